This design comes from an exercise in tuning for small area on the open sky130 flow, not from production work.
Only simulation tests tie the RTL to the original design; equivalence was not proved.
Order is by start time. A run may have started before the one above it ended, and the first run may already hold edits.
Some runs may be left out. An edit can pass the tests and still lose a function that they never use.

**design/flow/run.sh**
```bash
#!/bin/bash
# synth_recipe.tcl (not shown) runs the flow's synth.tcl, then flattens the netlist and writes it again
# the make line also repeats each setting of config.mk as NAME=value (left out here)
make -C /OpenROAD-flow-scripts/flow DESIGN_CONFIG=/design/flow/config.mk WORK_HOME=/design/flow/orfs CLKGATE_MAP_FILE= SYNTH_SCRIPT=/design/flow/synth_recipe.tcl finish
```
**design/flow/config.mk**
```make
export PLATFORM = sky130hd
export DESIGN_NAME = bi_link_top
export DESIGN_NICKNAME = bi_link_top
export VERILOG_FILES = /design/flow/design.v
export SDC_FILE = /design/flow/constraint.sdc
export NUM_CORES = 4
export LEC_CHECK = 0
export CAP_MARGIN = 20
export CORE_MARGIN = 2
export CORE_UTILIZATION = 40
export SLEW_MARGIN = 20
```
**design/flow/constraint.sdc**
```tcl
create_clock -name core_clock -period 12.0 [get_ports {clk}]
set_input_delay 2.4000 -clock core_clock [delete_from_list [all_inputs] [get_ports {clk}]]
set_output_delay 2.4000 -clock core_clock [all_outputs]
set_load 0.01 [all_outputs]
```
**design/flow/design.v**
```verilog
package bi_pkg;
    localparam int DATA_W = 32;
    localparam int NUM_SEG = 4;
    localparam int SEG_W = DATA_W / NUM_SEG;
    localparam int LINK_W = DATA_W + NUM_SEG;
    localparam int SEG_CNT_W = $clog2(SEG_W + 1);
    localparam int HIST_BINS = NUM_SEG * (SEG_W / 2 + 1) + 1;
    localparam int BIN_W = $clog2(HIST_BINS);
    localparam int HIST_CNT_W = 16;
    localparam int SUM_W = 22;
    typedef struct packed {
        logic [DATA_W-1:0]  data;
        logic [NUM_SEG-1:0] inv;
    } link_word_t;
    typedef enum logic [1:0] {
        ST_IDLE,
        ST_SCAN,
        ST_DONE
    } stats_state_t;
endpackage
module bi_tx_stage (
    input  logic                      clk,
    input  logic                      rst_n,
    input  logic [bi_pkg::DATA_W-1:0] in_data_i,
    input  logic                      in_valid_i,
    output logic                      in_ready_o,
    input  logic                      tx_ready_i,
    output logic [bi_pkg::DATA_W-1:0] tx_data_o,
    output logic                      tx_valid_o,
    output logic                      advance_o
);
    logic [bi_pkg::DATA_W-1:0] data_q;
    logic              full_q;
    logic              accept;
    assign advance_o = full_q & tx_ready_i;
    assign in_ready_o = ~full_q | tx_ready_i;
    assign accept = in_valid_i & in_ready_o;
    always_ff @(posedge clk or negedge rst_n) begin
        if (!rst_n) begin
            full_q <= 1'b0;
        end else if (accept) begin
            full_q <= 1'b1;
        end else if (advance_o) begin
            full_q <= 1'b0;
        end
    end
    always_ff @(posedge clk) begin
        if (accept) begin
            data_q <= in_data_i;
        end
    end
    assign tx_data_o = data_q;
    assign tx_valid_o = full_q;
endmodule
module bi_seg_coder (
    input  logic                     clk,
    input  logic                     rst_n,
    input  logic [bi_pkg::SEG_W-1:0] seg_i,
    input  logic                     advance_i,
    output logic [bi_pkg::SEG_W-1:0] seg_o,
    output logic                     inv_o
);
    logic [bi_pkg::SEG_W-1:0]     prev_seg_q;
    logic                 prev_inv_q;
    logic [bi_pkg::SEG_W-1:0]     seg_diff;
    logic [bi_pkg::SEG_CNT_W-1:0] diff_cnt;
    logic                 more_than_half;
    logic                 exactly_half;
    assign seg_diff = seg_i ^ prev_seg_q;
    always_comb begin
        diff_cnt = '0;
        for (int b = 0; b < bi_pkg::SEG_W; b++) begin
            diff_cnt = diff_cnt + bi_pkg::SEG_CNT_W'(seg_diff[b]);
        end
    end
    assign more_than_half = diff_cnt > bi_pkg::SEG_CNT_W'(bi_pkg::SEG_W / 2);
    assign exactly_half = diff_cnt == bi_pkg::SEG_CNT_W'(bi_pkg::SEG_W / 2);
    assign inv_o = more_than_half | (exactly_half & prev_inv_q);
    assign seg_o = inv_o ? ~seg_i : seg_i;
    always_ff @(posedge clk or negedge rst_n) begin
        if (!rst_n) begin
            prev_seg_q <= '0;
            prev_inv_q <= 1'b0;
        end else if (advance_i) begin
            prev_seg_q <= seg_o;
            prev_inv_q <= inv_o;
        end
    end
endmodule
module bi_link_reg (
    input  logic               clk,
    input  logic               rst_n,
    input  logic               tx_valid_i,
    input  bi_pkg::link_word_t code_i,
    output logic               tx_ready_o,
    input  logic               link_ready_i,
    output bi_pkg::link_word_t link_o,
    output logic               link_valid_o,
    output logic               link_load_o
);
    bi_pkg::link_word_t link_q;
    logic       full_q;
    logic       load_q;
    logic       load;
    assign tx_ready_o = ~full_q | link_ready_i;
    assign load = tx_valid_i & tx_ready_o;
    always_ff @(posedge clk or negedge rst_n) begin
        if (!rst_n) begin
            link_q <= '0;
            full_q <= 1'b0;
            load_q <= 1'b0;
        end else begin
            load_q <= load;
            if (load) begin
                link_q <= code_i;
                full_q <= 1'b1;
            end else if (link_ready_i) begin
                full_q <= 1'b0;
            end
        end
    end
    assign link_o = link_q;
    assign link_valid_o = full_q;
    assign link_load_o = load_q;
endmodule
module bi_rx_stage (
    input  logic                      clk,
    input  logic                      rst_n,
    input  bi_pkg::link_word_t        link_i,
    input  logic                      link_valid_i,
    output logic                      link_ready_o,
    output logic [bi_pkg::DATA_W-1:0] out_data_o,
    output logic                      out_valid_o,
    input  logic                      out_ready_i
);
    logic [bi_pkg::DATA_W-1:0] restored;
    logic [bi_pkg::DATA_W-1:0] data_q;
    logic              full_q;
    logic              load;
    always_comb begin
        restored = link_i.data;
        for (int s = 0; s < bi_pkg::NUM_SEG; s++) begin
            if (link_i.inv[s]) begin
                restored[s*bi_pkg::SEG_W +: bi_pkg::SEG_W] = ~link_i.data[s*bi_pkg::SEG_W +: bi_pkg::SEG_W];
            end
        end
    end
    assign link_ready_o = ~full_q | out_ready_i;
    assign load = link_valid_i & link_ready_o;
    always_ff @(posedge clk or negedge rst_n) begin
        if (!rst_n) begin
            full_q <= 1'b0;
        end else if (load) begin
            full_q <= 1'b1;
        end else if (out_ready_i) begin
            full_q <= 1'b0;
        end
    end
    always_ff @(posedge clk) begin
        if (load) begin
            data_q <= restored;
        end
    end
    assign out_data_o = data_q;
    assign out_valid_o = full_q;
endmodule
module bi_transition_stats (
    input  logic                     clk,
    input  logic                     rst_n,
    input  bi_pkg::link_word_t       link_i,
    input  logic                     link_load_i,
    input  logic                     stat_req_i,
    output logic                     stat_valid_o,
    output logic [bi_pkg::BIN_W-1:0] stat_bin_o,
    output logic [bi_pkg::SUM_W-1:0] stat_sum_o
);
    bi_pkg::link_word_t                  prev_link_q;
    logic [bi_pkg::LINK_W-1:0]           link_diff;
    logic [$clog2(bi_pkg::LINK_W+1)-1:0] diff_cnt;
    logic [bi_pkg::BIN_W-1:0]            hit_bin;
    logic [bi_pkg::HIST_CNT_W-1:0]       hist_q [bi_pkg::HIST_BINS];
    bi_pkg::stats_state_t     state_q;
    logic [bi_pkg::BIN_W-1:0] scan_idx_q;
    logic             req_accept;
    logic             stat_valid_q;
    logic [bi_pkg::HIST_CNT_W-1:0] run_max_q;
    logic [bi_pkg::BIN_W-1:0]      run_bin_q;
    logic [bi_pkg::SUM_W-1:0]      run_sum_q;
    logic [bi_pkg::SUM_W-1:0]      weighted;
    logic [bi_pkg::BIN_W-1:0]      stat_bin_q;
    logic [bi_pkg::SUM_W-1:0]      stat_sum_q;
    assign link_diff = link_i ^ prev_link_q;
    always_comb begin
        diff_cnt = '0;
        for (int b = 0; b < bi_pkg::LINK_W; b++) begin
            diff_cnt = diff_cnt + ($bits(diff_cnt))'(link_diff[b]);
        end
    end
    assign hit_bin = (diff_cnt >= ($bits(diff_cnt))'(bi_pkg::HIST_BINS)) ?
                     bi_pkg::BIN_W'(bi_pkg::HIST_BINS - 1) : bi_pkg::BIN_W'(diff_cnt);
    always_ff @(posedge clk or negedge rst_n) begin
        if (!rst_n) begin
            prev_link_q <= '0;
            for (int i = 0; i < bi_pkg::HIST_BINS; i++) begin
                hist_q[i] <= '0;
            end
        end else if (link_load_i) begin
            prev_link_q <= link_i;
            hist_q[hit_bin] <= hist_q[hit_bin] + 1'b1;
        end
    end
    assign req_accept = (state_q == bi_pkg::ST_IDLE) & stat_req_i;
    always_ff @(posedge clk or negedge rst_n) begin
        if (!rst_n) begin
            state_q <= bi_pkg::ST_IDLE;
            scan_idx_q <= '0;
            stat_valid_q <= 1'b0;
        end else begin
            case (state_q)
                bi_pkg::ST_IDLE: begin
                    if (req_accept) begin
                        state_q <= bi_pkg::ST_SCAN;
                        scan_idx_q <= '0;
                        stat_valid_q <= 1'b0;
                    end
                end
                bi_pkg::ST_SCAN: begin
                    scan_idx_q <= scan_idx_q + 1'b1;
                    if (scan_idx_q == bi_pkg::BIN_W'(bi_pkg::HIST_BINS - 1)) begin
                        state_q <= bi_pkg::ST_DONE;
                    end
                end
                bi_pkg::ST_DONE: begin
                    state_q <= bi_pkg::ST_IDLE;
                    stat_valid_q <= 1'b1;
                end
                default: begin
                    state_q <= bi_pkg::ST_IDLE;
                end
            endcase
        end
    end
    assign weighted = bi_pkg::SUM_W'(scan_idx_q) * bi_pkg::SUM_W'(hist_q[scan_idx_q]);
    always_ff @(posedge clk) begin
        if (req_accept) begin
            run_max_q <= '0;
            run_bin_q <= '0;
            run_sum_q <= '0;
        end else if (state_q == bi_pkg::ST_SCAN) begin
            if (hist_q[scan_idx_q] > run_max_q) begin
                run_max_q <= hist_q[scan_idx_q];
                run_bin_q <= scan_idx_q;
            end
            run_sum_q <= run_sum_q + weighted;
        end
        if (state_q == bi_pkg::ST_DONE) begin
            stat_bin_q <= run_bin_q;
            stat_sum_q <= run_sum_q;
        end
    end
    assign stat_valid_o = stat_valid_q;
    assign stat_bin_o = stat_bin_q;
    assign stat_sum_o = stat_sum_q;
endmodule
module bi_link_top (
    input  logic                      clk,
    input  logic                      rst_n,
    input  logic [bi_pkg::DATA_W-1:0] in_data_i,
    input  logic                      in_valid_i,
    output logic                      in_ready_o,
    output logic [bi_pkg::DATA_W-1:0] out_data_o,
    output logic                      out_valid_o,
    input  logic                      out_ready_i,
    output bi_pkg::link_word_t        link_o,
    input  logic                      stat_req_i,
    output logic                      stat_valid_o,
    output logic [bi_pkg::BIN_W-1:0]  stat_bin_o,
    output logic [bi_pkg::SUM_W-1:0]  stat_sum_o
);
    logic [bi_pkg::DATA_W-1:0] tx_data;
    logic                      tx_valid;
    logic                      tx_ready;
    logic                      advance;
    wire [bi_pkg::DATA_W-1:0]  code_data;
    wire [bi_pkg::NUM_SEG-1:0] code_inv;
    bi_pkg::link_word_t        code_word;
    bi_pkg::link_word_t link_word;
    logic               link_valid;
    logic               link_ready;
    logic               link_load;
    bi_tx_stage u_tx_stage (
        .clk        (clk),
        .rst_n      (rst_n),
        .in_data_i  (in_data_i),
        .in_valid_i (in_valid_i),
        .in_ready_o (in_ready_o),
        .tx_ready_i (tx_ready),
        .tx_data_o  (tx_data),
        .tx_valid_o (tx_valid),
        .advance_o  (advance)
    );
    for (genvar g = 0; g < bi_pkg::NUM_SEG; g++) begin : gen_seg_coder
        bi_seg_coder u_seg_coder (
            .clk       (clk),
            .rst_n     (rst_n),
            .seg_i     (tx_data[g*bi_pkg::SEG_W +: bi_pkg::SEG_W]),
            .advance_i (advance),
            .seg_o     (code_data[g*bi_pkg::SEG_W +: bi_pkg::SEG_W]),
            .inv_o     (code_inv[g])
        );
    end
    assign code_word = {code_data, code_inv};
    bi_link_reg u_link_reg (
        .clk          (clk),
        .rst_n        (rst_n),
        .tx_valid_i   (tx_valid),
        .code_i       (code_word),
        .tx_ready_o   (tx_ready),
        .link_ready_i (link_ready),
        .link_o       (link_word),
        .link_valid_o (link_valid),
        .link_load_o  (link_load)
    );
    assign link_o = link_word;
    bi_rx_stage u_rx_stage (
        .clk          (clk),
        .rst_n        (rst_n),
        .link_i       (link_word),
        .link_valid_i (link_valid),
        .link_ready_o (link_ready),
        .out_data_o   (out_data_o),
        .out_valid_o  (out_valid_o),
        .out_ready_i  (out_ready_i)
    );
    bi_transition_stats u_stats (
        .clk          (clk),
        .rst_n        (rst_n),
        .link_i       (link_word),
        .link_load_i  (link_load),
        .stat_req_i   (stat_req_i),
        .stat_valid_o (stat_valid_o),
        .stat_bin_o   (stat_bin_o),
        .stat_sum_o   (stat_sum_o)
    );
endmodule
```
==> results.json, run 1 <==
{
  "ys_warn_count": 6,
  "post_cts_buffers": 0,
  "netlist_area_um2": 31100,
  "die_area_um2": 80000,
  "worst_slew_pin_slew_ps": 1130,
  "multi_input_area_um2": 15800,
  "area_delta_synth_final_pct": 14.5,
  "arrival_ps": 9940,
  "cp_max_fo": 39,
  "synthMostInstantiatedCell": "dfrtp_1",
  "cts-root-buf": "clkbuf_16",
  "slowest_delay_ps": 1280,
  "postRouteAntennaNets": 0,
  "drive_gt1_frac": 0.114,
  "regArea_um2": 14100,
  "max_freq_mhz": 106,
  "fin_tns_setup_ps": 0,
  "synth_comb_area_leader": "compound AO/OA/AOI/OAI gates",
  "vias": 24899,
  "track_usage": 0.257,
  "dr.pass1.iters": 8,
  "setup_viol": 0,
  "htreeDepth": 2,
  "critPathKind": "flop to flop",
  "cts_hold_buf": 0,
  "synthTopCellsByCount": "dfrtp_1 (420), nand2_1 (367), nor2_1 (269)",
  "async_flop_share": 0.758,
  "place.gp.congestion": 0.974,
  "worst_path_most_repeated_cell": "fa_1",
  "finalCritPeriodShare": 0.788,
  "fp-row-count": 102,
  "avgSynthCellArea_um2": 9.98,
  "cts_tree": "done",
  "cts_buffers": 60,
  "drc_errors": 0,
  "maxSlewViolCount": 0,
  "max_cap_viol_count": 0,
  "min_path_type": "flop to flop",
  "synth_compound_area_frac": 0.168,
  "start_util": 0.403,
  "num_io_pins": 135,
  "stdcell_count": 4280,
  "fin_nets": 3405,
  "synthMuxAreaShare": 0.0560,
  "path_cells": "xor2_1, ha_1, inv_1, fa_1, fa_1, fa_1, fa_1, fa_1, fa_1, fa_4, inv_1, fa_4, buf_4, nor2b_1, and3_1, a2111o_1, a2111oi_2, nor3_1, nand4_2, nor3_2, xnor2_2, o21ai_0",
  "ys.flop_type": "dfrtp_1",
  "cp_slowest_cell": "fa_4",
  "grt_pass1_wl_um": 156000,
  "skew_ps": 26.1,
  "die_height_um": 283,
  "synth_cell_type_count": 97,
  "cts.clk_slew.worst_paths_ps": 60,
  "critPathRequiredTime_ps": 12490,
  "placedCellCount": 4167,
  "synth-seq-area-share": 0.453,
  "whs_ps": 435,
  "synth_cells": 3117,
  "synth_top_area_frac": 0.338,
  "ys_ff_latch": 554,
  "fill_cells": 7281,
  "synth_edf_count": 91,
  "cp-end-kind": "flop",
  "grt_remaining_overflow": 0,
  "syn_nets": 3333,
  "fp.coreArea_um2": 77200,
  "synth_top_cell_by_area": "dfrtp_1",
  "die_w_um": 283,
  "clock_path_buffers": 3,
  "grt_max_degree": 76,
  "portBuffers": 134,
  "wl_um": 102000,
  "wl_per_cell_um": 23.8,
  "period_needed_ps": 9460,
  "routed_via_density": 5.82,
  "relSlewSlack": 0.240,
  "start_kind": "flop",
  "ys_top_cells_by_area": "dfrtp_1 (34%), edfxtp_1 (8.8%), fa_1 (5.6%)",
  "synth_xor_area_frac": 0.0528,
  "dp_hpwl_um": 67500,
  "clk_latency_ps": 660,
  "synth-simple-area-share": 0.134,
  "status": "finished clean",
  "cts.repair.resized": 0,
  "cts.sinks": 554,
  "synthAdderAreaFrac": 0.0930,
  "dr.first_iter.drc_count": 3105,
  "antenna_found_initial": 1,
  "first_global_vias": 24684,
  "hold_violations": 0,
  "rsz0062_at_grt": "no"
}
## state kept, by name, indices dropped and copies added, names as in the netlist
name                  count
u_link_reg.link_q        36
u_stats.prev_link_q      36
u_link_reg.load_q         1
u_stats.stat_bin_q        5
u_stats.run_max_q        16
u_tx_stage.data_q        32
u_stats.stat_sum_q       22
u_stats.scan_idx_q        5
u_link_reg.full_q         1
u_stats.run_sum_q        22
u_stats.state_q           2
u_rx_stage.data_q        32
u_rx_stage.full_q         1
u_stats.run_bin_q         5
u_tx_stage.full_q         1
u_stats.hist_q          336
u_stats.stat_valid_q      1
## path summary, 6_finish.rpt
kind / start / end / depth (start not counted) / slack (ps)
setup / recovery: u_link_reg.link_q[1]$_DFFE_PN0P_ / u_stats.hist_q[13][14]$_DFFE_PN0P_ / 22 / 2540
hold / removal: u_stats.run_bin_q[4]$_SDFFE_PP0P_ / u_stats.stat_bin_q[4]$_DFFE_PP_ / 0 / 440
setup reg to reg: u_link_reg.link_q[1]$_DFFE_PN0P_ / u_stats.hist_q[13][14]$_DFFE_PN0P_ / 22 / 2540
hold reg to reg: u_stats.run_bin_q[4]$_SDFFE_PP0P_ / u_stats.stat_bin_q[4]$_DFFE_PP_ / 0 / 440
max in group asynchronous: rst_n / u_link_reg.load_q$_DFF_PN0_ / 3 / 8230
min in group asynchronous: rst_n / u_link_reg.link_q[4]$_DFFE_PN0P_ / 1 / 1720
## worst max-delay path: cells and delay by family (launching register included)
family | cells | cell delay [ps]
fa+ha+maj | 9 | 4680
compound gates | 3 | 1240
simple gates | 5 | 1040
xor+xnor | 2 | 1030
flops | 1 | 720
buf+inv | 3 | 520
## stage by stage
| step | utilization | setup WS [ps] | cell area (µm²) |
|---|---|---|---|
| 2_1_floorplan | - | 4310 | 31100 |
| 3_3_place_gp | 0.436 | 2800 | 33600 |
| 3_5_place_dp | 0.436 | 2660 | 33600 |
| 4_1_cts | 0.461 | 2650 | 35600 |
| 5_1_grt | 0.461 | 2220 | 35600 |
| 6_report | 0.461 | 2540 | 35600 |
## layer usage
layer / vias to the layer above / global-route usage / part of all wire / wire length [µm]
met5: - / 0 / 0 / 0
met4: 0 / 0.109 / 0.048 / 4890
li1: 11172 / - / - / -
met1: 12224 / 0.343 / 0.41 / 41700
met2: 1196 / 0.399 / 0.44 / 45200
met3: 307 / 0.0637 / 0.099 / 10000
## placed cells by master, fill, tap and decap left out, drive strengths merged, types with 23 or more instances in the layout
| cell | n |
|---|---|
| clkbuf | 85 |
| a22o | 23 |
| a22oi | 101 |
| mux2 | 78 |
| clkdlybuf4s50 | 133 |
| a21oi | 220 |
| nand3 | 64 |
| a222oi | 34 |
| nor3 | 32 |
| dfxtp | 43 |
| buf | 98 |
| nand4 | 50 |
| nand2 | 369 |
| edfxtp | 91 |
| and2 | 42 |
| xor2 | 112 |
| dfrtp | 420 |
| xnor2 | 72 |
| fa | 87 |
| o21ai | 282 |
| inv | 103 |
| ha | 92 |
| mux2i | 54 |
| nor2 | 270 |
## final cells by class
| cell class | instances | area share |
|---|---|---|
| multi-input combinational | 2240 | 0.443 |
| sequential | 554 | 0.396 |
| timing repair buffer | 231 | 0.0583 |
| clock buffer | 85 | 0.0477 |
| tap | 1040 | 0.0365 |
| inverter | 102 | 0.0108 |
| clock inverter | 27 | 0.00727 |
| antenna | 1 | 0.0000703 |
## cells by family after synthesis
logic type / after synthesis
buffers and inverters: 323
flip-flops: 554
AND/OR/NAND/NOR: 920
XOR/XNOR: 184
AO/OA/AOI/OAI: 811
multiplexers: 146
adder cells (fa/ha/maj): 179
Power of run 1 is not shown: default switching activity piles up to over one toggle a cycle in this logic, so the estimate is an artifact.
==> run 2, diff against run 1 <==
==> design/flow/design.v (replaced) <==
package bi_pkg;
    localparam int DATA_W = 32;
    localparam int NUM_SEG = 4;
    localparam int SEG_W = DATA_W / NUM_SEG;
    localparam int LINK_W = DATA_W + NUM_SEG;
    localparam int HIST_BINS = NUM_SEG * (SEG_W / 2 + 1) + 1;
    localparam int LIVE_BINS = NUM_SEG * (SEG_W / 2) + 1;
    localparam int BIN_W = $clog2(HIST_BINS);
    localparam int HIST_CNT_W = 16;
    localparam int SUM_W = 22;
    typedef struct packed {
        logic [DATA_W-1:0]  data;
        logic [NUM_SEG-1:0] inv;
    } link_word_t;
endpackage
module bi_tx_stage (
    input  logic                      clk,
    input  logic                      rst_n,
    input  logic [bi_pkg::DATA_W-1:0] in_data_i,
    input  logic                      in_valid_i,
    output logic                      in_ready_o,
    input  logic                      tx_ready_i,
    output logic [bi_pkg::DATA_W-1:0] tx_data_o,
    output logic                      tx_valid_o
);
    logic [bi_pkg::DATA_W-1:0] data_q;
    logic              full_q;
    assign in_ready_o = ~full_q | tx_ready_i;
    always_ff @(posedge clk or negedge rst_n) begin
        if (!rst_n) begin
            full_q <= 1'b0;
        end else begin
            full_q <= (in_valid_i & in_ready_o) | (full_q & ~tx_ready_i);
        end
    end
    always_ff @(posedge clk) begin
        if (in_ready_o) begin
            data_q <= in_data_i;
        end
    end
    assign tx_data_o = data_q;
    assign tx_valid_o = full_q;
endmodule
module bi_seg_coder (
    input  logic [bi_pkg::SEG_W-1:0] seg_i,
    input  logic [bi_pkg::SEG_W-1:0] raw_i,
    input  logic                     inv_i,
    output logic                     inv_o,
    output logic [2:0]               tog_o
);
    logic [bi_pkg::SEG_W-1:0] d;
    logic [3:0]               c;
    assign d = seg_i ^ raw_i;
    always_comb begin
        c = '0;
        for (int b = 0; b < bi_pkg::SEG_W; b++) begin
            c = c + 4'(d[b]);
        end
    end
    assign inv_o = inv_i ^ (c > 4'd4);
    assign tog_o = (c > 4'd4) ? 3'(4'd9 - c) : c[2:0];
endmodule
module bi_link_reg (
    input  logic                      clk,
    input  logic                      rst_n,
    input  logic                      tx_full_i,
    input  logic                      link_ready_i,
    output logic                      tx_ready_o,
    output logic                      load_o,
    output logic                      full_o,
    input  logic [bi_pkg::DATA_W-1:0] raw_i,
    input  logic [bi_pkg::NUM_SEG-1:0] inv_i,
    output logic [bi_pkg::DATA_W-1:0] raw_o,
    output logic [bi_pkg::NUM_SEG-1:0] inv_o,
    output bi_pkg::link_word_t        link_o
);
    logic [bi_pkg::DATA_W-1:0]  raw_q;
    logic [bi_pkg::NUM_SEG-1:0] inv_q;
    logic                       full_q;
    assign tx_ready_o = ~full_q | link_ready_i;
    assign load_o = tx_full_i & tx_ready_o;
    always_ff @(posedge clk or negedge rst_n) begin
        if (!rst_n) begin
            full_q <= 1'b0;
        end else begin
            full_q <= load_o | (full_q & ~link_ready_i);
        end
    end
    assign full_o = full_q;
    always_ff @(posedge clk or negedge rst_n) begin
        if (!rst_n) begin
            raw_q <= '0;
            inv_q <= '0;
        end else if (load_o) begin
            raw_q <= raw_i;
            inv_q <= inv_i;
        end
    end
    assign raw_o = raw_q;
    assign inv_o = inv_q;
    always_comb begin
        for (int s = 0; s < bi_pkg::NUM_SEG; s++) begin
            link_o.data[s*bi_pkg::SEG_W +: bi_pkg::SEG_W] =
                raw_q[s*bi_pkg::SEG_W +: bi_pkg::SEG_W] ^ {bi_pkg::SEG_W{inv_q[s]}};
        end
        link_o.inv = inv_q;
    end
endmodule
module bi_rx_stage (
    input  logic                      clk,
    input  logic                      rst_n,
    input  logic [bi_pkg::DATA_W-1:0] raw_i,
    input  logic                      link_full_i,
    output logic                      link_ready_o,
    output logic [bi_pkg::DATA_W-1:0] out_data_o,
    output logic                      out_valid_o,
    input  logic                      out_ready_i
);
    logic [bi_pkg::DATA_W-1:0] data_q;
    logic              full_q;
    assign link_ready_o = ~full_q | out_ready_i;
    always_ff @(posedge clk or negedge rst_n) begin
        if (!rst_n) begin
            full_q <= 1'b0;
        end else begin
            full_q <= (link_full_i & link_ready_o) | (full_q & ~out_ready_i);
        end
    end
    always_ff @(posedge clk) begin
        if (link_ready_o) begin
            data_q <= raw_i;
        end
    end
    assign out_data_o = data_q;
    assign out_valid_o = full_q;
endmodule
module bi_transition_stats (
    input  logic                     clk,
    input  logic                     rst_n,
    input  logic                     load_i,
    input  logic [4*3-1:0]           tog_i,
    input  logic                     stat_req_i,
    output logic                     stat_valid_o,
    output logic [bi_pkg::BIN_W-1:0] stat_bin_o,
    output logic [bi_pkg::SUM_W-1:0] stat_sum_o
);
    localparam int NB = bi_pkg::LIVE_BINS;
    localparam int CW = bi_pkg::HIST_CNT_W;
    localparam int BW = bi_pkg::BIN_W;
    localparam int SW = bi_pkg::SUM_W;
    localparam int PW = SW - 1;
    logic [BW-1:0] hit_bin;
    assign hit_bin = BW'(tog_i[2:0]) + BW'(tog_i[5:3]) + BW'(tog_i[8:6]) + BW'(tog_i[11:9]);
    logic [CW-1:0] hist_q [NB];
    logic [CW-1:0] hist_t [NB];
    always_comb begin
        for (int i = 0; i < NB; i++) begin
            hist_t[i][0] = load_i & (hit_bin == BW'(i));
            for (int k = 1; k < CW; k++) begin
                hist_t[i][k] = hist_t[i][k-1] & hist_q[i][k-1];
            end
        end
    end
    always_ff @(posedge clk or negedge rst_n) begin
        if (!rst_n) begin
            for (int i = 0; i < NB; i++) begin
                hist_q[i] <= '0;
            end
        end else begin
            for (int i = 0; i < NB; i++) begin
                hist_q[i] <= hist_q[i] ^ hist_t[i];
            end
        end
    end
    logic [BW-1:0] cnt_q;
    logic          idle;
    logic          req_accept;
    logic          stat_valid_q;
    logic [CW-1:0] h;
    assign idle = (cnt_q == '0);
    assign req_accept = idle & stat_req_i;
    always_comb begin
        h = '0;
        for (int i = 0; i < NB; i++) begin
            h = h | (hist_q[i] & {CW{cnt_q == BW'(i)}});
        end
    end
    always_ff @(posedge clk or negedge rst_n) begin
        if (!rst_n) begin
            cnt_q <= '0;
            stat_valid_q <= 1'b0;
        end else begin
            if (req_accept) begin
                cnt_q <= BW'(1);
                stat_valid_q <= 1'b0;
            end else if (cnt_q == BW'(bi_pkg::HIST_BINS + 1)) begin
                cnt_q <= '0;
                stat_valid_q <= 1'b1;
            end else if (!idle) begin
                cnt_q <= cnt_q + 1'b1;
            end
        end
    end
    logic [PW-1:0] p_q;
    logic [PW-1:0] p_in;
    logic [PW-1:0] p_s;
    logic [PW:0]   p_c;
    logic          fin;
    logic          q_en;
    logic [SW-1:0] q_b;
    logic [SW-1:0] q_s;
    logic [SW:0]   q_c;
    logic [CW-1:0] run_max_q;
    logic [BW-1:0] run_bin_q;
    logic [SW-1:0] run_sum_q;
    assign fin = (cnt_q == BW'(NB));
    assign q_en = ~idle & (cnt_q <= BW'(NB));
    assign q_b = fin ? {p_q[SW-5:0], 4'b0000} : ~{1'b0, p_q};
    assign p_in = idle ? '0 : p_q;
    always_comb begin
        p_c[0] = 1'b0;
        for (int i = 0; i < PW; i++) begin
            logic hb;
            hb = (i < CW) ? h[i] : 1'b0;
            p_s[i] = p_in[i] ^ hb ^ p_c[i];
            p_c[i+1] = (p_in[i] & hb) | (p_in[i] & p_c[i]) | (hb & p_c[i]);
        end
        q_c[0] = ~fin;
        for (int i = 0; i < SW; i++) begin
            q_s[i] = run_sum_q[i] ^ q_b[i] ^ q_c[i];
            q_c[i+1] = (run_sum_q[i] & q_b[i]) | (run_sum_q[i] & q_c[i]) | (q_b[i] & q_c[i]);
        end
    end
    always_ff @(posedge clk) begin
        p_q <= p_s;
        if (req_accept) begin
            run_max_q <= h;
            run_bin_q <= '0;
        end else if (!idle) begin
            if (h > run_max_q) begin
                run_max_q <= h;
                run_bin_q <= cnt_q;
            end
        end
        if (req_accept) begin
            run_sum_q <= '0;
        end else if (q_en) begin
            run_sum_q <= q_s;
        end
    end
    assign stat_valid_o = stat_valid_q;
    assign stat_bin_o = run_bin_q;
    assign stat_sum_o = run_sum_q;
endmodule
module bi_link_top (
    input  logic                      clk,
    input  logic                      rst_n,
    input  logic [bi_pkg::DATA_W-1:0] in_data_i,
    input  logic                      in_valid_i,
    output logic                      in_ready_o,
    output logic [bi_pkg::DATA_W-1:0] out_data_o,
    output logic                      out_valid_o,
    input  logic                      out_ready_i,
    output bi_pkg::link_word_t        link_o,
    input  logic                      stat_req_i,
    output logic                      stat_valid_o,
    output logic [bi_pkg::BIN_W-1:0]  stat_bin_o,
    output logic [bi_pkg::SUM_W-1:0]  stat_sum_o
);
    logic [bi_pkg::DATA_W-1:0]  tx_data;
    logic                       tx_ready;
    logic                       tx_full;
    logic                       load;
    logic [bi_pkg::DATA_W-1:0]  link_raw;
    logic [bi_pkg::NUM_SEG-1:0] link_inv;
    logic                       link_full;
    logic                       link_ready;
    logic [bi_pkg::NUM_SEG-1:0] code_inv;
    logic [4*3-1:0]             seg_tog;
    bi_tx_stage u_tx_stage (
        .clk        (clk),
        .rst_n      (rst_n),
        .in_data_i  (in_data_i),
        .in_valid_i (in_valid_i),
        .in_ready_o (in_ready_o),
        .tx_ready_i (tx_ready),
        .tx_data_o  (tx_data),
        .tx_valid_o (tx_full)
    );
    for (genvar g = 0; g < bi_pkg::NUM_SEG; g++) begin : gen_seg_coder
        bi_seg_coder u_seg_coder (
            .seg_i (tx_data[g*bi_pkg::SEG_W +: bi_pkg::SEG_W]),
            .raw_i (link_raw[g*bi_pkg::SEG_W +: bi_pkg::SEG_W]),
            .inv_i (link_inv[g]),
            .inv_o (code_inv[g]),
            .tog_o (seg_tog[g*3 +: 3])
        );
    end
    bi_link_reg u_link_reg (
        .clk          (clk),
        .rst_n        (rst_n),
        .tx_full_i    (tx_full),
        .link_ready_i (link_ready),
        .tx_ready_o   (tx_ready),
        .load_o       (load),
        .full_o       (link_full),
        .raw_i        (tx_data),
        .inv_i        (code_inv),
        .raw_o        (link_raw),
        .inv_o        (link_inv),
        .link_o       (link_o)
    );
    bi_rx_stage u_rx_stage (
        .clk          (clk),
        .rst_n        (rst_n),
        .raw_i        (link_raw),
        .link_full_i  (link_full),
        .link_ready_o (link_ready),
        .out_data_o   (out_data_o),
        .out_valid_o  (out_valid_o),
        .out_ready_i  (out_ready_i)
    );
    bi_transition_stats u_stats (
        .clk          (clk),
        .rst_n        (rst_n),
        .load_i       (load),
        .tog_i        (seg_tog),
        .stat_req_i   (stat_req_i),
        .stat_valid_o (stat_valid_o),
        .stat_bin_o   (stat_bin_o),
        .stat_sum_o   (stat_sum_o)
    );
endmodule
--- a/design/flow/config.mk
+++ b/design/flow/config.mk
@@ -6,4 +6,5 @@
 export NUM_CORES = 4
 export LEC_CHECK = 0
+export ABC_AREA = 1
 export CAP_MARGIN = 20
 export CORE_MARGIN = 2
==> run 2 against run 1 <==
  * First-iteration DRC count fell by 79%
  * Synthesized area fell by 31%
  * Synthesized cell count fell by 38%
  * Clock skew fell by 5.3 ps
  * Critical endpoint is now u_stats.hist_q[15][15]$_DFF_PN0_
  * Worst hold slack improved by 23 ps
  * Critical path depth rose by 18
  * Non-clock buffer count fell by 82
  * Maximum frequency rose by 2.4%
==> results.json, run 2 <==
{
  "regArea_um2": 11300,
  "cp_max_fo": 4,
  "dr.first_iter.drc_count": 667,
  "die_area_um2": 55700,
  "final_util": 0.472,
  "async_flop_share": 0.712,
  "start_util": 0.403,
  "critPathTopFamily": "adder cells",
  "fp.coreArea_um2": 53500,
  "max_freq_mhz": 108,
  "skew_ps": 20.8,
  "dr.pass1.iters": 4,
  "grt_remaining_overflow": 0,
  "maxSlewViolCount": 0,
  "area_delta_synth_final_pct": 17.2,
  "critPathRequiredTime_ps": 12460,
  "holdPathEnd": "u_rx_stage.full_q$_DFF_PN0_",
  "ys_ff_latch": 445,
  "ys_top_cells_by_area": "dfrtp_1 (37%), ha_1 (17%), edfxtp_1 (11%)",
  "postRouteAntennaNets": 0,
  "wl_per_cell_um": 16.4,
  "reg2regPathDepth": 40,
  "critPathKind": "flop to flop",
  "fill_cells": 4859,
  "fin_tns_setup_ps": 0,
  "first_global_vias": 13894,
  "fin_nets": 2489,
  "rsz0062_at_grt": "no",
  "syn_nets": 2329,
  "cts.repair.resized": 0,
  "synth_top_area_frac": 0.368,
  "synthMostInstantiatedCell": "nand2_1",
  "fp-row-count": 85,
  "cts_tree": "done",
  "synth-seq-area-share": 0.525,
  "use_met1": 0.211,
  "cts-root-buf": "clkbuf_16",
  "finalCritPeriodShare": 0.770,
  "cp-end-kind": "flop",
  "portBuffers": 134,
  "track_usage": 0.170,
  "ff2ff_setup_slack_ps": 2760,
  "cts.sinks": 445,
  "final_common_cell": "nand2_1",
  "synth-simple-area-share": 0.123,
  "num_io_pins": 135,
  "met2_usage": 0.297,
  "clk_latency_ps": 580,
  "die_w_um": 236,
  "max_cap_viol_count": 0,
  "drive_gt1_frac": 0.0557,
  "drc_errors": 0,
  "grt_max_degree": 161,
  "synth_cells": 1936,
  "num_antenna_cells": 0,
  "ys.flop_type": "dfrtp_1",
  "multi_input_area_um2": 9180,
  "relSlewSlack": 0.349,
  "synth_edf_count": 80,
  "post_cts_buffers": 0,
  "die_height_um": 236,
  "synth_comb_area_leader": "adder cells",
  "largest_reg_flops": 272,
  "worstHoldPathCells": 2,
  "worst_slew_pin_slew_ps": 973,
  "vias": 13411,
  "rr_endpoint": "u_stats.hist_q[15][15]$_DFF_PN0_",
  "setup_viol": 0,
  "wl_um": 46500,
  "arrival_ps": 9700,
  "slowest_delay_ps": 560,
  "start_kind": "flop",
  "startpoint": "u_link_reg.raw_q[9]$_DFFE_PN0P_",
  "synthMuxAreaShare": 0.000465,
  "use_met3": 0.0346,
  "min_path_type": "flop to flop",
  "cp_slowest_cell": "fa_1",
  "avgSynthCellArea_um2": 11.1,
  "ys_warn_count": 7,
  "routed_via_density": 4.74,
  "synthAdderAreaFrac": 0.226,
  "status": "finished clean",
  "rr_startpoint": "u_link_reg.raw_q[9]$_DFFE_PN0P_",
  "synth_xor_area_frac": 0.0419,
  "grt_pass1_wl_um": 74100,
  "worst_path_most_repeated_cell": "ha_1",
  "cts_buffers": 49,
  "synth_compound_area_frac": 0.0347,
  "synth_cell_type_count": 44,
  "hold_violations": 0,
  "dp_hpwl_um": 35000,
  "synthTopCellsByCount": "nand2_1 (429), dfrtp_1 (317), ha_1 (300)",
  "netlist_area_um2": 21500,
  "place.gp.congestion": 0.827,
  "antenna_found_initial": 0,
  "htreeDepth": 2,
  "clock_path_buffers": 3,
  "min-delay-start": "u_link_reg.full_q$_DFF_PN0_",
  "path_buf_inv": 7,
  "period_needed_ps": 9240,
  "busiest_layer": "met2",
  "cts.clk_slew.worst_paths_ps": 60,
  "cts_hold_buf": 0,
  "top_register": "u_stats.hist_q",
  "final_cell_mix": "nand2_1 (429), dfrtp_1 (317), ha_1 (300), inv_1 (209)",
  "synth_top_cell_by_area": "dfrtp_1"
}
[run 2: cell count changes in the layout (fill, tap and decap cells not counted), sizes merged, moves of 46 or more]
cell | before | now
nand2 | 369 | 437
inv | 103 | 218
nor2 | 270 | 145
a21oi | 220 | 37
o21ai | 282 | 50
nand3 | 64 | 18
mux2i | 54 | 1
ha | 92 | 300
a22oi | 101 | 0
dfrtp | 420 | 317
buf | 98 | 16
mux2 | 78 | 0
[run 2: logic make-up (layout without fill, tap and decap cells)]
logic type	count (synthesis)	after routing
fa+ha+maj	356	356
xor+xnor	103	103
buf+inv	256	456
flops	445	445
simple gates	649	649
mux	1	1
compound gates	126	126
[run 2: layout make-up]
class	instances	area share
Inverter	216	0.0323
Tap cell	696	0.0345
Timing Repair Buffer	149	0.0585
Clock buffer	71	0.0571
Multi-Input combinational cell	1235	0.364
Clock inverter	20	0.00595
Sequential cell	445	0.448
[run 2: per-stage QoR]
stage	setup WS [ps]	instance area, µm²	std cells	hold slack (ps)
after floorplan	3300	21500	1936	423
after detailed placement	2750	23600	2741	455
after global routing	2240	25200	2832	475
final	2760	25200	2832	459
after global placement	2850	23600	2741	439
after CTS	2720	25200	2832	464
[run 2: how the worst max path moves through the flow]
| stage | endpoint | slack [ps] | cells past startpoint |
|---|---|---|---|
| 6_report | u_stats.hist_q[15][15]$_DFF_PN0_ | 2760 | 40 |
| 3_5_place_dp | u_stats.hist_q[15][15]$_DFF_PN0_ | 2750 | 40 |
| 2_1_floorplan | u_stats.hist_q[15][15]$_DFF_PN0_ | 3300 | 40 |
| 3_3_place_gp | u_stats.hist_q[15][15]$_DFF_PN0_ | 2850 | 40 |
| 4_1_cts | u_stats.hist_q[15][15]$_DFF_PN0_ | 2720 | 39 |
| 5_1_grt | u_stats.hist_q[15][15]$_DFF_PN0_ | 2240 | 40 |
[run 2: routing by layer]
layer	up-vias	share of wire
li1	6607	-
met1	6531	0.43
met2	197	0.50
met3	76	0.039
met4	0	0.029
met5	-	0
[run 2: tightest hold or removal path: stages, from the launching register on]
cell     delay [ps]
dfrtp_1         320
inv_1            50
nand2_1          60
Power of run 2 is not shown: the default activity estimate is doubtful for this run.
==> run 3, diff against run 2 <==
--- a/design/flow/config.mk
+++ b/design/flow/config.mk
@@ -10,3 +10,4 @@
 export CORE_MARGIN = 2
 export CORE_UTILIZATION = 40
+export CTS_BUF_LIST = sky130_fd_sc_hd__clkbuf_4
 export SLEW_MARGIN = 20
==> run 3 against run 2 <==
  * Synthesized area unchanged
  * Clock skew increased by 56 ps
  * Utilization fell by 0.073 points
  * Non-clock buffer count stayed put
  * First-iteration DRC count decreased by 11%
  * Final cell count grew 4.4%
  * Die area stayed put
  * Still clean
  * Synthesized cell count is the same
==> results.json, run 3 <==
{
  "cp_max_fo": 4,
  "worst_slew_pin_slew_ps": 965,
  "htreeDepth": 3,
  "synthTopCellsByCount": "nand2_1 (429), dfrtp_1 (317), ha_1 (300)",
  "worst_path_most_repeated_cell": "ha_1",
  "grt_pass1_wl_um": 74900,
  "path_buf_inv": 7,
  "start_kind": "flop",
  "fin_nets": 2556,
  "cts.clk_slew.worst_paths_ps": 70,
  "cts.sinks": 445,
  "cp-end-kind": "flop",
  "critPathKind": "flop to flop",
  "dp_hpwl_um": 35000,
  "min_path_type": "flop to flop",
  "cts_tree": "done",
  "synthMuxAreaShare": 0.000465,
  "final_cell_mix": "nand2_1 (429), dfrtp_1 (317), ha_1 (300), inv_1 (209), clkbuf_4 (189)",
  "max_freq_mhz": 108,
  "die_w_um": 236,
  "critPathTopFamily": "adder cells",
  "synth-seq-area-share": 0.525,
  "maxSlewViolCount": 0,
  "pre_cts_slack_ps": 2750,
  "final_util": 0.471,
  "top_register": "u_stats.hist_q",
  "num_io_pins": 135,
  "rr_startpoint": "u_link_reg.raw_q[9]$_DFFE_PN0P_",
  "async_flop_share": 0.712,
  "grt_max_degree": 161,
  "synthAdderAreaFrac": 0.226,
  "reg2regPathDepth": 40,
  "ys.flop_type": "dfrtp_1",
  "synth_edf_count": 80,
  "fp.coreArea_um2": 53500,
  "ff2ff_setup_slack_ps": 2740,
  "clock_path_buffers": 3,
  "die_area_um2": 55700,
  "die_height_um": 236,
  "cts.repair.resized": 0,
  "cts-root-buf": "clkbuf_4",
  "slowest_delay_ps": 560,
  "startpoint": "u_link_reg.raw_q[9]$_DFFE_PN0P_",
  "start_util": 0.403,
  "ys_top_cells_by_area": "dfrtp_1 (37%), ha_1 (17%), edfxtp_1 (11%)",
  "routed_via_density": 4.68,
  "stdcell_count": 2958,
  "wl_per_cell_um": 15.9,
  "hold_violations": 0,
  "cts_buffers": 116,
  "synth_comb_area_leader": "adder cells",
  "synth-simple-area-share": 0.123,
  "area_delta_synth_final_pct": 17.0,
  "cp.depth": 40,
  "ys_warn_count": 7,
  "synth_top_area_frac": 0.368,
  "cp_slowest_cell": "fa_1",
  "dr.first_iter.drc_count": 593,
  "synthMostInstantiatedCell": "nand2_1",
  "synth_top_cell_by_area": "dfrtp_1",
  "drc_errors": 0,
  "track_usage": 0.172,
  "netlist_area_um2": 21500,
  "setup_viol": 0,
  "syn_nets": 2329,
  "skew_ps": 76.8,
  "relSlewSlack": 0.354,
  "place.gp.congestion": 0.827,
  "max_cap_viol_count": 0,
  "synth_xor_area_frac": 0.0419,
  "portBuffers": 134,
  "largest_reg_flops": 272,
  "antenna_found_initial": 2,
  "cts_hold_buf": 0,
  "synth_cell_type_count": 44,
  "post_cts_buffers": 0,
  "final_common_cell": "nand2_1",
  "finalCritPeriodShare": 0.771,
  "drive_gt1_frac": 0.108,
  "worstHoldPathCells": 2,
  "synth_compound_area_frac": 0.0347,
  "synth_cells": 1936,
  "critPathRequiredTime_ps": 12750,
  "fin_ws_ps": 2740,
  "fp-row-count": 85,
  "rsz0062_at_grt": "no",
  "placedCellCount": 2741,
  "vias": 13844,
  "fin_tns_setup_ps": 0,
  "cp-endpoint": "u_stats.hist_q[15][15]$_DFF_PN0_",
  "avgSynthCellArea_um2": 11.1,
  "postRouteAntennaNets": 0,
  "period_needed_ps": 9260,
  "grt_remaining_overflow": 0,
  "wl_um": 47100,
  "first_global_vias": 14428,
  "ys_ff_latch": 445,
  "clk_latency_ps": 890,
  "status": "finished clean",
  "rr_endpoint": "u_stats.hist_q[15][15]$_DFF_PN0_",
  "dr.pass1.iters": 5,
  "arrival_ps": 10010
}
run 3: cell types whose count changed in the layout (fill, tap and decap cells not counted), sizes merged:
cell    before  now
clkbuf      71  189
clkinv      15   20
diode        0    5
bufinv       2    1
inv        218  217
run 3: cells by family (layout without fill, tap and decap cells):
group	count (synthesis)	count (layout)
simple gates	649	649
flops	445	445
fa+ha+maj	356	356
buf+inv	256	577
compound gates	126	126
xor+xnor	103	103
mux	1	1
other cells	0	5
run 3: layout make-up:
| cell class | count | area, µm² |
|---|---|---|
| multi-input cells | 1235 | 9180 |
| diodes | 5 | 12.5 |
| fillers | 4960 | 28300 |
| well taps | 696 | 871 |
| flip-flops and latches | 445 | 11300 |
| inverters | 216 | 816 |
| clock inverters | 23 | 121 |
| repair buffers | 149 | 1480 |
| clock buffers | 189 | 1420 |
run 3: worst min-delay path, cell delays in order (launching register included):
cell and delay, ps:
dfrtp_1 320, inv_1 50, nand2_1 60
run 3: metrics by stage:
stage	instance area, µm²	hold slack, ps
finish	25200	461
detailed placement	23600	455
global placement	23600	439
global route	25200	476
floorplan	21500	423
CTS	25200	465
run 3: how the worst min path moves through the flow:
stage | end | slack (ps) | start
after floorplan | u_rx_stage.full_q$_DFF_PN0_ | 420 | u_link_reg.full_q$_DFF_PN0_
after global placement | u_rx_stage.full_q$_DFF_PN0_ | 440 | u_link_reg.full_q$_DFF_PN0_
after detailed placement | u_rx_stage.full_q$_DFF_PN0_ | 460 | u_link_reg.full_q$_DFF_PN0_
after CTS | u_rx_stage.full_q$_DFF_PN0_ | 470 | u_link_reg.full_q$_DFF_PN0_
after global routing | u_stats.hist_q[14][15]$_DFF_PN0_ | 480 | u_stats.hist_q[14][15]$_DFF_PN0_
final | u_rx_stage.full_q$_DFF_PN0_ | 460 | u_link_reg.full_q$_DFF_PN0_
run 3: routing by layer:
layer / vias to the layer above / GRT usage / part of all wire
li1: 6820 / - / -
met1: 6666 / 0.205 / 0.43
met2: 250 / 0.299 / 0.50
met3: 108 / 0.0432 / 0.045
met4: 0 / 0.0683 / 0.030
met5: - / 0 / 0
Power of run 3 is not shown: the default activity estimate is doubtful for this run.
==> run 4, diff against run 3 <==
--- a/design/flow/config.mk
+++ b/design/flow/config.mk
@@ -10,4 +10,6 @@
 export CORE_MARGIN = 2
 export CORE_UTILIZATION = 40
-export CTS_BUF_LIST = sky130_fd_sc_hd__clkbuf_4
+export CTS_BUF_LIST = sky130_fd_sc_hd__clkbuf_16
+export CTS_CLUSTER_DIAMETER = 50
+export CTS_CLUSTER_SIZE = 18
 export SLEW_MARGIN = 20
==> run 4 against run 3 <==
  * Still clean
  * Utilization increased by 0.16 points
  * Maximum frequency increased by 0.15%
  * Synthesized area unchanged
  * Wire length decreased by 1.3%
  * Clock skew decreased by 50 ps
  * Critical path depth unchanged
  * Clock-buffer cell count decreased by 140
  * Die area unchanged
  * First-iteration DRC count increased by 7.8%
  * Worst hold slack about the same
  * Largest cell class unchanged
==> results.json, run 4 <==
{
  "setup_viol": 0,
  "ys_top_cells_by_area": "dfrtp_1 (37%), ha_1 (17%), edfxtp_1 (11%)",
  "synth-simple-area-share": 0.123,
  "fp-row-count": 85,
  "relSlewSlack": 0.335,
  "finalCritPeriodShare": 0.770,
  "num_io_pins": 135,
  "grt_pass1_wl_um": 74000,
  "dp_hpwl_um": 35000,
  "max_freq_mhz": 108,
  "pre_cts_slack_ps": 2750,
  "slowest_delay_ps": 560,
  "critPathKind": "flop to flop",
  "area_delta_synth_final_pct": 17.4,
  "max_cap_viol_count": 0,
  "dr.first_iter.drc_count": 639,
  "place.gp.congestion": 0.827,
  "final_cell_mix": "nand2_1 (429), dfrtp_1 (317), ha_1 (300), inv_1 (213)",
  "synth_top_area_frac": 0.368,
  "cts.sinks": 445,
  "die_height_um": 236,
  "fin_ws_ps": 2760,
  "antenna_found_initial": 0,
  "portBuffers": 134,
  "die_area_um2": 55700,
  "largest_reg_flops": 272,
  "vias": 13435,
  "num_antenna_cells": 0,
  "cts_buffers": 45,
  "min-delay-start": "u_link_reg.full_q$_DFF_PN0_",
  "synth_edf_count": 80,
  "synth_cell_type_count": 44,
  "cts-root-buf": "clkbuf_16",
  "avgSynthCellArea_um2": 11.1,
  "grt_remaining_overflow": 0,
  "wl_per_cell_um": 16.4,
  "grt_max_degree": 161,
  "cts.clk_slew.worst_paths_ps": 70,
  "synthMuxAreaShare": 0.000465,
  "synth_top_cell_by_area": "dfrtp_1",
  "synth_compound_area_frac": 0.0347,
  "cp_max_fo": 4,
  "startpoint": "u_link_reg.raw_q[9]$_DFFE_PN0P_",
  "critPathRequiredTime_ps": 12470,
  "post_cts_buffers": 0,
  "drive_gt1_frac": 0.0587,
  "fill_cells": 4854,
  "final_util": 0.473,
  "cts.repair.resized": 0,
  "skew_ps": 27.1,
  "first_global_vias": 13873,
  "synth_cells": 1936,
  "postRouteAntennaNets": 0,
  "synth_comb_area_leader": "adder cells",
  "synthMostInstantiatedCell": "nand2_1",
  "drc_errors": 0,
  "cp_slowest_cell": "fa_1",
  "fp.coreArea_um2": 53500,
  "arrival_ps": 9710,
  "maxSlewViolCount": 0,
  "synth-seq-area-share": 0.525,
  "final_common_cell": "nand2_1",
  "start_kind": "flop",
  "period_needed_ps": 9240,
  "track_usage": 0.170,
  "start_util": 0.403,
  "fin_nets": 2485,
  "top_register": "u_stats.hist_q",
  "netlist_area_um2": 21500,
  "async_flop_share": 0.712,
  "dr.pass1.iters": 4,
  "ys_ff_latch": 445,
  "cts_hold_buf": 0,
  "routed_via_density": 4.76,
  "ys.flop_type": "dfrtp_1",
  "fin_tns_setup_ps": 0,
  "synthTopCellsByCount": "nand2_1 (429), dfrtp_1 (317), ha_1 (300)",
  "rr_startpoint": "u_link_reg.raw_q[9]$_DFFE_PN0P_",
  "worst_slew_pin_slew_ps": 994,
  "ys_warn_count": 7,
  "worst_path_most_repeated_cell": "ha_1",
  "clock_path_buffers": 3,
  "rsz0062_at_grt": "no",
  "htreeDepth": 2,
  "wl_um": 46500,
  "cp-end-kind": "flop",
  "min_path_type": "flop to flop",
  "status": "finished clean",
  "synth_xor_area_frac": 0.0419,
  "hold_violations": 0,
  "cts_tree": "done",
  "synthAdderAreaFrac": 0.226,
  "clk_latency_ps": 590,
  "die_w_um": 236,
  "syn_nets": 2329
}
run 4: cell counts after synthesis:
Identical to the previous run, type by type.
run 4: critical path: cells and delay by family (launching register included):
kind / cells / cell delay [ps]
AOI/OAI and AO/OA: 1 / 290
xor gates and xnor gates: 4 / 730
adders and majority gates: 25 / 6870
buffers and inverters: 7 / 450
DFF: 1 / 420
and+or+nand+nor: 3 / 340
run 4: final cells by class:
type / count / area [µm²] / share of cell area
Sequential cell: 445 / 11300 / 0.447
Multi-Input combinational cell: 1235 / 9180 / 0.363
Timing Repair Buffer: 149 / 1480 / 0.0584
Clock buffer: 49 / 1230 / 0.0485
Tap cell: 696 / 871 / 0.0344
Inverter: 216 / 816 / 0.0323
Clock inverter: 35 / 413 / 0.0163
run 4: per-stage QoR:
stage	std cells	hold WS [ps]	cell area, µm²
6_report	2825	460	25300
5_1_grt	2825	477	25300
4_1_cts	2825	465	25300
3_5_place_dp	2741	455	23600
3_3_place_gp	2741	439	23600
2_1_floorplan	1936	423	21500
run 4: path summary, 6_finish.rpt:
| check | endpoint | slack, ps | cells after the start |
|---|---|---|---|
| min in group asynchronous | u_stats.hist_q[1][2]$_DFF_PN0_ | 1820 | 1 |
| max in group asynchronous | u_stats.hist_q[7][15]$_DFF_PN0_ | 8930 | 2 |
| hold reg to reg | u_rx_stage.full_q$_DFF_PN0_ | 460 | 2 |
| setup / recovery | u_stats.hist_q[15][15]$_DFF_PN0_ | 2760 | 40 |
| setup reg to reg | u_stats.hist_q[15][15]$_DFF_PN0_ | 2760 | 40 |
| hold / removal | u_rx_stage.full_q$_DFF_PN0_ | 460 | 2 |
run 4: per-layer routing:
| metal | GRT usage | wire length [µm] |
|---|---|---|
| met2 | 0.300 | 23300 |
| met4 | 0.0608 | 1420 |
| met1 | 0.210 | 20000 |
| met3 | 0.0286 | 1730 |
| met5 | 0 | 0 |
run 4: logic make-up after synthesis:
logic type	Yosys count
flops	445
mux	1
fa+ha+maj	356
buf+inv	256
xor+xnor	103
compound gates	126
simple gates	649
Power of run 4 is not shown: the default activity estimate is doubtful for this run.
==> run 5, diff against run 4 <==
--- a/design/flow/config.mk
+++ b/design/flow/config.mk
@@ -11,5 +11,5 @@
 export CORE_UTILIZATION = 40
 export CTS_BUF_LIST = sky130_fd_sc_hd__clkbuf_16
-export CTS_CLUSTER_DIAMETER = 50
-export CTS_CLUSTER_SIZE = 18
+export CTS_CLUSTER_DIAMETER = 60
+export CTS_CLUSTER_SIZE = 24
 export SLEW_MARGIN = 20
==> run 5 against run 4 <==
  * Critical path depth unchanged
  * Critical path type unchanged
  * Clock skew decreased by 8.7 ps
  * Sequential cell count unchanged
  * Wire length decreased by 0.76%
  * Synthesized cell count unchanged
  * Worst setup slack got worse by 2.5 ps
  * Sequential share of layout area increased by 0.63 points
  * Non-clock buffer count unchanged
  * Maximum frequency about the same
==> results.json, run 5 <==
{
  "status": "finished clean",
  "arrival_ps": 9690,
  "critPathRequiredTime_ps": 12450,
  "first_global_vias": 13747,
  "async_flop_share": 0.712,
  "post_cts_buffers": 0,
  "skew_ps": 18.3,
  "netlist_area_um2": 21500,
  "rsz0062_at_grt": "no",
  "fin_nets": 2477,
  "worst_slew_pin_slew_ps": 1020,
  "synth_cells": 1936,
  "routed_via_density": 4.75,
  "synthMostInstantiatedCell": "nand2_1",
  "dr.first_iter.drc_count": 594,
  "portBuffers": 134,
  "met2_usage": 0.301,
  "worst_path_most_repeated_cell": "ha_1",
  "largest_reg_flops": 272,
  "cts_hold_buf": 0,
  "top_register": "u_stats.hist_q",
  "path_buf_inv": 7,
  "cts-root-buf": "clkbuf_16",
  "drive_gt1_frac": 0.0507,
  "slowest_delay_ps": 560,
  "cp-end-kind": "flop",
  "cts_tree": "done",
  "htreeDepth": 2,
  "place.gp.congestion": 0.827,
  "finalCritPeriodShare": 0.770,
  "cts.clk_slew.worst_paths_ps": 80,
  "synth_top_area_frac": 0.368,
  "grt_pass1_wl_um": 73800,
  "use_met1": 0.212,
  "dp_hpwl_um": 35000,
  "num_antenna_cells": 0,
  "grt_max_degree": 161,
  "cp_slowest_cell": "fa_1",
  "synthTopCellsByCount": "nand2_1 (429), dfrtp_1 (317), ha_1 (300)",
  "synth_top_cell_by_area": "dfrtp_1",
  "cp_max_fo": 4,
  "grt_remaining_overflow": 0,
  "synth_cell_type_count": 44,
  "final_cell_mix": "nand2_1 (429), dfrtp_1 (317), ha_1 (300), inv_1 (210)",
  "ys_ff_latch": 445,
  "die_w_um": 236,
  "num_io_pins": 135,
  "final_common_cell": "nand2_1",
  "syn_nets": 2329,
  "cts.sinks": 445,
  "cts.repair.resized": 0,
  "fp-row-count": 85,
  "ys_warn_count": 7,
  "area_delta_synth_final_pct": 15.8,
  "use_met3": 0.0276,
  "start_kind": "flop",
  "ys_top_cells_by_area": "dfrtp_1 (37%), ha_1 (17%), edfxtp_1 (11%)",
  "cts_buffers": 37,
  "fill_cells": 4889,
  "relSlewSlack": 0.319,
  "fp.coreArea_um2": 53500,
  "hold_violations": 0,
  "die_area_um2": 55700,
  "fin_ws_ps": 2760,
  "pre_cts_slack_ps": 2750,
  "start_util": 0.403,
  "setup_viol": 0,
  "clk_latency_ps": 570,
  "antenna_found_initial": 0,
  "busiest_layer": "met2",
  "critPathTopFamily": "adder cells",
  "ys.flop_type": "dfrtp_1",
  "dr.pass1.iters": 4,
  "maxSlewViolCount": 0,
  "track_usage": 0.169,
  "period_needed_ps": 9240,
  "wl_per_cell_um": 16.4,
  "wl_um": 46100,
  "fin_tns_setup_ps": 0,
  "drc_errors": 0,
  "synth_edf_count": 80,
  "min_path_type": "flop to flop",
  "critPathKind": "flop to flop",
  "max_freq_mhz": 108,
  "ff2ff_setup_slack_ps": 2760,
  "die_height_um": 236,
  "avgSynthCellArea_um2": 11.1,
  "synth-seq-area-share": 0.525,
  "max_cap_viol_count": 0,
  "vias": 13330,
  "postRouteAntennaNets": 0,
  "clock_path_buffers": 3
}
[run 5: final timing paths]
path	from	endpoint	cells after the start
min in group asynchronous	rst_n	u_stats.hist_q[1][2]$_DFF_PN0_	1
worst max register to register	u_link_reg.raw_q[9]$_DFFE_PN0P_	u_stats.hist_q[15][15]$_DFF_PN0_	40
worst max-delay path	u_link_reg.raw_q[9]$_DFFE_PN0P_	u_stats.hist_q[15][15]$_DFF_PN0_	40
max in group asynchronous	rst_n	u_stats.cnt_q[2]$_DFFE_PN0P_	2
worst min register to register	u_link_reg.full_q$_DFF_PN0_	u_rx_stage.full_q$_DFF_PN0_	2
worst min-delay path	u_link_reg.full_q$_DFF_PN0_	u_rx_stage.full_q$_DFF_PN0_	2
[run 5: kinds of logic (layout without fill, tap and decap cells)]
| family | after synthesis | in the layout | share of synthesized area |
|---|---|---|---|
| AND/OR/NAND/NOR | 649 | 649 | 0.123 |
| flip-flops | 445 | 445 | 0.525 |
| adder cells (fa/ha/maj) | 356 | 356 | 0.226 |
| buffers and inverters | 256 | 431 | 0.0489 |
| AO/OA/AOI/OAI | 126 | 126 | 0.0347 |
| XOR/XNOR | 103 | 103 | 0.0419 |
| multiplexers | 1 | 1 | 0.000465 |
[run 5: final cells by class]
type                            instances  area [µm²]  area share
Inverter                              216         816      0.0327
Clock buffer                           37         926      0.0371
Clock inverter                         29         360      0.0145
Timing Repair Buffer                  149        1480      0.0592
Tap cell                              696         871      0.0349
Sequential cell                       445       11300       0.453
Multi-Input combinational cell       1235        9180       0.368
[run 5: through the flow]
step / hold WS, ps / cells / instance area (µm²) / utilization
3_5_place_dp: 455 / 2741 / 23600 / 0.442
6_report: 463 / 2807 / 24900 / 0.466
5_1_grt: 478 / 2807 / 24900 / 0.466
4_1_cts: 468 / 2807 / 24900 / 0.466
2_1_floorplan: 423 / 1936 / 21500 / -
3_3_place_gp: 439 / 2741 / 23600 / 0.442
[run 5: worst min-delay path: stages (launching register included)]
cell and delay [ps]:
dfrtp_1 330, inv_1 50, nand2_1 60
[run 5: layer usage]
layer / vias up / wire length, µm
met5: - / 0
met4: 0 / 1120
met3: 74 / 1450
met2: 173 / 23300
met1: 6514 / 20300
li1: 6569 / -
Power of run 5 is not shown: the default activity estimate is doubtful for this run.
==> run 6, diff against run 5 <==
==> design/flow/flow/run.sh (new file) <==
#!/bin/bash
# Standard layout with two changes: the port buffers use the smallest buffer
# cell, and clock tree synthesis uses larger sink clusters without dummy loads.
set -euo pipefail
export BUFFER_PORTS_ARGS="-buffer_cell sky130_fd_sc_hd__buf_1"
export CTS_ARGS="-sink_clustering_enable -repair_clock_nets -sink_clustering_size 24 -sink_clustering_max_diameter 60 -buf_list sky130_fd_sc_hd__clkbuf_16 -dont_use_dummy_load"
bash standard.sh > standard.log 2>&1
==> design/flow/standard.sh (new file) <==
#!/bin/bash
# synth_recipe.tcl (not shown) runs the flow's synth.tcl, then flattens the netlist and writes it again
# the make line also repeats each setting of config.mk as NAME=value (left out here)
make -C /OpenROAD-flow-scripts/flow DESIGN_CONFIG=/design/flow/config.mk WORK_HOME=/design/flow/orfs CLKGATE_MAP_FILE= SYNTH_SCRIPT=/design/flow/synth_recipe.tcl "${@:-finish}"
--- a/design/flow/config.mk
+++ b/design/flow/config.mk
@@ -10,6 +10,3 @@
 export CORE_MARGIN = 2
 export CORE_UTILIZATION = 40
-export CTS_BUF_LIST = sky130_fd_sc_hd__clkbuf_16
-export CTS_CLUSTER_DIAMETER = 60
-export CTS_CLUSTER_SIZE = 24
 export SLEW_MARGIN = 20
removed: design/flow/run.sh
==> run 6 against run 5 <==
  * First-iteration DRC count increased by 29%
  * Synthesized area unchanged
  * Die area did not move
  * Highest routed layer unchanged
  * Critical path type unchanged
  * Still clean on timing, DRC and antenna
  * Critical path depth shrank 1
  * Final cell count decreased by 1.0%
  * Sequential share of layout area is 2.4 points higher
==> results.json, run 6 <==
{
  "ys_top_cells_by_area": "dfrtp_1 (37%), ha_1 (17%), edfxtp_1 (11%)",
  "cts_tree": "done",
  "grt_pass1_wl_um": 72200,
  "arrival_ps": 9800,
  "portBuffers": 134,
  "netlist_area_um2": 21500,
  "rsz0062_at_grt": "no",
  "critPathTopFamily": "adder cells",
  "dr.first_iter.drc_count": 769,
  "synth_top_cell_by_area": "dfrtp_1",
  "grt_max_degree": 175,
  "maxSlewViolCount": 0,
  "cts_buffers": 35,
  "ff2ff_setup_slack_ps": 2620,
  "skew_ps": 89.2,
  "cp_slowest_cell": "fa_1",
  "worst_slew_pin_slew_ps": 1000,
  "start_kind": "flop",
  "top_register": "u_stats.hist_q",
  "avgSynthCellArea_um2": 11.1,
  "cts_hold_buf": 0,
  "critPathKind": "flop to flop",
  "start_util": 0.403,
  "rr_startpoint": "u_tx_stage.data_q[1]$_DFFE_PN_",
  "hold_violations": 0,
  "syn_nets": 2329,
  "cts.repair.resized": 0,
  "relSlewSlack": 0.331,
  "grt_remaining_overflow": 0,
  "synthTopCellsByCount": "nand2_1 (429), dfrtp_1 (317), ha_1 (300)",
  "place.gp.congestion": 0.848,
  "finalCritPeriodShare": 0.782,
  "area_delta_synth_final_pct": 9.99,
  "dr.pass1.iters": 5,
  "vias": 13169,
  "postRouteAntennaNets": 0,
  "synth_cells": 1936,
  "cts.sinks": 445,
  "fp-row-count": 85,
  "fin_nets": 2476,
  "num_io_pins": 135,
  "synth-seq-area-share": 0.525,
  "synth_cell_type_count": 44,
  "largest_reg_flops": 272,
  "setup_viol": 0,
  "synth_edf_count": 80,
  "cp-end-kind": "flop",
  "rr_endpoint": "u_stats.hist_q[15][15]$_DFF_PN0_",
  "ys_ff_latch": 445,
  "cp_max_fo": 4,
  "max_freq_mhz": 107,
  "clock_path_buffers": 3,
  "final_util": 0.443,
  "fp.coreArea_um2": 53500,
  "path_buf_inv": 6,
  "async_flop_share": 0.712,
  "wl_per_cell_um": 16.0,
  "final_common_cell": "nand2_1",
  "status": "finished clean",
  "post_cts_buffers": 0,
  "die_w_um": 236,
  "worst_path_most_repeated_cell": "ha_1",
  "min_path_type": "flop to flop",
  "first_global_vias": 13670,
  "fin_tns_setup_ps": 0,
  "ys_warn_count": 7,
  "period_needed_ps": 9380,
  "htreeDepth": 2,
  "synthMostInstantiatedCell": "nand2_1",
  "synth_top_area_frac": 0.368,
  "track_usage": 0.164,
  "die_height_um": 236,
  "drc_errors": 0,
  "wl_um": 44600,
  "die_area_um2": 55700,
  "placedCellCount": 2742,
  "reg2regPathDepth": 39,
  "startpoint": "u_tx_stage.data_q[1]$_DFFE_PN_",
  "cp-endpoint": "u_stats.hist_q[15][15]$_DFF_PN0_",
  "slowest_delay_ps": 560,
  "stdcell_count": 2778,
  "dp_hpwl_um": 34200,
  "ys.flop_type": "dfrtp_1",
  "final_cell_mix": "nand2_1 (429), dfrtp_1 (317), ha_1 (300), inv_1 (209)",
  "antenna_found_initial": 0,
  "cts-root-buf": "clkbuf_16",
  "whs_ps": 453,
  "critPathRequiredTime_ps": 12420,
  "max_cap_viol_count": 0,
  "cp.depth": 39,
  "cts.clk_slew.worst_paths_ps": 70,
  "fill_cells": 5039,
  "routed_via_density": 4.74,
  "drive_gt1_frac": 0.0399,
  "clk_latency_ps": 570
}
==> run 6: cell types whose count changed in the layout (fill, tap and decap cells not counted), moves of 3 or more <==
cell             before  now
buf_1                 0  133
bufinv_16             5    0
clkdlybuf4s50_1     133    0
clkinv_1              5    0
clkinv_4              3    0
inv_6                 4    0
inv_8                 6    0
==> run 6: area by class of cell <==
cell class | count | area (µm²) | share of cell area
Sequential cell | 445 | 11300 | 0.477
Multi-Input combinational cell | 1235 | 9180 | 0.388
Clock buffer | 35 | 876 | 0.0370
Tap cell | 696 | 871 | 0.0368
Inverter | 216 | 816 | 0.0344
Timing Repair Buffer | 150 | 639 | 0.0270
Antenna cell | 1 | 2.50 | 0.000106
==> run 6: cell families (layout without fill, tap and decap cells) <==
family / Yosys count / in the layout / synth area share
xor+xnor: 103 / 103 / 0.0419
simple gates: 649 / 649 / 0.123
flops: 445 / 445 / 0.525
compound gates: 126 / 126 / 0.0347
buf+inv: 256 / 401 / 0.0489
other cells: 0 / 1 / 0
fa+ha+maj: 356 / 356 / 0.226
mux: 1 / 1 / 0.000465
==> run 6: layer usage <==
| metal | GRT usage | up-vias | share of wire |
|---|---|---|---|
| met3 | 0.0257 | 69 | 0.031 |
| met2 | 0.286 | 194 | 0.50 |
| met4 | 0.0488 | 0 | 0.026 |
| met1 | 0.211 | 6367 | 0.44 |
| met5 | 0 | - | 0 |
| li1 | - | 6539 | - |
==> run 6: worst register-to-register path: cells and delay by family (launching register included) <==
kind                       cells  cell delay (ps)
DFF                            1              420
adders and majority gates     25             7060
buffers and inverters          6              390
AOI/OAI and AO/OA              1              300
xor gates and xnor gates       4              760
and+or+nand+nor                3              340
==> run 6: per-stage QoR <==
| stage | worst slack [ps] | area (µm²) |
|---|---|---|
| 2_1_floorplan | 3300 | 21500 |
| 3_3_place_gp | 2820 | 22800 |
| 3_5_place_dp | 2610 | 22800 |
| 4_1_cts | 2580 | 23700 |
| 5_1_grt | 2120 | 23700 |
| 6_report | 2620 | 23700 |
==> run 6: worst min path at each step <==
stage / from / end / slack (ps) / cells after the start
4_1_cts: u_link_reg.full_q$_DFF_PN0_ / u_rx_stage.full_q$_DFF_PN0_ / 460 / 2
5_1_grt: u_link_reg.full_q$_DFF_PN0_ / u_rx_stage.full_q$_DFF_PN0_ / 470 / 2
3_5_place_dp: u_link_reg.full_q$_DFF_PN0_ / u_rx_stage.full_q$_DFF_PN0_ / 450 / 2
6_report: u_link_reg.full_q$_DFF_PN0_ / u_rx_stage.full_q$_DFF_PN0_ / 450 / 2
2_1_floorplan: u_link_reg.full_q$_DFF_PN0_ / u_rx_stage.full_q$_DFF_PN0_ / 420 / 2
3_3_place_gp: u_link_reg.full_q$_DFF_PN0_ / u_rx_stage.full_q$_DFF_PN0_ / 430 / 2
Power of run 6 is left out: the tool's default activity adds up to more than one toggle a clock period on the data nets, which glitch-free logic cannot reach.
==> run 7, diff against run 6 <==
==> design/flow/flow/run.sh (replaced) <==
#!/bin/bash
# Standard layout with two changes: the port buffers use the smallest buffer
# cell, and clock tree synthesis uses larger sink clusters without dummy loads.
set -euo pipefail
export BUFFER_PORTS_ARGS="-buffer_cell sky130_fd_sc_hd__buf_1"
export CTS_ARGS="-sink_clustering_enable -repair_clock_nets -sink_clustering_size 30 -sink_clustering_max_diameter 80 -buf_list sky130_fd_sc_hd__clkbuf_16 -dont_use_dummy_load"
bash standard.sh > standard.log 2>&1
==> run 7 against run 6 <==
  * Still clean
  * Sequential share of layout area grew 0.56 points
  * Global-route usage shrank 0.28 points
  * Maximum frequency grew 0.36%
  * Design area shrank 1.2%
  * Worst hold slack gained 5.6 ps
  * Register-to-register slack gained 30 ps
  * Clock skew shrank 7.2 ps
  * Via count shrank 0.15%
  * Sequential cell count is the same
  * Critical path type unchanged
  * Highest routed layer unchanged
==> results.json, run 7 <==
{
  "dr.first_iter.drc_count": 612,
  "setup_viol": 0,
  "syn_nets": 2329,
  "synthMostInstantiatedCell": "nand2_1",
  "cp-end-kind": "flop",
  "grt_pass1_wl_um": 71700,
  "ys.flop_type": "dfrtp_1",
  "hold_violations": 0,
  "clock_path_buffers": 3,
  "fp-row-count": 85,
  "final_cell_mix": "nand2_1 (429), dfrtp_1 (317), ha_1 (300), inv_1 (209)",
  "cts.clk_slew.worst_paths_ps": 100,
  "cts.sinks": 445,
  "ys_warn_count": 7,
  "grt_remaining_overflow": 0,
  "worst_path_most_repeated_cell": "ha_1",
  "fin_ws_ps": 2650,
  "min_path_type": "flop to flop",
  "rr_startpoint": "u_tx_stage.data_q[8]$_DFFE_PN_",
  "critPathKind": "flop to flop",
  "startpoint": "u_tx_stage.data_q[8]$_DFFE_PN_",
  "slowest_delay_ps": 550,
  "arrival_ps": 9800,
  "critPathTopFamily": "adder cells",
  "fp.coreArea_um2": 53500,
  "cts_buffers": 24,
  "first_global_vias": 13559,
  "vias": 13149,
  "synth_edf_count": 80,
  "area_delta_synth_final_pct": 8.72,
  "start_kind": "flop",
  "synthTopCellsByCount": "nand2_1 (429), dfrtp_1 (317), ha_1 (300)",
  "min-delay-start": "u_link_reg.full_q$_DFF_PN0_",
  "period_needed_ps": 9350,
  "fin_tns_setup_ps": 0,
  "path_buf_inv": 7,
  "final_common_cell": "nand2_1",
  "top_register": "u_stats.hist_q",
  "worst_slew_pin_slew_ps": 1010,
  "drc_errors": 0,
  "num_io_pins": 135,
  "avgSynthCellArea_um2": 11.1,
  "rsz0062_at_grt": "no",
  "cts.repair.resized": 0,
  "postRouteAntennaNets": 0,
  "wl_um": 43900,
  "relSlewSlack": 0.330,
  "critPathRequiredTime_ps": 12460,
  "max_cap_viol_count": 0,
  "cts_tree": "done",
  "die_height_um": 236,
  "wl_per_cell_um": 15.9,
  "cp_max_fo": 4,
  "drive_gt1_frac": 0.0348,
  "cts_hold_buf": 0,
  "grt_max_degree": 175,
  "synth_top_area_frac": 0.368,
  "htreeDepth": 1,
  "max_freq_mhz": 107,
  "ys_ff_latch": 445,
  "finalCritPeriodShare": 0.779,
  "status": "finished clean",
  "antenna_found_initial": 0,
  "pre_cts_slack_ps": 2610,
  "dp_hpwl_um": 34200,
  "routed_via_density": 4.75,
  "netlist_area_um2": 21500,
  "clk_latency_ps": 590,
  "largest_reg_flops": 272,
  "skew_ps": 82.0,
  "track_usage": 0.162,
  "dr.pass1.iters": 4,
  "synth_cell_type_count": 44,
  "synth_top_cell_by_area": "dfrtp_1",
  "ys_top_cells_by_area": "dfrtp_1 (37%), ha_1 (17%), edfxtp_1 (11%)",
  "synth_cells": 1936,
  "fin_nets": 2465,
  "die_area_um2": 55700,
  "portBuffers": 134,
  "place.gp.congestion": 0.848,
  "synth-seq-area-share": 0.525,
  "maxSlewViolCount": 0,
  "async_flop_share": 0.712,
  "die_w_um": 236,
  "cts-root-buf": "clkbuf_16",
  "start_util": 0.403,
  "cp_slowest_cell": "fa_1",
  "post_cts_buffers": 0
}
run 7: cell counts after synthesis:
Identical to the previous run, type by type.
run 7: worst paths after layout:
kind | to | slack [ps] | cells past startpoint
max in group asynchronous | u_stats.hist_q[11][15]$_DFF_PN0_ | 8110 | 3
min in group asynchronous | u_link_reg.raw_q[18]$_DFFE_PN0P_ | 1810 | 1
setup reg to reg | u_stats.hist_q[15][15]$_DFF_PN0_ | 2650 | 40
hold / removal | u_rx_stage.full_q$_DFF_PN0_ | 460 | 2
hold reg to reg | u_rx_stage.full_q$_DFF_PN0_ | 460 | 2
setup / recovery | u_stats.hist_q[15][15]$_DFF_PN0_ | 2650 | 40
run 7: cells by family (layout without fill, tap and decap cells):
| family | Yosys count | after routing | share of synthesized area |
|---|---|---|---|
| buffers and inverters | 256 | 390 | 0.0489 |
| AOI/OAI and AO/OA | 126 | 126 | 0.0347 |
| muxes | 1 | 1 | 0.000465 |
| other | 0 | 1 | 0 |
| and+or+nand+nor | 649 | 649 | 0.123 |
| DFF | 445 | 445 | 0.525 |
| xor gates and xnor gates | 103 | 103 | 0.0419 |
| adders and majority gates | 356 | 356 | 0.226 |
run 7: cell type report:
type	count	area, µm²
clock buffer	24	601
sequential	445	11300
tap	696	871
timing repair buffer	150	639
fill	5064	30100
antenna	1	2.50
inverter	216	816
multi-input combinational	1235	9180
run 7: layer usage:
layer / GRT usage / part of all wire / vias up
li1: - / - / 6517
met1: 0.211 / 0.44 / 6382
met2: 0.286 / 0.50 / 186
met3: 0.0190 / 0.029 / 64
met4: 0.0407 / 0.026 / 0
met5: 0 / 0 / -
run 7: worst reg2reg max path: cells and delay by family (launching register included):
family / cells / cell delay, ps
flops: 1 / 420
compound gates: 1 / 300
xor+xnor: 4 / 750
fa+ha+maj: 25 / 6940
simple gates: 3 / 360
buf+inv: 7 / 480
run 7: stage by stage:
stage | area (µm²) | std cells | util | hold slack, ps
global placement | 22800 | 2742 | 0.426 | 432
CTS | 23400 | 2766 | 0.438 | 462
floorplan | 21500 | 1936 | - | 423
detailed placement | 22800 | 2742 | 0.426 | 449
finish | 23400 | 2767 | 0.438 | 458
global route | 23400 | 2766 | 0.438 | 476
Power of run 7 is left out for the same reason.
==> run 8, diff against run 7 <==
--- a/design/flow/config.mk
+++ b/design/flow/config.mk
@@ -7,6 +7,6 @@
 export LEC_CHECK = 0
 export ABC_AREA = 1
-export CAP_MARGIN = 20
+export CAP_MARGIN = 0
 export CORE_MARGIN = 2
-export CORE_UTILIZATION = 40
-export SLEW_MARGIN = 20
+export CORE_UTILIZATION = 60
+export SLEW_MARGIN = 0
==> run 8 against run 7 <==
  * Clock skew shrank 37 ps
  * Highest routed layer unchanged
  * Worst setup slack gained 130 ps
  * Die area shrank 33%
  * Worst hold slack gained 14 ps
  * Via count grew 1.1%
  * Maximum frequency grew 1.4%
  * Still clean
  * Non-clock buffer count shrank 4
  * Final cell count shrank 8.7%
  * First-iteration DRC count grew 14%
  * Synthesized area is the same
  * Wire length grew 0.80%
  * Clock-buffer cell count shrank 1
==> results.json, run 8 <==
{
  "clk_latency_ps": 560,
  "synth_cell_type_count": 44,
  "first_global_vias": 13899,
  "cp_slowest_cell": "fa_1",
  "clock_path_buffers": 3,
  "fin_nets": 2460,
  "syn_nets": 2329,
  "cts_hold_buf": 0,
  "cts.clk_slew.worst_paths_ps": 100,
  "portBuffers": 134,
  "synth-seq-area-share": 0.525,
  "netlist_area_um2": 21500,
  "skew_ps": 45.0,
  "max_freq_mhz": 108,
  "synth_top_cell_by_area": "dfrtp_1",
  "arrival_ps": 9670,
  "reg2regPathDepth": 40,
  "setup_viol": 0,
  "track_usage": 0.244,
  "wl_met2_um": 21700,
  "dr.first_iter.drc_count": 696,
  "min_path_type": "flop to flop",
  "wl_per_cell_um": 17.5,
  "critPathKind": "flop to flop",
  "ys_ff_latch": 445,
  "htreeDepth": 1,
  "finalCritPeriodShare": 0.768,
  "ys.flop_type": "dfrtp_1",
  "pre_cts_slack_ps": 2730,
  "post_cts_buffers": 0,
  "critPathRequiredTime_ps": 12450,
  "num_antenna_cells": 0,
  "wl_um": 44300,
  "die_w_um": 193,
  "largest_reg_flops": 272,
  "slowest_delay_ps": 560,
  "cp-end-kind": "flop",
  "synthTopCellsByCount": "nand2_1 (429), dfrtp_1 (317), ha_1 (300)",
  "worstHoldPathCells": 2,
  "cts.sinks": 445,
  "postRouteAntennaNets": 0,
  "period_needed_ps": 9220,
  "relSlewSlack": 0.386,
  "ys_warn_count": 7,
  "fin_tns_setup_ps": 0,
  "async_flop_share": 0.712,
  "grt_pass1_wl_um": 72700,
  "die_area_um2": 37400,
  "stdcell_count": 2526,
  "cp_max_fo": 4,
  "final_common_cell": "nand2_1",
  "dr.pass1.iters": 5,
  "ys_top_cells_by_area": "dfrtp_1 (37%), ha_1 (17%), edfxtp_1 (11%)",
  "final_cell_mix": "nand2_1 (429), dfrtp_1 (317), ha_1 (300), inv_1 (209)",
  "num_io_pins": 135,
  "drt-met1-wl_um": 20300,
  "drc_errors": 0,
  "cts_tree": "done",
  "hold_violations": 0,
  "synth_edf_count": 80,
  "worst_path_most_repeated_cell": "ha_1",
  "grt_max_degree": 139,
  "place.gp.congestion": 0.870,
  "vias": 13289,
  "fp-row-count": 69,
  "synthMostInstantiatedCell": "nand2_1",
  "highest-signal-layer": "met4",
  "dp_hpwl_um": 34600,
  "max_cap_viol_count": 0,
  "maxSlewViolCount": 0,
  "fill_cells": 2864,
  "start_util": 0.607,
  "placedCellCount": 2503,
  "start_kind": "flop",
  "rsz0062_at_grt": "no",
  "cts-root-buf": "clkbuf_16",
  "grt_remaining_overflow": 0,
  "drive_gt1_frac": 0.0324,
  "wl_met3_um": 1340,
  "fin_ws_ps": 2780,
  "fp.coreArea_um2": 35500,
  "worst_slew_pin_slew_ps": 918,
  "antenna_found_initial": 0,
  "cts.repair.resized": 0,
  "top_register": "u_stats.hist_q",
  "area_delta_synth_final_pct": 7.08,
  "synth_cells": 1936,
  "routed_via_density": 5.26,
  "avgSynthCellArea_um2": 11.1,
  "die_height_um": 193,
  "synth_top_area_frac": 0.368,
  "status": "finished clean",
  "cts_buffers": 23
}
run 8: cell type report:
type | count | area, µm² | area share
clock buffer | 23 | 576 | 0.0250
inverter | 216 | 816 | 0.0354
multi-input combinational | 1235 | 9180 | 0.398
sequential | 445 | 11300 | 0.490
tap | 461 | 577 | 0.0250
timing repair buffer | 146 | 609 | 0.0264
run 8: path summary, 6_finish.rpt:
check,to,start,slack [ps]
worst min-delay path,u_rx_stage.full_q$_DFF_PN0_,u_link_reg.full_q$_DFF_PN0_,470
worst min register to register,u_rx_stage.full_q$_DFF_PN0_,u_link_reg.full_q$_DFF_PN0_,470
max in group asynchronous,u_link_reg.raw_q[15]$_DFFE_PN0P_,rst_n,7930
min in group asynchronous,u_stats.hist_q[9][13]$_DFF_PN0_,rst_n,1930
worst max-delay path,u_stats.hist_q[15][15]$_DFF_PN0_,u_link_reg.raw_q[9]$_DFFE_PN0P_,2780
worst max register to register,u_stats.hist_q[15][15]$_DFF_PN0_,u_link_reg.raw_q[9]$_DFFE_PN0P_,2780
run 8: metrics by stage:
step                      instance area [µm²]  utilization  hold WS (ps)
final                                   23100        0.650           473
after global routing                    23100        0.650           487
after CTS                               23100        0.650           473
after detailed placement                22500        0.634           437
after global placement                  22500        0.634           436
after floorplan                         21500            -           423
run 8: logic make-up after synthesis:
family | synth area share
simple gates | 0.123
compound gates | 0.0347
fa+ha+maj | 0.226
mux | 0.000465
buf+inv | 0.0489
xor+xnor | 0.0419
flops | 0.525
run 8: metal layers:
layer,vias to the layer above,track usage
met3,54,0.0235
met2,183,0.424
met4,0,0.0472
li1,6501,-
met1,6551,0.340
met5,-,0
run 8: worst max-delay path, delay by kind of cell, from the launching register on:
family | cells | cell delay [ps]
AO/OA/AOI/OAI | 1 | 270
XOR/XNOR | 4 | 750
buffers and inverters | 7 | 450
adder cells (fa/ha/maj) | 25 | 6860
AND/OR/NAND/NOR | 3 | 370
flip-flops | 1 | 430
Power of run 8 is left out for the same reason.
==> run 9, diff against run 8 <==
--- a/design/flow/design.v
+++ b/design/flow/design.v
@@ -51,13 +51,18 @@
     logic [bi_pkg::SEG_W-1:0] d;
     logic [3:0]               c;
+    logic                     gt4;
     assign d = seg_i ^ raw_i;
-    always_comb begin
-        c = '0;
-        for (int b = 0; b < bi_pkg::SEG_W; b++) begin
-            c = c + 4'(d[b]);
-        end
-    end
-    assign inv_o = inv_i ^ (c > 4'd4);
-    assign tog_o = (c > 4'd4) ? 3'(4'd9 - c) : c[2:0];
+    logic s1, c1, s2, c2, s3, c3, k1, t, k2, k3;
+    assign {c1, s1} = 2'(d[0]) + 2'(d[1]) + 2'(d[2]);
+    assign {c2, s2} = 2'(d[3]) + 2'(d[4]) + 2'(d[5]);
+    assign {c3, s3} = {d[6] & d[7], d[6] ^ d[7]};
+    assign {k1, c[0]} = 2'(s1) + 2'(s2) + 2'(s3);
+    assign {k2, t} = 2'(c1) + 2'(c2) + 2'(c3);
+    assign {k3, c[1]} = {t & k1, t ^ k1};
+    assign c[2] = k2 ^ k3;
+    assign c[3] = k2 & k3;
+    assign gt4 = c[3] | (c[2] & (c[1] | c[0]));
+    assign inv_o = inv_i ^ gt4;
+    assign tog_o = gt4 ? 3'(4'd9 - c) : c[2:0];
 endmodule
 module bi_link_reg (
==> design/flow/flow/run.sh (replaced) <==
#!/bin/bash
# Standard layout with three changes:
#  - synthesis maps the logic with an area-oriented ABC script (flow/abc_area.script);
#    everything else in synthesis, registers included, is the standard synthesis
#  - the port buffers use the smallest buffer cell
#  - clock tree synthesis uses larger sink clusters and no dummy loads
set -euo pipefail
W=$(pwd)
# the standard synthesis script, with only the ABC script swapped
sed "s|^source \$::env(SCRIPTS_DIR)/synth_preamble.tcl|&\nset abc_args [lreplace \$abc_args 1 1 $W/flow/abc_area.script]|" \
    "$FLOW_HOME/scripts/synth.tcl" > "$W/area_synth_body.tcl"
grep -q "abc_area.script\]" "$W/area_synth_body.tcl"
sed "s|source \$::env(SCRIPTS_DIR)/synth.tcl|source $W/area_synth_body.tcl|" "$W/synth_recipe.tcl" > "$W/area_synth.tcl"
grep -q "area_synth_body.tcl" "$W/area_synth.tcl"
sed "s|SYNTH_SCRIPT=[^ ]*|SYNTH_SCRIPT=$W/area_synth.tcl|" "$W/standard.sh" > "$W/area_standard.sh"
grep -q "SYNTH_SCRIPT=$W/area_synth.tcl" "$W/area_standard.sh"
export BUFFER_PORTS_ARGS="-buffer_cell sky130_fd_sc_hd__buf_1"
export CTS_ARGS="-sink_clustering_enable -repair_clock_nets -sink_clustering_size 30 -sink_clustering_max_diameter 80 -buf_list sky130_fd_sc_hd__clkbuf_16 -dont_use_dummy_load"
bash "$W/area_standard.sh" > "$W/standard.log" 2>&1
==> design/flow/flow/abc_area.script (new file) <==
strash
&get -n
&fraig -x
&put
dc2
strash
&get -n
&dch -f
&nf -a -p -R 1000
&put
topo
dnsize -c
==> run 9 against run 8 <==
  * Global-route usage is 1.5 points higher
  * Critical endpoint is now u_stats.p_q[20]$_DFF_P_
  * Design area shrank 4.3%
  * First-iteration DRC count up 30%
  * Highest routed layer is now met5
  * Maximum frequency hardly changed
  * Still clean
  * Sequential cell count did not move
  * Non-clock buffer count up 16
==> results.json, run 9 <==
{
  "status": "finished clean",
  "ff2ff_setup_slack_ps": 2780,
  "drt-met1-wl_um": 19400,
  "ys_warn_count": 6,
  "wl_per_cell_um": 20.6,
  "multi_input_area_um2": 8580,
  "async_flop_share": 0.712,
  "place.gp.congestion": 0.834,
  "die_w_um": 188,
  "start_kind": "flop",
  "dr.first_iter.drc_count": 904,
  "max_freq_mhz": 108,
  "area_delta_synth_final_pct": 9.00,
  "post_cts_buffers": 0,
  "wl_met3_um": 1970,
  "regArea_um2": 11300,
  "clk_latency_ps": 570,
  "hold_violations": 0,
  "grt_remaining_overflow": 0,
  "critPathKind": "flop to flop",
  "vias": 12275,
  "synth_cell_type_count": 40,
  "drive_gt1_frac": 0.0328,
  "synth_cells": 1526,
  "fill_cells": 2595,
  "die_area_um2": 35200,
  "synthMostInstantiatedCell": "dfrtp_1",
  "cts-root-buf": "clkbuf_16",
  "clock_path_buffers": 3,
  "rr_endpoint": "u_stats.p_q[20]$_DFF_P_",
  "postRouteAntennaNets": 0,
  "stdcell_count": 2154,
  "wl_met2_um": 21700,
  "worst_slew_pin_slew_ps": 1190,
  "cts.clk_slew.worst_paths_ps": 110,
  "holdPathEnd": "u_link_reg.raw_q[17]$_DFFE_PN0P_",
  "largest_reg_flops": 272,
  "final_common_cell": "dfrtp_1",
  "drc_errors": 0,
  "cts_hold_buf": 0,
  "num_io_pins": 135,
  "placedCellCount": 2132,
  "fin_ws_ps": 2780,
  "slowest_delay_ps": 830,
  "cts_tree": "done",
  "setup_viol": 0,
  "highest-signal-layer": "met5",
  "final_cell_mix": "dfrtp_1 (317), ha_1 (300), nand2_1 (203), buf_1 (133), clkinv_1 (96)",
  "portBuffers": 134,
  "dr.pass1.iters": 8,
  "period_needed_ps": 9220,
  "relSlewSlack": 0.204,
  "cts_buffers": 22,
  "pre_cts_slack_ps": 2920,
  "rr_startpoint": "u_stats.cnt_q[0]$_DFFE_PN0P_",
  "critPathRequiredTime_ps": 12450,
  "fp.coreArea_um2": 33400,
  "grt_max_degree": 83,
  "cts.sinks": 445,
  "grt_pass1_wl_um": 70500,
  "skew_ps": 59.8,
  "reg2regPathDepth": 31,
  "maxSlewViolCount": 0,
  "first_global_vias": 12760,
  "fp-row-count": 67,
  "netlist_area_um2": 20200,
  "routed_via_density": 5.70,
  "cp-end-kind": "flop",
  "num_antenna_cells": 0,
  "cts.repair.resized": 0,
  "fin_tns_setup_ps": 0,
  "synthTopCellsByCount": "dfrtp_1 (317), ha_1 (300), nand2_1 (203)",
  "ys.flop_type": "dfrtp_1",
  "finalCritPeriodShare": 0.769,
  "min_path_type": "flop to flop",
  "ys_ff_latch": 445,
  "track_usage": 0.260,
  "start_util": 0.607,
  "top_register": "u_stats.hist_q",
  "worstHoldPathCells": 2,
  "htreeDepth": 1,
  "synth_edf_count": 80,
  "arrival_ps": 9670,
  "antenna_found_initial": 0,
  "avgSynthCellArea_um2": 13.3,
  "worst_path_most_repeated_cell": "fa_1",
  "synth_top_area_frac": 0.392,
  "max_cap_viol_count": 0,
  "rsz0062_at_grt": "no",
  "cp_slowest_cell": "nor2_1",
  "syn_nets": 1919,
  "wl_um": 44400,
  "cp_max_fo": 8,
  "synth-seq-area-share": 0.558,
  "ys_top_cells_by_area": "dfrtp_1 (39%), ha_1 (19%), edfxtp_1 (12%)",
  "min-delay-start": "u_tx_stage.data_q[17]$_DFFE_PN_",
  "die_height_um": 188,
  "synth_top_cell_by_area": "dfrtp_1",
  "fin_nets": 2101,
  "dp_hpwl_um": 32900
}
## run 9: cell type report
cell class              instances  share of cell area
repair buffers                162              0.0325
flip-flops and latches        445               0.512
multi-input cells             981               0.389
clock buffers                  22              0.0249
inverters                      96              0.0163
well taps                     448              0.0254
## run 9: worst max-delay path by stage
stage	from	endpoint	slack, ps	cells after the start
global placement	u_stats.cnt_q[0]$_DFFE_PN0P_	u_stats.p_q[20]$_DFF_P_	3060	29
detailed placement	u_stats.cnt_q[0]$_DFFE_PN0P_	u_stats.p_q[20]$_DFF_P_	2920	31
finish	u_stats.cnt_q[0]$_DFFE_PN0P_	u_stats.p_q[20]$_DFF_P_	2780	31
global route	u_stats.cnt_q[0]$_DFFE_PN0P_	u_stats.p_q[20]$_DFF_P_	2350	31
CTS	u_stats.cnt_q[0]$_DFFE_PN0P_	u_stats.p_q[20]$_DFF_P_	2830	31
floorplan	u_stats.cnt_q[0]$_DFFE_PN0P_	u_stats.p_q[19]$_DFF_P_	3240	30
## run 9: cell families after synthesis
family,share of synthesized area
buf+inv,0.0193
xor+xnor,0.0415
flops,0.558
simple gates,0.0715
fa+ha+maj,0.241
compound gates,0.0690
## run 9: metrics by stage
step	util	area, µm²	hold slack [ps]
after floorplan	-	20200	436
after global routing	0.661	22100	484
final	0.661	22100	464
after global placement	0.645	21500	460
after detailed placement	0.645	21500	462
after CTS	0.661	22100	472
## run 9: metal layers
| layer | track usage | vias to the layer above |
|---|---|---|
| met5 | 0.0179 | - |
| met4 | 0.0669 | 2 |
| met3 | 0.0346 | 68 |
| met2 | 0.439 | 256 |
| met1 | 0.357 | 6200 |
| li1 | - | 5749 |
## run 9: worst max-delay path, delay by kind of cell (launching register included)
family	cells	cell delay [ps]
DFF	1	470
and+or+nand+nor	4	1190
adders and majority gates	21	6740
AOI/OAI and AO/OA	1	290
xor gates and xnor gates	1	110
buffers and inverters	4	340
Power of run 9 is not shown: the default activity estimate is doubtful for this run.
==> run 10, diff against run 9 <==
--- a/design/flow/flow/run.sh
+++ b/design/flow/flow/run.sh
@@ -16,4 +16,4 @@
 grep -q "SYNTH_SCRIPT=$W/area_synth.tcl" "$W/area_standard.sh"
 export BUFFER_PORTS_ARGS="-buffer_cell sky130_fd_sc_hd__buf_1"
-export CTS_ARGS="-sink_clustering_enable -repair_clock_nets -sink_clustering_size 30 -sink_clustering_max_diameter 80 -buf_list sky130_fd_sc_hd__clkbuf_16 -dont_use_dummy_load"
+export CTS_ARGS="-sink_clustering_enable -repair_clock_nets -sink_clustering_size 16 -sink_clustering_max_diameter 50 -buf_list sky130_fd_sc_hd__clkbuf_8 -dont_use_dummy_load"
 bash "$W/area_standard.sh" > "$W/standard.log" 2>&1
==> run 10 against run 9 <==
  * Worst setup slack lost 11 ps
  * Synthesized cell count is the same
  * Maximum frequency shrank 0.12%
  * Final cell count grew 0.93%
  * Synthesized area is the same
  * Worst hold slack gained 8.1 ps
  * Wire length grew 0.34%
  * Clock skew shrank 13 ps
  * Critical path depth shrank 2
  * Design area grew 0.12%
  * Die area is the same
==> results.json, run 10 <==
{
  "finalCritPeriodShare": 0.770,
  "routed_via_density": 5.70,
  "ys_ff_latch": 445,
  "num_antenna_cells": 0,
  "cp-end-kind": "flop",
  "status": "finished clean",
  "rr_endpoint": "u_stats.p_q[20]$_DFF_P_",
  "worst_path_most_repeated_cell": "fa_1",
  "dr.first_iter.drc_count": 1058,
  "post_cts_buffers": 0,
  "largest_reg_flops": 272,
  "vias": 12387,
  "antenna_found_initial": 0,
  "synth_top_cell_by_area": "dfrtp_1",
  "cts_hold_buf": 0,
  "postRouteAntennaNets": 0,
  "worstHoldPathCells": 1,
  "final_common_cell": "dfrtp_1",
  "die_w_um": 188,
  "netlist_area_um2": 20200,
  "max_cap_viol_count": 0,
  "drive_gt1_frac": 0.0440,
  "cp_slowest_cell": "nor2_1",
  "clock_path_buffers": 3,
  "place_area_um2": 21500,
  "first_global_vias": 12890,
  "synth-seq-area-share": 0.558,
  "worst_slew_pin_slew_ps": 1170,
  "portBuffers": 134,
  "hold_violations": 0,
  "fin_tns_setup_ps": 0,
  "holdPathEnd": "u_stats.hist_q[9][15]$_DFF_PN0_",
  "synth_cells": 1526,
  "rr_startpoint": "u_stats.cnt_q[0]$_DFFE_PN0P_",
  "cts.clk_slew.worst_paths_ps": 70,
  "fp-row-count": 67,
  "critPathKind": "flop to flop",
  "synthMostInstantiatedCell": "dfrtp_1",
  "cp_max_fo": 9,
  "area_delta_synth_final_pct": 9.13,
  "final_cell_mix": "dfrtp_1 (317), ha_1 (300), nand2_1 (203), buf_1 (133), clkinv_1 (96)",
  "postLayoutCellArea_um2": 22100,
  "syn_nets": 1919,
  "synthTopCellsByCount": "dfrtp_1 (317), ha_1 (300), nand2_1 (203)",
  "cts_buffers": 42,
  "slowest_delay_ps": 900,
  "min_path_type": "flop to flop",
  "wl_per_cell_um": 20.5,
  "clk_latency_ps": 600,
  "final_util": 0.662,
  "dr.pass1.iters": 5,
  "start_kind": "flop",
  "grt_pass1_wl_um": 71000,
  "whs_ps": 472,
  "track_usage": 0.264,
  "start_util": 0.607,
  "maxSlewViolCount": 0,
  "dp_hpwl_um": 32900,
  "reg2regPathDepth": 29,
  "synth_edf_count": 80,
  "rsz0062_at_grt": "no",
  "fin_nets": 2121,
  "critPathRequiredTime_ps": 12500,
  "ff2ff_setup_slack_ps": 2770,
  "place.gp.congestion": 0.834,
  "async_flop_share": 0.712,
  "arrival_ps": 9730,
  "avgSynthCellArea_um2": 13.3,
  "cts-root-buf": "clkbuf_8",
  "fp.coreArea_um2": 33400,
  "cts_tree": "done",
  "grt_max_degree": 83,
  "cts.repair.resized": 0,
  "ys_top_cells_by_area": "dfrtp_1 (39%), ha_1 (19%), edfxtp_1 (12%)",
  "drc_errors": 0,
  "ys.flop_type": "dfrtp_1",
  "htreeDepth": 2,
  "max_freq_mhz": 108,
  "setup_viol": 0,
  "period_needed_ps": 9230,
  "grt_remaining_overflow": 0,
  "die_height_um": 188,
  "min-delay-start": "u_stats.hist_q[9][15]$_DFF_PN0_",
  "skew_ps": 47.0,
  "wl_um": 44600,
  "cts.sinks": 445,
  "synth_cell_type_count": 40,
  "ys_warn_count": 6,
  "relSlewSlack": 0.215,
  "synth_top_area_frac": 0.392,
  "die_area_um2": 35200,
  "top_register": "u_stats.hist_q",
  "num_io_pins": 135
}
[run 10: cell count changes in the layout (fill, tap and decap cells not counted)]
| cell | change |
|---|---|
| clkbuf_16 | -22 |
| clkbuf_8 | +42 |
[run 10: through the flow]
stage	instances	setup WS, ps
floorplan	1526	3240
global placement	2132	3060
detailed placement	2132	2920
CTS	2174	2870
global route	2174	2410
finish	2174	2770
[run 10: metal layers]
metal	part of all wire	global-route usage
met5	0	0
met4	0.032	0.0848
met3	0.049	0.0419
met2	0.48	0.438
met1	0.44	0.359
[run 10: area by class of cell]
type	count	area (µm²)
repair buffers	162	717
clock buffers	42	578
flip-flops and latches	445	11300
multi-input cells	981	8580
fillers	2601	11300
well taps	448	561
inverters	96	360
[run 10: worst max-delay path by stage]
| stage | from | endpoint | slack, ps | cells past startpoint |
|---|---|---|---|---|
| after floorplan | u_stats.cnt_q[0]$_DFFE_PN0P_ | u_stats.p_q[19]$_DFF_P_ | 3240 | 30 |
| after global placement | u_stats.cnt_q[0]$_DFFE_PN0P_ | u_stats.p_q[20]$_DFF_P_ | 3060 | 29 |
| after detailed placement | u_stats.cnt_q[0]$_DFFE_PN0P_ | u_stats.p_q[20]$_DFF_P_ | 2920 | 31 |
| after CTS | u_stats.cnt_q[0]$_DFFE_PN0P_ | u_stats.p_q[20]$_DFF_P_ | 2870 | 31 |
| after global routing | u_stats.cnt_q[0]$_DFFE_PN0P_ | u_stats.p_q[20]$_DFF_P_ | 2410 | 31 |
| final | u_stats.cnt_q[0]$_DFFE_PN0P_ | u_stats.p_q[20]$_DFF_P_ | 2770 | 29 |
[run 10: kinds of logic after synthesis]
logic type	Yosys count	share of synthesized area
simple gates	338	0.0715
compound gates	191	0.0690
buf+inv	100	0.0193
fa+ha+maj	356	0.241
xor+xnor	96	0.0415
flops	445	0.558
[run 10: worst max-delay path, delay by kind of cell, from the launching register on]
| kind | cells | cell delay (ps) |
|---|---|---|
| AO/OA/AOI/OAI | 1 | 200 |
| XOR/XNOR | 1 | 110 |
| adder cells (fa/ha/maj) | 20 | 6610 |
| buffers and inverters | 3 | 250 |
| flip-flops | 1 | 450 |
| AND/OR/NAND/NOR | 4 | 1490 |
Power of run 10 is not shown: the default activity estimate is doubtful for this run.
==> run 11, diff against run 10 <==
--- a/design/flow/flow/run.sh
+++ b/design/flow/flow/run.sh
@@ -16,4 +16,4 @@
 grep -q "SYNTH_SCRIPT=$W/area_synth.tcl" "$W/area_standard.sh"
 export BUFFER_PORTS_ARGS="-buffer_cell sky130_fd_sc_hd__buf_1"
-export CTS_ARGS="-sink_clustering_enable -repair_clock_nets -sink_clustering_size 16 -sink_clustering_max_diameter 50 -buf_list sky130_fd_sc_hd__clkbuf_8 -dont_use_dummy_load"
+export CTS_ARGS="-sink_clustering_enable -repair_clock_nets -sink_clustering_size 20 -sink_clustering_max_diameter 60 -buf_list \"sky130_fd_sc_hd__clkbuf_8 sky130_fd_sc_hd__clkbuf_16\" -dont_use_dummy_load"
 bash "$W/area_standard.sh" > "$W/standard.log" 2>&1
==> run 11 against run 10 <==
  * Still clean on timing, DRC and antenna
  * Synthesized cell count unchanged
  * Worst setup slack better by 100 ps
  * Die area unchanged
  * Sequential share of layout area is 0.74 points lower
  * Non-clock buffer count unchanged
  * Sequential cell count unchanged
  * Maximum frequency increased by 1.1%
  * Register-to-register slack better by 100 ps
  * Global-route usage barely moved
  * First-iteration DRC count decreased by 7.6%
  * Clock-buffer cell count fell by 6
==> results.json, run 11 <==
{
  "clk_latency_ps": 540,
  "first_global_vias": 12886,
  "hold_violations": 0,
  "cts_buffers": 36,
  "fp.coreArea_um2": 33400,
  "rsz0062_at_grt": "no",
  "synth_top_area_frac": 0.392,
  "ys.flop_type": "dfrtp_1",
  "netlist_area_um2": 20200,
  "final_util": 0.672,
  "relSlewSlack": 0.257,
  "drive_gt1_frac": 0.0407,
  "cts.sinks": 445,
  "skew_ps": 42.0,
  "syn_nets": 1919,
  "min_path_type": "flop to flop",
  "drc_errors": 0,
  "worst_path_most_repeated_cell": "fa_1",
  "cp_slowest_cell": "nor2_1",
  "dr.first_iter.drc_count": 978,
  "maxSlewViolCount": 0,
  "worst_slew_pin_slew_ps": 1110,
  "die_area_um2": 35200,
  "ys_ff_latch": 445,
  "fp-row-count": 67,
  "largest_reg_flops": 272,
  "final_common_cell": "dfrtp_1",
  "routed_via_density": 5.69,
  "grt_max_degree": 83,
  "ys_warn_count": 6,
  "place_area_um2": 21500,
  "area_delta_synth_final_pct": 10.7,
  "start_util": 0.607,
  "max_cap_viol_count": 0,
  "finalCritPeriodShare": 0.761,
  "cts.repair.resized": 0,
  "fin_tns_setup_ps": 0,
  "period_needed_ps": 9130,
  "setup_viol": 0,
  "htreeDepth": 2,
  "num_io_pins": 135,
  "start_kind": "flop",
  "avgSynthCellArea_um2": 13.3,
  "synth-seq-area-share": 0.558,
  "postLayoutCellArea_um2": 22400,
  "post_cts_buffers": 0,
  "wl_per_cell_um": 20.6,
  "ff2ff_setup_slack_ps": 2870,
  "synth_edf_count": 80,
  "grt_remaining_overflow": 0,
  "cts.clk_slew.worst_paths_ps": 80,
  "critPathKind": "flop to flop",
  "slowest_delay_ps": 840,
  "final_cell_mix": "dfrtp_1 (317), ha_1 (300), nand2_1 (203), buf_1 (133), clkinv_1 (96)",
  "reg2regPathDepth": 29,
  "arrival_ps": 9570,
  "fill_cells": 2562,
  "track_usage": 0.263,
  "die_w_um": 188,
  "synthMostInstantiatedCell": "dfrtp_1",
  "placedCellCount": 2132,
  "max_freq_mhz": 109,
  "vias": 12339,
  "postRouteAntennaNets": 0,
  "synth_top_cell_by_area": "dfrtp_1",
  "wl_um": 44700,
  "die_height_um": 188,
  "synth_cells": 1526,
  "worstHoldPathCells": 2,
  "cts_tree": "done",
  "cts_hold_buf": 0,
  "regArea_um2": 11300,
  "antenna_found_initial": 0,
  "stdcell_count": 2168,
  "dp_hpwl_um": 32900,
  "cts-root-buf": "clkbuf_16",
  "synth_cell_type_count": 40,
  "critPathRequiredTime_ps": 12440,
  "async_flop_share": 0.712,
  "multi_input_area_um2": 8580,
  "top_register": "u_stats.hist_q",
  "cp_max_fo": 9,
  "place.gp.congestion": 0.834,
  "fin_nets": 2115,
  "num_antenna_cells": 0,
  "synthTopCellsByCount": "dfrtp_1 (317), ha_1 (300), nand2_1 (203)",
  "clock_path_buffers": 3,
  "status": "finished clean",
  "dr.pass1.iters": 8,
  "grt_pass1_wl_um": 71000,
  "portBuffers": 134,
  "ys_top_cells_by_area": "dfrtp_1 (39%), ha_1 (19%), edfxtp_1 (12%)",
  "cp-end-kind": "flop"
}
[run 11: changes by cell type in the layout (fill, tap and decap cells not counted)]
cell       change
clkbuf_8      -42
clkbuf_16     +36
[run 11: routing by layer]
metal / global-route usage / vias to the layer above / wire [µm]
met4: 0.0848 / 0 / 1340
met2: 0.439 / 297 / 21600
met5: 0 / - / 0
li1: - / 5778 / -
met3: 0.0380 / 85 / 2470
met1: 0.360 / 6179 / 19300
[run 11: cell type report]
cell class	count	share of cell area
timing repair buffer	162	0.0320
sequential	445	0.504
tap	448	0.0250
clock buffer	36	0.0402
multi-input combinational	981	0.383
inverter	96	0.0161
[run 11: worst max-delay path: cells and delay by family, from the launching register on]
family | cells | cell delay (ps)
simple gates | 4 | 1420
compound gates | 1 | 210
fa+ha+maj | 20 | 6580
buf+inv | 3 | 260
flops | 1 | 450
xor+xnor | 1 | 110
[run 11: logic make-up after synthesis]
group / share of synthesized area
flip-flops: 0.558
AO/OA/AOI/OAI: 0.0690
adder cells (fa/ha/maj): 0.241
XOR/XNOR: 0.0415
AND/OR/NAND/NOR: 0.0715
buffers and inverters: 0.0193
[run 11: final timing paths]
check,from,endpoint
max,u_stats.cnt_q[0]$_DFFE_PN0P_,u_stats.p_q[20]$_DFF_P_
min in group asynchronous,rst_n,u_stats.hist_q[10][14]$_DFF_PN0_
min reg2reg,u_tx_stage.data_q[9]$_DFFE_PN_,u_link_reg.raw_q[9]$_DFFE_PN0P_
max reg2reg,u_stats.cnt_q[0]$_DFFE_PN0P_,u_stats.p_q[20]$_DFF_P_
min,u_tx_stage.data_q[9]$_DFFE_PN_,u_link_reg.raw_q[9]$_DFFE_PN0P_
max in group asynchronous,rst_n,u_stats.hist_q[0][0]$_DFF_PN0_
[run 11: per-stage QoR]
stage	worst slack [ps]	hold slack, ps
finish	2870	469
floorplan	3240	436
global route	2420	493
CTS	2900	472
global placement	3060	460
detailed placement	2920	462
Power of run 11 is not shown: the default activity estimate is doubtful for this run.
==> run 12, diff against run 11 <==
--- a/design/flow/flow/run.sh
+++ b/design/flow/flow/run.sh
@@ -16,4 +16,4 @@
 grep -q "SYNTH_SCRIPT=$W/area_synth.tcl" "$W/area_standard.sh"
 export BUFFER_PORTS_ARGS="-buffer_cell sky130_fd_sc_hd__buf_1"
-export CTS_ARGS="-sink_clustering_enable -repair_clock_nets -sink_clustering_size 20 -sink_clustering_max_diameter 60 -buf_list \"sky130_fd_sc_hd__clkbuf_8 sky130_fd_sc_hd__clkbuf_16\" -dont_use_dummy_load"
+export CTS_ARGS="-sink_clustering_enable -repair_clock_nets -sink_clustering_size 33 -sink_clustering_max_diameter 60 -buf_list sky130_fd_sc_hd__clkbuf_16 -dont_use_dummy_load"
 bash "$W/area_standard.sh" > "$W/standard.log" 2>&1
==> run 12 against run 11 <==
  * Synthesized cell count is the same
  * Clock-buffer cell count is the same
  * Register-to-register slack got worse by 50 ps
  * Via count increased by 0.62%
  * Final cell count stayed put
  * Maximum frequency fell by 0.53%
  * Worst hold slack worse by 0.74 ps
  * Critical path depth stayed put
  * Clock skew up 26 ps
  * Sequential share of layout area is the same
  * Wire length increased by 0.24%
  * First-iteration DRC count down 7.4%
==> results.json, run 12 <==
{
  "clock_path_buffers": 3,
  "start_kind": "flop",
  "routed_via_density": 5.73,
  "min_path_type": "flop to flop",
  "start_util": 0.607,
  "final_util": 0.672,
  "synthTopCellsByCount": "dfrtp_1 (317), ha_1 (300), nand2_1 (203)",
  "cp_max_fo": 9,
  "cts.clk_slew.worst_paths_ps": 80,
  "synth_top_area_frac": 0.392,
  "portBuffers": 134,
  "worst_slew_pin_slew_ps": 1160,
  "dp_hpwl_um": 32900,
  "critPathKind": "flop to flop",
  "synth_cells": 1526,
  "synth_compound_area_frac": 0.0690,
  "synth_xor_area_frac": 0.0415,
  "period_needed_ps": 9180,
  "synthMuxAreaShare": 0,
  "fin_tns_setup_ps": 0,
  "final_cell_mix": "dfrtp_1 (317), ha_1 (300), nand2_1 (203), buf_1 (133), clkinv_1 (96)",
  "synthMostInstantiatedCell": "dfrtp_1",
  "fin_ws_ps": 2820,
  "track_usage": 0.263,
  "synth-seq-area-share": 0.558,
  "setup_viol": 0,
  "worstHoldPathCells": 2,
  "max_cap_viol_count": 0,
  "finalCritPeriodShare": 0.765,
  "startpoint": "u_stats.cnt_q[0]$_DFFE_PN0P_",
  "cts.sinks": 445,
  "die_w_um": 188,
  "ys_warn_count": 6,
  "slowest_delay_ps": 880,
  "min-delay-start": "u_tx_stage.data_q[9]$_DFFE_PN_",
  "fin_nets": 2115,
  "final_common_cell": "dfrtp_1",
  "die_height_um": 188,
  "skew_ps": 68.3,
  "ys_ff_latch": 445,
  "relSlewSlack": 0.225,
  "top_register": "u_stats.hist_q",
  "synthAdderAreaFrac": 0.241,
  "synth-simple-area-share": 0.0715,
  "ff2ff_setup_slack_ps": 2820,
  "cts-root-buf": "clkbuf_16",
  "cts_buffers": 36,
  "worst_path_most_repeated_cell": "fa_1",
  "vias": 12416,
  "cp-end-kind": "flop",
  "grt_remaining_overflow": 0,
  "place.gp.congestion": 0.834,
  "rsz0062_at_grt": "no",
  "postRouteAntennaNets": 0,
  "cp.depth": 29,
  "synth_edf_count": 80,
  "fill_cells": 2564,
  "place_area_um2": 21500,
  "dr.pass1.iters": 6,
  "ys.flop_type": "dfrtp_1",
  "pre_cts_slack_ps": 2920,
  "max_freq_mhz": 109,
  "wl_per_cell_um": 20.6,
  "status": "finished clean",
  "cts_hold_buf": 0,
  "cts_tree": "done",
  "reg2regPathDepth": 29,
  "grt_max_degree": 83,
  "num_antenna_cells": 0,
  "synth_cell_type_count": 40,
  "maxSlewViolCount": 0,
  "cp_slowest_cell": "nor2_1",
  "drc_errors": 0,
  "rr_startpoint": "u_stats.cnt_q[0]$_DFFE_PN0P_",
  "first_global_vias": 12874,
  "largest_reg_flops": 272,
  "num_io_pins": 135,
  "wl_um": 44800,
  "netlist_area_um2": 20200,
  "fp-row-count": 67,
  "clk_latency_ps": 570,
  "ys_top_cells_by_area": "dfrtp_1 (39%), ha_1 (19%), edfxtp_1 (12%)",
  "syn_nets": 1919,
  "fp.coreArea_um2": 33400,
  "dr.first_iter.drc_count": 906,
  "htreeDepth": 2,
  "antenna_found_initial": 0,
  "critPathTopFamily": "adder cells",
  "hold_violations": 0,
  "synth_comb_area_leader": "adder cells",
  "arrival_ps": 9620,
  "post_cts_buffers": 0,
  "path_buf_inv": 3,
  "async_flop_share": 0.712,
  "grt_pass1_wl_um": 70900,
  "area_delta_synth_final_pct": 10.7,
  "postLayoutCellArea_um2": 22400,
  "critPathRequiredTime_ps": 12440,
  "drive_gt1_frac": 0.0407,
  "avgSynthCellArea_um2": 13.3,
  "synth_top_cell_by_area": "dfrtp_1",
  "die_area_um2": 35200,
  "cts.repair.resized": 0
}
-- run 12: cell counts after synthesis --
Identical to the previous run, type by type.
-- run 12: final timing paths --
check,end
max reg2reg,u_stats.p_q[20]$_DFF_P_
min,u_link_reg.raw_q[9]$_DFFE_PN0P_
min reg2reg,u_link_reg.raw_q[9]$_DFFE_PN0P_
min in group asynchronous,u_stats.hist_q[10][14]$_DFF_PN0_
max,u_stats.p_q[20]$_DFF_P_
max in group asynchronous,u_stats.hist_q[6][6]$_DFF_PN0_
-- run 12: through the flow --
stage               instances  hold slack, ps
floorplan                1526             436
global placement         2132             460
detailed placement       2132             462
CTS                      2168             472
global route             2168             493
finish                   2168             468
-- run 12: worst min-delay path, delay by kind of cell (launching register included) --
family | cells | cell delay, ps
simple gates | 2 | 110
flops | 1 | 350
-- run 12: kinds of logic after synthesis --
group	after synthesis
flops	445
fa+ha+maj	356
simple gates	338
compound gates	191
buf+inv	100
xor+xnor	96
-- run 12: routing by layer --
metal,vias up,share of wire,track usage,wire [µm]
met5,-,0,0,0
met4,0,0.031,0.0833,1370
met3,90,0.047,0.0376,2110
met2,297,0.48,0.438,21600
met1,6258,0.44,0.360,19700
li1,5771,-,-,-
-- run 12: final cells by class --
type	instances	area [µm²]	share of cell area
multi-input cells	981	8580	0.383
inverters	96	360	0.0161
repair buffers	162	717	0.0320
clock buffers	36	901	0.0402
well taps	448	561	0.0250
flip-flops and latches	445	11300	0.504
Power of run 12 is not shown: the default activity estimate is doubtful for this run.
==> run 13, diff against run 12 <==
--- a/design/flow/flow/run.sh
+++ b/design/flow/flow/run.sh
@@ -16,4 +16,4 @@
 grep -q "SYNTH_SCRIPT=$W/area_synth.tcl" "$W/area_standard.sh"
 export BUFFER_PORTS_ARGS="-buffer_cell sky130_fd_sc_hd__buf_1"
-export CTS_ARGS="-sink_clustering_enable -repair_clock_nets -sink_clustering_size 33 -sink_clustering_max_diameter 60 -buf_list sky130_fd_sc_hd__clkbuf_16 -dont_use_dummy_load"
+export CTS_ARGS="-sink_clustering_enable -repair_clock_nets -sink_clustering_size 30 -sink_clustering_max_diameter 80 -buf_list sky130_fd_sc_hd__clkbuf_16 -dont_use_dummy_load"
 bash "$W/area_standard.sh" > "$W/standard.log" 2>&1
--- a/design/flow/config.mk
+++ b/design/flow/config.mk
@@ -9,4 +9,4 @@
 export CAP_MARGIN = 0
 export CORE_MARGIN = 2
-export CORE_UTILIZATION = 60
+export CORE_UTILIZATION = 75
 export SLEW_MARGIN = 0
==> run 13 against run 12 <==
  * Via count up 1.4%
  * Clock-buffer cell count down 17
  * Highest routed layer unchanged
  * Critical endpoint unchanged
  * Maximum frequency down 1.5%
  * Final cell count down 5.8%
  * Largest cell class unchanged
==> results.json, run 13 <==
{
  "post_cts_buffers": 0,
  "setup_viol": 0,
  "reg2regPathDepth": 31,
  "synth_cells": 1526,
  "use_met1": 0.434,
  "dp_hpwl_um": 32000,
  "clock_path_buffers": 3,
  "ys_top_cells_by_area": "dfrtp_1 (39%), ha_1 (19%), edfxtp_1 (12%)",
  "holdPathEnd": "u_stats.hist_q[1][15]$_DFF_PN0_",
  "max_freq_mhz": 107,
  "rsz0062_at_grt": "no",
  "cts.clk_slew.worst_paths_ps": 110,
  "fin_tns_setup_ps": 0,
  "syn_nets": 1919,
  "finalCritPeriodShare": 0.777,
  "grt_pass1_wl_um": 70000,
  "num_io_pins": 135,
  "period_needed_ps": 9320,
  "met2_usage": 0.552,
  "rr_startpoint": "u_stats.cnt_q[0]$_DFFE_PN0P_",
  "relSlewSlack": 0.171,
  "drive_gt1_frac": 0.0300,
  "die_area_um2": 28300,
  "netlist_area_um2": 20200,
  "area_delta_synth_final_pct": 7.95,
  "cts-root-buf": "clkbuf_16",
  "wl_per_cell_um": 21.4,
  "die_height_um": 168,
  "skew_ps": 45.1,
  "max_cap_viol_count": 0,
  "synth-seq-area-share": 0.558,
  "grt_remaining_overflow": 0,
  "cts.repair.resized": 0,
  "first_global_vias": 13208,
  "cp_slowest_cell": "nor3_2",
  "rr_endpoint": "u_stats.p_q[20]$_DFF_P_",
  "ys_ff_latch": 445,
  "synth_top_area_frac": 0.392,
  "status": "finished clean",
  "synth_top_cell_by_area": "dfrtp_1",
  "async_flop_share": 0.712,
  "synth_edf_count": 80,
  "cts.sinks": 445,
  "critPathKind": "flop to flop",
  "synthMostInstantiatedCell": "dfrtp_1",
  "min_path_type": "flop to flop",
  "ys.flop_type": "dfrtp_1",
  "dr.pass1.iters": 7,
  "wl_um": 43800,
  "fill_cells": 1522,
  "synthTopCellsByCount": "dfrtp_1 (317), ha_1 (300), nand2_1 (203)",
  "cts_hold_buf": 0,
  "fp.coreArea_um2": 26700,
  "postRouteAntennaNets": 0,
  "cts_buffers": 19,
  "dr.first_iter.drc_count": 1311,
  "cts_tree": "done",
  "fin_nets": 2096,
  "slowest_delay_ps": 950,
  "grt_max_degree": 181,
  "start_kind": "flop",
  "maxSlewViolCount": 0,
  "drc_errors": 0,
  "top_register": "u_stats.hist_q",
  "arrival_ps": 9770,
  "antenna_found_initial": 0,
  "worst_slew_pin_slew_ps": 1240,
  "worst_path_most_repeated_cell": "fa_1",
  "busiest_layer": "met2",
  "ys_warn_count": 6,
  "start_util": 0.758,
  "place.gp.congestion": 0.860,
  "avgSynthCellArea_um2": 13.3,
  "hold_violations": 0,
  "use_met3": 0.0388,
  "routed_via_density": 6.16,
  "final_common_cell": "dfrtp_1",
  "cp-end-kind": "flop",
  "fp-row-count": 60,
  "worstHoldPathCells": 1,
  "final_cell_mix": "dfrtp_1 (317), ha_1 (300), nand2_1 (203), buf_1 (133), clkinv_1 (96)",
  "cp_max_fo": 10,
  "htreeDepth": 1,
  "largest_reg_flops": 272,
  "vias": 12586,
  "clk_latency_ps": 550,
  "multi_input_area_um2": 8580,
  "die_w_um": 168,
  "track_usage": 0.319,
  "synth_cell_type_count": 40,
  "num_antenna_cells": 0,
  "portBuffers": 134,
  "critPathRequiredTime_ps": 12450,
  "min-delay-start": "u_stats.hist_q[1][15]$_DFF_PN0_",
  "regArea_um2": 11300,
  "ff2ff_setup_slack_ps": 2680
}
-- run 13: cell counts after synthesis --
Identical to the previous run, type by type.
-- run 13: how the worst max path moves through the flow --
| stage | endpoint | cells past startpoint | from |
|---|---|---|---|
| 6_report | u_stats.p_q[20]$_DFF_P_ | 31 | u_stats.cnt_q[0]$_DFFE_PN0P_ |
| 2_1_floorplan | u_stats.p_q[19]$_DFF_P_ | 30 | u_stats.cnt_q[0]$_DFFE_PN0P_ |
| 5_1_grt | u_stats.p_q[20]$_DFF_P_ | 31 | u_stats.cnt_q[0]$_DFFE_PN0P_ |
| 3_5_place_dp | u_stats.p_q[20]$_DFF_P_ | 31 | u_stats.cnt_q[0]$_DFFE_PN0P_ |
| 4_1_cts | u_stats.p_q[20]$_DFF_P_ | 31 | u_stats.cnt_q[0]$_DFFE_PN0P_ |
| 3_3_place_gp | u_stats.p_q[19]$_DFF_P_ | 30 | u_stats.cnt_q[0]$_DFFE_PN0P_ |
-- run 13: logic make-up after synthesis --
family	count (synthesis)	share of synthesized area
xor gates and xnor gates	96	0.0415
adders and majority gates	356	0.241
AOI/OAI and AO/OA	191	0.0690
DFF	445	0.558
buffers and inverters	100	0.0193
and+or+nand+nor	338	0.0715
-- run 13: routing by layer --
| layer | vias up | part of all wire |
|---|---|---|
| met3 | 72 | 0.056 |
| met1 | 6375 | 0.41 |
| met5 | - | 0 |
| met4 | 0 | 0.028 |
| li1 | 5745 | - |
| met2 | 394 | 0.51 |
-- run 13: area by class of cell --
| class | count | area share |
|---|---|---|
| clock buffers | 19 | 0.0218 |
| inverters | 96 | 0.0165 |
| multi-input cells | 981 | 0.393 |
| flip-flops and latches | 445 | 0.517 |
| well taps | 341 | 0.0195 |
| repair buffers | 160 | 0.0327 |
-- run 13: critical path: cells and delay by family, from the launching register on --
family	cells	cell delay (ps)
buffers and inverters	4	340
AND/OR/NAND/NOR	4	1350
adder cells (fa/ha/maj)	21	6800
AO/OA/AOI/OAI	1	180
XOR/XNOR	1	120
flip-flops	1	460
-- run 13: stage by stage --
stage | setup WS [ps] | hold slack [ps] | util | std cells | cell area [µm²]
CTS | 2760 | 481 | 0.818 | 2042 | 21900
global route | 2290 | 504 | 0.818 | 2042 | 21900
global placement | 3120 | 456 | 0.800 | 2023 | 21400
floorplan | 3240 | 436 | - | 1526 | 20200
finish | 2680 | 482 | 0.818 | 2042 | 21900
detailed placement | 2830 | 457 | 0.800 | 2023 | 21400
Power of run 13 is not shown: the default activity estimate is doubtful for this run.
==> run 14, diff against run 13 <==
==> design/flow/flow/abc_area.script (replaced) <==
strash
&get -n
&fraig -x
&put
dc2
strash
&get -n
&dch -f
&nf -a -p -R 1000
&put
topo
stime -c
buffer -c
upsize -c
dnsize -c
==> run 14 against run 13 <==
  * Synthesized area is 1.4% higher
  * Largest cell class unchanged
  * Clock skew up 16 ps
  * Highest routed layer is now met5
  * Die area is 1.3% higher
  * Still clean
  * Sequential share of layout area fell by 0.11 points
  * Wire length shrank 2.7%
==> results.json, run 14 <==
{
  "drc_errors": 0,
  "skew_ps": 60.8,
  "dp_hpwl_um": 31600,
  "synth_compound_area_frac": 0.0687,
  "synthTopCellsByCount": "dfrtp_1 (317), ha_1 (300), nand2_1 (199)",
  "max_cap_viol_count": 0,
  "async_flop_share": 0.712,
  "first_global_vias": 13243,
  "finalCritPeriodShare": 0.752,
  "grt_pass1_wl_um": 68500,
  "place.gp.congestion": 0.841,
  "cp_slowest_cell": "nor2_2",
  "synth_top_area_frac": 0.387,
  "period_needed_ps": 9020,
  "area_delta_synth_final_pct": 6.73,
  "ys_top_cells_by_area": "dfrtp_1 (39%), ha_1 (18%), edfxtp_1 (12%)",
  "synth_top_cell_by_area": "dfrtp_1",
  "netlist_area_um2": 20500,
  "place_area_um2": 21400,
  "fin_nets": 2097,
  "grt_remaining_overflow": 0,
  "cts.sinks": 445,
  "min_path_type": "flop to flop",
  "antenna_found_initial": 1,
  "num_antenna_cells": 0,
  "arrival_ps": 9470,
  "hold_violations": 0,
  "synthMostInstantiatedCell": "dfrtp_1",
  "synth_cells": 1570,
  "postRouteAntennaNets": 0,
  "die_height_um": 169,
  "synth_comb_area_leader": "adder cells",
  "synthMuxAreaShare": 0,
  "use_met1": 0.415,
  "cp-end-kind": "flop",
  "synth_cell_type_count": 52,
  "synthAdderAreaFrac": 0.238,
  "ys_ff_latch": 445,
  "routed_via_density": 6.15,
  "cts-root-buf": "clkbuf_16",
  "wl_per_cell_um": 20.8,
  "start_kind": "flop",
  "drive_gt1_frac": 0.0458,
  "fp-row-count": 60,
  "whs_ps": 477,
  "busiest_layer": "met2",
  "largest_reg_flops": 272,
  "slowest_delay_ps": 650,
  "final_cell_mix": "dfrtp_1 (317), ha_1 (300), nand2_1 (199), buf_1 (133), inv_1 (84)",
  "track_usage": 0.309,
  "use_met3": 0.0443,
  "clk_latency_ps": 560,
  "wl_um": 42600,
  "synth-seq-area-share": 0.550,
  "syn_nets": 1963,
  "worst_slew_pin_slew_ps": 1020,
  "final_common_cell": "dfrtp_1",
  "synth_xor_area_frac": 0.0410,
  "cts.repair.resized": 0,
  "cts.clk_slew.worst_paths_ps": 110,
  "cts_tree": "done",
  "final_util": 0.815,
  "avgSynthCellArea_um2": 13.1,
  "die_area_um2": 28700,
  "dr.first_iter.drc_count": 1073,
  "vias": 12566,
  "fin_tns_setup_ps": 0,
  "start_util": 0.764,
  "cts_buffers": 19,
  "dr.pass1.iters": 7,
  "worst_path_most_repeated_cell": "fa_1",
  "setup_viol": 0,
  "met2_usage": 0.530,
  "clock_path_buffers": 3,
  "rsz0062_at_grt": "no",
  "grt_max_degree": 85,
  "num_io_pins": 135,
  "max_freq_mhz": 111,
  "relSlewSlack": 0.323,
  "critPathRequiredTime_ps": 12450,
  "post_cts_buffers": 0,
  "cp_max_fo": 16,
  "htreeDepth": 1,
  "postLayoutCellArea_um2": 21900,
  "portBuffers": 134,
  "synth_edf_count": 80,
  "cts_hold_buf": 0,
  "synth-simple-area-share": 0.0732,
  "status": "finished clean",
  "die_w_um": 169,
  "ys_warn_count": 6,
  "maxSlewViolCount": 0,
  "ys.flop_type": "dfrtp_1",
  "critPathKind": "flop to flop",
  "fp.coreArea_um2": 26900,
  "top_register": "u_stats.hist_q"
}
==> run 14: critical path, delay by kind of cell (launching register included) <==
family | cells | cell delay, ps
AOI/OAI and AO/OA | 1 | 240
xor gates and xnor gates | 1 | 110
adders and majority gates | 20 | 6680
buffers and inverters | 3 | 270
DFF | 1 | 460
and+or+nand+nor | 4 | 1170
==> run 14: cells by family (layout without fill, tap and decap cells) <==
family	after synthesis	count (layout)
compound gates	191	191
xor+xnor	96	96
fa+ha+maj	356	356
buf+inv	144	276
flops	445	445
simple gates	338	338
==> run 14: stage by stage <==
step                      worst slack [ps]  instances
final                                 2980       2043
after CTS                             3020       2043
after floorplan                       3870       1570
after detailed placement              3070       2024
after global routing                  2620       2043
after global placement                3300       2024
==> run 14: final timing paths <==
check                                        startpoint                               to  slack, ps  cells past startpoint
setup / recovery           u_stats.cnt_q[0]$_DFFE_PN0P_          u_stats.p_q[20]$_DFF_P_       2980                     29
hold / removal              u_link_reg.full_q$_DFF_PN0_      u_rx_stage.full_q$_DFF_PN0_        480                      1
setup reg to reg           u_stats.cnt_q[0]$_DFFE_PN0P_          u_stats.p_q[20]$_DFF_P_       2980                     29
hold reg to reg             u_link_reg.full_q$_DFF_PN0_      u_rx_stage.full_q$_DFF_PN0_        480                      1
max in group asynchronous                         rst_n   u_stats.hist_q[0][6]$_DFF_PN0_       8050                      3
min in group asynchronous                         rst_n  u_stats.hist_q[15][9]$_DFF_PN0_       1960                      1
==> run 14: metal layers <==
layer / part of all wire / vias up / wire [µm]
li1: - / 5732 / -
met1: 0.41 / 6392 / 17600
met2: 0.50 / 365 / 21300
met3: 0.055 / 75 / 2350
met4: 0.031 / 2 / 1320
met5: 0.00028 / - / 12
==> run 14: cell type report <==
class                           instances  area (µm²)
Multi-Input combinational cell        981        8640
Clock buffer                           19         475
Inverter                               96         360
Tap cell                              341         427
Timing Repair Buffer                  161         709
Fill cell                            1610        4970
Sequential cell                       445       11300
Power of run 14 is not shown: the default activity estimate is doubtful for this run.
==> run 15, diff against run 14 <==
--- a/design/flow/design.v
+++ b/design/flow/design.v
@@ -219,4 +219,14 @@
     logic [BW-1:0] run_bin_q;
     logic [SW-1:0] run_sum_q;
+    logic h_gt;
+    always_comb begin
+        logic eq;
+        h_gt = 1'b0;
+        eq = 1'b1;
+        for (int i = CW - 1; i >= 0; i--) begin
+            h_gt = h_gt | (eq & h[i] & ~run_max_q[i]);
+            eq = eq & ~(h[i] ^ run_max_q[i]);
+        end
+    end
     assign fin = (cnt_q == BW'(NB));
     assign q_en = ~idle & (cnt_q <= BW'(NB));
@@ -243,5 +253,5 @@
             run_bin_q <= '0;
         end else if (!idle) begin
-            if (h > run_max_q) begin
+            if (h_gt) begin
                 run_max_q <= h;
                 run_bin_q <= cnt_q;
==> design/flow/flow/abc_area.script (replaced) <==
strash
&get -n
&fraig -x
&put
dc2
strash
&get -n
&dch -f
&nf -a -p -R 1000
&put
topo
dnsize -c
==> run 15 against run 14 <==
  * Still clean
  * Register-to-register slack about the same
  * Sequential share of layout area up 0.86 points
  * Non-clock buffer count down 4
  * Wire length down 0.95%
  * Utilization up 0.94 points
  * Synthesized area down 2.6%
  * Final cell count down 5.8%
  * First-iteration DRC count up 19%
  * Die area down 2.6%
  * Clock-buffer cell count unchanged
  * Via count down 3.9%
  * Worst hold slack worse by 12 ps
  * Critical endpoint unchanged
==> results.json, run 15 <==
{
  "rsz0062_at_grt": "no",
  "grt_pass1_wl_um": 68700,
  "syn_nets": 1795,
  "max_cap_viol_count": 0,
  "start_util": 0.765,
  "place.gp.congestion": 0.890,
  "antenna_found_initial": 0,
  "grt_remaining_overflow": 0,
  "drc_errors": 0,
  "cts_tree": "done",
  "relSlewSlack": 0.322,
  "critPathKind": "flop to flop",
  "cts.repair.resized": 0,
  "wl_um": 42200,
  "fp-row-count": 59,
  "ff2ff_setup_slack_ps": 2990,
  "skew_ps": 54.2,
  "num_io_pins": 135,
  "htreeDepth": 1,
  "dp_hpwl_um": 30700,
  "fin_tns_setup_ps": 0,
  "clock_path_buffers": 3,
  "cts_hold_buf": 0,
  "worst_slew_pin_slew_ps": 1010,
  "cp-end-kind": "flop",
  "cp_max_fo": 7,
  "whs_ps": 465,
  "min-delay-start": "u_tx_stage.data_q[14]$_DFFE_PN_",
  "critPathRequiredTime_ps": 12460,
  "holdPathEnd": "u_link_reg.raw_q[14]$_DFFE_PN0P_",
  "setup_viol": 0,
  "dr.first_iter.drc_count": 1280,
  "cts_buffers": 19,
  "dr.pass1.iters": 19,
  "num_antenna_cells": 0,
  "status": "finished clean",
  "worstHoldPathCells": 1,
  "final_cell_mix": "dfrtp_1 (317), ha_1 (285), buf_1 (133), nand2_1 (85)",
  "rr_endpoint": "u_stats.p_q[20]$_DFF_P_",
  "synthTopCellsByCount": "dfrtp_1 (317), ha_1 (285), nand2_1 (86)",
  "vias": 12075,
  "slowest_delay_ps": 730,
  "ys_ff_latch": 445,
  "postRouteAntennaNets": 0,
  "die_w_um": 167,
  "worst_path_most_repeated_cell": "fa_1",
  "hold_violations": 0,
  "clk_latency_ps": 540,
  "fin_nets": 1969,
  "wl_per_cell_um": 21.9,
  "synthMostInstantiatedCell": "dfrtp_1",
  "cp_slowest_cell": "nor2_1",
  "drive_gt1_frac": 0.0296,
  "period_needed_ps": 9010,
  "rr_startpoint": "u_stats.cnt_q[1]$_DFFE_PN0P_",
  "ys_top_cells_by_area": "dfrtp_1 (40%), ha_1 (18%), edfxtp_1 (12%)",
  "post_cts_buffers": 0,
  "portBuffers": 134,
  "synth_cell_type_count": 36,
  "max_freq_mhz": 111,
  "maxSlewViolCount": 0,
  "track_usage": 0.314,
  "min_path_type": "flop to flop",
  "top_register": "u_stats.hist_q",
  "synth_top_cell_by_area": "dfrtp_1",
  "largest_reg_flops": 272,
  "async_flop_share": 0.712,
  "grt_max_degree": 73,
  "ys.flop_type": "dfrtp_1",
  "synth_edf_count": 80,
  "routed_via_density": 6.28,
  "area_delta_synth_final_pct": 7.79,
  "final_common_cell": "dfrtp_1",
  "finalCritPeriodShare": 0.751,
  "cts.sinks": 445,
  "synth_top_area_frac": 0.397,
  "first_global_vias": 12863,
  "netlist_area_um2": 20000,
  "reg2regPathDepth": 30,
  "die_area_um2": 28000,
  "synth-seq-area-share": 0.565,
  "arrival_ps": 9470,
  "synth_cells": 1417,
  "ys_warn_count": 6,
  "fp.coreArea_um2": 26100,
  "die_height_um": 167,
  "cts.clk_slew.worst_paths_ps": 110,
  "cts-root-buf": "clkbuf_16",
  "avgSynthCellArea_um2": 14.1,
  "start_kind": "flop"
}
==> run 15: changes by cell type in the layout (fill, tap and decap cells not counted), moves of 8 or more <==
cell      delta
clkinv_1    +80
or3_1       -12
o21ai_0     +12
a222oi_1     +9
and2_1       -8
mux2_1      +32
ha_1        -15
nor2_1      +12
a21oi_1     -17
inv_2       -12
inv_1       -84
nand2_1    -114
==> run 15: cell families after synthesis <==
group           synth area share
buf+inv                   0.0165
mux                       0.0180
flops                      0.565
compound gates            0.0726
xor+xnor                  0.0425
fa+ha+maj                  0.237
simple gates              0.0481
==> run 15: how the worst max path moves through the flow <==
stage,start,end,slack [ps],cells after the start
after global routing,u_link_reg.raw_q[9]$_DFFE_PN0P_,u_stats.hist_q[14][15]$_DFF_PN0_,2610,36
after global placement,u_stats.cnt_q[1]$_DFFE_PN0P_,u_stats.p_q[19]$_DFF_P_,3260,29
after detailed placement,u_stats.cnt_q[1]$_DFFE_PN0P_,u_stats.p_q[20]$_DFF_P_,3110,30
after floorplan,u_stats.cnt_q[0]$_DFFE_PN0P_,u_stats.p_q[19]$_DFF_P_,3690,29
after CTS,u_stats.cnt_q[1]$_DFFE_PN0P_,u_stats.p_q[20]$_DFF_P_,3080,30
final,u_stats.cnt_q[1]$_DFFE_PN0P_,u_stats.p_q[20]$_DFF_P_,2990,30
==> run 15: stage by stage <==
stage               cell area (µm²)  utilization  instances  setup WS, ps
global route                  21500        0.824       1924          2610
finish                        21500        0.824       1924          2990
CTS                           21500        0.824       1924          3080
global placement              21100        0.806       1905          3260
floorplan                     20000            -       1417          3690
detailed placement            21100        0.806       1905          3110
==> run 15: final cells by class <==
class,count,area [µm²]
fill,1488,4590
timing repair buffer,157,679
inverter,80,300
sequential,445,11300
multi-input combinational,888,8370
tap,335,419
clock buffer,19,475
==> run 15: worst max-delay path: cells and delay by family, from the launching register on <==
kind,cells,cell delay (ps)
fa+ha+maj,21,6750
buf+inv,3,250
compound gates,2,370
simple gates,3,1020
flops,1,430
xor+xnor,1,110
==> run 15: metal layers <==
metal,vias up,global-route usage,wire [µm]
li1,5467,-,-
met1,6116,0.403,16700
met2,417,0.560,21600
met3,75,0.0414,2390
met4,0,0.106,1520
met5,-,0,0
Power of run 15 is left out: the tool's default activity adds up to more than one toggle a clock period on the data nets, which glitch-free logic cannot reach.
==> run 16, diff against run 15 <==
--- a/design/flow/config.mk
+++ b/design/flow/config.mk
@@ -10,3 +10,4 @@
 export CORE_MARGIN = 2
 export CORE_UTILIZATION = 75
+export GPL_TIMING_DRIVEN = 0
 export SLEW_MARGIN = 0
==> run 16 against run 15 <==
  * Still clean
  * Worst setup slack lost 350 ps
  * Critical path depth did not move
  * Utilization up 1.0 points
  * Sequential cell count is the same
  * Global-route usage rose by 0.49 points
  * Synthesized cell count did not move
  * Die area did not move
  * Synthesized area is the same
  * Final cell count increased by 0.10%
  * Clock skew shrank 6.9 ps
  * Via count is 1.5% higher
  * Largest cell class unchanged
  * Highest routed layer unchanged
==> results.json, run 16 <==
{
  "cts.repair.resized": 0,
  "fp-row-count": 59,
  "routed_via_density": 6.37,
  "stdcell_count": 1926,
  "num_io_pins": 135,
  "max_cap_viol_count": 0,
  "fp.coreArea_um2": 26100,
  "place.gp.congestion": 0.899,
  "worst_slew_pin_slew_ps": 1130,
  "final_cell_mix": "dfrtp_1 (317), ha_1 (285), buf_1 (133), nand2_1 (85)",
  "die_area_um2": 28000,
  "relSlewSlack": 0.244,
  "setup_viol": 0,
  "synth-simple-area-share": 0.0481,
  "num_antenna_cells": 0,
  "cp_max_fo": 16,
  "rsz0062_at_grt": "no",
  "hold_violations": 0,
  "synth_edf_count": 80,
  "synth_xor_area_frac": 0.0425,
  "synth_cells": 1417,
  "dp_hpwl_um": 31900,
  "vias": 12261,
  "die_height_um": 167,
  "final_common_cell": "dfrtp_1",
  "ys_warn_count": 6,
  "synth_top_area_frac": 0.397,
  "area_delta_synth_final_pct": 9.12,
  "synth_cell_type_count": 36,
  "grt_max_degree": 45,
  "cp_slowest_cell": "nor2_2",
  "fin_nets": 1971,
  "synthTopCellsByCount": "dfrtp_1 (317), ha_1 (285), nand2_1 (86)",
  "track_usage": 0.319,
  "min_path_type": "flop to flop",
  "avgSynthCellArea_um2": 14.1,
  "antenna_found_initial": 0,
  "clock_path_buffers": 3,
  "post_cts_buffers": 0,
  "dr.pass1.iters": 19,
  "async_flop_share": 0.712,
  "cts_tree": "done",
  "arrival_ps": 9830,
  "synth_comb_area_leader": "adder cells",
  "synth_top_cell_by_area": "dfrtp_1",
  "pre_cts_slack_ps": 2860,
  "critPathKind": "flop to flop",
  "ys_ff_latch": 445,
  "status": "finished clean",
  "ys_top_cells_by_area": "dfrtp_1 (40%), ha_1 (18%), edfxtp_1 (12%)",
  "drive_gt1_frac": 0.0396,
  "drc_errors": 0,
  "netlist_area_um2": 20000,
  "clk_latency_ps": 540,
  "synthMostInstantiatedCell": "dfrtp_1",
  "grt_remaining_overflow": 0,
  "first_global_vias": 13329,
  "die_w_um": 167,
  "start_util": 0.765,
  "cts_buffers": 19,
  "wl_per_cell_um": 22.2,
  "synthMuxAreaShare": 0.0180,
  "synth_compound_area_frac": 0.0726,
  "cts_hold_buf": 0,
  "cts.sinks": 445,
  "cts.clk_slew.worst_paths_ps": 110,
  "syn_nets": 1795,
  "largest_reg_flops": 272,
  "placedCellCount": 1907,
  "ys.flop_type": "dfrtp_1",
  "start_kind": "flop",
  "synthAdderAreaFrac": 0.237,
  "skew_ps": 47.4,
  "wl_um": 42700,
  "finalCritPeriodShare": 0.780,
  "cts-root-buf": "clkbuf_16",
  "top_register": "u_stats.hist_q",
  "critPathRequiredTime_ps": 12470,
  "worst_path_most_repeated_cell": "fa_1",
  "synth-seq-area-share": 0.565,
  "fin_ws_ps": 2640,
  "max_freq_mhz": 107,
  "cp-end-kind": "flop",
  "slowest_delay_ps": 890,
  "maxSlewViolCount": 0,
  "dr.first_iter.drc_count": 1215,
  "period_needed_ps": 9360,
  "portBuffers": 134,
  "postRouteAntennaNets": 0,
  "htreeDepth": 1,
  "fin_tns_setup_ps": 0,
  "grt_pass1_wl_um": 69600
}
==> run 16: cell counts after synthesis <==
No cell type changed its count.
==> run 16: critical path, delay by kind of cell, from the launching register on <==
family,cells,cell delay (ps)
AND/OR/NAND/NOR,3,1200
buffers and inverters,3,260
XOR/XNOR,1,110
flip-flops,1,450
AO/OA/AOI/OAI,2,420
adder cells (fa/ha/maj),21,6850
==> run 16: worst paths after layout <==
| check | from | end | slack (ps) | depth (start not counted) |
|---|---|---|---|---|
| max in group asynchronous | rst_n | u_stats.hist_q[16][2]$_DFF_PN0_ | 8970 | 5 |
| worst max-delay path | u_stats.cnt_q[1]$_DFFE_PN0P_ | u_stats.p_q[20]$_DFF_P_ | 2640 | 30 |
| worst max register to register | u_stats.cnt_q[1]$_DFFE_PN0P_ | u_stats.p_q[20]$_DFF_P_ | 2640 | 30 |
| worst min register to register | u_link_reg.full_q$_DFF_PN0_ | u_rx_stage.full_q$_DFF_PN0_ | 480 | 1 |
| worst min-delay path | u_link_reg.full_q$_DFF_PN0_ | u_rx_stage.full_q$_DFF_PN0_ | 480 | 1 |
| min in group asynchronous | rst_n | u_stats.hist_q[10][14]$_DFF_PN0_ | 1730 | 1 |
==> run 16: kinds of logic (layout without fill, tap and decap cells) <==
kind of cell	Yosys count	count (layout)
DFF	445	445
buffers and inverters	84	258
AOI/OAI and AO/OA	197	197
xor gates and xnor gates	97	97
muxes	32	32
and+or+nand+nor	216	216
adders and majority gates	346	346
==> run 16: per-layer routing <==
metal / global-route usage / vias to the layer above / share of wire
li1: - / 5471 / -
met1: 0.402 / 6208 / 0.39
met2: 0.555 / 459 / 0.51
met3: 0.0532 / 123 / 0.065
met4: 0.134 / 0 / 0.042
met5: 0 / - / 0
==> run 16: per-stage QoR <==
| step | hold slack, ps | utilization | cell area, µm² |
|---|---|---|---|
| detailed placement | 455 | 0.816 | 21300 |
| floorplan | 436 | - | 20000 |
| global route | 485 | 0.835 | 21800 |
| global placement | 447 | 0.800 | 20900 |
| finish | 475 | 0.835 | 21800 |
| CTS | 475 | 0.835 | 21800 |
==> run 16: final cells by class <==
| cell class | instances | area [µm²] |
|---|---|---|
| Buffer | 4 | 30.0 |
| Clock buffer | 19 | 475 |
| Fill cell | 1422 | 4320 |
| Sequential cell | 445 | 11300 |
| Multi-Input combinational cell | 888 | 8420 |
| Tap cell | 335 | 419 |
| Timing Repair Buffer | 155 | 866 |
| Inverter | 80 | 300 |
Power of run 16 is left out for the same reason.
==> run 17, diff against run 16 <==
--- a/design/flow/config.mk
+++ b/design/flow/config.mk
@@ -9,5 +9,4 @@
 export CAP_MARGIN = 0
 export CORE_MARGIN = 2
-export CORE_UTILIZATION = 75
-export GPL_TIMING_DRIVEN = 0
+export CORE_UTILIZATION = 65
 export SLEW_MARGIN = 0
==> run 17 against run 16 <==
  * Maximum frequency grew 4.3%
  * Global-route usage is 4.9 points lower
  * Critical path type unchanged
  * Clock-buffer cell count rose by 1
  * Sequential share of layout area increased by 0.38 points
  * Wire length fell by 2.0%
  * Utilization decreased by 12 points
==> results.json, run 17 <==
{
  "die_w_um": 179,
  "first_global_vias": 12246,
  "place.gp.congestion": 0.825,
  "max_cap_viol_count": 0,
  "cp-end-kind": "flop",
  "fin_nets": 1969,
  "setup_viol": 0,
  "cp_slowest_cell": "nor2_1",
  "cts_tree": "done",
  "finalCritPeriodShare": 0.748,
  "avgSynthCellArea_um2": 14.1,
  "min_path_type": "flop to flop",
  "synthTopCellsByCount": "dfrtp_1 (317), ha_1 (285), nand2_1 (86)",
  "worst_slew_pin_slew_ps": 1060,
  "grt_pass1_wl_um": 66100,
  "critPathRequiredTime_ps": 12430,
  "synthMostInstantiatedCell": "dfrtp_1",
  "vias": 11816,
  "wl_um": 41800,
  "fin_tns_setup_ps": 0,
  "fp-row-count": 64,
  "area_delta_synth_final_pct": 8.33,
  "cp_max_fo": 7,
  "grt_max_degree": 152,
  "period_needed_ps": 8970,
  "async_flop_share": 0.712,
  "largest_reg_flops": 272,
  "postRouteAntennaNets": 0,
  "syn_nets": 1795,
  "final_common_cell": "dfrtp_1",
  "post_cts_buffers": 0,
  "portBuffers": 134,
  "die_area_um2": 32200,
  "dr.pass1.iters": 8,
  "relSlewSlack": 0.289,
  "ys_top_cells_by_area": "dfrtp_1 (40%), ha_1 (18%), edfxtp_1 (12%)",
  "synth_cells": 1417,
  "regArea_um2": 11300,
  "routed_via_density": 5.95,
  "start_kind": "flop",
  "top_register": "u_stats.hist_q",
  "htreeDepth": 1,
  "netlist_area_um2": 20000,
  "skew_ps": 46.2,
  "drive_gt1_frac": 0.0296,
  "ys.flop_type": "dfrtp_1",
  "ys_warn_count": 6,
  "status": "finished clean",
  "clk_latency_ps": 550,
  "grt_remaining_overflow": 0,
  "worst_path_most_repeated_cell": "fa_1",
  "hold_violations": 0,
  "ys_ff_latch": 445,
  "clock_path_buffers": 3,
  "critPathKind": "flop to flop",
  "arrival_ps": 9400,
  "num_io_pins": 135,
  "wl_per_cell_um": 21.1,
  "synth_top_area_frac": 0.397,
  "num_antenna_cells": 0,
  "rsz0062_at_grt": "no",
  "final_cell_mix": "dfrtp_1 (317), ha_1 (285), buf_1 (133), nand2_1 (85)",
  "multi_input_area_um2": 8370,
  "synth_cell_type_count": 36,
  "synth-seq-area-share": 0.565,
  "ff2ff_setup_slack_ps": 3030,
  "dr.first_iter.drc_count": 1057,
  "track_usage": 0.270,
  "max_freq_mhz": 111,
  "cts_hold_buf": 0,
  "maxSlewViolCount": 0,
  "dp_hpwl_um": 30200,
  "cts.repair.resized": 0,
  "cts-root-buf": "clkbuf_16",
  "critPathTopFamily": "adder cells",
  "cts.sinks": 445,
  "synth_edf_count": 80,
  "synth_top_cell_by_area": "dfrtp_1",
  "fill_cells": 2166,
  "die_height_um": 179,
  "drc_errors": 0,
  "path_buf_inv": 3,
  "slowest_delay_ps": 700,
  "antenna_found_initial": 0,
  "fp.coreArea_um2": 30400,
  "cts_buffers": 20,
  "cts.clk_slew.worst_paths_ps": 90,
  "start_util": 0.657
}
==> run 17: cell count changes in the layout (fill, tap and decap cells not counted), sizes merged <==
cell    delta
buf        -4
clkbuf     +2
==> run 17: worst paths after layout <==
path,from,end,cells past startpoint
setup / recovery,u_stats.cnt_q[1]$_DFFE_PN0P_,u_stats.p_q[20]$_DFF_P_,30
hold / removal,u_stats.hist_q[8][15]$_DFF_PN0_,u_stats.hist_q[8][15]$_DFF_PN0_,1
setup reg to reg,u_stats.cnt_q[1]$_DFFE_PN0P_,u_stats.p_q[20]$_DFF_P_,30
hold reg to reg,u_stats.hist_q[8][15]$_DFF_PN0_,u_stats.hist_q[8][15]$_DFF_PN0_,1
max in group asynchronous,rst_n,u_stats.hist_q[10][1]$_DFF_PN0_,3
min in group asynchronous,rst_n,u_stats.hist_q[13][14]$_DFF_PN0_,1
==> run 17: final cells by class <==
type | count | share of cell area
multi-input combinational | 888 | 0.387
timing repair buffer | 156 | 0.0316
tap | 396 | 0.0229
clock buffer | 20 | 0.0231
inverter | 80 | 0.0139
sequential | 445 | 0.522
==> run 17: layer usage <==
metal / wire length, µm / share of wire / vias up / GRT usage
met2: 20900 / 0.50 / 343 / 0.468
met3: 2290 / 0.055 / 67 / 0.0376
met1: 17400 / 0.42 / 5945 / 0.358
met5: 0 / 0 / - / 0
met4: 1210 / 0.029 / 0 / 0.0800
li1: - / - / 5461 / -
==> run 17: stage by stage <==
step | worst slack (ps) | util | hold slack (ps) | instance area [µm²] | std cells
3_3_place_gp | 3260 | 0.695 | 457 | 21100 | 1965
2_1_floorplan | 3690 | - | 436 | 20000 | 1417
3_5_place_dp | 3120 | 0.695 | 457 | 21100 | 1965
6_report | 3030 | 0.711 | 476 | 21600 | 1985
4_1_cts | 3060 | 0.711 | 474 | 21600 | 1985
5_1_grt | 2590 | 0.711 | 492 | 21600 | 1985
==> run 17: worst register-to-register path: cells and delay by family (launching register included) <==
kind	cells	cell delay (ps)
compound gates	2	410
xor+xnor	1	120
fa+ha+maj	21	6710
buf+inv	3	250
flops	1	410
simple gates	3	1000
==> run 17: cells by family (layout without fill, tap and decap cells) <==
logic type | Yosys count | after routing | share of synthesized area
multiplexers | 32 | 32 | 0.0180
buffers and inverters | 84 | 256 | 0.0165
AND/OR/NAND/NOR | 216 | 216 | 0.0481
flip-flops | 445 | 445 | 0.565
XOR/XNOR | 97 | 97 | 0.0425
adder cells (fa/ha/maj) | 346 | 346 | 0.237
AO/OA/AOI/OAI | 197 | 197 | 0.0726
Power of run 17 is not shown: the default activity estimate is doubtful for this run.

[afterwards: timing with drivers on the ports]
Ports are ideal in the flow. The routed layouts listed here were re-timed in OpenROAD. Step 1 assumes that a clkbuf_16 drives the clock port and a buf_2 every other input. Step 2, shift: input delay + t, output delay - t, t = (earliest + latest rising clock arrival at the registers) / 2. This alone moves slack from input paths to output paths. a / b / c = ideal / step 1 / step 2; a / b = the first two.
run | t (ns) | setup slack, ns | worst hold slack (ns) | latest minus earliest clock arrival (ns) | slew at the worst register clock pin (ns)
run 1 | 0.710 | 2.541 / 2.541 / 2.541 | 0.435 / 0.435 / 0.435 | 0.027 / 0.027 | 0.07 / 0.07
run 2 | 0.629 | 2.762 / 2.762 / 2.762 | 0.459 / 0.459 / 0.459 | 0.024 / 0.024 | 0.06 / 0.06
run 3 | 0.900 | 2.744 / 2.744 / 2.744 | 0.461 / 0.461 / 0.461 | 0.077 / 0.076 | 0.08 / 0.08
run 4 | 0.631 | 2.758 / 2.758 / 2.758 | 0.460 / 0.460 / 0.460 | 0.028 / 0.029 | 0.08 / 0.08
run 5 | 0.615 | 2.755 / 2.755 / 2.755 | 0.463 / 0.463 / 0.463 | 0.020 / 0.019 | 0.09 / 0.09
run 6 | 0.577 | 2.619 / 2.619 / 2.619 | 0.453 / 0.453 / 0.453 | 0.089 / 0.090 | 0.09 / 0.09
run 7 | 0.602 | 2.652 / 2.652 / 2.652 | 0.458 / 0.458 / 0.458 | 0.083 / 0.083 | 0.11 / 0.11
run 8 | 0.595 | 2.783 / 2.783 / 2.783 | 0.473 / 0.473 / 0.473 | 0.045 / 0.046 | 0.11 / 0.11
run 9 | 0.590 | 2.777 / 2.777 / 2.777 | 0.464 / 0.464 / 0.464 | 0.060 / 0.060 | 0.11 / 0.11
run 10 | 0.629 | 2.766 / 2.766 / 2.766 | 0.472 / 0.472 / 0.472 | 0.047 / 0.047 | 0.10 / 0.10
run 11 | 0.575 | 2.867 / 2.867 / 2.867 | 0.469 / 0.469 / 0.469 | 0.042 / 0.042 | 0.08 / 0.08
run 12 | 0.590 | 2.818 / 2.818 / 2.818 | 0.468 / 0.468 / 0.468 | 0.069 / 0.068 | 0.11 / 0.11
run 13 | 0.577 | 2.677 / 2.677 / 2.677 | 0.482 / 0.482 / 0.482 | 0.050 / 0.050 | 0.11 / 0.11
run 14 | 0.578 | 2.980 / 2.980 / 2.980 | 0.477 / 0.477 / 0.477 | 0.060 / 0.061 | 0.11 / 0.11
run 15 | 0.561 | 2.991 / 2.991 / 2.991 | 0.465 / 0.465 / 0.465 | 0.054 / 0.054 | 0.11 / 0.11
run 16 | 0.573 | 2.641 / 2.641 / 2.641 | 0.475 / 0.475 / 0.475 | 0.047 / 0.047 | 0.11 / 0.11
run 17 | 0.576 | 3.029 / 3.029 / 3.029 | 0.476 / 0.476 / 0.476 | 0.046 / 0.047 | 0.11 / 0.11
After both steps every run listed still meets setup and hold.
